From an optimization exercise on the open Yosys and OpenROAD flow, aimed at small area and a short achievable clock period; shortcuts taken in it are not production practice. Where RTL was checked, it was by simulation tests only, not by an equivalence proof against the original. Order is by start time. A run may have started before the one above it ended, and the first run may already hold edits. Some runs may be left out. An edit can pass the tests and still lose a function that they never use. The RTL of runs 8 to 10, 12 to 14 and 17 was laid out without a check of its function.

--- run.sh ---
#!/bin/bash
# synth_recipe.tcl (not shown) runs the flow's synth.tcl, then flattens the netlist and writes it again
# the make line also repeats each setting of config.mk as NAME=value (left out here)
make -C /OpenROAD-flow-scripts/flow DESIGN_CONFIG=/design/flow/config.mk WORK_HOME=/design/flow/orfs CLKGATE_MAP_FILE= SYNTH_SCRIPT=/design/flow/synth_recipe.tcl finish
--- config.mk ---
export PLATFORM = sky130hd
export DESIGN_NAME = intl_top
export DESIGN_NICKNAME = intl_top
export VERILOG_FILES = /design/flow/design.v
export SDC_FILE = /design/flow/constraint.sdc
export NUM_CORES = 4
export LEC_CHECK = 0
export CAP_MARGIN = 20
export CORE_MARGIN = 2
export CORE_UTILIZATION = 30
export SLEW_MARGIN = 20
--- constraint.sdc ---
create_clock -name core_clock -period 10.0 [get_ports {clk}]
set_input_delay 2.0000 -clock core_clock [delete_from_list [all_inputs] [get_ports {clk}]]
set_output_delay 2.0000 -clock core_clock [all_outputs]
set_load 0.01 [all_outputs]
--- design.v ---
`default_nettype none
package intl_pkg;
    localparam int SYM_W   = 2;      
    localparam int ADDR_W  = 12;     
    localparam int LOCAL_W = 10;     
    localparam int LANES   = 4;      
    localparam int STRIDE = 7;
    localparam logic [11:0] PB_LEN_16  = 12'd64;
    localparam logic [11:0] PB_LEN_136 = 12'd544;
    localparam logic [11:0] PB_LEN_520 = 12'd2080;
    typedef enum logic [1:0] {
        PB_16,
        PB_136,
        PB_520,
        PB_NONE
    } pb_size_e;
    typedef enum logic {
        IDLE,
        READ
    } seq_state_e;
endpackage
`default_nettype wire
`timescale 1ns/10ps
`default_nettype none
module pb_size_decode #(
    parameter int addr_w = intl_pkg::ADDR_W
) (
    input  wire  [addr_w-1:0]               pb_len,
    input  wire  [addr_w-1:0]               waddr,
    input  wire                             wen,
    output intl_pkg::pb_size_e              size_class,
    output logic [intl_pkg::LOCAL_W-1:0]    quarter_len,
    output logic                            wr_en,
    output logic [1:0]                      wr_bank,
    output logic [intl_pkg::LOCAL_W-1:0]    wr_local
);
    logic [addr_w-1:0] qtr;        
    logic [addr_w-1:0] half;
    logic [addr_w-1:0] three_q;
    logic [addr_w-1:0] base;
    logic [addr_w-1:0] offset;
    always_comb begin
        if (pb_len == addr_w'(intl_pkg::PB_LEN_16)) begin
            size_class  = intl_pkg::PB_16;
            quarter_len = (intl_pkg::LOCAL_W)'(intl_pkg::PB_LEN_16 >> 2);
        end else if (pb_len == addr_w'(intl_pkg::PB_LEN_136)) begin
            size_class  = intl_pkg::PB_136;
            quarter_len = (intl_pkg::LOCAL_W)'(intl_pkg::PB_LEN_136 >> 2);
        end else begin
            size_class  = intl_pkg::PB_NONE;
            quarter_len = '0;
        end
    end
    assign qtr     = addr_w'(quarter_len);
    assign half    = qtr << 1;
    assign three_q = qtr + half;
    always_comb begin
        if (waddr < qtr) begin
            wr_bank = 2'd0;
            base    = '0;
        end else if (waddr < half) begin
            wr_bank = 2'd1;
            base    = qtr;
        end else if (waddr < three_q) begin
            wr_bank = 2'd2;
            base    = half;
        end else begin
            wr_bank = 2'd3;
            base    = three_q;
        end
    end
    assign offset   = waddr - base;
    assign wr_local = offset[intl_pkg::LOCAL_W-1:0];
    assign wr_en    = wen && (size_class != intl_pkg::PB_NONE) && (waddr < pb_len);  
endmodule
`default_nettype wire
`timescale 1ns/10ps
`default_nettype none
module symbol_banks #(
    parameter int sym_w = intl_pkg::SYM_W
) (
    input  wire                                         clk,
    input  wire                                         wr_en,
    input  wire  [1:0]                                  wr_bank,
    input  wire  [intl_pkg::LOCAL_W-1:0]                wr_local,
    input  wire  [sym_w-1:0]                            wdata,
    input  wire                                         rd_en,
    input  wire  [intl_pkg::LOCAL_W-1:0]                rd_pos,
    output logic [intl_pkg::LANES*sym_w-1:0]            bank_rdata
);
    localparam int DEPTH = int'(intl_pkg::PB_LEN_136 >> 2);
    for (genvar b = 0; b < intl_pkg::LANES; b++) begin : g_bank
        logic [sym_w-1:0] mem [0:DEPTH-1];
        logic [sym_w-1:0] rd_q;
        always_ff @(posedge clk) begin
            if (wr_en && (wr_bank == 2'(b))) begin
                mem[wr_local] <= wdata;
            end
        end
        always_ff @(posedge clk) begin
            if (rd_en) begin
                rd_q <= mem[rd_pos];
            end
        end
        assign bank_rdata[b*sym_w +: sym_w] = rd_q;
    end
endmodule
`default_nettype wire
`timescale 1ns/10ps
`default_nettype none
module read_sequencer #(
    parameter int stride = intl_pkg::STRIDE
) (
    input  wire                             clk,
    input  wire                             n_rst,
    input  wire                             start,
    input  wire  intl_pkg::pb_size_e        size_class,
    input  wire  [intl_pkg::LOCAL_W-1:0]    quarter_len,
    output logic                            rd_en,
    output logic [intl_pkg::LOCAL_W-1:0]    rd_pos,
    output logic [1:0]                      rd_rot
);
    intl_pkg::seq_state_e             state;
    logic [intl_pkg::LOCAL_W-1:0]     q_len;       
    logic [intl_pkg::LOCAL_W-1:0]     step;
    logic [intl_pkg::LOCAL_W-1:0]     pos;
    logic [1:0]             rot;
    logic [intl_pkg::LOCAL_W:0]       pos_sum;
    logic [intl_pkg::LOCAL_W-1:0]     pos_next;
    logic                   accept;
    logic                   last;
    assign accept  = (state == intl_pkg::IDLE) && start && (size_class != intl_pkg::PB_NONE);
    assign last    = (step == q_len - (intl_pkg::LOCAL_W)'(1));
    assign pos_sum  = {1'b0, pos} + (intl_pkg::LOCAL_W+1)'(stride);
    assign pos_next = (pos_sum >= {1'b0, q_len}) ? (intl_pkg::LOCAL_W)'(pos_sum - {1'b0, q_len})
                                                 : pos_sum[intl_pkg::LOCAL_W-1:0];
    always_ff @(posedge clk or negedge n_rst) begin
        if (!n_rst) begin
            state <= intl_pkg::IDLE;
            q_len <= '0;
            step  <= '0;
            pos   <= '0;
            rot   <= '0;
        end else begin
            case (state)
                intl_pkg::IDLE: begin
                    if (accept) begin
                        state <= intl_pkg::READ;
                        q_len <= quarter_len;
                        step  <= '0;
                        pos   <= '0;
                        rot   <= '0;
                    end
                end
                intl_pkg::READ: begin              
                    step <= step + (intl_pkg::LOCAL_W)'(1);
                    pos  <= pos_next;
                    rot  <= rot + 2'd1;
                    if (last) begin
                        state <= intl_pkg::IDLE;
                    end
                end
            endcase
        end
    end
    always_ff @(posedge clk or negedge n_rst) begin
        if (!n_rst) begin
            rd_en  <= 1'b0;
            rd_pos <= '0;
            rd_rot <= '0;
        end else begin
            rd_en <= (state == intl_pkg::READ);
            if (state == intl_pkg::READ) begin
                rd_pos <= pos;
                rd_rot <= rot;
            end
        end
    end
endmodule
`default_nettype wire
`timescale 1ns/10ps
`default_nettype none
module lane_rotator #(
    parameter int sym_w = intl_pkg::SYM_W
) (
    input  wire                                 clk,
    input  wire                                 n_rst,
    input  wire                                 rd_en,
    input  wire  [1:0]                          rd_rot,
    input  wire  [intl_pkg::LANES*sym_w-1:0]    bank_rdata,
    output logic [sym_w-1:0]                    rdata0,
    output logic [sym_w-1:0]                    rdata1,
    output logic [sym_w-1:0]                    rdata2,
    output logic [sym_w-1:0]                    rdata3,
    output logic                                dout_vld
);
    logic               vld_d;           
    logic [1:0]         rot_d;
    logic [sym_w-1:0]   lane [intl_pkg::LANES];
    always_ff @(posedge clk or negedge n_rst) begin
        if (!n_rst) begin
            vld_d <= 1'b0;
            rot_d <= '0;
        end else begin
            vld_d <= rd_en;
            rot_d <= rd_rot;
        end
    end
    always_comb begin
        logic [1:0] sel;
        for (int j = 0; j < intl_pkg::LANES; j++) begin
            sel     = 2'(j) + rot_d;
            lane[j] = bank_rdata[sel*sym_w +: sym_w];
        end
    end
    always_ff @(posedge clk or negedge n_rst) begin
        if (!n_rst) begin
            rdata0   <= '0;
            rdata1   <= '0;
            rdata2   <= '0;
            rdata3   <= '0;
            dout_vld <= 1'b0;
        end else begin
            dout_vld <= vld_d;
            if (vld_d) begin             
                rdata0 <= lane[0];
                rdata1 <= lane[1];
                rdata2 <= lane[2];
                rdata3 <= lane[3];
            end
        end
    end
endmodule
`default_nettype wire
`timescale 1ns/10ps
`default_nettype none
module intl_top #(
    parameter int sym_w  = intl_pkg::SYM_W,
    parameter int addr_w = intl_pkg::ADDR_W,
    parameter int stride = intl_pkg::STRIDE
) (
    input  wire                 clk,
    input  wire                 n_rst,
    input  wire  [sym_w-1:0]    wdata,
    input  wire  [addr_w-1:0]   waddr,
    input  wire                 wen,
    input  wire  [addr_w-1:0]   pb_len,    
    input  wire                 start,
    output logic [sym_w-1:0]    rdata0,
    output logic [sym_w-1:0]    rdata1,
    output logic [sym_w-1:0]    rdata2,
    output logic [sym_w-1:0]    rdata3,
    output logic                dout_vld
);
    intl_pkg::pb_size_e                   size_class;
    logic [intl_pkg::LOCAL_W-1:0]         quarter_len;
    logic                       wr_en;
    logic [1:0]                 wr_bank;
    logic [intl_pkg::LOCAL_W-1:0]         wr_local;
    logic                       rd_en;
    logic [intl_pkg::LOCAL_W-1:0]         rd_pos;
    logic [1:0]                 rd_rot;
    logic [intl_pkg::LANES*sym_w-1:0]     bank_rdata;
    pb_size_decode #(
        .addr_w      (addr_w)
    ) u_decode (
        .pb_len      (pb_len),
        .waddr       (waddr),
        .wen         (wen),
        .size_class  (size_class),
        .quarter_len (quarter_len),
        .wr_en       (wr_en),
        .wr_bank     (wr_bank),
        .wr_local    (wr_local)
    );
    symbol_banks #(
        .sym_w      (sym_w)
    ) u_banks (
        .clk        (clk),
        .wr_en      (wr_en),
        .wr_bank    (wr_bank),
        .wr_local   (wr_local),
        .wdata      (wdata),
        .rd_en      (rd_en),
        .rd_pos     (rd_pos),
        .bank_rdata (bank_rdata)
    );
    read_sequencer #(
        .stride      (stride)
    ) u_seq (
        .clk         (clk),
        .n_rst       (n_rst),
        .start       (start),
        .size_class  (size_class),
        .quarter_len (quarter_len),
        .rd_en       (rd_en),
        .rd_pos      (rd_pos),
        .rd_rot      (rd_rot)
    );
    lane_rotator #(
        .sym_w      (sym_w)
    ) u_rot (
        .clk        (clk),
        .n_rst      (n_rst),
        .rd_en      (rd_en),
        .rd_rot     (rd_rot),
        .bank_rdata (bank_rdata),
        .rdata0     (rdata0),
        .rdata1     (rdata1),
        .rdata2     (rdata2),
        .rdata3     (rdata3),
        .dout_vld   (dout_vld)
    );
endmodule
`default_nettype wire
==> summary.txt, run 1 <==
I/O pin count - 39
area growth from synthesis to layout - 12.48%
vias in the first global route - 29.90k
DP Wirelength - 80,800 µm
max-cap violation count - 0
status - finished clean
CTS resizes - 0
number of buffers created by CTS - 113
area occupied by multi-input gates - 14,310 µm²
HP Class - reg -> reg
number of synthesized register bits - 1,144
max-slew violations - 0
CP max FO - 13
crit path launch type - input port
CP arrival - 8.56 ns
antenna violations before repair - 4
final instance area - 55,850 µm²
hold_sp - u_seq.rd_rot[1]
Main synth FF type - edfxtp_1
Cells after Synth - 3,174
RD Place Congestion - 0.8542
die area - 168,800 µm²
clk buf depth - 3
IO Port Bufs - 38
Hold EP - u_rot.rot_d[1]
Worst-path clk slew - 0.06 ns
setup TNS - 0 ns
Post-Synthesis Cell Area - 49,650 µm²
dominant cell type by area after synthesis - edfxtp_1
most frequent cell after synthesis - edfxtp_1
top cells by area, synth - edfxtp_1 66%, mux4_2 9.7%, nor3_1 3.5%
core area - 164,600 µm²
Layout fillers - 15.62k
period utilisation layout - 81.63%
Reg2Reg Depth - 7
FF-to-FF Start - u_seq.rd_pos[1]
Post-synth top cells - 1,096 x edfxtp_1, 344 x nor3_1, 228 x nor4_1
Synth cell types - 69
Root Driver - clkbuf_16
Hold Vio Cnt, Final - 0
syn avg cell area - 15.64 µm²
Worst Max-Slew Pin Slew - 1.202 ns
vias per inst - 5.488
via count - 29.55k
Total Nets Final - 3,165
final core utilization - 33.92%
Post-synth EDFFs - 1,096
R2R Setup Slk - 5.39 ns
first-pass GRT wire length - 197,600 µm
Max-slew headroom - 19.88%
Skew-Pair Late Insertion Delay - 0.73 ns
DR iter-0 viols - 3,210
gr usage total - 15.48%
Hold-fix buffers, CTS - 0
DR WL/cell - 24.80 µm
Peak Freq - 122.5 MHz
Chip Width - 410.8 µm
CP Data Required Time - 10.39 ns
RSZ-0062 raised after global routing - false
post-route ant nets - 0
Initial Util - 30.16%
Std-Cell Rows - 149
final clock skew - 0.04138 ns
hold depth - 0
postcts setup bufs - 0
clk sink count - 1,144
drt total wl - 133,500 µm
Residual DRC - 0
share of cells above drive strength 1 - 16.31%
Seq/Total Area, Yosys - 68.70%
R2R Path End - u_banks.g_bank[3].rd_q[0]
H-tree levels - 3
Post-DP Area - 52,310 µm²
Synthesis Warnings - 5
CP Class - in -> reg
Register Area - 34,120 µm²
First-pass DRT Iterations - 7
Vert. Die Dim - 410.8 µm
total gr overflow - 0
min cycle time layout - 8.163 ns
Final Setup Violations - 0
largest net degree at the start of global routing - 216
FFs w/ async S/R, synth - 4.196%
Synth top area share - 66.29%
CTS tree - built
crit path capture type - flop
## how the worst max path moves through the flow
stage,cells after the start,to,start,slack [ns]
floorplan,16,u_banks.g_bank[1].mem[133][0],pb_len[0],2.89
global placement,14,u_banks.g_bank[3].mem[9][0],pb_len[0],1.36
detailed placement,15,u_banks.g_bank[0].mem[99][1],pb_len[0],1.25
CTS,15,u_banks.g_bank[0].mem[99][0],pb_len[0],2.04
global route,15,u_banks.g_bank[0].mem[131][0],pb_len[0],1.60
finish,15,u_banks.g_bank[0].mem[19][1],pb_len[0],1.84
## metrics by stage
stage                     std cells  hold WS [ns]  setup WS [ns]
final                          5384        0.3778          1.837
after global routing           5384        0.3871          1.604
after CTS                      5383        0.3831          2.040
after detailed placement       5176        0.3658          1.254
after global placement         5176        0.3594          1.365
after floorplan                3176        0.3501          2.889
## cell type report
type,instances,area share [%]
clock inverters,75,1.035
multi-input cells,1699,25.62
flip-flops and latches,1144,61.10
well taps,2189,4.904
repair buffers,114,1.869
clock buffers,132,5.267
diodes,1,0.004481
inverters,30,0.2016
## logic make-up after synthesis
group / count (synthesis) / share of synthesized area (%)
AO/OA/AOI/OAI: 288 / 4.042
XOR/XNOR: 25 / 0.4561
adder cells (fa/ha/maj): 33 / 0.8618
buffers and inverters: 333 / 2.704
flip-flops: 1144 / 68.70
multiplexers: 383 / 13.13
other: 1 / 0.007553
AND/OR/NAND/NOR: 967 / 10.09
## per-layer routing
metal  wire length (µm)  GRT usage, %  share of wire [%]
met1              54410         20.85                 41
met3              10600         2.917                7.9
met2              63570         24.81                 48
met5                 23             0              0.017
met4               4925         5.908                3.7
## worst max-delay path, cell delays in order
cell             delay (ns)
clkdlybuf4s50_1        0.43
or4_1                  0.63
or4_1                  0.75
ha_1                   0.27
nor4_1                 0.34
nand2_1                0.11
a21oi_1                0.48
a211oi_4               0.20
ha_1                   0.32
buf_4                  0.19
nor2b_1                0.67
nand3_1                0.84
buf_4                  0.49
or2_2                  0.50
nor3_1                 0.31
## cells in the final DEF (no fill, tap or decap), types with 22 or more instances in the layout
cell / synthesis / layout
ha_1: 31 / 31
edfxtp_1: 1096 / 1096
nor2_1: 70 / 70
clkinv_2: 0 / 31
clkdlybuf4s50_1: 0 / 35
dfrtp_1: 48 / 44
a22oi_1: 22 / 22
mux4_2: 213 / 213
nor4_1: 228 / 227
nor3_1: 344 / 341
inv_1: 29 / 28
mux2i_1: 152 / 152
clkbuf_16: 0 / 115
clkinv_1: 1 / 28
o21ai_0: 52 / 52
nand3_1: 59 / 58
a21oi_1: 38 / 38
o22ai_1: 46 / 46
nand2_1: 161 / 155
buf_4: 0 / 69
## state kept, by name, indices dropped and copies added (netlist names), 2 cells and up
name                 flops
u_rot.rdata2             2
u_banks.g_bank.rd_q      8
u_seq.rd_pos             8
u_rot.rot_d              2
u_rot.rdata3             2
u_rot.rdata0             2
u_seq.rd_rot             2
u_seq.q_len              2
u_rot.rdata1             2
u_seq.rot                2
u_seq.pos               10
u_seq.step              10
u_banks.g_bank.mem    1088
Power of run 1 is not shown: the default activity estimate is doubtful for this run.
==> run 2: changes to the inputs <==
==> design.v (replaced) <==
`default_nettype none
package intl_pkg;
    localparam int SYM_W   = 2;      
    localparam int ADDR_W  = 12;     
    localparam int POS_W   = 8;      
    localparam int LANES   = 4;      
    localparam int DEPTH   = 136;    
    localparam int STRIDE  = 7;
    localparam logic [11:0] PB_LEN_16  = 12'd64;
    localparam logic [11:0] PB_LEN_136 = 12'd544;
endpackage
`default_nettype wire
`timescale 1ns/10ps
`default_nettype none
module pb_size_decode (
    input  wire  [11:0] pb_len,
    input  wire  [11:0] waddr,
    input  wire         wen,
    input  wire         start,
    output logic        is64,
    output logic        wr_ok,
    output logic        st_ok
);
    logic is544;
    assign is64  = (pb_len == intl_pkg::PB_LEN_16);
    assign is544 = (pb_len == intl_pkg::PB_LEN_136);
    assign wr_ok = wen && ((is64 && (waddr[11:6] == 6'd0)) ||
                           (is544 && (waddr < intl_pkg::PB_LEN_136)));
    assign st_ok = start && (is64 || is544);
endmodule
`default_nettype wire
`timescale 1ns/10ps
`default_nettype none
module symbol_banks (
    input  wire                                 clk,
    input  wire                                 wr_en,
    input  wire  [1:0]                          wr_lane,
    input  wire  [intl_pkg::POS_W-1:0]          wr_pos,
    input  wire  [1:0]                          wdata,
    input  wire  [intl_pkg::POS_W-1:0]          rd_pos,
    output logic [intl_pkg::LANES*2-1:0]        lanes
);
    for (genvar j = 0; j < intl_pkg::LANES; j++) begin : g_lane
        logic [1:0] mem [0:intl_pkg::DEPTH-1];
        always_ff @(posedge clk) begin
            if (wr_en && (wr_lane == 2'(j))) begin
                mem[wr_pos] <= wdata;
            end
        end
        assign lanes[j*2 +: 2] = mem[rd_pos];
    end
endmodule
`default_nettype wire
`timescale 1ns/10ps
`default_nettype none
module read_sequencer #(
    parameter int stride = intl_pkg::STRIDE
) (
    input  wire                         clk,
    input  wire                         n_rst,
    input  wire                         st_a,
    input  wire                         md_a,
    output logic                        busy,
    output logic [intl_pkg::POS_W-1:0]  pos
);
    localparam int PW = intl_pkg::POS_W;
    logic          st_b, md_b;
    logic          q16;
    logic          last;
    logic [PW-1:0] pos_sum;
    logic [PW-1:0] pos_next;
    assign last    = q16 ? (pos[3:0] == 4'd9) : (pos == PW'(136 - stride));
    assign pos_sum = pos + PW'(stride);
    always_comb begin
        if (q16)
            pos_next = {4'd0, pos_sum[3:0]};
        else if (pos_sum >= PW'(136))
            pos_next = pos_sum - PW'(136);
        else
            pos_next = pos_sum;
    end
    always_ff @(posedge clk or negedge n_rst) begin
        if (!n_rst) begin
            st_b <= 1'b0;
            busy <= 1'b0;
        end else begin
            st_b <= st_a;
            if (!busy) begin
                busy <= st_b;
            end else if (last) begin
                busy <= 1'b0;
            end
        end
    end
    always_ff @(posedge clk) begin
        md_b <= md_a;
        if (!busy) begin
            pos <= '0;
            q16 <= md_b;
        end else begin
            pos <= pos_next;
        end
    end
endmodule
`default_nettype wire
`timescale 1ns/10ps
`default_nettype none
module lane_rotator (
    input  wire                             clk,
    input  wire                             n_rst,
    input  wire                             busy,
    input  wire  [intl_pkg::LANES*2-1:0]    lanes,
    output logic [1:0]                      rdata0,
    output logic [1:0]                      rdata1,
    output logic [1:0]                      rdata2,
    output logic [1:0]                      rdata3,
    output logic                            dout_vld
);
    always_ff @(posedge clk or negedge n_rst) begin
        if (!n_rst) dout_vld <= 1'b0;
        else        dout_vld <= busy;
    end
    always_ff @(posedge clk) begin
        rdata0 <= lanes[1:0];
        rdata1 <= lanes[3:2];
        rdata2 <= lanes[5:4];
        rdata3 <= lanes[7:6];
    end
endmodule
`default_nettype wire
`timescale 1ns/10ps
`default_nettype none
module intl_top #(
    parameter int sym_w  = intl_pkg::SYM_W,
    parameter int addr_w = intl_pkg::ADDR_W,
    parameter int stride = intl_pkg::STRIDE
) (
    input  wire                 clk,
    input  wire                 n_rst,
    input  wire  [sym_w-1:0]    wdata,
    input  wire  [addr_w-1:0]   waddr,
    input  wire                 wen,
    input  wire  [addr_w-1:0]   pb_len,
    input  wire                 start,
    output logic [sym_w-1:0]    rdata0,
    output logic [sym_w-1:0]    rdata1,
    output logic [sym_w-1:0]    rdata2,
    output logic [sym_w-1:0]    rdata3,
    output logic                dout_vld
);
    localparam int PW = intl_pkg::POS_W;
    logic        is64, wr_ok, st_ok;
    pb_size_decode u_decode (
        .pb_len (pb_len),
        .waddr  (waddr),
        .wen    (wen),
        .start  (start),
        .is64   (is64),
        .wr_ok  (wr_ok),
        .st_ok  (st_ok)
    );
    logic        wv_a, st_a;
    logic        md_a;
    logic [9:0]  addr_a;
    logic [1:0]  wd_a;
    always_ff @(posedge clk or negedge n_rst) begin
        if (!n_rst) begin
            wv_a <= 1'b0;
            st_a <= 1'b0;
        end else begin
            wv_a <= wr_ok;
            st_a <= st_ok;
        end
    end
    always_ff @(posedge clk) begin
        md_a   <= is64;
        addr_a <= waddr[9:0];
        wd_a   <= wdata;
    end
    logic [1:0]    qb;
    logic [9:0]    base;
    logic [9:0]    off;
    logic [PW-1:0] wp;
    logic [1:0]    wl;
    always_comb begin
        if (addr_a >= 10'd408) begin
            qb = 2'd3; base = 10'd408;
        end else if (addr_a >= 10'd272) begin
            qb = 2'd2; base = 10'd272;
        end else if (addr_a >= 10'd136) begin
            qb = 2'd1; base = 10'd136;
        end else begin
            qb = 2'd0; base = 10'd0;
        end
        off = addr_a - base;
        if (md_a) begin
            qb = addr_a[5:4];
            wp = {4'd0, addr_a[3:0]};
        end else begin
            wp = off[PW-1:0];
        end
        wl = qb + wp[1:0];
    end
    logic          wv_b;
    logic [1:0]    wl_b;
    logic [PW-1:0] wp_b;
    logic [1:0]    wd_b;
    always_ff @(posedge clk or negedge n_rst) begin
        if (!n_rst) wv_b <= 1'b0;
        else        wv_b <= wv_a;
    end
    always_ff @(posedge clk) begin
        wl_b <= wl;
        wp_b <= wp;
        wd_b <= wd_a;
    end
    logic          rd_busy;
    logic [PW-1:0] rd_pos;
    read_sequencer #(
        .stride  (stride)
    ) u_seq (
        .clk     (clk),
        .n_rst   (n_rst),
        .st_a    (st_a),
        .md_a    (md_a),
        .busy    (rd_busy),
        .pos     (rd_pos)
    );
    logic [intl_pkg::LANES*sym_w-1:0] lanes;
    symbol_banks u_banks (
        .clk     (clk),
        .wr_en   (wv_b),
        .wr_lane (wl_b),
        .wr_pos  (wp_b),
        .wdata   (wd_b),
        .rd_pos  (rd_pos),
        .lanes   (lanes)
    );
    lane_rotator u_out (
        .clk      (clk),
        .n_rst    (n_rst),
        .busy     (rd_busy),
        .lanes    (lanes),
        .rdata0   (rdata0),
        .rdata1   (rdata1),
        .rdata2   (rdata2),
        .rdata3   (rdata3),
        .dout_vld (dout_vld)
    );
endmodule
`default_nettype wire
==> summary.txt, run 2 <==
status - finished clean
area occupied by multi-input gates - 11,910 µm² (-17%)
CP arrival - 4.92 ns (-3.64 ns)
commonest cells after routing, fill and taps aside - 1,089 x edfxtp_1, 587 x nor2_1, 246 x mux4_2, 201 x nand2_1, 115 x clkbuf_16
final core utilization - 34.37% (+0.45 points)
dominant cell type by area after synthesis - edfxtp_1
WP buf/inv - 2 (-1)
largest registers - u_banks.g_lane.mem (1088), addr_a (10)
Post-synth top cells - 1,089 x edfxtp_1, 592 x nor2_1, 246 x mux4_2
Max-slew headroom - 20.77% (+0.89 points)
share of cells above drive strength 1 - 18.42% (+2.1 points)
via count - 25.09k (-15%)
critical path endpoint - u_out.rdata2[1]
non-filler cells in the finished layout - 4,939 (-8.3%)
FFs w/ async S/R, synth - 0.5277% (-3.7 points)
Residual DRC - 0 (unchanged)
CP max FO - 46 (+33)
H-tree levels - 3 (unchanged)
crit path launch type - flop
die area - 158,100 µm² (-6.3%)
Cells after Synth - 2,761 (-13%)
crit path capture type - flop
Seq/Total Area, Yosys - 72.49% (+3.8 points)
largest net degree at the start of global routing - 248 (+15%)
vias in the first global route - 25.68k (-14%)
Synth cell types - 71 (+2.9%)
family with the most delay on the worst path - buffers and inverters
DR iter-0 viols - 3,218 (+0.25%)
Hold-fix buffers, CTS - 0 (unchanged)
Worst Max-Slew Pin Slew - 1.187 ns (-0.01465 ns)
clk buf depth - 3 (unchanged)
Skew-Pair Late Insertion Delay - 0.72 ns (about the same)
total gr overflow - 0 (unchanged)
R2R Setup Slk - 5.71 ns (+0.32 ns)
CTS tree - built
min cycle time layout - 4.288 ns (-3.875 ns)
FF-to-FF Start - u_seq.pos[3]
core area - 154,000 µm² (-6.4%)
Worst-path clk slew - 0.07 ns (about the same)
Main synth FF type - edfxtp_1
Critical Path Stages - 8 (-7)
CP Class - reg -> reg
HP Class - reg -> reg
syn avg cell area - 16.83 µm² (+7.6%)
Final Setup Violations - 0 (unchanged)
Vert. Die Dim - 397.6 µm (-3.2%)
Root Driver - clkbuf_16
Hold Vio Cnt, Final - 0 (unchanged)
R2R Path End - u_out.rdata2[1]
Register Area - 33,720 µm² (-1.2%)
post-route ant nets - 0 (unchanged)
postcts setup bufs - 0 (unchanged)
First-pass DRT Iterations - 5 (-2)
final clock skew - 0.02700 ns (-0.01438 ns)
Post-Synthesis Cell Area - 46,480 µm² (-6.4%)
clk sink count - 1,137 (-0.61%)
DR WL/cell - 24.40 µm (-1.6%)
Post-synth EDFFs - 1,089 (-0.64%)
first-pass GRT wire length - 176,100 µm (-11%)
Initial Util - 30.17% (about the same)
vias per inst - 5.080 (-7.4%)
setup TNS - 0 ns (unchanged)
total placed cells including tap cells - 4,721 (-8.8%)
IO Port Bufs - 38 (unchanged)
antenna violations before repair - 2 (-2)
DP Wirelength - 75,180 µm (-6.9%)
worst stage delay on the critical path - 1.04 ns (+0.20 ns)
Layout fillers - 14.62k (-6.4%)
worst-path cell chain - buf_4 -> buf_4 -> nor2b_2 -> a22oi_1 -> a21oi_1 -> a21oi_1 -> and3_1 -> o31ai_1
Critical path origin - u_seq.pos[3]
max-cap violation count - 0 (unchanged)
number of synthesized register bits - 1,137 (-0.61%)
I/O pin count - 39 (unchanged)
area growth from synthesis to layout - 13.93%
Synth top area share - 70.36% (+4.1 points)
most frequent cell after synthesis - edfxtp_1
period utilisation layout - 42.88% (-39 points)
Peak Freq - 233.2 MHz (+90%)
CTS resizes - 0 (unchanged)
max reg flops - 1,088 (unchanged)
Total Nets Final - 2,832 (-11%)
RD Place Congestion - 0.8364 (-2.1%)
most common cell after layout, fill and taps aside - edfxtp_1
Synthesis Warnings - 4 (-1)
Biggest register - u_banks.g_lane.mem
number of buffers created by CTS - 113 (unchanged)
top cells by area, synth - edfxtp_1 70%, mux4_2 12%, nor2_1 4.8%
Chip Width - 397.6 µm (-3.2%)
max-slew violations - 0 (unchanged)
crit path max-delay cell type - nor2b_2
CP Data Required Time - 10.63 ns (+0.24 ns)
gr usage total - 15.10% (-0.38 points)
Reg2Reg Depth - 8 (+1)
RSZ-0062 raised after global routing - false
drt total wl - 120,500 µm (-9.7%)
Std-Cell Rows - 144 (-3.4%)
-- run 2: cell count changes after synthesis, moves of 32 or more --
| cell | delta |
|---|---|
| dfxtp_1 | +42 |
| mux4_2 | +33 |
| nor3_1 | -324 |
| nand3_1 | -48 |
| nor4_1 | -222 |
| nor2_1 | +522 |
| clkbuf_1 | -93 |
| buf_2 | -41 |
| mux2i_1 | -61 |
| dfrtp_1 | -42 |
| o22ai_1 | -32 |
| nand2_1 | +40 |
| buf_1 | -34 |
| o21ai_0 | -41 |
-- run 2: logic make-up (layout without fill, tap and decap cells) --
group                      count (synthesis)  after routing  share of synthesized area, %
muxes                                    363            363                         14.61
other                                      0              1                             0
AOI/OAI and AO/OA                        167            167                         2.679
and+or+nand+nor                          889            889                         7.681
adders and majority gates                  7              7                        0.2046
xor gates and xnor gates                  12             12                        0.2261
buffers and inverters                    186            319                         2.108
DFF                                     1137           1137                         72.49
-- run 2: worst register-to-register path, stage by stage, from the launching register on --
cell     delay [ns]
dfxtp_4        0.62
buf_4          0.62
buf_4          0.78
nor2b_2        1.08
a22oi_1        0.26
a21oi_1        0.20
a21oi_1        0.12
and3_1         0.28
o31ai_1        0.23
-- run 2: worst min path at each step --
stage / start / to / slack [ns] / cells after the start
global route: wd_a[0] / wd_b[0] / 0.33 / 0
detailed placement: wd_a[0] / wd_b[0] / 0.31 / 0
global placement: wd_a[0] / wd_b[0] / 0.31 / 0
floorplan: wd_a[0] / wd_b[0] / 0.31 / 0
CTS: wd_a[0] / wd_b[0] / 0.33 / 0
finish: wd_a[0] / wd_b[0] / 0.32 / 0
-- run 2: final cells by class --
cell class	instances	share of cell area, %
Tap cell	2044	4.830
Sequential cell	1137	63.67
Inverter	12	0.08507
Antenna cell	1	0.004726
Clock inverter	76	1.638
Multi-Input combinational cell	1438	22.49
Timing Repair Buffer	93	1.645
Clock buffer	138	5.636
-- run 2: through the flow --
stage	setup slack (ns)	hold WS, ns	instance area (µm²)
3_5_place_dp	5.669	0.3140	49030
6_report	5.712	0.3246	52950
2_1_floorplan	1.524	0.3096	46480
5_1_grt	5.295	0.3280	52950
4_1_cts	5.677	0.3271	52880
3_3_place_gp	5.593	0.3136	49030
-- run 2: metal layers --
layer	GRT usage, %	wire length, µm	up-vias
met5	0	0	-
met4	5.506	4469	0
met3	4.042	10920	228
met2	23.18	55160	1078
met1	20.56	49970	13019
li1	-	-	10766
Power of run 2 is not shown: the default activity estimate is doubtful for this run.
==> run 3: changes to the inputs <==
--- a/design.v
+++ b/design.v
@@ -33,21 +33,55 @@
 `default_nettype none
 module symbol_banks (
     input  wire                                 clk,
-    input  wire                                 wr_en,
-    input  wire  [1:0]                          wr_lane,
+    input  wire  [3:0]                          wr_en,
     input  wire  [intl_pkg::POS_W-1:0]          wr_pos,
-    input  wire  [1:0]                          wdata,
-    input  wire  [intl_pkg::POS_W-1:0]          rd_pos,
+    input  wire  [1:0]                          wdata0,
+    input  wire  [1:0]                          wdata1,
+    input  wire  [1:0]                          wdata2,
+    input  wire  [1:0]                          wdata3,
+    input  wire  [15:0]                         sel_lo,
+    input  wire  [8:0]                          sel_hi,
     output logic [intl_pkg::LANES*2-1:0]        lanes
 );
+    localparam int D  = intl_pkg::DEPTH;
+    localparam int NG = (D + 15) / 16;
+    logic [1:0] wd [4];
+    assign wd[0] = wdata0;
+    assign wd[1] = wdata1;
+    assign wd[2] = wdata2;
+    assign wd[3] = wdata3;
+    logic [15:0] wlo;
+    for (genvar m = 0; m < 16; m++) begin : g_wlo
+        assign wlo[m] = (wr_pos[3:0] == 4'(m));
+    end
     for (genvar j = 0; j < intl_pkg::LANES; j++) begin : g_lane
-        logic [1:0] mem [0:intl_pkg::DEPTH-1];
-        always_ff @(posedge clk) begin
-            if (wr_en && (wr_lane == 2'(j))) begin
-                mem[wr_pos] <= wdata;
-            end
-        end
-        assign lanes[j*2 +: 2] = mem[rd_pos];
+        logic [1:0]    mem [0:D-1];
+        logic [NG-1:0] whi;
+        for (genvar g = 0; g < NG; g++) begin : g_whi
+            assign whi[g] = wr_en[j] && (wr_pos[7:4] == 4'(g));
+        end
+        for (genvar r = 0; r < D; r++) begin : g_row
+            always_ff @(posedge clk) begin
+                if (whi[r / 16] && wlo[r % 16]) begin
+                    mem[r] <= wd[j];
+                end
+            end
+        end
+        for (genvar b = 0; b < 2; b++) begin : g_bit
+            logic [NG-1:0] grp;
+            for (genvar g = 0; g < NG; g++) begin : g_grp
+                logic [15:0] t;
+                for (genvar m = 0; m < 16; m++) begin : g_m
+                    if (g * 16 + m < D) begin : g_in
+                        assign t[m] = sel_lo[m] & mem[g * 16 + m][b];
+                    end else begin : g_out
+                        assign t[m] = 1'b0;
+                    end
+                end
+                assign grp[g] = sel_hi[g] & (|t);
+            end
+            assign lanes[j*2 + b] = |grp;
+        end
     end
 endmodule
 `default_nettype wire
@@ -56,19 +90,22 @@
 module read_sequencer #(
     parameter int stride = intl_pkg::STRIDE
 ) (
-    input  wire                         clk,
-    input  wire                         n_rst,
-    input  wire                         st_a,
-    input  wire                         md_a,
-    output logic                        busy,
-    output logic [intl_pkg::POS_W-1:0]  pos
+    input  wire           clk,
+    input  wire           n_rst,
+    input  wire           st_a,
+    input  wire           md_a,
+    output logic          busy,
+    output logic [15:0]   sel_lo,
+    output logic [8:0]    sel_hi
 );
     localparam int PW = intl_pkg::POS_W;
     logic          st_b, md_b;
     logic          q16;
     logic          last;
+    logic [PW-1:0] pos;
     logic [PW-1:0] pos_sum;
     logic [PW-1:0] pos_next;
+    logic [PW-1:0] pos_d;
     assign last    = q16 ? (pos[3:0] == 4'd9) : (pos == PW'(136 - stride));
     assign pos_sum = pos + PW'(stride);
     always_comb begin
@@ -79,6 +116,7 @@
         else
             pos_next = pos_sum;
     end
+    assign pos_d = busy ? pos_next : '0;
     always_ff @(posedge clk or negedge n_rst) begin
         if (!n_rst) begin
             st_b <= 1'b0;
@@ -95,11 +133,11 @@
     always_ff @(posedge clk) begin
         md_b <= md_a;
         if (!busy) begin
-            pos <= '0;
             q16 <= md_b;
-        end else begin
-            pos <= pos_next;
-        end
+        end
+        pos <= pos_d;
+        for (int i = 0; i < 16; i++) sel_lo[i] <= (pos_d[3:0] == 4'(i));
+        for (int i = 0; i < 9; i++)  sel_hi[i] <= (pos_d[7:4] == 4'(i));
     end
 endmodule
 `default_nettype wire
@@ -201,21 +239,29 @@
         end
         wl = qb + wp[1:0];
     end
-    logic          wv_b;
-    logic [1:0]    wl_b;
+    logic [3:0]    wv_b;
     logic [PW-1:0] wp_b;
-    logic [1:0]    wd_b;
+    logic [1:0]    wd_b [4];
     always_ff @(posedge clk or negedge n_rst) begin
-        if (!n_rst) wv_b <= 1'b0;
-        else        wv_b <= wv_a;
+        if (!n_rst) begin
+            wv_b <= '0;
+        end else begin
+            for (int j = 0; j < 4; j++) begin
+                wv_b[j] <= wv_a && (wl == 2'(j));
+            end
+        end
     end
     always_ff @(posedge clk) begin
-        wl_b <= wl;
         wp_b <= wp;
-        wd_b <= wd_a;
+        for (int j = 0; j < 4; j++) begin
+            if (wl == 2'(j)) begin
+                wd_b[j] <= wd_a;
+            end
+        end
     end
     logic          rd_busy;
-    logic [PW-1:0] rd_pos;
+    logic [15:0]   rd_lo;
+    logic [8:0]    rd_hi;
     read_sequencer #(
         .stride  (stride)
     ) u_seq (
@@ -224,16 +270,20 @@
         .st_a    (st_a),
         .md_a    (md_a),
         .busy    (rd_busy),
-        .pos     (rd_pos)
+        .sel_lo  (rd_lo),
+        .sel_hi  (rd_hi)
     );
     logic [intl_pkg::LANES*sym_w-1:0] lanes;
     symbol_banks u_banks (
         .clk     (clk),
         .wr_en   (wv_b),
-        .wr_lane (wl_b),
         .wr_pos  (wp_b),
-        .wdata   (wd_b),
-        .rd_pos  (rd_pos),
+        .wdata0  (wd_b[0]),
+        .wdata1  (wd_b[1]),
+        .wdata2  (wd_b[2]),
+        .wdata3  (wd_b[3]),
+        .sel_lo  (rd_lo),
+        .sel_hi  (rd_hi),
         .lanes   (lanes)
     );
     lane_rotator u_out (
==> summary.txt, run 3 <==
crit path capture type - output port
antenna violations before repair - 1 (-1)
HP Class - reg -> reg
period utilisation layout - 37.86% (-5.0 points)
total gr overflow - 0 (unchanged)
DR iter-0 viols - 3,487 (+8.4%)
hold_ws - 0.3469 ns (+0.02230 ns)
Synth top area share - 74.67% (+4.3 points)
First-pass DRT Iterations - 6 (+1)
worst stage delay on the critical path - 0.60 ns (-0.44 ns)
I/O pin count - 39 (unchanged)
family with the most delay on the worst path - buffers and inverters
Root Driver - clkbuf_16
via count - 26.68k (+6.3%)
RD Place Congestion - 0.7845 (-6.2%)
FFs w/ async S/R, synth - 0.7699% (+0.24 points)
most common cell after layout, fill and taps aside - edfxtp_1
Worst-path clk slew - 0.06 ns (about the same)
largest net degree at the start of global routing - 115 (-54%)
most frequent cell after synthesis - edfxtp_1
clk buf depth - 3 (unchanged)
first-pass GRT wire length - 182,700 µm (+3.8%)
final clock skew - 0.03253 ns (+0.005535 ns)
H-tree levels - 3 (unchanged)
commonest cells after routing, fill and taps aside - 1,097 x edfxtp_1, 581 x nor2_1, 256 x a22o_1, 256 x a221oi_1, 119 x clkbuf_16
Std-Cell Rows - 140 (-2.8%)
syn avg cell area - 15.64 µm² (-7.1%)
Main synth FF type - edfxtp_1
Max-slew headroom - 22.57% (+1.8 points)
CTS tree - built
max reg flops - 1,088 (unchanged)
Layout fillers - 13.98k (-4.4%)
postcts setup bufs - 0 (unchanged)
number of synthesized register bits - 1,169 (+2.8%)
DP Wirelength - 66,140 µm (-12%)
CP arrival - 1.79 ns (-3.13 ns)
max-cap violation count - 0 (unchanged)
Vert. Die Dim - 387.5 µm (-2.5%)
Register Area - 34,490 µm² (+2.3%)
CP max FO - 1 (-98%)
crit path max-delay cell type - clkdlybuf4s50_1
CP Data Required Time - 8.00 ns (-2.63 ns)
gr usage total - 16.33% (+1.2 points)
min cycle time layout - 3.786 ns (-0.5020 ns)
Biggest register - u_banks.g_lane.mem
Post-synth top cells - 1,097 x edfxtp_1, 581 x nor2_1, 256 x a221oi_1, 256 x a22o_1, 175 x clkbuf_1
max-slew violations - 0 (unchanged)
core area - 145,700 µm² (-5.4%)
Cells after Synth - 2,821 (+2.2%)
Chip Width - 387.5 µm (-2.5%)
DR WL/cell - 26.34 µm (+8.0%)
post-route ant nets - 0 (unchanged)
Synthesis Warnings - 11 (+7)
area growth from synthesis to layout - 13.63%
final instance area - 50,130 µm² (-5.3%)
worst-path cell chain - clkdlybuf4s50_1
share of cells above drive strength 1 - 8.849% (-9.6 points)
Post-synth EDFFs - 1,097 (+0.73%)
Post-DP Area - 46,590 µm² (-5.0%)
WP buf/inv - 1 (-1)
top cells by area, synth - edfxtp_1 75%, a221oi_1 5.1%, a22o_1 5.1%
vias per inst - 5.544 (+9.1%)
status - finished clean
Worst Max-Slew Pin Slew - 1.155 ns (-0.03197 ns)
CTS resizes - 0 (unchanged)
dominant cell type by area after synthesis - edfxtp_1
IO Port Bufs - 38 (unchanged)
setup TNS - 0 ns (unchanged)
largest registers - u_banks.g_lane.mem (1088), u_seq.sel_lo (16), addr_a (10)
clk sink count - 1,169 (+2.8%)
Hold Vio Cnt, Final - 0 (unchanged)
Synth cell types - 54 (-24%)
CP Class - reg -> out
die area - 150,100 µm² (-5.0%)
Hold-fix buffers, CTS - 0 (unchanged)
number of buffers created by CTS - 114 (+0.88%)
area occupied by multi-input gates - 8880 µm² (-25%)
Seq/Total Area, Yosys - 78.04% (+5.5 points)
crit path launch type - flop
Post-Synthesis Cell Area - 44,120 µm² (-5.1%)
Final Setup Violations - 0 (unchanged)
Peak Freq - 264.2 MHz (+13%)
Skew-Pair Late Insertion Delay - 0.69 ns (-0.03 ns)
Total Nets Final - 2,843 (+0.39%)
RSZ-0062 raised after global routing - false
Initial Util - 30.27% (+0.10 points)
drt total wl - 126,800 µm (+5.2%)
Residual DRC - 0 (unchanged)
vias in the first global route - 26.60k (+3.6%)
[run 3: per-stage QoR]
step | util [%] | worst slack [ns] | cells
after global routing | 34.39 | 6.144 | 4810
after detailed placement | 31.97 | 6.058 | 4607
final | 34.40 | 6.214 | 4812
after global placement | 31.97 | 5.944 | 4607
after floorplan | - | 6.613 | 2821
after CTS | 34.39 | 6.160 | 4810
[run 3: logic make-up (layout without fill, tap and decap cells)]
| logic type | Yosys count | after routing | share of synthesized area, % |
|---|---|---|---|
| xor+xnor | 14 | 14 | 0.2779 |
| buf+inv | 235 | 307 | 2.028 |
| simple gates | 787 | 787 | 7.507 |
| mux | 5 | 5 | 0.1248 |
| flops | 1169 | 1169 | 78.04 |
| fa+ha+maj | 7 | 7 | 0.2155 |
| compound gates | 604 | 604 | 11.81 |
| other cells | 0 | 2 | 0 |
[run 3: final cells by class]
type,instances,area share [%]
Antenna cell,2,0.009984
Clock buffer,150,6.272
Clock inverter,53,0.7662
Inverter,14,0.1048
Multi-Input combinational cell,1417,17.71
Sequential cell,1169,68.80
Tap cell,1917,4.785
Timing Repair Buffer,90,1.552
[run 3: routing by layer]
metal,up-vias,global-route usage [%],share of wire [%]
li1,11218,-,-
met1,13948,22.36,42
met2,1295,26.31,47
met3,213,2.838,8.6
met4,2,5.341,3.0
met5,-,0,0.010
[run 3: path summary, 6_finish.rpt]
kind                                 startpoint         endpoint  slack (ns)  depth (start not counted)
worst min-delay path                       st_a       u_seq.st_b        0.35                          0
worst min register to register             st_a       u_seq.st_b        0.35                          0
max in group asynchronous                 n_rst          wv_b[0]        8.02                          1
min in group asynchronous                 n_rst       u_seq.st_b        1.64                          1
worst max-delay path            u_out.rdata2[0]        rdata2[0]        6.21                          1
worst max register to register  u_seq.sel_lo[0]  u_out.rdata3[1]        6.97                          6
[run 3: worst register-to-register path, cell delays in order, from the launching register on]
cell	delay, ns
dfxtp_4	0.47
buf_4	0.44
a22o_1	0.39
a221oi_1	0.29
nand4_1	0.19
a222oi_1	0.74
nand4_1	0.30
Power of run 3 is not shown: the default activity estimate is doubtful for this run.
==> run 4: changes to the inputs <==
--- a/config.mk
+++ b/config.mk
@@ -8,4 +8,6 @@
 export CAP_MARGIN = 20
 export CORE_MARGIN = 2
 export CORE_UTILIZATION = 30
+export CTS_BUF_LIST = sky130_fd_sc_hd__clkbuf_8
+export CTS_CLUSTER_SIZE = 30
 export SLEW_MARGIN = 20
==> summary.txt, run 4 <==
largest registers - u_banks.g_lane.mem (1088), u_seq.sel_lo (16), addr_a (10)
drt total wl - 127,800 µm (+0.80%)
Max-slew headroom - 25.40% (+2.8 points)
CTS resizes - 0 (unchanged)
Std-Cell Rows - 140 (unchanged)
Peak Freq - 251.7 MHz (-4.7%)
met2 wire len - 59,810 µm (+0.72%)
DR iter-0 viols - 3,362 (-3.6%)
met1 wire length - 52,030 µm (-1.2%)
Residual DRC - 0 (unchanged)
hold_sp - st_a
die area - 150,100 µm² (unchanged)
via count - 27.04k (+1.3%)
vias per inst - 5.472 (-1.3%)
setup TNS - 0 ns (unchanged)
IO Port Bufs - 38 (unchanged)
Chip Width - 387.5 µm (unchanged)
most frequent cell after synthesis - edfxtp_1
Root Driver - clkbuf_8
vias in the first global route - 27.33k (+2.7%)
Synthesis Warnings - 11 (unchanged)
Vert. Die Dim - 387.5 µm (unchanged)
area occupied by multi-input gates - 8880 µm² (unchanged)
final clock skew - 0.02874 ns (-0.003789 ns)
clk buf depth - 3 (unchanged)
Hold EP - u_seq.st_b
CTS tree - built
R2R Setup Slk - 7.04 ns (+0.07 ns)
H-tree levels - 4 (+1)
commonest cells after routing, fill and taps aside - 1,097 x edfxtp_1, 581 x nor2_1, 256 x a22o_1, 256 x a221oi_1, 198 x clkbuf_8
hold depth - 0 (unchanged)
FFs w/ async S/R, synth - 0.7699% (unchanged)
Hold-fix buffers, CTS - 0 (unchanged)
max-cap violation count - 0 (unchanged)
area growth from synthesis to layout - 13.34%
Reg2Reg Depth - 6 (unchanged)
R2R Path End - u_out.rdata3[0]
I/O pin count - 39 (unchanged)
DR WL met3 - 11,950 µm (+10%)
crit path max-delay cell type - clkdlybuf4s50_1
CP arrival - 1.97 ns (+0.18 ns)
top cells by area, synth - edfxtp_1 75%, a221oi_1 5.1%, a22o_1 5.1%
syn avg cell area - 15.64 µm² (unchanged)
Biggest register - u_banks.g_lane.mem
share of cells above drive strength 1 - 11.02% (+2.2 points)
RD Place Congestion - 0.7845 (unchanged)
first-pass GRT wire length - 184,700 µm (+1.1%)
CP max FO - 1 (unchanged)
clk sink count - 1,169 (unchanged)
Main synth FF type - edfxtp_1
DP Wirelength - 66,140 µm (unchanged)
Hold Vio Cnt, Final - 0 (unchanged)
Post-synth EDFFs - 1,097 (unchanged)
status - finished clean
Skew-Pair Late Insertion Delay - 0.86 ns (+0.17 ns)
Total Nets Final - 2,914 (+2.5%)
number of buffers created by CTS - 185 (+62%)
core area - 145,700 µm² (unchanged)
min cycle time layout - 3.973 ns (+0.1878 ns)
Register Area - 34,490 µm² (unchanged)
crit path launch type - flop
Post-Synthesis Cell Area - 44,120 µm² (unchanged)
max-slew violations - 0 (unchanged)
antenna violations before repair - 1 (unchanged)
highest metal used - met4
gr usage total - 16.56% (+0.22 points)
number of synthesized register bits - 1,169 (unchanged)
postcts setup bufs - 0 (unchanged)
period utilisation layout - 39.73% (+1.9 points)
Seq/Total Area, Yosys - 78.04% (unchanged)
max reg flops - 1,088 (unchanged)
dominant cell type by area after synthesis - edfxtp_1
family with the most delay on the worst path - buffers and inverters
Worst Max-Slew Pin Slew - 1.115 ns (-0.04035 ns)
FF-to-FF Start - u_seq.sel_lo[5]
post-route ant nets - 0 (unchanged)
RSZ-0062 raised after global routing - false
WP buf/inv - 1 (unchanged)
First-pass DRT Iterations - 5 (-1)
CP Class - reg -> out
CP Data Required Time - 8.00 ns (about the same)
HP Class - reg -> reg
worst-path cell chain - clkdlybuf4s50_1
crit path capture type - output port
most common cell after layout, fill and taps aside - edfxtp_1
Cells after Synth - 2,821 (unchanged)
Synth cell types - 54 (unchanged)
DR WL/cell - 25.86 µm (-1.8%)
largest net degree at the start of global routing - 115 (unchanged)
Post-synth top cells - 1,097 x edfxtp_1, 581 x nor2_1, 256 x a221oi_1, 256 x a22o_1, 175 x clkbuf_1
Initial Util - 30.27% (unchanged)
Synth top area share - 74.67% (unchanged)
total gr overflow - 0 (unchanged)
Final Setup Violations - 0 (unchanged)
Layout fillers - 14.07k (+0.69%)
worst stage delay on the critical path - 0.61 ns (about the same)
Worst-path clk slew - 0.06 ns (about the same)
-- run 4: cell counts after synthesis --
No cell type changed its count.
-- run 4: area by class of cell --
cell class | instances | share of cell area (%)
timing repair buffer | 90 | 1.557
inverter | 14 | 0.1051
clock inverter | 134 | 1.344
clock buffer | 198 | 5.450
tap | 1917 | 4.797
multi-input combinational | 1417 | 17.76
sequential | 1169 | 68.98
antenna | 2 | 0.01001
-- run 4: routing by layer --
metal	up-vias	GRT usage (%)
li1	11389	-
met1	14039	22.21
met2	1383	26.35
met3	224	3.445
met4	0	6.335
met5	-	0
-- run 4: cells by family (layout without fill, tap and decap cells) --
logic type,after synthesis,count (layout),synth area share (%)
AOI/OAI and AO/OA,604,604,11.81
xor gates and xnor gates,14,14,0.2779
adders and majority gates,7,7,0.2155
buffers and inverters,235,436,2.028
DFF,1169,1169,78.04
muxes,5,5,0.1248
other,0,2,0
and+or+nand+nor,787,787,7.507
-- run 4: stage by stage --
step / std cells / util [%] / worst slack (ns) / hold slack [ns] / cell area (µm²)
final: 4941 / 34.31 / 6.027 / 0.3530 / 50000
after global routing: 4940 / 34.31 / 6.023 / 0.3675 / 50000
after CTS: 4939 / 34.30 / 5.989 / 0.3569 / 49990
after detailed placement: 4607 / 31.97 / 6.058 / 0.3432 / 46590
after global placement: 4607 / 31.97 / 5.944 / 0.3353 / 46590
after floorplan: 2821 / - / 6.613 / 0.3096 / 44120
-- run 4: worst max-delay path by stage --
stage | from | end | cells past startpoint
floorplan | pb_len[2] | wv_a | 6
global placement | pb_len[2] | wv_a | 7
detailed placement | pb_len[2] | wv_a | 7
CTS | u_out.rdata2[0] | rdata2[0] | 1
global route | u_out.rdata2[1] | rdata2[1] | 1
finish | u_out.rdata2[0] | rdata2[0] | 1
Power of run 4 is not shown: the default activity estimate is doubtful for this run.
==> run 5: changes to the inputs <==
==> flow/run.sh (new file) <==
#!/bin/bash
# Standard ORFS layout, with repair_timing asked for extra setup slack so that
# the achieved period (not only the 10 ns constraint) is optimised, and the
# ports buffered with a fast buffer. Each step's log stays in orfs/logs.
set -euo pipefail
MARGIN=${MARGIN:-6.5}
bash standard.sh SETUP_SLACK_MARGIN=$MARGIN TNS_END_PERCENT=20 \
    "BUFFER_PORTS_ARGS=-buffer_cell sky130_fd_sc_hd__buf_4" finish > standard.log 2>&1
==> standard.sh (new file) <==
#!/bin/bash
# synth_recipe.tcl (not shown) runs the flow's synth.tcl, then flattens the netlist and writes it again
# the make line also repeats each setting of config.mk as NAME=value (left out here)
make -C /OpenROAD-flow-scripts/flow DESIGN_CONFIG=/design/flow/config.mk WORK_HOME=/design/flow/orfs CLKGATE_MAP_FILE= SYNTH_SCRIPT=/design/flow/synth_recipe.tcl "${@:-finish}"
--- a/config.mk
+++ b/config.mk
@@ -8,6 +8,4 @@
 export CAP_MARGIN = 20
 export CORE_MARGIN = 2
 export CORE_UTILIZATION = 30
-export CTS_BUF_LIST = sky130_fd_sc_hd__clkbuf_8
-export CTS_CLUSTER_SIZE = 30
 export SLEW_MARGIN = 20
removed: run.sh
==> summary.txt, run 5 <==
CTS tree - built
RSZ-0062 raised after global routing - false
Synth cell types - 54 (unchanged)
CP max FO - 1 (unchanged)
max reg flops - 1,088 (unchanged)
Post-synth top cells - 1,097 x edfxtp_1, 581 x nor2_1, 256 x a221oi_1, 256 x a22o_1, 175 x clkbuf_1
met3 Use GR - 2.440% (-1.0 points)
largest registers - u_banks.g_lane.mem (1088), u_seq.sel_lo (16), addr_a (10)
CP arrival - 1.40 ns (-0.57 ns)
RD Place Congestion - 0.7769 (-0.97%)
Initial Util - 30.27% (unchanged)
first-pass GRT wire length - 183,300 µm (-0.74%)
Worst Max-Slew Pin Slew - 1.153 ns (+0.03846 ns)
Synthesis Warnings - 11 (unchanged)
WP buf/inv - 1 (unchanged)
via count - 26.67k (-1.4%)
most frequent cell after synthesis - edfxtp_1
Worst-path clk slew - 0.06 ns (about the same)
vias per inst - 5.529 (+1.1%)
Hold Vio Cnt, Final - 0 (unchanged)
gr usage total - 16.37% (-0.19 points)
met1 usage - 22.27% (+0.066 points)
final clock skew - 0.02526 ns (-0.003481 ns)
DR iter-0 viols - 3,512 (+4.5%)
max-slew violations - 0 (unchanged)
clk sink count - 1,169 (unchanged)
Residual DRC - 0 (unchanged)
Max-slew headroom - 22.84% (-2.6 points)
Layout fillers - 13.95k (-0.88%)
number of synthesized register bits - 1,169 (unchanged)
HP Class - reg -> reg
CP Class - reg -> out
Synth top area share - 74.67% (unchanged)
Skew-Pair Late Insertion Delay - 0.69 ns (-0.17 ns)
most common cell after layout, fill and taps aside - edfxtp_1
Chip Width - 387.5 µm (unchanged)
crit path max-delay cell type - dfxtp_1
Biggest register - u_banks.g_lane.mem
Final Setup Violations - 0 (unchanged)
largest net degree at the start of global routing - 114 (-0.87%)
DR WL/cell - 26.31 µm (+1.7%)
dominant cell type by area after synthesis - edfxtp_1
period utilisation layout - 34.05% (-5.7 points)
H-tree levels - 3 (-1)
worst stage delay on the critical path - 0.52 ns (-0.09 ns)
Main synth FF type - edfxtp_1
Post-Synthesis Cell Area - 44,120 µm² (unchanged)
postcts setup bufs - 0 (unchanged)
Total Nets Final - 2,846 (-2.3%)
drt total wl - 126,900 µm (-0.70%)
worst-path cell chain - buf_4
Peak Freq - 293.7 MHz (+17%)
Std-Cell Rows - 140 (unchanged)
Hold-fix buffers, CTS - 0 (unchanged)
die area - 150,100 µm² (unchanged)
FFs w/ async S/R, synth - 0.7699% (unchanged)
I/O pin count - 39 (unchanged)
vias in the first global route - 26.69k (-2.4%)
GR Util met2 - 27.08% (+0.73 points)
antenna violations before repair - 1 (unchanged)
Post-synth EDFFs - 1,097 (unchanged)
top cells by area, synth - edfxtp_1 75%, a221oi_1 5.1%, a22o_1 5.1%
IO Port Bufs - 38 (unchanged)
setup TNS - 0 ns (unchanged)
clk buf depth - 3 (unchanged)
crit path capture type - output port
Root Driver - clkbuf_16
number of buffers created by CTS - 115 (-38%)
status - finished clean
total gr overflow - 0 (unchanged)
max-cap violation count - 0 (unchanged)
DP Wirelength - 66,490 µm (+0.52%)
First-pass DRT Iterations - 6 (+1)
number of inserted diodes - 0 (-2)
syn avg cell area - 15.64 µm² (unchanged)
core area - 145,700 µm² (unchanged)
GR peak layer - met2
post-route ant nets - 0 (unchanged)
CTS resizes - 0 (unchanged)
family with the most delay on the worst path - flip-flops
Seq/Total Area, Yosys - 78.04% (unchanged)
area growth from synthesis to layout - 14.06%
Cells after Synth - 2,821 (unchanged)
min cycle time layout - 3.405 ns (-0.5688 ns)
share of cells above drive strength 1 - 10.70% (-0.32 points)
CP Data Required Time - 8.00 ns (about the same)
crit path launch type - flop
commonest cells after routing, fill and taps aside - 1,097 x edfxtp_1, 581 x nor2_1, 256 x a22o_1, 256 x a221oi_1, 118 x clkbuf_16
Vert. Die Dim - 387.5 µm (unchanged)
run 5: cell counts after synthesis:
Identical to the previous run, type by type.
run 5: final timing paths:
kind / startpoint / endpoint / slack [ns] / depth (start not counted)
setup / recovery: u_out.rdata2[1] / rdata2[1] / 6.60 / 1
setup reg to reg: wp_b[2] / u_banks.g_lane[2].mem[119][1] / 7.10 / 4
min in group asynchronous: n_rst / wv_b[2] / 1.14 / 1
hold / removal: st_a / u_seq.st_b / 0.35 / 0
max in group asynchronous: n_rst / u_seq.busy / 8.72 / 1
hold reg to reg: st_a / u_seq.st_b / 0.35 / 0
run 5: layout make-up:
| type | count | area, µm² | share of cell area (%) |
|---|---|---|---|
| clock buffer | 151 | 3177 | 6.314 |
| clock inverter | 63 | 615.6 | 1.223 |
| inverter | 14 | 52.55 | 0.1044 |
| multi-input combinational | 1417 | 8880 | 17.65 |
| sequential | 1169 | 34490 | 68.54 |
| tap | 1917 | 2399 | 4.767 |
| timing repair buffer | 92 | 705.7 | 1.402 |
run 5: per-stage QoR:
step	cell area, µm²	worst slack [ns]	utilization, %	hold WS (ns)	instances
6_report	50320	6.595	34.53	0.3511	4823
5_1_grt	50320	6.570	34.53	0.3622	4823
4_1_cts	50300	6.563	34.51	0.3551	4822
3_5_place_dp	46510	6.316	31.91	0.3419	4608
3_3_place_gp	46490	6.215	31.90	0.3358	4607
2_1_floorplan	44120	6.613	-	0.3096	2821
run 5: kinds of logic after synthesis:
| logic type | after synthesis | share of synthesized area [%] |
|---|---|---|
| adder cells (fa/ha/maj) | 7 | 0.2155 |
| AO/OA/AOI/OAI | 604 | 11.81 |
| flip-flops | 1169 | 78.04 |
| AND/OR/NAND/NOR | 787 | 7.507 |
| buffers and inverters | 235 | 2.028 |
| multiplexers | 5 | 0.1248 |
| XOR/XNOR | 14 | 0.2779 |
run 5: metal layers:
| metal | wire length (µm) | vias up |
|---|---|---|
| met3 | 10650 | 227 |
| met4 | 3568 | 0 |
| met2 | 60430 | 1310 |
| li1 | - | 11218 |
| met5 | 0 | - |
| met1 | 52240 | 13913 |
Power of run 5 is not shown: the default activity estimate is doubtful for this run.
==> run 6: changes to the inputs <==
--- a/flow/run.sh
+++ b/flow/run.sh
@@ -3,6 +3,6 @@
 # the achieved period (not only the 10 ns constraint) is optimised, and the
 # ports buffered with a fast buffer. Each step's log stays in orfs/logs.
 set -euo pipefail
-MARGIN=${MARGIN:-6.5}
+MARGIN=7.0
 bash standard.sh SETUP_SLACK_MARGIN=$MARGIN TNS_END_PERCENT=20 \
     "BUFFER_PORTS_ARGS=-buffer_cell sky130_fd_sc_hd__buf_4" finish > standard.log 2>&1
==> summary.txt, run 6 <==
status - finished clean
Peak Freq - 314.6 MHz (+7.1%)
Critical path origin - u_out.rdata3[0]
most frequent cell after synthesis - edfxtp_1
max-slew violations - 0 (unchanged)
period utilisation layout - 31.79% (-2.3 points)
Biggest register - u_banks.g_lane.mem
worst stage delay on the critical path - 0.36 ns (-0.16 ns)
die area - 150,100 µm² (unchanged)
area growth from synthesis to layout - 14.02% (about the same)
Worst-path clk slew - 0.06 ns (about the same)
Hold Vio Cnt, Final - 0 (unchanged)
crit path capture type - output port
xor and xnor area share after synthesis - 0.2779% (unchanged)
RD Place Congestion - 0.7996 (+2.9%)
post-route ant nets - 0 (unchanged)
Layout fillers - 13.89k (-0.41%)
top cells by area, synth - edfxtp_1 75%, a221oi_1 5.1%, a22o_1 5.1%
largest family of logic cells by synthesized area - compound AO/OA/AOI/OAI gates
crit path launch type - flop
crit path max-delay cell type - dfxtp_4
IO Port Bufs - 38 (unchanged)
DR WL/cell - 26.20 µm (-0.41%)
number of buffers created by CTS - 118 (+2.6%)
CTS tree - built
Worst Max-Slew Pin Slew - 1.143 ns (-0.01050 ns)
First-pass DRT Iterations - 8 (+2)
Register Area - 34,500 µm² (about the same)
I/O pin count - 39 (unchanged)
HP Class - reg -> reg
DR iter-0 viols - 3,514 (+0.057%)
Synthesis Warnings - 11 (unchanged)
Synth top area share - 74.67% (unchanged)
max-cap violation count - 0 (unchanged)
hold_sp - st_a
number of inserted diodes - 0 (unchanged)
first-pass GRT wire length - 181,700 µm (-0.89%)
commonest cells after routing, fill and taps aside - 1,097 x edfxtp_1, 581 x nor2_1, 256 x a22o_1, 256 x a221oi_1, 124 x clkbuf_16
Cells after Synth - 2,821 (unchanged)
Post-synth top cells - 1,097 x edfxtp_1, 581 x nor2_1, 256 x a221oi_1, 256 x a22o_1, 175 x clkbuf_1
Skew-Pair Late Insertion Delay - 0.70 ns (about the same)
syn avg cell area - 15.64 µm² (unchanged)
Vert. Die Dim - 387.5 µm (unchanged)
H-tree levels - 3 (unchanged)
R2R Setup Slk - 6.99 ns (-0.11 ns)
CP Class - reg -> out
RSZ-0062 raised after global routing - true
Post-Synthesis Cell Area - 44,120 µm² (unchanged)
Total Nets Final - 2,848 (+0.070%)
Chip Width - 387.5 µm (unchanged)
via count - 26.57k (-0.37%)
antenna violations before repair - 1 (unchanged)
Post-synth EDFFs - 1,097 (unchanged)
vias per inst - 5.508 (-0.39%)
core area - 145,700 µm² (unchanged)
worst-path cell chain - buf_6
FFs w/ async S/R, synth - 0.7699% (unchanged)
clk buf depth - 3 (unchanged)
Compound-Gate Fraction of Synth Area - 11.81% (unchanged)
total gr overflow - 0 (unchanged)
adder-cell share of the synthesized area - 0.2155% (unchanged)
gr usage total - 16.24% (-0.12 points)
DP Wirelength - 65,960 µm (-0.79%)
Synth cell types - 54 (unchanged)
Std-Cell Rows - 140 (unchanged)
Initial Util - 30.27% (unchanged)
Seq/Total Area, Yosys - 78.04% (unchanged)
final clock skew - 0.02462 ns (-0.0006392 ns)
area occupied by multi-input gates - 8894 µm² (+0.15%)
FF-to-FF Start - wp_b[2]
worst slack, placed - 6.439 ns (+0.1234 ns)
largest registers - u_banks.g_lane.mem (1088), u_seq.sel_lo (16), addr_a (10)
most common cell after layout, fill and taps aside - edfxtp_1
CP max FO - 1 (unchanged)
WP buf/inv - 1 (unchanged)
Main synth FF type - edfxtp_1
max reg flops - 1,088 (unchanged)
Final Setup Violations - 0 (unchanged)
setup TNS - 0 ns (unchanged)
share of cells above drive strength 1 - 10.63% (-0.072 points)
Max-slew headroom - 23.81% (+0.97 points)
post-synthesis simple-gate area fraction - 7.507% (unchanged)
final core utilization - 34.51% (about the same)
mux contribution to synthesized area - 0.1248% (unchanged)
vias in the first global route - 26.52k (-0.64%)
Residual DRC - 0 (unchanged)
min cycle time layout - 3.179 ns (-0.2258 ns)
number of synthesized register bits - 1,169 (unchanged)
Root Driver - clkbuf_16
CP arrival - 1.18 ns (-0.22 ns)
hold_ws - 0.3513 ns (+0.0002190 ns)
final setup margin - 6.821 ns (+0.2258 ns)
family with the most delay on the worst path - flip-flops
dominant cell type by area after synthesis - edfxtp_1
drt total wl - 126,400 µm (-0.39%)
CP Data Required Time - 8.00 ns (about the same)
largest net degree at the start of global routing - 107 (-6.1%)
clk sink count - 1,169 (unchanged)
run 6: cell types whose count changed in the layout (fill, tap and decap cells not counted), moves of 3 or more:
| cell | before | now |
|---|---|---|
| clkbuf_1 | 23 | 34 |
| dfxtp_4 | 16 | 19 |
| bufinv_16 | 11 | 6 |
| clkbuf_16 | 118 | 124 |
| clkinv_2 | 21 | 17 |
| dfxtp_1 | 47 | 42 |
| buf_6 | 2 | 6 |
| buf_4 | 89 | 85 |
run 6: kinds of logic (layout without fill, tap and decap cells):
group	after synthesis	count (layout)
buffers and inverters	235	321
muxes	5	5
adders and majority gates	7	7
and+or+nand+nor	787	787
DFF	1169	1169
xor gates and xnor gates	14	14
AOI/OAI and AO/OA	604	604
run 6: area by class of cell:
cell class | count | share of cell area, %
Timing Repair Buffer | 91 | 1.403
Sequential cell | 1169 | 68.59
Multi-Input combinational cell | 1417 | 17.68
Clock buffer | 166 | 6.641
Clock inverter | 50 | 0.8134
Inverter | 14 | 0.1045
Tap cell | 1917 | 4.768
run 6: timing repair:
action	in CTS	in global routing
endpoints found under the setup margin	9	29
setup buffers	0	0
hold buffers	0	0
resized for setup	11	3
run 6: layer usage:
metal | GRT usage [%] | vias up | wire (µm)
met3 | 2.474 | 208 | 10650
met4 | 5.291 | 0 | 3870
met5 | 0 | - | 0
met1 | 22.02 | 13841 | 51410
met2 | 26.70 | 1304 | 60460
li1 | - | 11216 | -
run 6: through the flow:
stage	instances	area (µm²)
5_1_grt	4824	50300
3_5_place_dp	4608	46520
4_1_cts	4824	50290
2_1_floorplan	2821	44130
6_report	4824	50300
3_3_place_gp	4608	46520
run 6: path summary, 6_finish.rpt:
path                                           endpoint  cells past startpoint
min in group asynchronous                       wv_b[2]                      1
max                                           rdata3[0]                      1
min                                          u_seq.st_b                      0
min reg2reg                                  u_seq.st_b                      0
max in group asynchronous                    u_seq.busy                      1
max reg2reg                u_banks.g_lane[3].mem[87][1]                      4
run 6: worst reg2reg max path, stage by stage (launching register included):
cell and delay (ns):
dfxtp_1 0.49, nor2b_1 0.44, nand3_2 0.85, buf_4 0.62, nor2_1 0.28
Power of run 6 is not shown: the default activity estimate is doubtful for this run.
==> run 7: changes to the inputs <==
==> run.sh (new file) <==
#!/bin/bash
# synth_recipe.tcl (not shown) runs the flow's synth.tcl, then flattens the netlist and writes it again
# the make line also repeats each setting of config.mk as NAME=value (left out here)
make -C /OpenROAD-flow-scripts/flow DESIGN_CONFIG=/design/flow/config.mk WORK_HOME=/design/flow/orfs CLKGATE_MAP_FILE= SYNTH_SCRIPT=/design/flow/synth_recipe.tcl finish
--- a/config.mk
+++ b/config.mk
@@ -7,5 +7,7 @@
 export LEC_CHECK = 0
 export CAP_MARGIN = 20
 export CORE_MARGIN = 2
-export CORE_UTILIZATION = 30
+export CORE_UTILIZATION = 55
+export CTS_CLUSTER_DIAMETER = 150
+export CTS_CLUSTER_SIZE = 28
 export SLEW_MARGIN = 20
removed: flow/run.sh
removed: standard.sh
==> summary.txt, run 7 <==
total gr overflow - 0 (unchanged)
crit path launch type - flop
worst-path cell chain - clkdlybuf4s50_1
hold_sp - addr_a[2]
antenna violations before repair - 3 (+2)
FF-to-FF Start - wp_b[0]
Initial Util - 55.66% (+25 points)
Synth cell types - 54 (unchanged)
share of cells above drive strength 1 - 5.409% (-5.2 points)
CP arrival - 1.85 ns (+0.67 ns)
Final Setup Violations - 0 (unchanged)
most common cell after layout, fill and taps aside - edfxtp_1
Biggest register - u_banks.g_lane.mem
dominant cell type by area after synthesis - edfxtp_1
Main synth FF type - edfxtp_1
setup TNS - 0 ns (unchanged)
non-filler cells in the finished layout - 3,825 (-21%)
vias per inst - 6.908 (+25%)
max reg flops - 1,088 (unchanged)
family with the most delay on the worst path - buffers and inverters
Critical path origin - u_out.rdata1[0]
worst stage delay on the critical path - 0.63 ns (+0.27 ns)
Hold-fix buffers, CTS - 0 (unchanged)
Seq/Total Area, Yosys - 78.04% (unchanged)
min cycle time layout - 3.852 ns (+0.6726 ns)
Skew-Pair Late Insertion Delay - 0.65 ns (-0.05 ns)
Worst-path clk slew - 0.10 ns (+0.04 ns)
syn avg cell area - 15.64 µm² (unchanged)
die area - 82,490 µm² (-45%)
core area - 79,260 µm² (-46%)
Peak Freq - 259.6 MHz (-17%)
CTS resizes - 0 (-11)
Post-synth EDFFs - 1,097 (unchanged)
max-slew violations - 0 (unchanged)
vias in the first global route - 25.94k (-2.2%)
first-pass GRT wire length - 179,300 µm (-1.3%)
Layout fillers - 6,172 (-56%)
Synth top area share - 74.67% (unchanged)
most frequent cell after synthesis - edfxtp_1
period utilisation layout - 38.52% (+6.7 points)
I/O pin count - 39 (unchanged)
DR iter-0 viols - 3,401 (-3.2%)
Post-Synthesis Cell Area - 44,120 µm² (unchanged)
CP Data Required Time - 8.00 ns (about the same)
Max-slew headroom - 18.21% (-5.6 points)
area growth from synthesis to layout - 6.245%
Hold Vio Cnt, Final - 0 (unchanged)
Post-synth top cells - 1,097 x edfxtp_1, 581 x nor2_1, 256 x a221oi_1, 256 x a22o_1, 175 x clkbuf_1
WP buf/inv - 1 (unchanged)
total placed cells including tap cells - 3,736 (-19%)
Register Area - 34,490 µm² (about the same)
Cells after Synth - 2,821 (unchanged)
crit path max-delay cell type - clkdlybuf4s50_1
HP Class - reg -> reg
post-route ant nets - 0 (unchanged)
H-tree levels - 2 (-1)
Chip Width - 287.2 µm (-26%)
commonest cells after routing, fill and taps aside - 1,097 x edfxtp_1, 581 x nor2_1, 256 x a22o_1, 256 x a221oi_1, 83 x nand4_1
Vert. Die Dim - 287.2 µm (-26%)
Root Driver - clkbuf_16
Residual DRC - 0 (unchanged)
DR WL/cell - 32.69 µm (+25%)
largest net degree at the start of global routing - 119 (+11%)
max-cap violation count - 0 (unchanged)
drt total wl - 125,000 µm (-1.1%)
postcts setup bufs - 0 (unchanged)
CTS tree - built
clk sink count - 1,169 (unchanged)
Std-Cell Rows - 103 (-26%)
RD Place Congestion - 0.8244 (+3.1%)
via count - 26.42k (-0.55%)
largest registers - u_banks.g_lane.mem (1088), u_seq.sel_lo (16), addr_a (10)
Synthesis Warnings - 11 (unchanged)
top cells by area, synth - edfxtp_1 75%, a221oi_1 5.1%, a22o_1 5.1%
clk buf depth - 3 (unchanged)
gr usage total - 30.28% (+14 points)
DP Wirelength - 65,760 µm (-0.30%)
final clock skew - 0.03368 ns (+0.009060 ns)
RSZ-0062 raised after global routing - false
FFs w/ async S/R, synth - 0.7699% (unchanged)
CP Class - reg -> out
Worst Max-Slew Pin Slew - 1.220 ns (+0.07736 ns)
Total Nets Final - 2,773 (-2.6%)
status - finished clean
First-pass DRT Iterations - 6 (-2)
crit path capture type - output port
IO Port Bufs - 38 (unchanged)
number of synthesized register bits - 1,169 (unchanged)
area occupied by multi-input gates - 8879 µm² (-0.17%)
number of buffers created by CTS - 47 (-60%)
CP max FO - 1 (unchanged)
-- run 7: cell count changes in the layout (fill, tap and decap cells not counted), sizes merged --
| cell | previous run | this run |
|---|---|---|
| inv | 16 | 15 |
| bufinv | 6 | 0 |
| buf | 91 | 49 |
| diode | 0 | 2 |
| clkinv | 40 | 0 |
| clkinvlp | 2 | 0 |
| clkdlybuf4s50 | 0 | 38 |
| clkbuf | 166 | 85 |
-- run 7: final timing paths --
kind	end	slack, ns	cells after the start
hold / removal	wp_b[2]	0.36	0
min in group asynchronous	u_out.dout_vld	1.68	1
setup / recovery	rdata1[0]	6.15	1
hold reg to reg	wp_b[2]	0.36	0
setup reg to reg	u_banks.g_lane[0].mem[77][1]	6.90	4
max in group asynchronous	u_seq.busy	7.96	1
-- run 7: layer usage --
metal  part of all wire (%)  GRT usage [%]  vias up  wire (µm)
met3                    9.3          4.143      211      11660
met2                     47          47.98     1436      59090
li1                       -              -    10992          -
met5                      0              0        -          0
met1                     40          44.23    13785      50570
met4                    3.0          9.063        0       3711
-- run 7: cell families after synthesis --
kind of cell | count (synthesis) | share of synthesized area [%]
xor+xnor | 14 | 0.2779
fa+ha+maj | 7 | 0.2155
flops | 1169 | 78.04
mux | 5 | 0.1248
compound gates | 604 | 11.81
buf+inv | 235 | 2.028
simple gates | 787 | 7.507
-- run 7: cell type report --
type,instances,share of cell area (%)
Clock inverter,1,0.01869
Timing Repair Buffer,87,1.628
Antenna cell,2,0.01068
Clock buffer,85,2.904
Tap cell,1050,2.803
Inverter,14,0.1121
Multi-Input combinational cell,1417,18.94
Sequential cell,1169,73.58
-- run 7: through the flow --
step	util [%]	setup WS (ns)	hold WS [ns]	cell area (µm²)
6_report	59.14	6.148	0.3555	46870
5_1_grt	59.13	6.125	0.3640	46870
4_1_cts	59.10	6.122	0.3561	46840
3_5_place_dp	57.37	5.990	0.3340	45470
3_3_place_gp	57.37	5.904	0.3355	45470
2_1_floorplan	-	6.613	0.3096	44120
Power of run 7 is not shown: the default activity estimate is doubtful for this run.
==> run 8: changes to the inputs <==
--- a/design.v
+++ b/design.v
@@ -33,55 +33,35 @@
 `default_nettype none
 module symbol_banks (
     input  wire                                 clk,
-    input  wire  [3:0]                          wr_en,
+    input  wire                                 wr_en,
     input  wire  [intl_pkg::POS_W-1:0]          wr_pos,
-    input  wire  [1:0]                          wdata0,
-    input  wire  [1:0]                          wdata1,
-    input  wire  [1:0]                          wdata2,
-    input  wire  [1:0]                          wdata3,
+    input  wire  [7:0]                          wr_row,
     input  wire  [15:0]                         sel_lo,
     input  wire  [8:0]                          sel_hi,
-    output logic [intl_pkg::LANES*2-1:0]        lanes
+    output logic [7:0]                          lanes
 );
     localparam int D  = intl_pkg::DEPTH;
     localparam int NG = (D + 15) / 16;
-    logic [1:0] wd [4];
-    assign wd[0] = wdata0;
-    assign wd[1] = wdata1;
-    assign wd[2] = wdata2;
-    assign wd[3] = wdata3;
-    logic [15:0] wlo;
-    for (genvar m = 0; m < 16; m++) begin : g_wlo
-        assign wlo[m] = (wr_pos[3:0] == 4'(m));
-    end
-    for (genvar j = 0; j < intl_pkg::LANES; j++) begin : g_lane
-        logic [1:0]    mem [0:D-1];
-        logic [NG-1:0] whi;
-        for (genvar g = 0; g < NG; g++) begin : g_whi
-            assign whi[g] = wr_en[j] && (wr_pos[7:4] == 4'(g));
-        end
-        for (genvar r = 0; r < D; r++) begin : g_row
-            always_ff @(posedge clk) begin
-                if (whi[r / 16] && wlo[r % 16]) begin
-                    mem[r] <= wd[j];
+    logic [7:0] mem [0:D-1];
+    always_ff @(posedge clk) begin
+        if (wr_en) begin
+            mem[wr_pos] <= wr_row;
+        end
+    end
+    for (genvar b = 0; b < 8; b++) begin : g_bit
+        logic [NG-1:0] grp;
+        for (genvar g = 0; g < NG; g++) begin : g_grp
+            logic [15:0] t;
+            for (genvar m = 0; m < 16; m++) begin : g_m
+                if (g * 16 + m < D) begin : g_in
+                    assign t[m] = sel_lo[m] & mem[g * 16 + m][b];
+                end else begin : g_out
+                    assign t[m] = 1'b0;
                 end
             end
-        end
-        for (genvar b = 0; b < 2; b++) begin : g_bit
-            logic [NG-1:0] grp;
-            for (genvar g = 0; g < NG; g++) begin : g_grp
-                logic [15:0] t;
-                for (genvar m = 0; m < 16; m++) begin : g_m
-                    if (g * 16 + m < D) begin : g_in
-                        assign t[m] = sel_lo[m] & mem[g * 16 + m][b];
-                    end else begin : g_out
-                        assign t[m] = 1'b0;
-                    end
-                end
-                assign grp[g] = sel_hi[g] & (|t);
-            end
-            assign lanes[j*2 + b] = |grp;
-        end
+            assign grp[g] = sel_hi[g] & (|t);
+        end
+        assign lanes[b] = |grp;
     end
 endmodule
 `default_nettype wire
@@ -90,19 +70,20 @@
 module read_sequencer #(
     parameter int stride = intl_pkg::STRIDE
 ) (
-    input  wire           clk,
-    input  wire           n_rst,
-    input  wire           st_a,
-    input  wire           md_a,
-    output logic          busy,
-    output logic [15:0]   sel_lo,
-    output logic [8:0]    sel_hi
+    input  wire                         clk,
+    input  wire                         n_rst,
+    input  wire                         st_a,
+    input  wire                         md_a,
+    input  wire  [intl_pkg::POS_W-1:0]  wr_pos,
+    output logic                        busy,
+    output logic [intl_pkg::POS_W-1:0]  pos,
+    output logic [15:0]                 sel_lo,
+    output logic [8:0]                  sel_hi
 );
     localparam int PW = intl_pkg::POS_W;
     logic          st_b, md_b;
     logic          q16;
     logic          last;
-    logic [PW-1:0] pos;
     logic [PW-1:0] pos_sum;
     logic [PW-1:0] pos_next;
     logic [PW-1:0] pos_d;
@@ -116,7 +97,11 @@
         else
             pos_next = pos_sum;
     end
-    assign pos_d = busy ? pos_next : '0;
+    always_comb begin
+        if (busy)      pos_d = pos_next;
+        else if (st_b) pos_d = '0;
+        else           pos_d = wr_pos;
+    end
     always_ff @(posedge clk or negedge n_rst) begin
         if (!n_rst) begin
             st_b <= 1'b0;
@@ -239,27 +224,19 @@
         end
         wl = qb + wp[1:0];
     end
-    logic [3:0]    wv_b;
-    logic [PW-1:0] wp_b;
-    logic [1:0]    wd_b [4];
-    always_ff @(posedge clk or negedge n_rst) begin
-        if (!n_rst) begin
-            wv_b <= '0;
-        end else begin
-            for (int j = 0; j < 4; j++) begin
-                wv_b[j] <= wv_a && (wl == 2'(j));
-            end
-        end
-    end
-    always_ff @(posedge clk) begin
-        wp_b <= wp;
-        for (int j = 0; j < 4; j++) begin
-            if (wl == 2'(j)) begin
-                wd_b[j] <= wd_a;
-            end
-        end
+    logic          wv_b;
+    logic [1:0]    wl_b;
+    logic [1:0]    wd_b;
+    always_ff @(posedge clk or negedge n_rst) begin
+        if (!n_rst) wv_b <= 1'b0;
+        else        wv_b <= wv_a;
+    end
+    always_ff @(posedge clk) begin
+        wl_b <= wl;
+        wd_b <= wd_a;
     end
     logic          rd_busy;
+    logic [PW-1:0] row_b;
     logic [15:0]   rd_lo;
     logic [8:0]    rd_hi;
     read_sequencer #(
@@ -269,28 +246,45 @@
         .n_rst   (n_rst),
         .st_a    (st_a),
         .md_a    (md_a),
+        .wr_pos  (wp),
         .busy    (rd_busy),
+        .pos     (row_b),
         .sel_lo  (rd_lo),
         .sel_hi  (rd_hi)
     );
-    logic [intl_pkg::LANES*sym_w-1:0] lanes;
+    logic [7:0]    row_rd;       
+    logic          wv_c;
+    logic [PW-1:0] row_c;
+    logic [7:0]    wrow_c;
+    logic [7:0]    base_row;
+    logic [7:0]    new_row;
+    assign base_row = (wv_c && (row_c == row_b)) ? wrow_c : row_rd;
+    always_comb begin
+        new_row = base_row;
+        new_row[wl_b*2 +: 2] = wd_b;
+    end
+    always_ff @(posedge clk or negedge n_rst) begin
+        if (!n_rst) wv_c <= 1'b0;
+        else        wv_c <= wv_b;
+    end
+    always_ff @(posedge clk) begin
+        row_c  <= row_b;
+        wrow_c <= new_row;
+    end
     symbol_banks u_banks (
         .clk     (clk),
-        .wr_en   (wv_b),
-        .wr_pos  (wp_b),
-        .wdata0  (wd_b[0]),
-        .wdata1  (wd_b[1]),
-        .wdata2  (wd_b[2]),
-        .wdata3  (wd_b[3]),
+        .wr_en   (wv_c),
+        .wr_pos  (row_c),
+        .wr_row  (wrow_c),
         .sel_lo  (rd_lo),
         .sel_hi  (rd_hi),
-        .lanes   (lanes)
+        .lanes   (row_rd)
     );
     lane_rotator u_out (
         .clk      (clk),
         .n_rst    (n_rst),
         .busy     (rd_busy),
-        .lanes    (lanes),
+        .lanes    (row_rd),
         .rdata0   (rdata0),
         .rdata1   (rdata1),
         .rdata2   (rdata2),
==> flow/run.sh (new file) <==
#!/bin/bash
# Standard ORFS layout, with repair_timing asked for extra setup slack so that
# the achieved period (not only the 10 ns constraint) is optimised, and the
# ports buffered with a fast buffer. Each step's log stays in orfs/logs.
set -euo pipefail
MARGIN=7.0
bash standard.sh SETUP_SLACK_MARGIN=$MARGIN TNS_END_PERCENT=20 \
    "BUFFER_PORTS_ARGS=-buffer_cell sky130_fd_sc_hd__buf_4" finish > standard.log 2>&1
==> standard.sh (new file) <==
#!/bin/bash
# synth_recipe.tcl (not shown) runs the flow's synth.tcl, then flattens the netlist and writes it again
# the make line also repeats each setting of config.mk as NAME=value (left out here)
make -C /OpenROAD-flow-scripts/flow DESIGN_CONFIG=/design/flow/config.mk WORK_HOME=/design/flow/orfs CLKGATE_MAP_FILE= SYNTH_SCRIPT=/design/flow/synth_recipe.tcl "${@:-finish}"
--- a/config.mk
+++ b/config.mk
@@ -7,7 +7,5 @@
 export LEC_CHECK = 0
 export CAP_MARGIN = 20
 export CORE_MARGIN = 2
-export CORE_UTILIZATION = 55
-export CTS_CLUSTER_DIAMETER = 150
-export CTS_CLUSTER_SIZE = 28
+export CORE_UTILIZATION = 30
 export SLEW_MARGIN = 20
removed: run.sh
==> summary.txt, run 8 <==
status - finished clean
final clock skew - 0.02366 ns (-0.01002 ns)
Seq/Total Area, Yosys - 80.80% (+2.8 points)
R2R Path End - wrow_c[7]
commonest cells after routing, fill and taps aside - 1,089 x edfxtp_1, 250 x a22o_1, 240 x a221oi_1, 155 x nor2_1, 120 x clkbuf_16
min cycle time layout - 3.229 ns (-0.6229 ns)
first-pass GRT wire length - 179,000 µm (-0.18%)
crit path capture type - flop
vias per inst - 5.561 (-19%)
top cells by area, synth - edfxtp_1 77%, a22o_1 5.1%, a221oi_1 5.1%
hold_sp - wd_a[1]
Max-slew headroom - 13.54% (-4.7 points)
Peak Freq - 309.7 MHz (+19%)
Synth top area share - 76.85% (+2.2 points)
period utilisation layout - 32.29% (-6.2 points)
Final Setup Violations - 0 (unchanged)
Post-Synthesis Cell Area - 42,550 µm² (-3.6%)
DP Wirelength - 70,520 µm (+7.2%)
Post-synth top cells - 1,089 x edfxtp_1, 250 x a22o_1, 249 x a221oi_1
share of cells above drive strength 1 - 14.58% (+9.2 points)
Reg2Reg Depth - 9 (+5)
worst-path cell chain - buf_16 -> buf_16 -> a22o_1 -> a221oi_2 -> nand4_1 -> a222oi_1 -> nand4_1 -> mux2i_1 -> o21ai_1
hold depth - 0 (unchanged)
setup TNS - 0 ns (unchanged)
H-tree levels - 3 (+1)
syn avg cell area - 17.94 µm² (+15%)
Total Nets Final - 2,524 (-9.0%)
I/O pin count - 39 (unchanged)
antenna violations before repair - 2 (-1)
crit path launch type - flop
Hold EP - wd_b[1]
gr usage total - 16.95% (-13 points)
die area - 144,900 µm² (+76%)
post-route ant nets - 0 (unchanged)
Worst Max-Slew Pin Slew - 1.293 ns (+0.07314 ns)
drt total wl - 130,800 µm (+4.6%)
Hold-fix buffers, CTS - 0 (unchanged)
Vert. Die Dim - 380.6 µm (+33%)
FFs w/ async S/R, synth - 0.5978% (-0.17 points)
max-slew violations - 0 (unchanged)
Chip Width - 380.6 µm (+33%)
CP Data Required Time - 10.57 ns (+2.57 ns)
area growth from synthesis to layout - 17.23%
Biggest register - u_banks.mem
clk sink count - 1,171 (+0.17%)
total gr overflow - 0 (unchanged)
Initial Util - 30.13% (-26 points)
DR iter-0 viols - 3,896 (+15%)
via count - 24.86k (-5.9%)
family with the most delay on the worst path - compound AO/OA/AOI/OAI gates
max-cap violation count - 0 (unchanged)
clk buf depth - 3 (unchanged)
Layout fillers - 13.25k (+110%)
Synth cell types - 64 (+19%)
RD Place Congestion - 0.8472 (+2.8%)
R2R Setup Slk - 6.77 ns (-0.13 ns)
crit path max-delay cell type - a222oi_1
First-pass DRT Iterations - 6 (unchanged)
Std-Cell Rows - 138 (+34%)
largest registers - u_banks.mem (1088), u_seq.sel_lo (16), addr_a (10)
FF-to-FF Start - u_seq.sel_lo[14]
vias in the first global route - 24.07k (-7.2%)
CP arrival - 3.80 ns (+1.95 ns)
CP max FO - 8 (+7)
Residual DRC - 0 (unchanged)
core area - 141,200 µm² (+78%)
Worst-path clk slew - 0.06 ns (-0.04 ns)
Hold Vio Cnt, Final - 0 (unchanged)
worst stage delay on the critical path - 1.07 ns (+0.44 ns)
most frequent cell after synthesis - edfxtp_1
IO Port Bufs - 38 (unchanged)
most common cell after layout, fill and taps aside - edfxtp_1
Root Driver - clkbuf_16
Post-synth EDFFs - 1,089 (-0.73%)
hold_ws - 0.3273 ns (-0.02816 ns)
Cells after Synth - 2,372 (-16%)
CP Class - reg -> reg
Skew-Pair Late Insertion Delay - 0.71 ns (+0.06 ns)
DR WL/cell - 29.27 µm (-10%)
WP buf/inv - 2 (+1)
number of synthesized register bits - 1,171 (+0.17%)
HP Class - reg -> reg
dominant cell type by area after synthesis - edfxtp_1
largest net degree at the start of global routing - 100 (-16%)
RSZ-0062 raised after global routing - true
CTS tree - built
max reg flops - 1,088 (unchanged)
number of buffers created by CTS - 112 (+140%)
Synthesis Warnings - 4 (-7)
Main synth FF type - edfxtp_1
[run 8: cell families (layout without fill, tap and decap cells)]
group           Yosys count  after routing  synth area share [%]
fa+ha+maj                11             11                0.3411
compound gates          618            618                 12.46
mux                       8              8                0.1882
xor+xnor                 19             19                0.3911
flops                  1171           1171                 80.80
buf+inv                 164            370                 1.544
other cells               0              2                     0
simple gates            381            381                 4.279
[run 8: stage by stage]
stage	worst slack, ns	std cells	cell area (µm²)	util (%)
detailed placement	6.414	4192	45000	31.86
finish	6.771	4470	49880	35.32
floorplan	6.804	2372	42560	-
global placement	6.423	4192	45000	31.86
CTS	6.777	4419	49110	34.77
global route	6.773	4468	49880	35.31
[run 8: area by class of cell]
class                   count  area [µm²]  share of cell area (%)
repair buffers            144        1752                   3.512
well taps                1890        2365                   4.741
clock buffers             147        2974                   5.962
inverters                  17       63.81                  0.1279
flip-flops and latches   1171       34480                   69.11
clock inverters            62       613.1                   1.229
multi-input cells        1037        7634                   15.30
diodes                      2       5.005                 0.01003
[run 8: layer usage]
layer,vias up,global-route usage [%],share of wire [%]
li1,10149,-,-
met2,1572,26.68,46
met3,252,3.744,11
met1,12884,22.77,39
met4,2,6.697,3.4
met5,-,0,0.0099
[run 8: worst reg2reg max path, stage by stage, from the launching register on]
cell and delay, ns:
dfxtp_4 0.37, buf_16 0.15, buf_16 0.16, a22o_1 0.21, a221oi_2 0.18, nand4_1 0.28
a222oi_1 1.07, nand4_1 0.36, mux2i_1 0.24, o21ai_1 0.07
[run 8: worst max path at each step]
stage                                 from         to  slack (ns)  cells after the start
after global routing        u_out.dout_vld   dout_vld        6.77                      1
after floorplan                  pb_len[2]       wv_a        6.80                      7
after detailed placement   u_seq.sel_lo[0]  wrow_c[0]        6.41                      9
after CTS                   u_out.dout_vld   dout_vld        6.78                      1
after global placement     u_seq.sel_lo[4]  wrow_c[7]        6.42                      9
final                     u_seq.sel_lo[14]  wrow_c[7]        6.77                      9
[run 8: what timing repair did]
action	CTS	global route
endpoints found under the setup margin	146	407
pin swaps	12	3
cloned	2	8
gates resized for setup	64	38
setup buffers	16	41
Power of run 8 is not shown: the default activity estimate is doubtful for this run.
==> run 9: changes to the inputs <==
--- a/config.mk
+++ b/config.mk
@@ -7,5 +7,7 @@
 export LEC_CHECK = 0
 export CAP_MARGIN = 20
 export CORE_MARGIN = 2
-export CORE_UTILIZATION = 30
+export CORE_UTILIZATION = 55
+export CTS_CLUSTER_DIAMETER = 150
+export CTS_CLUSTER_SIZE = 28
 export SLEW_MARGIN = 20
==> summary.txt, run 9 <==
Biggest register - u_banks.mem
critical path endpoint - u_banks.mem[83][6]
max reg flops - 1,088 (unchanged)
RD Place Congestion - 0.8678 (+2.4%)
Layout fillers - 5,590 (-58%)
first-pass GRT wire length - 171,600 µm (-4.1%)
Worst Max-Slew Pin Slew - 1.162 ns (-0.1316 ns)
crit path launch type - flop
FFs w/ async S/R, synth - 0.5978% (unchanged)
vias per inst - 7.050 (+27%)
Hold Vio Cnt, Final - 0 (unchanged)
Cells after Synth - 2,372 (unchanged)
Synthesis Warnings - 4 (unchanged)
setup TNS - 0 ns (unchanged)
R2R Path End - u_banks.mem[83][6]
Seq/Total Area, Yosys - 80.80% (unchanged)
RSZ-0062 raised after global routing - true
Skew-Pair Late Insertion Delay - 0.64 ns (-0.07 ns)
Vert. Die Dim - 282.1 µm (-26%)
commonest cells after routing, fill and taps aside - 1,089 x edfxtp_1, 250 x a22o_1, 238 x a221oi_1, 158 x nor2_1, 81 x nand4_1
top cells by area, synth - edfxtp_1 77%, a22o_1 5.1%, a221oi_1 5.1%
CTS tree - built
max-cap violation count - 0 (unchanged)
DR iter-0 viols - 3,982 (+2.2%)
number of synthesized register bits - 1,171 (unchanged)
number of inserted diodes - 0 (-2)
largest net degree at the start of global routing - 111 (+11%)
Initial Util - 55.75% (+26 points)
Synth top area share - 76.85% (unchanged)
clk buf depth - 3 (unchanged)
Post-synth EDFFs - 1,089 (unchanged)
DR WL/cell - 36.39 µm (+24%)
Final Setup Violations - 0 (unchanged)
min cycle time layout - 3.201 ns (-0.02793 ns)
Hold-fix buffers, CTS - 0 (unchanged)
gr usage total - 30.88% (+14 points)
Total Nets Final - 2,433 (-3.6%)
Peak Freq - 312.4 MHz (+0.87%)
total gr overflow - 0 (unchanged)
syn avg cell area - 17.94 µm² (unchanged)
area occupied by multi-input gates - 7665 µm² (+0.41%)
DP Wirelength - 70,230 µm (-0.41%)
largest registers - u_banks.mem (1088), u_seq.sel_lo (16), addr_a (10)
CP Data Required Time - 10.26 ns (-0.31 ns)
Root Driver - clkbuf_16
max-slew violations - 0 (unchanged)
post-route ant nets - 0 (unchanged)
drt total wl - 125,200 µm (-4.3%)
First-pass DRT Iterations - 6 (unchanged)
CP arrival - 3.46 ns (-0.34 ns)
most frequent cell after synthesis - edfxtp_1
Critical path origin - wv_c
via count - 24.27k (-2.4%)
Reg2Reg Depth - 3 (-6)
I/O pin count - 39 (unchanged)
Max-slew headroom - 22.27% (+8.7 points)
IO Port Bufs - 38 (unchanged)
share of cells above drive strength 1 - 10.41% (-4.2 points)
Worst-path clk slew - 0.11 ns (+0.05 ns)
CP Class - reg -> reg
die area - 79,600 µm² (-45%)
Main synth FF type - edfxtp_1
most common cell after layout, fill and taps aside - edfxtp_1
Chip Width - 282.1 µm (-26%)
period utilisation layout - 32.01% (-0.28 points)
Post-synth top cells - 1,089 x edfxtp_1, 250 x a22o_1, 249 x a221oi_1
dominant cell type by area after synthesis - edfxtp_1
Post-Synthesis Cell Area - 42,550 µm² (unchanged)
Std-Cell Rows - 101 (-27%)
H-tree levels - 2 (-1)
core area - 76,330 µm² (-46%)
R2R Setup Slk - 6.80 ns (+0.03 ns)
CP max FO - 8 (unchanged)
final clock skew - 0.02545 ns (+0.001793 ns)
Residual DRC - 0 (unchanged)
status - finished clean
number of buffers created by CTS - 47 (-58%)
clk sink count - 1,171 (unchanged)
area growth from synthesis to layout - 8.481%
Register Area - 34,470 µm² (about the same)
vias in the first global route - 22.68k (-5.8%)
crit path capture type - flop
Synth cell types - 64 (unchanged)
antenna violations before repair - 3 (+1)
FF-to-FF Start - wv_c
HP Class - reg -> reg
run 9: how the worst min path moves through the flow:
stage	to	cells after the start	slack, ns	from
6_report	wd_b[1]	0	0.34	wd_a[1]
5_1_grt	wd_b[0]	0	0.35	wd_a[0]
4_1_cts	wd_b[1]	0	0.34	wd_a[1]
3_5_place_dp	wd_b[1]	0	0.32	wd_a[1]
3_3_place_gp	wd_b[0]	0	0.31	wd_a[0]
2_1_floorplan	wd_b[0]	0	0.31	wd_a[0]
run 9: cells by family after synthesis:
kind of cell / synth area share, %
AO/OA/AOI/OAI: 12.46
XOR/XNOR: 0.3911
multiplexers: 0.1882
AND/OR/NAND/NOR: 4.279
adder cells (fa/ha/maj): 0.3411
flip-flops: 80.80
buffers and inverters: 1.544
run 9: what timing repair did:
| item | in CTS | in global routing |
|---|---|---|
| resized for setup | 61 | 35 |
| pin swaps | 6 | 8 |
| setup buffers | 7 | 26 |
| gates cloned | 2 | 4 |
| setup endpoints to repair | 87 | 353 |
run 9: worst max-delay path, cell delays in order, from the launching register on:
cell and delay [ns]:
dfrtp_1 0.45, nor3b_1 0.41, nand3_1 0.84, nor2_1 1.12
run 9: cell type report:
| class | instances | share of cell area, % |
|---|---|---|
| clock buffers | 68 | 2.811 |
| clock inverters | 1 | 0.01626 |
| inverters | 17 | 0.1382 |
| multi-input cells | 1037 | 16.61 |
| flip-flops and latches | 1171 | 74.69 |
| well taps | 1030 | 2.792 |
| repair buffers | 118 | 2.949 |
run 9: through the flow:
| stage | util (%) | instance area (µm²) | cells | setup WS, ns | hold slack, ns |
|---|---|---|---|---|---|
| floorplan | - | 42560 | 2372 | 6.804 | 0.3096 |
| global route | 60.47 | 46160 | 3442 | 6.802 | 0.3539 |
| CTS | 59.76 | 45610 | 3410 | 6.835 | 0.3446 |
| finish | 60.47 | 46160 | 3442 | 6.799 | 0.3448 |
| global placement | 57.52 | 43910 | 3332 | 6.473 | 0.3145 |
| detailed placement | 57.54 | 43920 | 3332 | 6.428 | 0.3192 |
run 9: per-layer routing:
metal	share of wire (%)	track usage, %	up-vias	wire (µm)
met4	3.3	9.659	4	4104
met2	46	47.27	1529	57760
met3	11	5.988	211	13560
met5	0.036	0	-	45
li1	-	-	9890	-
met1	40	45.37	12633	49770
Power of run 9 is not shown: the default activity estimate is doubtful for this run.
==> run 10: changes to the inputs <==
--- a/flow/run.sh
+++ b/flow/run.sh
@@ -3,6 +3,6 @@
 # the achieved period (not only the 10 ns constraint) is optimised, and the
 # ports buffered with a fast buffer. Each step's log stays in orfs/logs.
 set -euo pipefail
-MARGIN=7.0
+MARGIN=7.5
 bash standard.sh SETUP_SLACK_MARGIN=$MARGIN TNS_END_PERCENT=20 \
     "BUFFER_PORTS_ARGS=-buffer_cell sky130_fd_sc_hd__buf_4" finish > standard.log 2>&1
==> summary.txt, run 10 <==
Seq/Total Area, Yosys - 80.80% (unchanged)
Worst-path clk slew - 0.11 ns (about the same)
Post-synth top cells - 1,089 x edfxtp_1, 250 x a22o_1, 249 x a221oi_1
Initial Util - 55.75% (unchanged)
Residual DRC - 0 (unchanged)
H-tree levels - 2 (unchanged)
largest registers - u_banks.mem (1088), u_seq.sel_lo (16), addr_a (10)
number of buffers created by CTS - 47 (unchanged)
DP Wirelength - 70,230 µm (unchanged)
max-slew violations - 0 (unchanged)
final clock skew - 0.02463 ns (-0.0008174 ns)
RSZ-0062 raised after global routing - true
syn avg cell area - 17.94 µm² (unchanged)
Main synth FF type - edfxtp_1
First-pass DRT Iterations - 6 (unchanged)
Synthesis Warnings - 4 (unchanged)
DR iter-0 viols - 4,592 (+15%)
CP Data Required Time - 10.26 ns (about the same)
Std-Cell Rows - 101 (unchanged)
min cycle time layout - 3.166 ns (-0.03482 ns)
drt total wl - 138,300 µm (+10%)
Post-synth EDFFs - 1,089 (unchanged)
Skew-Pair Late Insertion Delay - 0.65 ns (about the same)
total placed cells including tap cells - 3,332 (unchanged)
CP Class - reg -> reg
vias per inst - 7.230 (+2.5%)
Layout fillers - 5,380 (-3.8%)
die area - 79,600 µm² (unchanged)
CP arrival - 3.42 ns (-0.04 ns)
Post-Synthesis Cell Area - 42,550 µm² (unchanged)
clk buf depth - 3 (unchanged)
Max-slew headroom - 15.90% (-6.4 points)
Synth top area share - 76.85% (unchanged)
most frequent cell after synthesis - edfxtp_1
setup TNS - 0 ns (unchanged)
most common cell after layout, fill and taps aside - edfxtp_1
top cells by area, synth - edfxtp_1 77%, a22o_1 5.1%, a221oi_1 5.1%
IO Port Bufs - 38 (unchanged)
number of synthesized register bits - 1,171 (unchanged)
FFs w/ async S/R, synth - 0.5978% (unchanged)
antenna violations before repair - 2 (-1)
Worst Max-Slew Pin Slew - 1.258 ns (+0.09680 ns)
CTS tree - built
largest net degree at the start of global routing - 111 (unchanged)
crit path capture type - flop
Vert. Die Dim - 282.1 µm (unchanged)
Root Driver - clkbuf_16
area growth from synthesis to layout - 13.77%
max-cap violation count - 0 (unchanged)
Synth cell types - 64 (unchanged)
dominant cell type by area after synthesis - edfxtp_1
max reg flops - 1,088 (unchanged)
vias in the first global route - 23.70k (+4.5%)
total gr overflow - 0 (unchanged)
status - finished clean
crit path launch type - flop
Hold Vio Cnt, Final - 0 (unchanged)
RD Place Congestion - 0.8678 (unchanged)
HP Class - reg -> reg
CP max FO - 15 (+7)
Biggest register - u_banks.mem
share of cells above drive strength 1 - 17.97% (+7.6 points)
via count - 25.44k (+4.8%)
gr usage total - 34.82% (+3.9 points)
first-pass GRT wire length - 189,400 µm (+10%)
Total Nets Final - 2,509 (+3.1%)
hold_ws - 0.3456 ns (+0.0008170 ns)
clk sink count - 1,171 (unchanged)
Peak Freq - 315.9 MHz (+1.1%)
post-route ant nets - 0 (unchanged)
I/O pin count - 39 (unchanged)
period utilisation layout - 31.66% (-0.35 points)
number of inserted diodes - 0 (unchanged)
commonest cells after routing, fill and taps aside - 1,089 x edfxtp_1, 250 x a22o_1, 185 x a221oi_1, 125 x nor2_1, 102 x buf_4
final core utilization - 63.42% (+2.9 points)
Cells after Synth - 2,372 (unchanged)
non-filler cells in the finished layout - 3,518 (+2.2%)
Hold-fix buffers, CTS - 0 (unchanged)
Chip Width - 282.1 µm (unchanged)
core area - 76,330 µm² (unchanged)
Final Setup Violations - 0 (unchanged)
DR WL/cell - 39.30 µm (+8.0%)
==> run 10: what timing repair did <==
action / 4_1_cts / 5_1_grt
setup buffers: 89 / 0
gates cloned: 26 / 0
resized for setup: 289 / 34
setup endpoints to repair: 988 / 979
pin swaps: 68 / 0
==> run 10: final cells by class <==
cell class | count | area (µm²) | share of cell area, %
clock buffer | 68 | 1297 | 2.680
clock inverter | 1 | 7.507 | 0.01551
inverter | 17 | 63.81 | 0.1318
multi-input combinational | 1037 | 8432 | 17.42
sequential | 1171 | 34500 | 71.26
tap | 1030 | 1289 | 2.662
timing repair buffer | 194 | 2821 | 5.829
==> run 10: per-layer routing <==
metal  share of wire, %  wire, µm  up-vias  GRT usage (%)
met5              0.012        16        -         0.5495
met4                4.5      6163        2          13.49
met1                 39     53380    13236          50.22
met2                 46     63250     1854          52.98
li1                   -         -    10066              -
met3                 11     15450      277          6.839
==> run 10: through the flow <==
stage                     worst slack [ns]  area (µm²)
after CTS                            6.835       48250
after floorplan                      6.804       42560
after global placement               6.473       43910
after detailed placement             6.428       43920
final                                6.834       48410
after global routing                 6.828       48410
==> run 10: logic make-up (layout without fill, tap and decap cells) <==
group,Yosys count,in the layout,share of synthesized area (%)
mux,8,8,0.1882
buf+inv,164,280,1.544
xor+xnor,19,19,0.3911
fa+ha+maj,11,11,0.3411
flops,1171,1171,80.80
compound gates,618,618,12.46
simple gates,381,381,4.279
==> run 10: critical path: stages (launching register included) <==
cell     delay (ns)
dfxtp_1        0.73
nor2b_1        0.37
nand2_1        0.61
nor2_1         1.05
==> run 10: worst paths after layout <==
path / from / to / slack, ns / cells past startpoint
worst max-delay path: row_c[0] / u_banks.mem[69][2] / 6.83 / 3
worst min-delay path: wd_a[1] / wd_b[1] / 0.35 / 0
worst max register to register: row_c[0] / u_banks.mem[69][2] / 6.83 / 3
worst min register to register: wd_a[1] / wd_b[1] / 0.35 / 0
max in group asynchronous: n_rst / u_seq.st_b / 8.70 / 1
min in group asynchronous: n_rst / wv_b / 1.16 / 1
Power of run 10 is not shown: the default activity estimate is doubtful for this run.
==> run 11: changes to the inputs <==
==> design.v: back to that of run 3 <==
--- a/flow/run.sh
+++ b/flow/run.sh
@@ -3,6 +3,6 @@
 # the achieved period (not only the 10 ns constraint) is optimised, and the
 # ports buffered with a fast buffer. Each step's log stays in orfs/logs.
 set -euo pipefail
-MARGIN=7.5
+MARGIN=7.0
 bash standard.sh SETUP_SLACK_MARGIN=$MARGIN TNS_END_PERCENT=20 \
     "BUFFER_PORTS_ARGS=-buffer_cell sky130_fd_sc_hd__buf_4" finish > standard.log 2>&1
==> summary.txt, run 11 <==
final setup margin - 6.828 ns (-0.005970 ns)
crit path capture type - output port
R2R Setup Slk - 7.05 ns (+0.22 ns)
total placed cells including tap cells - 3,741 (+12%)
First-pass DRT Iterations - 6 (unchanged)
Biggest register - u_banks.g_lane.mem
Critical path origin - u_out.rdata3[1]
via count - 26.44k (+4.0%)
number of buffers created by CTS - 47 (unchanged)
final clock skew - 0.02744 ns (+0.002806 ns)
worst slack, placed - 6.348 ns (-0.07988 ns)
crit path max-delay cell type - dfxtp_4
HP Class - reg -> reg
CP max FO - 1 (-14)
Main synth FF type - edfxtp_1
commonest cells after routing, fill and taps aside - 1,097 x edfxtp_1, 581 x nor2_1, 256 x a22o_1, 256 x a221oi_1, 83 x nand4_1
worst stage delay on the critical path - 0.40 ns (-0.65 ns)
clk buf depth - 3 (unchanged)
FFs w/ async S/R, synth - 0.7699% (+0.17 points)
Worst-path clk slew - 0.11 ns (about the same)
gr usage total - 30.36% (-4.5 points)
setup TNS - 0 ns (unchanged)
Synth top area share - 74.67% (-2.2 points)
Post-synth top cells - 1,097 x edfxtp_1, 581 x nor2_1, 256 x a221oi_1, 256 x a22o_1, 175 x clkbuf_1
CP arrival - 1.17 ns (-2.25 ns)
share of cells above drive strength 1 - 7.343% (-11 points)
RD Place Congestion - 0.8304 (-4.3%)
Chip Width - 287.2 µm (+1.8%)
IO Port Bufs - 38 (unchanged)
drt total wl - 125,800 µm (-9.0%)
CP Class - reg -> out
post-route ant nets - 0 (unchanged)
min cycle time layout - 3.172 ns (+0.005970 ns)
Synthesis Warnings - 11 (+7)
antenna violations before repair - 3 (+1)
period utilisation layout - 31.72% (+0.060 points)
DR WL/cell - 32.84 µm (-16%)
Residual DRC - 0 (unchanged)
dominant cell type by area after synthesis - edfxtp_1
largest net degree at the start of global routing - 105 (-5.4%)
Seq/Total Area, Yosys - 78.04% (-2.8 points)
first-pass GRT wire length - 179,600 µm (-5.2%)
WP buf/inv - 1 (+1)
die area - 82,490 µm² (+3.6%)
crit path launch type - flop
clk sink count - 1,169 (-0.17%)
max-cap violation count - 0 (unchanged)
most common cell after layout, fill and taps aside - edfxtp_1
area growth from synthesis to layout - 6.268%
CTS tree - built
Vert. Die Dim - 287.2 µm (+1.8%)
non-filler cells in the finished layout - 3,831 (+8.9%)
DR iter-0 viols - 3,795 (-17%)
Worst Max-Slew Pin Slew - 1.125 ns (-0.1336 ns)
vias per inst - 6.902 (-4.5%)
critical path endpoint - rdata3[1]
Initial Util - 55.66% (-0.084 points)
DP Wirelength - 66,640 µm (-5.1%)
Skew-Pair Late Insertion Delay - 0.65 ns (about the same)
Root Driver - clkbuf_16
core area - 79,260 µm² (+3.8%)
Std-Cell Rows - 103 (+2.0%)
H-tree levels - 2 (unchanged)
status - finished clean
CP Data Required Time - 8.00 ns (-2.26 ns)
Cells after Synth - 2,821 (+19%)
most frequent cell after synthesis - edfxtp_1
Peak Freq - 315.3 MHz (-0.19%)
R2R Path End - u_out.rdata0[1]
I/O pin count - 39 (unchanged)
Final Setup Violations - 0 (unchanged)
max-slew violations - 0 (unchanged)
Hold-fix buffers, CTS - 0 (unchanged)
Total Nets Final - 2,778 (+11%)
worst-path cell chain - buf_6
Reg2Reg Depth - 6 (+3)
final core utilization - 59.15% (-4.3 points)
Post-synth EDFFs - 1,097 (+0.73%)
syn avg cell area - 15.64 µm² (-13%)
Max-slew headroom - 24.60% (+8.7 points)
Post-Synthesis Cell Area - 44,120 µm² (+3.7%)
FF-to-FF Start - u_seq.sel_lo[6]
Synth cell types - 54 (-16%)
vias in the first global route - 25.89k (+9.2%)
largest registers - u_banks.g_lane.mem (1088), u_seq.sel_lo (16), addr_a (10)
family with the most delay on the worst path - flip-flops
Hold Vio Cnt, Final - 0 (unchanged)
number of synthesized register bits - 1,169 (-0.17%)
RSZ-0062 raised after global routing - true
top cells by area, synth - edfxtp_1 75%, a221oi_1 5.1%, a22o_1 5.1%
max reg flops - 1,088 (unchanged)
Critical Path Stages - 1 (-2)
total gr overflow - 0 (unchanged)
run 11: repair_timing:
action	4_1_cts	5_1_grt
gates resized for setup	10	11
pin swaps	0	0
setup buffers	0	0
setup endpoints to repair	9	48
run 11: worst min path at each step:
| stage | start | endpoint | slack [ns] | cells after the start |
|---|---|---|---|---|
| finish | addr_a[2] | wp_b[2] | 0.35 | 0 |
| global route | addr_a[2] | wp_b[2] | 0.35 | 0 |
| CTS | addr_a[2] | wp_b[2] | 0.35 | 0 |
| detailed placement | addr_a[2] | wp_b[2] | 0.32 | 0 |
| global placement | addr_a[2] | wp_b[2] | 0.32 | 0 |
| floorplan | addr_a[2] | wp_b[2] | 0.31 | 0 |
run 11: through the flow:
stage               hold WS (ns)  cell area, µm²
floorplan                 0.3096           44130
global placement          0.3230           45430
detailed placement        0.3161           45430
CTS                       0.3461           46830
global route              0.3511           46870
finish                    0.3464           46880
run 11: final cells by class:
type / count / area [µm²]
Antenna cell: 3 / 7.507
Clock buffer: 85 / 1361
Clock inverter: 1 / 8.758
Fill cell: 6103 / 32380
Inverter: 14 / 52.55
Multi-Input combinational cell: 1417 / 8897
Sequential cell: 1169 / 34510
Tap cell: 1050 / 1314
Timing Repair Buffer: 92 / 732.0
run 11: cell families after synthesis:
group | after synthesis | share of synthesized area (%)
AO/OA/AOI/OAI | 604 | 11.81
XOR/XNOR | 14 | 0.2779
adder cells (fa/ha/maj) | 7 | 0.2155
buffers and inverters | 235 | 2.028
flip-flops | 1169 | 78.04
multiplexers | 5 | 0.1248
AND/OR/NAND/NOR | 787 | 7.507
run 11: layer usage:
metal	global-route usage [%]	up-vias	routed length (µm)	part of all wire [%]
li1	-	11001	-	-
met3	3.675	155	11610	9.2
met2	48.54	1417	59530	47
met1	44.68	13869	51410	41
met4	8.203	0	3270	2.6
met5	0	-	0	0
Power of run 11 is not shown: the default activity estimate is doubtful for this run.
==> run 12: changes to the inputs <==
==> design.v (replaced) <==
`default_nettype none
package intl_pkg;
    localparam int SYM_W   = 2;      
    localparam int ADDR_W  = 12;     
    localparam int POS_W   = 8;      
    localparam int LANES   = 4;      
    localparam int DEPTH   = 136;    
    localparam int STRIDE  = 7;
    localparam logic [11:0] PB_LEN_16  = 12'd64;
    localparam logic [11:0] PB_LEN_136 = 12'd544;
endpackage
`default_nettype wire
`timescale 1ns/10ps
`default_nettype none
module pb_size_decode (
    input  wire  [11:0] pb_len,
    input  wire  [11:0] waddr,
    output logic        is64,
    output logic        is544,
    output logic        lt64,
    output logic        lt544
);
    assign is64  = (pb_len == intl_pkg::PB_LEN_16);
    assign is544 = (pb_len == intl_pkg::PB_LEN_136);
    assign lt64  = (waddr < intl_pkg::PB_LEN_16);
    assign lt544 = (waddr < intl_pkg::PB_LEN_136);
endmodule
`default_nettype wire
`timescale 1ns/10ps
`default_nettype none
module symbol_banks (
    input  wire                                 clk,
    input  wire  [8:0]                          wr_hi_n,
    input  wire  [15:0]                         wr_lo_n,
    input  wire  [7:0]                          wr_row,
    input  wire  [15:0]                         sel_lo,
    input  wire  [8:0]                          sel_hi,
    output logic [7:0]                          lanes
);
    localparam int D  = intl_pkg::DEPTH;
    localparam int NG = (D + 15) / 16;
    logic [7:0] mem [0:D-1];
    for (genvar r = 0; r < D; r++) begin : g_row
        always_ff @(posedge clk) begin
            if (!wr_hi_n[r / 16] && !wr_lo_n[r % 16]) begin
                mem[r] <= wr_row;
            end
        end
    end
    for (genvar b = 0; b < 8; b++) begin : g_bit
        logic [NG-1:0] grp;
        for (genvar g = 0; g < NG; g++) begin : g_grp
            logic [15:0] t;
            for (genvar m = 0; m < 16; m++) begin : g_m
                if (g * 16 + m < D) begin : g_in
                    assign t[m] = sel_lo[m] & mem[g * 16 + m][b];
                end else begin : g_out
                    assign t[m] = 1'b0;
                end
            end
            assign grp[g] = sel_hi[g] & (|t);
        end
        assign lanes[b] = |grp;
    end
endmodule
`default_nettype wire
`timescale 1ns/10ps
`default_nettype none
module read_sequencer #(
    parameter int stride = intl_pkg::STRIDE
) (
    input  wire                         clk,
    input  wire                         n_rst,
    input  wire                         st_a,
    input  wire                         md_a,
    input  wire  [intl_pkg::POS_W-1:0]  wr_pos,
    output logic                        busy,
    output logic [intl_pkg::POS_W-1:0]  pos,
    output logic [15:0]                 sel_lo,
    output logic [8:0]                  sel_hi
);
    localparam int PW = intl_pkg::POS_W;
        logic          q16;
    logic          last;
    logic [PW-1:0] pos_sum;
    logic [PW-1:0] pos_next;
    logic [PW-1:0] pos_d;
    assign last    = q16 ? (pos[3:0] == 4'd9) : (pos == PW'(136 - stride));
    assign pos_sum = pos + PW'(stride);
    always_comb begin
        if (q16)
            pos_next = {4'd0, pos_sum[3:0]};
        else if (pos_sum >= PW'(136))
            pos_next = pos_sum - PW'(136);
        else
            pos_next = pos_sum;
    end
    always_comb begin
        if (busy)      pos_d = pos_next;
        else if (st_a) pos_d = '0;
        else           pos_d = wr_pos;
    end
    always_ff @(posedge clk or negedge n_rst) begin
        if (!n_rst) begin
            busy <= 1'b0;
        end else begin
            if (!busy) begin
                busy <= st_a;
            end else if (last) begin
                busy <= 1'b0;
            end
        end
    end
    always_ff @(posedge clk) begin
        if (!busy) begin
            q16 <= md_a;
        end
        pos <= pos_d;
        for (int i = 0; i < 16; i++) sel_lo[i] <= (pos_d[3:0] == 4'(i));
        for (int i = 0; i < 9; i++)  sel_hi[i] <= (pos_d[7:4] == 4'(i));
    end
endmodule
`default_nettype wire
`timescale 1ns/10ps
`default_nettype none
module lane_rotator (
    input  wire                             clk,
    input  wire                             n_rst,
    input  wire                             busy,
    input  wire  [intl_pkg::LANES*2-1:0]    lanes,
    output logic [1:0]                      rdata0,
    output logic [1:0]                      rdata1,
    output logic [1:0]                      rdata2,
    output logic [1:0]                      rdata3,
    output logic                            dout_vld
);
    logic                           vld_q;
    logic [intl_pkg::LANES*2-1:0]   lanes_q;
    always_ff @(posedge clk or negedge n_rst) begin
        if (!n_rst) begin
            vld_q    <= 1'b0;
            dout_vld <= 1'b0;
        end else begin
            vld_q    <= busy;
            dout_vld <= vld_q;
        end
    end
    always_ff @(posedge clk) begin
        lanes_q <= lanes;
        rdata0  <= lanes_q[1:0];
        rdata1  <= lanes_q[3:2];
        rdata2  <= lanes_q[5:4];
        rdata3  <= lanes_q[7:6];
    end
endmodule
`default_nettype wire
`timescale 1ns/10ps
`default_nettype none
module intl_top #(
    parameter int sym_w  = intl_pkg::SYM_W,
    parameter int addr_w = intl_pkg::ADDR_W,
    parameter int stride = intl_pkg::STRIDE
) (
    input  wire                 clk,
    input  wire                 n_rst,
    input  wire  [sym_w-1:0]    wdata,
    input  wire  [addr_w-1:0]   waddr,
    input  wire                 wen,
    input  wire  [addr_w-1:0]   pb_len,
    input  wire                 start,
    output logic [sym_w-1:0]    rdata0,
    output logic [sym_w-1:0]    rdata1,
    output logic [sym_w-1:0]    rdata2,
    output logic [sym_w-1:0]    rdata3,
    output logic                dout_vld
);
    localparam int PW = intl_pkg::POS_W;
    logic        is64, is544, lt64, lt544;
    pb_size_decode u_decode (
        .pb_len (pb_len),
        .waddr  (waddr),
        .is64   (is64),
        .is544  (is544),
        .lt64   (lt64),
        .lt544  (lt544)
    );
    logic        wen_a, start_a;
    logic        md_a, l544_a, lt64_a, lt544_a;
    logic [9:0]  addr_a;
    logic [1:0]  wd_a;
    logic        wv_a, st_a;
    always_ff @(posedge clk or negedge n_rst) begin
        if (!n_rst) begin
            wen_a   <= 1'b0;
            start_a <= 1'b0;
        end else begin
            wen_a   <= wen;
            start_a <= start;
        end
    end
    always_ff @(posedge clk) begin
        md_a    <= is64;
        l544_a  <= is544;
        lt64_a  <= lt64;
        lt544_a <= lt544;
        addr_a  <= waddr[9:0];
        wd_a    <= wdata;
    end
    assign wv_a = wen_a && ((md_a && lt64_a) || (l544_a && lt544_a));
    assign st_a = start_a && (md_a || l544_a);
    logic [1:0]    qb;
    logic [9:0]    base;
    logic [9:0]    off;
    logic [PW-1:0] wp;
    logic [1:0]    wl;
    always_comb begin
        if (addr_a >= 10'd408) begin
            qb = 2'd3; base = 10'd408;
        end else if (addr_a >= 10'd272) begin
            qb = 2'd2; base = 10'd272;
        end else if (addr_a >= 10'd136) begin
            qb = 2'd1; base = 10'd136;
        end else begin
            qb = 2'd0; base = 10'd0;
        end
        off = addr_a - base;
        if (md_a) begin
            qb = addr_a[5:4];
            wp = {4'd0, addr_a[3:0]};
        end else begin
            wp = off[PW-1:0];
        end
        wl = qb + wp[1:0];
    end
    logic          wv_b;
    logic [1:0]    wl_b;
    logic [1:0]    wd_b;
    always_ff @(posedge clk or negedge n_rst) begin
        if (!n_rst) wv_b <= 1'b0;
        else        wv_b <= wv_a;
    end
    always_ff @(posedge clk) begin
        wl_b <= wl;
        wd_b <= wd_a;
    end
    logic          rd_busy;
    logic [PW-1:0] row_b;
    logic [15:0]   rd_lo;
    logic [8:0]    rd_hi;
    read_sequencer #(
        .stride  (stride)
    ) u_seq (
        .clk     (clk),
        .n_rst   (n_rst),
        .st_a    (st_a),
        .md_a    (md_a),
        .wr_pos  (wp),
        .busy    (rd_busy),
        .pos     (row_b),
        .sel_lo  (rd_lo),
        .sel_hi  (rd_hi)
    );
    logic [7:0]    row_rd;       
    logic [15:0]   wlo_cn;       
    logic [8:0]    whi_cn;       
    logic [7:0]    wrow_c;
    logic          hit;
    logic [7:0]    base_row;
    logic [7:0]    new_row;
    assign hit      = (|(~whi_cn & rd_hi)) && (|(~wlo_cn & rd_lo));
    assign base_row = hit ? wrow_c : row_rd;
    always_comb begin
        new_row = base_row;
        new_row[wl_b*2 +: 2] = wd_b;
    end
    always_ff @(posedge clk) begin
        whi_cn <= wv_b ? ~rd_hi : '1;
        wlo_cn <= ~rd_lo;
        wrow_c <= new_row;
    end
    symbol_banks u_banks (
        .clk     (clk),
        .wr_hi_n (whi_cn),
        .wr_lo_n (wlo_cn),
        .wr_row  (wrow_c),
        .sel_lo  (rd_lo),
        .sel_hi  (rd_hi),
        .lanes   (row_rd)
    );
    lane_rotator u_out (
        .clk      (clk),
        .n_rst    (n_rst),
        .busy     (rd_busy),
        .lanes    (base_row),
        .rdata0   (rdata0),
        .rdata1   (rdata1),
        .rdata2   (rdata2),
        .rdata3   (rdata3),
        .dout_vld (dout_vld)
    );
endmodule
`default_nettype wire
==> summary.txt, run 12 <==
status - finished clean
final clock skew - 0.02505 ns (-0.002393 ns)
CTS tree - built
worst-path cell chain - buf_4 -> a22o_1 -> a221oi_1 -> nand4_1 -> a22oi_1 -> and3_1 -> a31oi_1 -> o2bb2ai_1
Residual DRC - 0 (unchanged)
Peak Freq - 317.4 MHz (+0.67%)
area growth from synthesis to layout - 6.447%
setup TNS - 0 ns (unchanged)
Hold-fix buffers, CTS - 0 (unchanged)
Post-synth EDFFs - 1,089 (-0.73%)
drt total wl - 127,500 µm (+1.3%)
DR WL met3 - 12,660 µm (+9.0%)
share of cells above drive strength 1 - 7.733% (+0.39 points)
worst stage delay on the critical path - 0.75 ns (+0.35 ns)
Main synth FF type - edfxtp_1
met2 wire len - 59,230 µm (-0.50%)
xor and xnor area share after synthesis - 0.1825% (-0.095 points)
crit path capture type - flop
total gr overflow - 0 (unchanged)
Max-slew headroom - 20.31% (-4.3 points)
DR iter-0 viols - 3,978 (+4.8%)
period utilisation layout - 31.51% (-0.21 points)
Vert. Die Dim - 284.3 µm (-1.0%)
First-pass DRT Iterations - 6 (unchanged)
WP buf/inv - 1 (unchanged)
dominant cell type by area after synthesis - edfxtp_1
total placed cells including tap cells - 3,374 (-9.8%)
die area - 80,810 µm² (-2.0%)
clk sink count - 1,197 (+2.4%)
CP Data Required Time - 10.56 ns (+2.56 ns)
non-filler cells in the finished layout - 3,472 (-9.4%)
DR WL/cell - 36.71 µm (+12%)
vias per inst - 7.051 (+2.2%)
antenna violations before repair - 3 (unchanged)
Hold Vio Cnt, Final - 0 (unchanged)
max reg flops - 1,088 (unchanged)
Chip Width - 284.3 µm (-1.0%)
Worst-path clk slew - 0.11 ns (about the same)
mux contribution to synthesized area - 0.1216% (-0.0032 points)
H-tree levels - 2 (unchanged)
CP Class - reg -> reg
largest registers - u_banks.mem (1088), u_seq.sel_lo (16), wlo_cn (16)
Worst Max-Slew Pin Slew - 1.191 ns (+0.06604 ns)
CP arrival - 3.71 ns (+2.54 ns)
Seq/Total Area, Yosys - 80.77% (+2.7 points)
IO Port Bufs - 38 (unchanged)
post-synthesis simple-gate area fraction - 4.040% (-3.5 points)
Std-Cell Rows - 102 (-0.97%)
crit path launch type - flop
most frequent cell after synthesis - edfxtp_1
Post-synth top cells - 1,089 x edfxtp_1, 221 x a22o_1, 220 x a221oi_1
met1 wire length - 50,220 µm (-2.3%)
FFs w/ async S/R, synth - 0.5013% (-0.27 points)
RD Place Congestion - 0.8852 (+6.6%)
Synthesis Warnings - 5 (-6)
largest net degree at the start of global routing - 106 (+0.95%)
Final Setup Violations - 0 (unchanged)
highest metal used - met4
Root Driver - clkbuf_16
vias in the first global route - 23.68k (-8.5%)
number of synthesized register bits - 1,197 (+2.4%)
via count - 24.48k (-7.4%)
CP max FO - 39 (+38)
number of buffers created by CTS - 48 (+2.1%)
Biggest register - u_banks.mem
adder-cell share of the synthesized area - 0.3359% (+0.12 points)
Compound-Gate Fraction of Synth Area - 12.51% (+0.71 points)
syn avg cell area - 17.73 µm² (+13%)
post-route ant nets - 0 (unchanged)
Initial Util - 55.68% (about the same)
max-cap violation count - 0 (unchanged)
Total Nets Final - 2,434 (-12%)
Layout fillers - 5,866 (-3.9%)
HP Class - reg -> reg
I/O pin count - 39 (unchanged)
max-slew violations - 0 (unchanged)
Cells after Synth - 2,437 (-14%)
RSZ-0062 raised after global routing - true
family with the most delay on the worst path - compound AO/OA/AOI/OAI gates
min cycle time layout - 3.151 ns (-0.02111 ns)
Synth top area share - 75.69% (+1.0 points)
clk buf depth - 3 (unchanged)
first-pass GRT wire length - 177,700 µm (-1.0%)
final core utilization - 59.27% (+0.12 points)
DP Wirelength - 72,290 µm (+8.5%)
most common cell after layout, fill and taps aside - edfxtp_1
top cells by area, synth - edfxtp_1 76%, dfxtp_1 4.7%, a22o_1 4.5%
Skew-Pair Late Insertion Delay - 0.64 ns (about the same)
gr usage total - 31.06% (+0.70 points)
core area - 77,590 µm² (-2.1%)
largest family of logic cells by synthesized area - compound AO/OA/AOI/OAI gates
commonest cells after routing, fill and taps aside - 1,089 x edfxtp_1, 220 x a22o_1, 219 x a221oi_1, 154 x nor2_1, 133 x a22oi_1
hold_ws - 0.3352 ns (-0.01119 ns)
Synth cell types - 66 (+22%)
Post-Synthesis Cell Area - 43,200 µm² (-2.1%)
crit path max-delay cell type - buf_4
-- run 12: changes by cell type in the layout (fill, tap and decap cells not counted), sizes merged, moves of 11 or more --
cell | before | now
buf | 92 | 78
inv | 15 | 43
o22ai | 0 | 12
o21ai | 9 | 20
dfxtp | 63 | 102
nor2 | 581 | 166
nand2 | 60 | 28
nand3 | 7 | 28
nor3 | 19 | 6
a221oi | 256 | 220
a22o | 256 | 221
a22oi | 56 | 134
-- run 12: final cells by class --
cell class,instances,area [µm²],share of cell area [%]
well taps,1040,1301,2.830
diodes,1,2.502,0.005441
multi-input cells,1025,7471,16.25
inverters,43,161.4,0.3510
clock inverters,1,8.758,0.01905
repair buffers,78,689.4,1.499
flip-flops and latches,1197,34980,76.07
clock buffers,87,1369,2.976
-- run 12: worst register-to-register path, delay by kind of cell, from the launching register on --
| kind | cells | cell delay, ns |
|---|---|---|
| compound gates | 5 | 1.01 |
| buf+inv | 1 | 0.80 |
| flops | 1 | 0.74 |
| simple gates | 2 | 0.54 |
-- run 12: kinds of logic (layout without fill, tap and decap cells) --
kind of cell | count (synthesis) | count (layout)
xor+xnor | 9 | 9
mux | 5 | 5
fa+ha+maj | 11 | 11
compound gates | 649 | 649
flops | 1197 | 1197
other cells | 0 | 1
simple gates | 351 | 351
buf+inv | 215 | 209
-- run 12: per-stage QoR --
step	cell area (µm²)	setup slack (ns)
finish	45990	6.849
global route	45990	6.811
CTS	45890	6.820
detailed placement	44410	6.588
global placement	44390	6.556
floorplan	43200	7.080
-- run 12: path summary, 6_finish.rpt --
path | start | to | slack, ns | depth (start not counted)
hold / removal | wd_a[1] | wd_b[1] | 0.34 | 0
min in group asynchronous | n_rst | u_out.vld_q | 1.15 | 1
max in group asynchronous | n_rst | u_seq.busy | 8.72 | 1
setup reg to reg | u_seq.sel_lo[1] | wrow_c[5] | 6.85 | 8
setup / recovery | u_seq.sel_lo[1] | wrow_c[5] | 6.85 | 8
hold reg to reg | wd_a[1] | wd_b[1] | 0.34 | 0
-- run 12: per-layer routing --
layer / GRT usage, % / vias up
met5: 0 / -
met4: 10.93 / 0
met3: 5.265 / 271
met2: 48.93 / 1420
met1: 44.29 / 12877
li1: - / 9912
-- run 12: what timing repair did --
| item | 4_1_cts | 5_1_grt |
|---|---|---|
| gates resized for setup | 7 | 5 |
| pin swaps | 1 | 1 |
| endpoints found under the setup margin | 21 | 22 |
| gates cloned | 0 | 0 |
| setup buffers | 5 | 1 |
Power of run 12 is not shown: the default activity estimate is doubtful for this run.
==> run 13: changes to the inputs <==
--- a/design.v
+++ b/design.v
@@ -30,37 +30,55 @@
 `default_nettype none
 module symbol_banks (
     input  wire                                 clk,
-    input  wire  [8:0]                          wr_hi_n,
-    input  wire  [15:0]                         wr_lo_n,
-    input  wire  [7:0]                          wr_row,
+    input  wire  [3:0]                          wr_en,
+    input  wire  [intl_pkg::POS_W-1:0]          wr_pos,
+    input  wire  [1:0]                          wdata0,
+    input  wire  [1:0]                          wdata1,
+    input  wire  [1:0]                          wdata2,
+    input  wire  [1:0]                          wdata3,
     input  wire  [15:0]                         sel_lo,
     input  wire  [8:0]                          sel_hi,
-    output logic [7:0]                          lanes
+    output logic [intl_pkg::LANES*2-1:0]        lanes
 );
     localparam int D  = intl_pkg::DEPTH;
     localparam int NG = (D + 15) / 16;
-    logic [7:0] mem [0:D-1];
-    for (genvar r = 0; r < D; r++) begin : g_row
-        always_ff @(posedge clk) begin
-            if (!wr_hi_n[r / 16] && !wr_lo_n[r % 16]) begin
-                mem[r] <= wr_row;
+    logic [1:0] wd [4];
+    assign wd[0] = wdata0;
+    assign wd[1] = wdata1;
+    assign wd[2] = wdata2;
+    assign wd[3] = wdata3;
+    logic [15:0] wlo;
+    for (genvar m = 0; m < 16; m++) begin : g_wlo
+        assign wlo[m] = (wr_pos[3:0] == 4'(m));
+    end
+    for (genvar j = 0; j < intl_pkg::LANES; j++) begin : g_lane
+        logic [1:0]    mem [0:D-1];
+        logic [NG-1:0] whi;
+        for (genvar g = 0; g < NG; g++) begin : g_whi
+            assign whi[g] = wr_en[j] && (wr_pos[7:4] == 4'(g));
+        end
+        for (genvar r = 0; r < D; r++) begin : g_row
+            always_ff @(posedge clk) begin
+                if (whi[r / 16] && wlo[r % 16]) begin
+                    mem[r] <= wd[j];
+                end
             end
         end
-    end
-    for (genvar b = 0; b < 8; b++) begin : g_bit
-        logic [NG-1:0] grp;
-        for (genvar g = 0; g < NG; g++) begin : g_grp
-            logic [15:0] t;
-            for (genvar m = 0; m < 16; m++) begin : g_m
-                if (g * 16 + m < D) begin : g_in
-                    assign t[m] = sel_lo[m] & mem[g * 16 + m][b];
-                end else begin : g_out
-                    assign t[m] = 1'b0;
+        for (genvar b = 0; b < 2; b++) begin : g_bit
+            logic [NG-1:0] grp;
+            for (genvar g = 0; g < NG; g++) begin : g_grp
+                logic [15:0] t;
+                for (genvar m = 0; m < 16; m++) begin : g_m
+                    if (g * 16 + m < D) begin : g_in
+                        assign t[m] = sel_lo[m] & mem[g * 16 + m][b];
+                    end else begin : g_out
+                        assign t[m] = 1'b0;
+                    end
                 end
+                assign grp[g] = sel_hi[g] & (|t);
             end
-            assign grp[g] = sel_hi[g] & (|t);
+            assign lanes[j*2 + b] = |grp;
         end
-        assign lanes[b] = |grp;
     end
 endmodule
 `default_nettype wire
@@ -69,19 +87,18 @@
 module read_sequencer #(
     parameter int stride = intl_pkg::STRIDE
 ) (
-    input  wire                         clk,
-    input  wire                         n_rst,
-    input  wire                         st_a,
-    input  wire                         md_a,
-    input  wire  [intl_pkg::POS_W-1:0]  wr_pos,
-    output logic                        busy,
-    output logic [intl_pkg::POS_W-1:0]  pos,
-    output logic [15:0]                 sel_lo,
-    output logic [8:0]                  sel_hi
+    input  wire           clk,
+    input  wire           n_rst,
+    input  wire           st_a,
+    input  wire           md_a,
+    output logic          busy,
+    output logic [15:0]   sel_lo,
+    output logic [8:0]    sel_hi
 );
     localparam int PW = intl_pkg::POS_W;
         logic          q16;
     logic          last;
+    logic [PW-1:0] pos;
     logic [PW-1:0] pos_sum;
     logic [PW-1:0] pos_next;
     logic [PW-1:0] pos_d;
@@ -95,11 +112,7 @@
         else
             pos_next = pos_sum;
     end
-    always_comb begin
-        if (busy)      pos_d = pos_next;
-        else if (st_a) pos_d = '0;
-        else           pos_d = wr_pos;
-    end
+    assign pos_d = busy ? pos_next : '0;
     always_ff @(posedge clk or negedge n_rst) begin
         if (!n_rst) begin
             busy <= 1'b0;
@@ -232,19 +245,27 @@
         end
         wl = qb + wp[1:0];
     end
-    logic          wv_b;
-    logic [1:0]    wl_b;
-    logic [1:0]    wd_b;
+    logic [3:0]    wv_b;
+    logic [PW-1:0] wp_b;
+    logic [1:0]    wd_b [4];
     always_ff @(posedge clk or negedge n_rst) begin
-        if (!n_rst) wv_b <= 1'b0;
-        else        wv_b <= wv_a;
+        if (!n_rst) begin
+            wv_b <= '0;
+        end else begin
+            for (int j = 0; j < 4; j++) begin
+                wv_b[j] <= wv_a && (wl == 2'(j));
+            end
+        end
     end
     always_ff @(posedge clk) begin
-        wl_b <= wl;
-        wd_b <= wd_a;
+        wp_b <= wp;
+        for (int j = 0; j < 4; j++) begin
+            if (wl == 2'(j)) begin
+                wd_b[j] <= wd_a;
+            end
+        end
     end
     logic          rd_busy;
-    logic [PW-1:0] row_b;
     logic [15:0]   rd_lo;
     logic [8:0]    rd_hi;
     read_sequencer #(
@@ -254,44 +275,28 @@
         .n_rst   (n_rst),
         .st_a    (st_a),
         .md_a    (md_a),
-        .wr_pos  (wp),
         .busy    (rd_busy),
-        .pos     (row_b),
         .sel_lo  (rd_lo),
         .sel_hi  (rd_hi)
     );
-    logic [7:0]    row_rd;       
-    logic [15:0]   wlo_cn;       
-    logic [8:0]    whi_cn;       
-    logic [7:0]    wrow_c;
-    logic          hit;
-    logic [7:0]    base_row;
-    logic [7:0]    new_row;
-    assign hit      = (|(~whi_cn & rd_hi)) && (|(~wlo_cn & rd_lo));
-    assign base_row = hit ? wrow_c : row_rd;
-    always_comb begin
-        new_row = base_row;
-        new_row[wl_b*2 +: 2] = wd_b;
-    end
-    always_ff @(posedge clk) begin
-        whi_cn <= wv_b ? ~rd_hi : '1;
-        wlo_cn <= ~rd_lo;
-        wrow_c <= new_row;
-    end
+    logic [intl_pkg::LANES*sym_w-1:0] lanes;
     symbol_banks u_banks (
         .clk     (clk),
-        .wr_hi_n (whi_cn),
-        .wr_lo_n (wlo_cn),
-        .wr_row  (wrow_c),
+        .wr_en   (wv_b),
+        .wr_pos  (wp_b),
+        .wdata0  (wd_b[0]),
+        .wdata1  (wd_b[1]),
+        .wdata2  (wd_b[2]),
+        .wdata3  (wd_b[3]),
         .sel_lo  (rd_lo),
         .sel_hi  (rd_hi),
-        .lanes   (row_rd)
+        .lanes   (lanes)
     );
     lane_rotator u_out (
         .clk      (clk),
         .n_rst    (n_rst),
         .busy     (rd_busy),
-        .lanes    (base_row),
+        .lanes    (lanes),
         .rdata0   (rdata0),
         .rdata1   (rdata1),
         .rdata2   (rdata2),
==> summary.txt, run 13 <==
crit path max-delay cell type - dfrtp_1
vias per inst - 6.929 (-1.7%)
H-tree levels - 2 (unchanged)
post-route ant nets - 0 (unchanged)
Max-slew headroom - 20.89% (+0.58 points)
drt total wl - 125,700 µm (-1.4%)
met2 wire len - 59,730 µm (+0.84%)
Post-synth EDFFs - 1,097 (+0.73%)
final setup margin - 6.855 ns (+0.006050 ns)
RSZ-0062 raised after global routing - true
Peak Freq - 318.0 MHz (+0.19%)
DP Wirelength - 67,570 µm (-6.5%)
worst slack, placed - 6.895 ns (+0.3073 ns)
I/O pin count - 39 (unchanged)
IO Port Bufs - 38 (unchanged)
Post-DP Area - 45,770 µm² (+3.1%)
most frequent cell after synthesis - edfxtp_1
Biggest register - u_banks.g_lane.mem
vias in the first global route - 26.16k (+10%)
Worst-path clk slew - 0.11 ns (about the same)
hold depth - 0 (unchanged)
Reg2Reg Depth - 8 (unchanged)
period utilisation layout - 31.45% (-0.061 points)
area growth from synthesis to layout - 6.056%
commonest cells after routing, fill and taps aside - 1,097 x edfxtp_1, 565 x nor2_1, 257 x a22o_1, 256 x a221oi_1, 89 x buf_4
HP Class - reg -> reg
DR iter-0 viols - 3,828 (-3.8%)
Worst Max-Slew Pin Slew - 1.185 ns (-0.005887 ns)
DR WL met3 - 12,380 µm (-2.2%)
DR WL/cell - 32.52 µm (-11%)
CP arrival - 1.14 ns (-2.57 ns)
CTS tree - built
family with the most delay on the worst path - flip-flops
CP max FO - 1 (-97%)
highest metal used - met5
CP Class - reg -> out
Hold Vio Cnt, Final - 0 (unchanged)
min cycle time layout - 3.145 ns (-0.006050 ns)
Chip Width - 288.5 µm (+1.5%)
antenna violations before repair - 4 (+1)
Skew-Pair Late Insertion Delay - 0.64 ns (about the same)
R2R Path End - u_seq.sel_lo[14]
syn avg cell area - 15.61 µm² (-12%)
core area - 80,290 µm² (+3.5%)
clk buf depth - 3 (unchanged)
Initial Util - 55.43% (-0.25 points)
First-pass DRT Iterations - 6 (unchanged)
WP buf/inv - 1 (unchanged)
max reg flops - 1,088 (unchanged)
FFs w/ async S/R, synth - 0.7634% (+0.26 points)
Hold EP - wp_b[2]
Layout fillers - 6,092 (+3.9%)
number of synthesized register bits - 1,179 (-1.5%)
hold_ws - 0.3560 ns (+0.02087 ns)
max-slew violations - 0 (unchanged)
Vert. Die Dim - 288.5 µm (+1.5%)
Post-synth top cells - 1,097 x edfxtp_1, 565 x nor2_1, 257 x a22o_1
top cells by area, synth - edfxtp_1 74%, a22o_1 5.1%, a221oi_1 5.0%
CP Data Required Time - 8.00 ns (-2.56 ns)
crit path capture type - output port
largest registers - u_banks.g_lane.mem (1088), u_seq.sel_lo (16), addr_a (10)
crit path launch type - flop
total gr overflow - 0 (unchanged)
Main synth FF type - edfxtp_1
Root Driver - clkbuf_16
Synth top area share - 74.02% (-1.7 points)
clk sink count - 1,179 (-1.5%)
FF-to-FF Start - u_seq.pos[0]
max-cap violation count - 0 (unchanged)
hold_sp - addr_a[2]
most common cell after layout, fill and taps aside - edfxtp_1
largest net degree at the start of global routing - 109 (+2.8%)
RD Place Congestion - 0.8277 (-6.5%)
Seq/Total Area, Yosys - 77.81% (-3.0 points)
Post-Synthesis Cell Area - 44,500 µm² (+3.0%)
die area - 83,210 µm² (+3.0%)
Synthesis Warnings - 11 (+6)
postcts setup bufs - 0 (-5)
share of cells above drive strength 1 - 6.962% (-0.77 points)
Residual DRC - 0 (unchanged)
via count - 26.78k (+9.4%)
gr usage total - 30.19% (-0.88 points)
first-pass GRT wire length - 180,100 µm (+1.4%)
worst stage delay on the critical path - 0.39 ns (-0.36 ns)
status - finished clean
setup TNS - 0 ns (unchanged)
R2R Setup Slk - 7.17 ns (+0.32 ns)
Final Setup Violations - 0 (unchanged)
number of buffers created by CTS - 48 (unchanged)
Synth cell types - 57 (-14%)
final clock skew - 0.04002 ns (+0.01497 ns)
Total Nets Final - 2,804 (+15%)
Cells after Synth - 2,851 (+17%)
Std-Cell Rows - 104 (+2.0%)
final instance area - 47,200 µm² (+2.6%)
met1 wire length - 50,000 µm (-0.42%)
worst-path cell chain - buf_6
dominant cell type by area after synthesis - edfxtp_1
==> run 13: cell types whose count changed after synthesis, sizes merged, moves of 10 or more <==
| cell | change |
|---|---|
| o22ai | -12 |
| a22o | +36 |
| nand4 | +10 |
| nor3 | +16 |
| o21ai | -10 |
| nand3 | -17 |
| nor2 | +400 |
| nand2 | +36 |
| buf | -47 |
| a22oi | -77 |
| clkbuf | +102 |
| a221oi | +37 |
| dfxtp | -29 |
| inv | -31 |
==> run 13: worst max-delay path by stage <==
| stage | slack [ns] | to | cells after the start | startpoint |
|---|---|---|---|---|
| after detailed placement | 6.90 | lt544_a | 4 | waddr[8] |
| after global placement | 6.88 | lt544_a | 4 | waddr[8] |
| after CTS | 6.81 | dout_vld | 1 | u_out.dout_vld |
| final | 6.86 | dout_vld | 1 | u_out.dout_vld |
| after floorplan | 7.08 | lt544_a | 3 | waddr[8] |
| after global routing | 6.81 | dout_vld | 1 | u_out.dout_vld |
==> run 13: repair_timing <==
action,4_1_cts,5_1_grt
hold buffers,0,0
endpoints found under the setup margin,9,24
resized for setup,1,3
==> run 13: final cells by class <==
type	count	area [µm²]	area share, %
Tap cell	1060	1326	2.810
Inverter	11	41.29	0.08748
Multi-Input combinational cell	1434	9031	19.13
Clock inverter	1	30.03	0.06362
Antenna cell	3	7.507	0.01591
Sequential cell	1179	34690	73.49
Clock buffer	83	1354	2.868
Timing Repair Buffer	93	720.7	1.527
==> run 13: logic make-up after synthesis <==
family	Yosys count	share of synthesized area, %
flip-flops	1179	77.81
XOR/XNOR	13	0.2558
multiplexers	3	0.07590
AO/OA/AOI/OAI	624	12.02
buffers and inverters	238	2.097
AND/OR/NAND/NOR	787	7.532
adder cells (fa/ha/maj)	7	0.2137
==> run 13: metal layers <==
| metal | vias up | global-route usage (%) |
|---|---|---|
| met1 | 13903 | 44.03 |
| met4 | 2 | 8.122 |
| li1 | 11146 | - |
| met3 | 179 | 4.226 |
| met5 | - | 0 |
| met2 | 1545 | 48.30 |
==> run 13: through the flow <==
step                util, %  std cells
floorplan                 -       2851
global placement      56.99       3774
detailed placement    57.01       3775
CTS                   58.73       3859
global route          58.78       3861
finish                58.79       3864
Power of run 13 is not shown: the default activity estimate is doubtful for this run.
==> run 14: changes to the inputs <==
--- a/design.v
+++ b/design.v
@@ -30,55 +30,37 @@
 `default_nettype none
 module symbol_banks (
     input  wire                                 clk,
-    input  wire  [3:0]                          wr_en,
-    input  wire  [intl_pkg::POS_W-1:0]          wr_pos,
-    input  wire  [1:0]                          wdata0,
-    input  wire  [1:0]                          wdata1,
-    input  wire  [1:0]                          wdata2,
-    input  wire  [1:0]                          wdata3,
-    input  wire  [15:0]                         sel_lo,
-    input  wire  [8:0]                          sel_hi,
-    output logic [intl_pkg::LANES*2-1:0]        lanes
+    input  wire  [4:0]                          wr_hi_n,
+    input  wire  [31:0]                         wr_lo_n,
+    input  wire  [7:0]                          wr_row,
+    input  wire  [31:0]                         sel_lo,
+    input  wire  [4:0]                          sel_hi,
+    output logic [7:0]                          lanes
 );
     localparam int D  = intl_pkg::DEPTH;
-    localparam int NG = (D + 15) / 16;
-    logic [1:0] wd [4];
-    assign wd[0] = wdata0;
-    assign wd[1] = wdata1;
-    assign wd[2] = wdata2;
-    assign wd[3] = wdata3;
-    logic [15:0] wlo;
-    for (genvar m = 0; m < 16; m++) begin : g_wlo
-        assign wlo[m] = (wr_pos[3:0] == 4'(m));
-    end
-    for (genvar j = 0; j < intl_pkg::LANES; j++) begin : g_lane
-        logic [1:0]    mem [0:D-1];
-        logic [NG-1:0] whi;
-        for (genvar g = 0; g < NG; g++) begin : g_whi
-            assign whi[g] = wr_en[j] && (wr_pos[7:4] == 4'(g));
-        end
-        for (genvar r = 0; r < D; r++) begin : g_row
-            always_ff @(posedge clk) begin
-                if (whi[r / 16] && wlo[r % 16]) begin
-                    mem[r] <= wd[j];
-                end
+    localparam int NG = (D + 31) / 32;
+    logic [7:0] mem [0:D-1];
+    for (genvar r = 0; r < D; r++) begin : g_row
+        always_ff @(posedge clk) begin
+            if (!wr_hi_n[r / 32] && !wr_lo_n[r % 32]) begin
+                mem[r] <= wr_row;
             end
         end
-        for (genvar b = 0; b < 2; b++) begin : g_bit
-            logic [NG-1:0] grp;
-            for (genvar g = 0; g < NG; g++) begin : g_grp
-                logic [15:0] t;
-                for (genvar m = 0; m < 16; m++) begin : g_m
-                    if (g * 16 + m < D) begin : g_in
-                        assign t[m] = sel_lo[m] & mem[g * 16 + m][b];
-                    end else begin : g_out
-                        assign t[m] = 1'b0;
-                    end
+    end
+    for (genvar b = 0; b < 8; b++) begin : g_bit
+        logic [NG-1:0] grp;
+        for (genvar g = 0; g < NG; g++) begin : g_grp
+            logic [31:0] t;
+            for (genvar m = 0; m < 32; m++) begin : g_m
+                if (g * 32 + m < D) begin : g_in
+                    assign t[m] = sel_lo[m] & mem[g * 32 + m][b];
+                end else begin : g_out
+                    assign t[m] = 1'b0;
                 end
-                assign grp[g] = sel_hi[g] & (|t);
             end
-            assign lanes[j*2 + b] = |grp;
+            assign grp[g] = sel_hi[g] & (|t);
         end
+        assign lanes[b] = |grp;
     end
 endmodule
 `default_nettype wire
@@ -87,18 +69,19 @@
 module read_sequencer #(
     parameter int stride = intl_pkg::STRIDE
 ) (
-    input  wire           clk,
-    input  wire           n_rst,
-    input  wire           st_a,
-    input  wire           md_a,
-    output logic          busy,
-    output logic [15:0]   sel_lo,
-    output logic [8:0]    sel_hi
+    input  wire                         clk,
+    input  wire                         n_rst,
+    input  wire                         st_a,
+    input  wire                         md_a,
+    input  wire  [intl_pkg::POS_W-1:0]  wr_pos,
+    output logic                        busy,
+    output logic [intl_pkg::POS_W-1:0]  pos,
+    output logic [31:0]                 sel_lo,
+    output logic [4:0]                  sel_hi
 );
     localparam int PW = intl_pkg::POS_W;
         logic          q16;
     logic          last;
-    logic [PW-1:0] pos;
     logic [PW-1:0] pos_sum;
     logic [PW-1:0] pos_next;
     logic [PW-1:0] pos_d;
@@ -112,7 +95,11 @@
         else
             pos_next = pos_sum;
     end
-    assign pos_d = busy ? pos_next : '0;
+    always_comb begin
+        if (busy)      pos_d = pos_next;
+        else if (st_a) pos_d = '0;
+        else           pos_d = wr_pos;
+    end
     always_ff @(posedge clk or negedge n_rst) begin
         if (!n_rst) begin
             busy <= 1'b0;
@@ -129,8 +116,8 @@
             q16 <= md_a;
         end
         pos <= pos_d;
-        for (int i = 0; i < 16; i++) sel_lo[i] <= (pos_d[3:0] == 4'(i));
-        for (int i = 0; i < 9; i++)  sel_hi[i] <= (pos_d[7:4] == 4'(i));
+        for (int i = 0; i < 32; i++) sel_lo[i] <= (pos_d[4:0] == 5'(i));
+        for (int i = 0; i < 5; i++)  sel_hi[i] <= (pos_d[7:5] == 3'(i));
     end
 endmodule
 `default_nettype wire
@@ -245,29 +232,21 @@
         end
         wl = qb + wp[1:0];
     end
-    logic [3:0]    wv_b;
-    logic [PW-1:0] wp_b;
-    logic [1:0]    wd_b [4];
+    logic          wv_b;
+    logic [1:0]    wl_b;
+    logic [1:0]    wd_b;
     always_ff @(posedge clk or negedge n_rst) begin
-        if (!n_rst) begin
-            wv_b <= '0;
-        end else begin
-            for (int j = 0; j < 4; j++) begin
-                wv_b[j] <= wv_a && (wl == 2'(j));
-            end
-        end
+        if (!n_rst) wv_b <= 1'b0;
+        else        wv_b <= wv_a;
     end
     always_ff @(posedge clk) begin
-        wp_b <= wp;
-        for (int j = 0; j < 4; j++) begin
-            if (wl == 2'(j)) begin
-                wd_b[j] <= wd_a;
-            end
-        end
+        wl_b <= wl;
+        wd_b <= wd_a;
     end
     logic          rd_busy;
-    logic [15:0]   rd_lo;
-    logic [8:0]    rd_hi;
+    logic [PW-1:0] row_b;
+    logic [31:0]   rd_lo;
+    logic [4:0]    rd_hi;
     read_sequencer #(
         .stride  (stride)
     ) u_seq (
@@ -275,28 +254,44 @@
         .n_rst   (n_rst),
         .st_a    (st_a),
         .md_a    (md_a),
+        .wr_pos  (wp),
         .busy    (rd_busy),
+        .pos     (row_b),
         .sel_lo  (rd_lo),
         .sel_hi  (rd_hi)
     );
-    logic [intl_pkg::LANES*sym_w-1:0] lanes;
+    logic [7:0]    row_rd;       
+    logic [31:0]   wlo_cn;       
+    logic [4:0]    whi_cn;       
+    logic [7:0]    wrow_c;
+    logic          hit;
+    logic [7:0]    base_row;
+    logic [7:0]    new_row;
+    assign hit      = (|(~whi_cn & rd_hi)) && (|(~wlo_cn & rd_lo));
+    assign base_row = hit ? wrow_c : row_rd;
+    always_comb begin
+        new_row = base_row;
+        new_row[wl_b*2 +: 2] = wd_b;
+    end
+    always_ff @(posedge clk) begin
+        whi_cn <= wv_b ? ~rd_hi : '1;
+        wlo_cn <= ~rd_lo;
+        wrow_c <= new_row;
+    end
     symbol_banks u_banks (
         .clk     (clk),
-        .wr_en   (wv_b),
-        .wr_pos  (wp_b),
-        .wdata0  (wd_b[0]),
-        .wdata1  (wd_b[1]),
-        .wdata2  (wd_b[2]),
-        .wdata3  (wd_b[3]),
+        .wr_hi_n (whi_cn),
+        .wr_lo_n (wlo_cn),
+        .wr_row  (wrow_c),
         .sel_lo  (rd_lo),
         .sel_hi  (rd_hi),
-        .lanes   (lanes)
+        .lanes   (row_rd)
     );
     lane_rotator u_out (
         .clk      (clk),
         .n_rst    (n_rst),
         .busy     (rd_busy),
-        .lanes    (lanes),
+        .lanes    (base_row),
         .rdata0   (rdata0),
         .rdata1   (rdata1),
         .rdata2   (rdata2),
==> summary.txt, run 14 <==
max-cap violation count - 0 (unchanged)
vias in the first global route - 24.65k (-5.8%)
RD Place Congestion - 0.8934 (+7.9%)
Main synth FF type - edfxtp_1
period utilisation layout - 31.67% (+0.22 points)
vias per inst - 7.113 (+2.6%)
dominant cell type by area after synthesis - edfxtp_1
Root Driver - clkbuf_16
Seq/Total Area, Yosys - 80.94% (+3.1 points)
xor and xnor area share after synthesis - 0.2004% (-0.055 points)
Initial Util - 55.41% (about the same)
largest registers - u_banks.mem (1088), u_seq.sel_lo (32), wlo_cn (32)
hold depth - 0 (unchanged)
setup TNS - 0 ns (unchanged)
worst-path cell chain - buf_6
commonest cells after routing, fill and taps aside - 1,089 x edfxtp_1, 378 x a22oi_1, 151 x buf_4, 125 x nor2_1, 87 x a22o_1
Skew-Pair Late Insertion Delay - 0.67 ns (+0.03 ns)
I/O pin count - 39 (unchanged)
WP buf/inv - 1 (unchanged)
CP Data Required Time - 8.00 ns (about the same)
adder-cell share of the synthesized area - 0.3321% (+0.12 points)
number of buffers created by CTS - 49 (+2.1%)
max-slew violations - 0 (unchanged)
Compound-Gate Fraction of Synth Area - 11.52% (-0.50 points)
DR iter-0 viols - 4,632 (+21%)
largest net degree at the start of global routing - 118 (+8.3%)
final core utilization - 60.34% (+1.5 points)
Worst-path clk slew - 0.11 ns (about the same)
drt total wl - 143,600 µm (+14%)
Total Nets Final - 2,617 (-6.7%)
first-pass GRT wire length - 195,500 µm (+8.5%)
area growth from synthesis to layout - 8.883%
CP Class - reg -> out
non-filler cells in the finished layout - 3,668 (-5.1%)
Post-DP Area - 45,720 µm² (about the same)
top cells by area, synth - edfxtp_1 75%, a22oi_1 6.5%, dfxtp_1 5.8%
Hold-fix buffers, CTS - 0 (unchanged)
core area - 78,870 µm² (-1.8%)
min cycle time layout - 3.167 ns (+0.02237 ns)
most frequent cell after synthesis - edfxtp_1
mux contribution to synthesized area - 0.1947% (+0.12 points)
post-synthesis simple-gate area fraction - 4.947% (-2.6 points)
Chip Width - 285.9 µm (-0.89%)
clk sink count - 1,221 (+3.6%)
gr usage total - 34.75% (+4.6 points)
via count - 26.09k (-2.6%)
total placed cells including tap cells - 3,564 (-5.6%)
Post-Synthesis Cell Area - 43,710 µm² (-1.8%)
syn avg cell area - 17.41 µm² (+12%)
Residual DRC - 0 (unchanged)
HP Class - reg -> reg
worst stage delay on the critical path - 0.39 ns (about the same)
crit path capture type - output port
clk buf depth - 3 (unchanged)
Max-slew headroom - 20.74% (-0.15 points)
Post-synth top cells - 1,089 x edfxtp_1, 380 x a22oi_1, 149 x nor2_1
total gr overflow - 0 (unchanged)
final clock skew - 0.04105 ns (+0.001030 ns)
family with the most delay on the worst path - flip-flops
DP Wirelength - 84,850 µm (+26%)
First-pass DRT Iterations - 6 (unchanged)
CP max FO - 1 (unchanged)
crit path max-delay cell type - dfrtp_1
die area - 81,740 µm² (-1.8%)
Cells after Synth - 2,511 (-12%)
H-tree levels - 2 (unchanged)
most common cell after layout, fill and taps aside - edfxtp_1
Vert. Die Dim - 285.9 µm (-0.89%)
IO Port Bufs - 38 (unchanged)
Std-Cell Rows - 103 (-0.96%)
RSZ-0062 raised after global routing - true
Final Setup Violations - 0 (unchanged)
Biggest register - u_banks.mem
Worst Max-Slew Pin Slew - 1.185 ns (-0.0005393 ns)
Synth top area share - 74.82% (+0.80 points)
CTS tree - built
Critical Path Stages - 1 (unchanged)
largest family of logic cells by synthesized area - compound AO/OA/AOI/OAI gates
CP arrival - 1.17 ns (+0.03 ns)
Peak Freq - 315.7 MHz (-0.71%)
antenna violations before repair - 4 (unchanged)
status - finished clean
FFs w/ async S/R, synth - 0.4914% (-0.27 points)
number of synthesized register bits - 1,221 (+3.6%)
share of cells above drive strength 1 - 12.84% (+5.9 points)
DR WL/cell - 39.14 µm (+20%)
max reg flops - 1,088 (unchanged)
Hold Vio Cnt, Final - 0 (unchanged)
post-route ant nets - 0 (unchanged)
Synthesis Warnings - 5 (-6)
Post-synth EDFFs - 1,089 (-0.73%)
final instance area - 47,590 µm² (+0.82%)
Synth cell types - 63 (+11%)
Reg2Reg Depth - 8 (unchanged)
crit path launch type - flop
[run 14: area by class of cell]
cell class              count  area (µm²)
multi-input cells        1087        7879
clock buffers              90        1423
fillers                  5877       31280
diodes                      1       2.502
flip-flops and latches   1221       35460
clock inverters             2       25.02
repair buffers            163        1272
inverters                  54       211.5
well taps                1050        1314
[run 14: logic make-up after synthesis]
group | Yosys count
simple gates | 422
buf+inv | 204
flops | 1221
xor+xnor | 10
fa+ha+maj | 11
compound gates | 635
mux | 8
[run 14: path summary, 6_finish.rpt]
path	start	to	slack (ns)
max in group asynchronous	n_rst	u_out.dout_vld	8.75
max reg2reg	u_seq.sel_lo[21]	wrow_c[1]	6.87
min	wd_a[0]	wd_b[0]	0.34
min reg2reg	wd_a[0]	wd_b[0]	0.34
max	u_out.dout_vld	dout_vld	6.83
min in group asynchronous	n_rst	wen_a	1.13
[run 14: stage by stage]
step	hold WS [ns]	worst slack, ns
floorplan	0.3096	7.080
global placement	0.3110	6.376
detailed placement	0.3220	6.333
CTS	0.3465	6.799
global route	0.3490	6.797
finish	0.3432	6.833
[run 14: layer usage]
metal / track usage, % / routed length, µm / up-vias
li1: - / - / 10365
met1: 48.26 / 53090 / 13393
met2: 53.71 / 65130 / 2020
met3: 8.413 / 18730 / 306
met4: 13.49 / 6586 / 6
met5: 0 / 40 / -
[run 14: timing repair]
item / CTS / global route
pin swaps: 1 / 11
resized for setup: 13 / 44
cloned: 0 / 1
setup endpoints to repair: 55 / 62
setup buffers: 3 / 4
Power of run 14 is not shown: the default activity estimate is doubtful for this run.
==> run 15: changes to the inputs <==
--- a/design.v
+++ b/design.v
@@ -15,34 +15,37 @@
 module pb_size_decode (
     input  wire  [11:0] pb_len,
     input  wire  [11:0] waddr,
+    input  wire         wen,
+    input  wire         start,
     output logic        is64,
-    output logic        is544,
-    output logic        lt64,
-    output logic        lt544
-);
+    output logic        wr_ok,
+    output logic        st_ok
+);
+    logic is544;
     assign is64  = (pb_len == intl_pkg::PB_LEN_16);
     assign is544 = (pb_len == intl_pkg::PB_LEN_136);
-    assign lt64  = (waddr < intl_pkg::PB_LEN_16);
-    assign lt544 = (waddr < intl_pkg::PB_LEN_136);
+    assign wr_ok = wen && ((is64 && (waddr[11:6] == 6'd0)) ||
+                           (is544 && (waddr < intl_pkg::PB_LEN_136)));
+    assign st_ok = start && (is64 || is544);
 endmodule
 `default_nettype wire
 `timescale 1ns/10ps
 `default_nettype none
 module symbol_banks (
     input  wire                                 clk,
-    input  wire  [4:0]                          wr_hi_n,
-    input  wire  [31:0]                         wr_lo_n,
+    input  wire  [8:0]                          wr_hi_n,
+    input  wire  [15:0]                         wr_lo_n,
     input  wire  [7:0]                          wr_row,
-    input  wire  [31:0]                         sel_lo,
-    input  wire  [4:0]                          sel_hi,
+    input  wire  [15:0]                         sel_lo,
+    input  wire  [8:0]                          sel_hi,
     output logic [7:0]                          lanes
 );
     localparam int D  = intl_pkg::DEPTH;
-    localparam int NG = (D + 31) / 32;
+    localparam int NG = (D + 15) / 16;
     logic [7:0] mem [0:D-1];
     for (genvar r = 0; r < D; r++) begin : g_row
         always_ff @(posedge clk) begin
-            if (!wr_hi_n[r / 32] && !wr_lo_n[r % 32]) begin
+            if (!wr_hi_n[r / 16] && !wr_lo_n[r % 16]) begin
                 mem[r] <= wr_row;
             end
         end
@@ -50,10 +53,10 @@
     for (genvar b = 0; b < 8; b++) begin : g_bit
         logic [NG-1:0] grp;
         for (genvar g = 0; g < NG; g++) begin : g_grp
-            logic [31:0] t;
-            for (genvar m = 0; m < 32; m++) begin : g_m
-                if (g * 32 + m < D) begin : g_in
-                    assign t[m] = sel_lo[m] & mem[g * 32 + m][b];
+            logic [15:0] t;
+            for (genvar m = 0; m < 16; m++) begin : g_m
+                if (g * 16 + m < D) begin : g_in
+                    assign t[m] = sel_lo[m] & mem[g * 16 + m][b];
                 end else begin : g_out
                     assign t[m] = 1'b0;
                 end
@@ -76,11 +79,12 @@
     input  wire  [intl_pkg::POS_W-1:0]  wr_pos,
     output logic                        busy,
     output logic [intl_pkg::POS_W-1:0]  pos,
-    output logic [31:0]                 sel_lo,
-    output logic [4:0]                  sel_hi
+    output logic [15:0]                 sel_lo,
+    output logic [8:0]                  sel_hi
 );
     localparam int PW = intl_pkg::POS_W;
-        logic          q16;
+    logic          st_b, md_b;
+    logic          q16;
     logic          last;
     logic [PW-1:0] pos_sum;
     logic [PW-1:0] pos_next;
@@ -97,27 +101,30 @@
     end
     always_comb begin
         if (busy)      pos_d = pos_next;
-        else if (st_a) pos_d = '0;
+        else if (st_b) pos_d = '0;
         else           pos_d = wr_pos;
     end
     always_ff @(posedge clk or negedge n_rst) begin
         if (!n_rst) begin
+            st_b <= 1'b0;
             busy <= 1'b0;
         end else begin
+            st_b <= st_a;
             if (!busy) begin
-                busy <= st_a;
+                busy <= st_b;
             end else if (last) begin
                 busy <= 1'b0;
             end
         end
     end
     always_ff @(posedge clk) begin
+        md_b <= md_a;
         if (!busy) begin
-            q16 <= md_a;
+            q16 <= md_b;
         end
         pos <= pos_d;
-        for (int i = 0; i < 32; i++) sel_lo[i] <= (pos_d[4:0] == 5'(i));
-        for (int i = 0; i < 5; i++)  sel_hi[i] <= (pos_d[7:5] == 3'(i));
+        for (int i = 0; i < 16; i++) sel_lo[i] <= (pos_d[3:0] == 4'(i));
+        for (int i = 0; i < 9; i++)  sel_hi[i] <= (pos_d[7:4] == 4'(i));
     end
 endmodule
 `default_nettype wire
@@ -134,23 +141,15 @@
     output logic [1:0]                      rdata3,
     output logic                            dout_vld
 );
-    logic                           vld_q;
-    logic [intl_pkg::LANES*2-1:0]   lanes_q;
-    always_ff @(posedge clk or negedge n_rst) begin
-        if (!n_rst) begin
-            vld_q    <= 1'b0;
-            dout_vld <= 1'b0;
-        end else begin
-            vld_q    <= busy;
-            dout_vld <= vld_q;
-        end
-    end
-    always_ff @(posedge clk) begin
-        lanes_q <= lanes;
-        rdata0  <= lanes_q[1:0];
-        rdata1  <= lanes_q[3:2];
-        rdata2  <= lanes_q[5:4];
-        rdata3  <= lanes_q[7:6];
+    always_ff @(posedge clk or negedge n_rst) begin
+        if (!n_rst) dout_vld <= 1'b0;
+        else        dout_vld <= busy;
+    end
+    always_ff @(posedge clk) begin
+        rdata0 <= lanes[1:0];
+        rdata1 <= lanes[3:2];
+        rdata2 <= lanes[5:4];
+        rdata3 <= lanes[7:6];
     end
 endmodule
 `default_nettype wire
@@ -175,39 +174,34 @@
     output logic                dout_vld
 );
     localparam int PW = intl_pkg::POS_W;
-    logic        is64, is544, lt64, lt544;
+    logic        is64, wr_ok, st_ok;
     pb_size_decode u_decode (
         .pb_len (pb_len),
         .waddr  (waddr),
+        .wen    (wen),
+        .start  (start),
         .is64   (is64),
-        .is544  (is544),
-        .lt64   (lt64),
-        .lt544  (lt544)
-    );
-    logic        wen_a, start_a;
-    logic        md_a, l544_a, lt64_a, lt544_a;
+        .wr_ok  (wr_ok),
+        .st_ok  (st_ok)
+    );
+    logic        wv_a, st_a;
+    logic        md_a;
     logic [9:0]  addr_a;
     logic [1:0]  wd_a;
-    logic        wv_a, st_a;
     always_ff @(posedge clk or negedge n_rst) begin
         if (!n_rst) begin
-            wen_a   <= 1'b0;
-            start_a <= 1'b0;
-        end else begin
-            wen_a   <= wen;
-            start_a <= start;
-        end
-    end
-    always_ff @(posedge clk) begin
-        md_a    <= is64;
-        l544_a  <= is544;
-        lt64_a  <= lt64;
-        lt544_a <= lt544;
-        addr_a  <= waddr[9:0];
-        wd_a    <= wdata;
-    end
-    assign wv_a = wen_a && ((md_a && lt64_a) || (l544_a && lt544_a));
-    assign st_a = start_a && (md_a || l544_a);
+            wv_a <= 1'b0;
+            st_a <= 1'b0;
+        end else begin
+            wv_a <= wr_ok;
+            st_a <= st_ok;
+        end
+    end
+    always_ff @(posedge clk) begin
+        md_a   <= is64;
+        addr_a <= waddr[9:0];
+        wd_a   <= wdata;
+    end
     logic [1:0]    qb;
     logic [9:0]    base;
     logic [9:0]    off;
@@ -245,8 +239,8 @@
     end
     logic          rd_busy;
     logic [PW-1:0] row_b;
-    logic [31:0]   rd_lo;
-    logic [4:0]    rd_hi;
+    logic [15:0]   rd_lo;
+    logic [8:0]    rd_hi;
     read_sequencer #(
         .stride  (stride)
     ) u_seq (
@@ -261,8 +255,8 @@
         .sel_hi  (rd_hi)
     );
     logic [7:0]    row_rd;       
-    logic [31:0]   wlo_cn;       
-    logic [4:0]    whi_cn;       
+    logic [15:0]   wlo_cn;       
+    logic [8:0]    whi_cn;       
     logic [7:0]    wrow_c;
     logic          hit;
     logic [7:0]    base_row;
@@ -291,7 +285,7 @@
         .clk      (clk),
         .n_rst    (n_rst),
         .busy     (rd_busy),
-        .lanes    (base_row),
+        .lanes    (row_rd),
         .rdata0   (rdata0),
         .rdata1   (rdata1),
         .rdata2   (rdata2),
==> summary.txt, run 15 <==
HP Class - reg -> reg
Total Nets Final - 2,480 (-5.2%)
Worst Max-Slew Pin Slew - 1.198 ns (+0.01353 ns)
Residual DRC - 0 (unchanged)
clk sink count - 1,187 (-2.8%)
hold_sp - wd_a[1]
max-slew violations - 0 (unchanged)
first-pass GRT wire length - 174,800 µm (-11%)
status - finished clean
family with the most delay on the worst path - flip-flops
syn avg cell area - 17.55 µm² (+0.84%)
clk buf depth - 3 (unchanged)
period utilisation layout - 31.63% (-0.045 points)
Chip Width - 285.4 µm (-0.16%)
Initial Util - 55.32% (-0.090 points)
gr usage total - 30.13% (-4.6 points)
commonest cells after routing, fill and taps aside - 1,089 x edfxtp_1, 194 x a22oi_1, 186 x a22o_1, 170 x a221oi_1, 165 x nor2_1
Final Setup Violations - 0 (unchanged)
Post-synth EDFFs - 1,089 (unchanged)
First-pass DRT Iterations - 8 (+2)
H-tree levels - 2 (unchanged)
DR WL/cell - 35.04 µm (-10%)
Hold-fix buffers, CTS - 0 (unchanged)
largest registers - u_banks.mem (1088), u_seq.sel_lo (16), wlo_cn (16)
IO Port Bufs - 38 (unchanged)
max-cap violation count - 0 (unchanged)
crit path max-delay cell type - dfxtp_4
Synth top area share - 75.07% (+0.24 points)
Skew-Pair Late Insertion Delay - 0.65 ns (-0.02 ns)
crit path capture type - output port
DR iter-0 viols - 3,656 (-21%)
share of cells above drive strength 1 - 7.671% (-5.2 points)
RSZ-0062 raised after global routing - true
Cells after Synth - 2,482 (-1.2%)
Root Driver - clkbuf_16
die area - 81,470 µm² (-0.32%)
Biggest register - u_banks.mem
worst stage delay on the critical path - 0.38 ns (about the same)
RD Place Congestion - 0.8674 (-2.9%)
Vert. Die Dim - 285.4 µm (-0.16%)
max reg flops - 1,088 (unchanged)
CP max FO - 1 (unchanged)
core area - 78,740 µm² (-0.16%)
Synthesis Warnings - 5 (unchanged)
FFs w/ async S/R, synth - 0.5055% (+0.014 points)
CTS tree - built
drt total wl - 123,600 µm (-14%)
Hold Vio Cnt, Final - 0 (unchanged)
most common cell after layout, fill and taps aside - edfxtp_1
setup TNS - 0 ns (unchanged)
Post-synth top cells - 1,089 x edfxtp_1, 194 x a22oi_1, 186 x a22o_1
CP arrival - 1.16 ns (about the same)
crit path launch type - flop
via count - 24.52k (-6.0%)
Main synth FF type - edfxtp_1
number of buffers created by CTS - 48 (-2.0%)
Std-Cell Rows - 103 (unchanged)
Max-slew headroom - 19.83% (-0.91 points)
largest net degree at the start of global routing - 114 (-3.4%)
dominant cell type by area after synthesis - edfxtp_1
vias in the first global route - 23.81k (-3.4%)
Post-Synthesis Cell Area - 43,560 µm² (-0.33%)
antenna violations before repair - 0 (-4)
Synth cell types - 72 (+14%)
min cycle time layout - 3.163 ns (-0.004490 ns)
vias per inst - 6.951 (-2.3%)
Critical path origin - u_out.rdata0[1]
CP Data Required Time - 8.00 ns (about the same)
number of synthesized register bits - 1,187 (-2.8%)
Worst-path clk slew - 0.12 ns (about the same)
number of inserted diodes - 0 (-1)
most frequent cell after synthesis - edfxtp_1
area growth from synthesis to layout - 5.793%
I/O pin count - 39 (unchanged)
CP Class - reg -> out
final clock skew - 0.02660 ns (-0.01445 ns)
Seq/Total Area, Yosys - 79.64% (-1.3 points)
DP Wirelength - 70,800 µm (-17%)
worst-path cell chain - buf_4
WP buf/inv - 1 (unchanged)
Peak Freq - 316.2 MHz (+0.14%)
FF-to-FF Start - u_seq.sel_lo[4]
total gr overflow - 0 (unchanged)
post-route ant nets - 0 (unchanged)
top cells by area, synth - edfxtp_1 75%, dfxtp_1 4.2%, a22o_1 3.7%
## run 15: cell types whose count changed after synthesis, sizes merged, moves of 17 or more
cell	change
a22oi	-186
a22o	+99
a221oi	+93
buf	+89
clkbuf	-67
dfxtp	-34
nand2	+34
nand3	-31
nand4	-29
nor4	-28
nor2	+25
o31ai	+22
o41ai	-19
inv	-17
## run 15: through the flow
stage          util (%)  hold WS, ns  instance area (µm²)  setup WS (ns)  cells
2_1_floorplan         -       0.3096                43570          6.800   2482
3_3_place_gp      56.58       0.3142                44560          6.393   3434
3_5_place_dp      56.62       0.3171                44580          6.480   3436
4_1_cts           58.41       0.3416                46000          6.803   3524
5_1_grt           58.53       0.3521                46090          6.808   3527
6_report          58.53       0.3375                46090          6.837   3527
## run 15: kinds of logic (layout without fill, tap and decap cells)
kind of cell	Yosys count	in the layout	synth area share (%)
xor+xnor	10	10	0.2011
buf+inv	209	204	2.559
simple gates	399	399	4.458
compound gates	663	663	12.74
flops	1187	1187	79.64
fa+ha+maj	11	11	0.3332
mux	3	3	0.06893
## run 15: final timing paths
check	to	cells past startpoint	slack, ns
min in group asynchronous	u_out.dout_vld	1	1.15
setup reg to reg	wrow_c[0]	7	6.93
hold / removal	wd_b[1]	0	0.34
hold reg to reg	wd_b[1]	0	0.34
setup / recovery	rdata0[1]	1	6.84
max in group asynchronous	wv_b	1	8.74
## run 15: timing repair
action / CTS / global route
endpoints found under the setup margin: 16 / 32
pin swaps: 0 / 3
setup buffers: 0 / 1
resized for setup: 11 / 10
## run 15: metal layers
metal	share of wire, %	global-route usage (%)	routed length, µm	vias to the layer above
met4	3.6	10.14	4505	0
met1	40	44.05	49740	12792
met3	10	5.120	12370	242
met5	0	0	0	-
met2	46	46.58	56980	1409
li1	-	-	-	10072
## run 15: cell type report
cell class | instances | area (µm²)
tap | 1050 | 1314
fill | 5905 | 32660
sequential | 1187 | 34800
multi-input combinational | 1086 | 7809
timing repair buffer | 79 | 634.4
clock buffer | 87 | 1369
clock inverter | 1 | 20.02
inverter | 37 | 141.4
Power of run 15 is not shown: the default activity estimate is doubtful for this run.
==> run 16: changes to the inputs <==
--- a/config.mk
+++ b/config.mk
@@ -7,7 +7,7 @@
 export LEC_CHECK = 0
 export CAP_MARGIN = 20
 export CORE_MARGIN = 2
-export CORE_UTILIZATION = 55
+export CORE_UTILIZATION = 65
 export CTS_CLUSTER_DIAMETER = 150
 export CTS_CLUSTER_SIZE = 28
 export SLEW_MARGIN = 20
==> summary.txt, run 16 <==
status - finished clean
CP Data Required Time - 8.00 ns (about the same)
family with the most delay on the worst path - flip-flops
Total Nets Final - 2,485 (+0.20%)
I/O pin count - 39 (unchanged)
R2R Path End - wrow_c[4]
critical path endpoint - rdata3[0]
Worst Max-Slew Pin Slew - 1.234 ns (+0.03638 ns)
RSZ-0062 raised after global routing - true
Synth top area share - 75.07% (unchanged)
crit path max-delay cell type - dfxtp_2
Hold Vio Cnt, Final - 0 (unchanged)
gr usage total - 35.14% (+5.0 points)
CTS tree - built
vias per inst - 7.443 (+7.1%)
Critical Path Stages - 1 (unchanged)
Skew-Pair Late Insertion Delay - 0.65 ns (about the same)
via count - 24.85k (+1.3%)
post-route ant nets - 0 (unchanged)
Synth cell types - 72 (unchanged)
final clock skew - 0.02622 ns (-0.0003797 ns)
Cells after Synth - 2,482 (unchanged)
Reg2Reg Depth - 7 (unchanged)
worst stage delay on the critical path - 0.39 ns (about the same)
R2R Setup Slk - 6.87 ns (-0.06 ns)
CP max FO - 1 (unchanged)
Peak Freq - 317.4 MHz (+0.37%)
WP buf/inv - 1 (unchanged)
Layout fillers - 4,252 (-28%)
clk sink count - 1,187 (unchanged)
Std-Cell Rows - 94 (-8.7%)
dominant cell type by area after synthesis - edfxtp_1
Seq/Total Area, Yosys - 79.64% (unchanged)
antenna violations before repair - 1 (+1)
Final Setup Violations - 0 (unchanged)
First-pass DRT Iterations - 7 (-1)
Post-Synthesis Cell Area - 43,560 µm² (unchanged)
largest net degree at the start of global routing - 121 (+6.1%)
min cycle time layout - 3.151 ns (-0.01165 ns)
IO Port Bufs - 38 (unchanged)
clk buf depth - 3 (unchanged)
Synthesis Warnings - 5 (unchanged)
hold_sp - wd_a[1]
vias in the first global route - 23.69k (-0.52%)
CP arrival - 1.15 ns (about the same)
FFs w/ async S/R, synth - 0.5055% (unchanged)
hold depth - 0 (unchanged)
number of buffers created by CTS - 48 (unchanged)
crit path launch type - flop
Main synth FF type - edfxtp_1
worst-path cell chain - buf_4
Post-synth top cells - 1,089 x edfxtp_1, 194 x a22oi_1, 186 x a22o_1
top cells by area, synth - edfxtp_1 75%, dfxtp_1 4.2%, a22o_1 3.7%
Post-synth EDFFs - 1,089 (unchanged)
Worst-path clk slew - 0.11 ns (about the same)
max-cap violation count - 0 (unchanged)
setup TNS - 0 ns (unchanged)
DR iter-0 viols - 3,884 (+6.2%)
largest registers - u_banks.mem (1088), u_seq.sel_lo (16), wlo_cn (16)
Max-slew headroom - 17.40% (-2.4 points)
RD Place Congestion - 0.8715 (+0.47%)
max reg flops - 1,088 (unchanged)
crit path capture type - output port
die area - 69,110 µm² (-15%)
FF-to-FF Start - u_seq.sel_lo[3]
total gr overflow - 0 (unchanged)
CP Class - reg -> out
area occupied by multi-input gates - 7820 µm² (+0.14%)
HP Class - reg -> reg
core area - 66,100 µm² (-16%)
most frequent cell after synthesis - edfxtp_1
Vert. Die Dim - 262.9 µm (-7.9%)
DP Wirelength - 69,130 µm (-2.4%)
first-pass GRT wire length - 172,300 µm (-1.5%)
Root Driver - clkbuf_16
Critical path origin - u_out.rdata3[0]
Initial Util - 65.91% (+11 points)
share of cells above drive strength 1 - 8.128% (+0.46 points)
Chip Width - 262.9 µm (-7.9%)
number of synthesized register bits - 1,187 (unchanged)
Biggest register - u_banks.mem
syn avg cell area - 17.55 µm² (unchanged)
max-slew violations - 0 (unchanged)
DR WL/cell - 36.60 µm (+4.5%)
most common cell after layout, fill and taps aside - edfxtp_1
drt total wl - 122,200 µm (-1.1%)
H-tree levels - 2 (unchanged)
Register Area - 34,790 µm² (about the same)
commonest cells after routing, fill and taps aside - 1,089 x edfxtp_1, 194 x a22oi_1, 186 x a22o_1, 169 x a221oi_1, 164 x nor2_1
area growth from synthesis to layout - 5.385%
period utilisation layout - 31.51% (-0.12 points)
Residual DRC - 0 (unchanged)
[run 16: what timing repair did]
item / 4_1_cts / 5_1_grt
setup buffers: 0 / 3
setup endpoints to repair: 14 / 32
hold endpoints to repair: 0 / 0
gates cloned: 0 / 0
hold buffers: 0 / 0
pin swaps: 0 / 4
resized for setup: 9 / 26
[run 16: layout make-up]
cell class                      instances  share of cell area (%)
Inverter                               37                  0.3080
Tap cell                              864                   2.355
Multi-Input combinational cell       1086                   17.03
Timing Repair Buffer                   84                   1.559
Sequential cell                      1187                   75.79
Clock inverter                          1                 0.04361
Clock buffer                           78                   2.908
Antenna cell                            1                0.005451
[run 16: metal layers]
metal | track usage, % | vias up | wire (µm)
met4 | 13.13 | 2 | 5002
met2 | 54.79 | 1770 | 57060
met1 | 49.76 | 12710 | 45370
met3 | 7.440 | 285 | 14730
li1 | - | 10078 | -
met5 | 0 | - | 13
[run 16: cell families after synthesis]
| group | count (synthesis) | share of synthesized area, % |
|---|---|---|
| adder cells (fa/ha/maj) | 11 | 0.3332 |
| buffers and inverters | 209 | 2.559 |
| AND/OR/NAND/NOR | 399 | 4.458 |
| multiplexers | 3 | 0.06893 |
| flip-flops | 1187 | 79.64 |
| AO/OA/AOI/OAI | 663 | 12.74 |
| XOR/XNOR | 10 | 0.2011 |
[run 16: stage by stage]
| stage | instance area [µm²] | worst slack, ns | hold WS, ns | std cells | util [%] |
|---|---|---|---|---|---|
| after floorplan | 43570 | 6.800 | 0.3096 | 2482 | - |
| after global placement | 44340 | 6.481 | 0.3140 | 3250 | 67.07 |
| after detailed placement | 44340 | 6.534 | 0.3135 | 3250 | 67.08 |
| after CTS | 45710 | 6.823 | 0.3383 | 3329 | 69.15 |
| after global routing | 45910 | 6.815 | 0.3466 | 3337 | 69.45 |
| final | 45910 | 6.849 | 0.3384 | 3338 | 69.46 |
[run 16: worst min path at each step]
stage,endpoint,slack [ns]
floorplan,wd_b[0],0.31
global placement,wd_b[1],0.31
detailed placement,wd_b[1],0.31
CTS,wd_b[1],0.34
global route,wd_b[1],0.35
finish,wd_b[1],0.34
Power of run 16 is not shown: the default activity estimate is doubtful for this run.
==> run 17: changes to the inputs <==
--- a/design.v
+++ b/design.v
@@ -15,18 +15,15 @@
 module pb_size_decode (
     input  wire  [11:0] pb_len,
     input  wire  [11:0] waddr,
-    input  wire         wen,
-    input  wire         start,
     output logic        is64,
-    output logic        wr_ok,
-    output logic        st_ok
+    output logic        is544,
+    output logic        lt64,
+    output logic        lt544
 );
-    logic is544;
     assign is64  = (pb_len == intl_pkg::PB_LEN_16);
     assign is544 = (pb_len == intl_pkg::PB_LEN_136);
-    assign wr_ok = wen && ((is64 && (waddr[11:6] == 6'd0)) ||
-                           (is544 && (waddr < intl_pkg::PB_LEN_136)));
-    assign st_ok = start && (is64 || is544);
+    assign lt64  = (waddr < intl_pkg::PB_LEN_16);
+    assign lt544 = (waddr < intl_pkg::PB_LEN_136);
 endmodule
 `default_nettype wire
 `timescale 1ns/10ps
@@ -37,6 +34,7 @@
     input  wire  [15:0]                         wr_lo_n,
     input  wire  [7:0]                          wr_row,
     input  wire  [15:0]                         sel_lo,
+    input  wire  [15:0]                         sel_lo_n,    
     input  wire  [8:0]                          sel_hi,
     output logic [7:0]                          lanes
 );
@@ -56,7 +54,7 @@
             logic [15:0] t;
             for (genvar m = 0; m < 16; m++) begin : g_m
                 if (g * 16 + m < D) begin : g_in
-                    assign t[m] = sel_lo[m] & mem[g * 16 + m][b];
+                    assign t[m] = ((b < 4) ? sel_lo[m] : !sel_lo_n[m]) & mem[g * 16 + m][b];
                 end else begin : g_out
                     assign t[m] = 1'b0;
                 end
@@ -80,11 +78,11 @@
     output logic                        busy,
     output logic [intl_pkg::POS_W-1:0]  pos,
     output logic [15:0]                 sel_lo,
+    output logic [15:0]                 sel_lo_n,
     output logic [8:0]                  sel_hi
 );
     localparam int PW = intl_pkg::POS_W;
-    logic          st_b, md_b;
-    logic          q16;
+        logic          q16;
     logic          last;
     logic [PW-1:0] pos_sum;
     logic [PW-1:0] pos_next;
@@ -101,29 +99,27 @@
     end
     always_comb begin
         if (busy)      pos_d = pos_next;
-        else if (st_b) pos_d = '0;
+        else if (st_a) pos_d = '0;
         else           pos_d = wr_pos;
     end
     always_ff @(posedge clk or negedge n_rst) begin
         if (!n_rst) begin
-            st_b <= 1'b0;
             busy <= 1'b0;
         end else begin
-            st_b <= st_a;
             if (!busy) begin
-                busy <= st_b;
+                busy <= st_a;
             end else if (last) begin
                 busy <= 1'b0;
             end
         end
     end
     always_ff @(posedge clk) begin
-        md_b <= md_a;
         if (!busy) begin
-            q16 <= md_b;
+            q16 <= md_a;
         end
         pos <= pos_d;
         for (int i = 0; i < 16; i++) sel_lo[i] <= (pos_d[3:0] == 4'(i));
+        for (int i = 0; i < 16; i++) sel_lo_n[i] <= (pos_d[3:0] != 4'(i));
         for (int i = 0; i < 9; i++)  sel_hi[i] <= (pos_d[7:4] == 4'(i));
     end
 endmodule
@@ -141,15 +137,23 @@
     output logic [1:0]                      rdata3,
     output logic                            dout_vld
 );
+    logic                           vld_q;
+    logic [intl_pkg::LANES*2-1:0]   lanes_q;
     always_ff @(posedge clk or negedge n_rst) begin
-        if (!n_rst) dout_vld <= 1'b0;
-        else        dout_vld <= busy;
+        if (!n_rst) begin
+            vld_q    <= 1'b0;
+            dout_vld <= 1'b0;
+        end else begin
+            vld_q    <= busy;
+            dout_vld <= vld_q;
+        end
     end
     always_ff @(posedge clk) begin
-        rdata0 <= lanes[1:0];
-        rdata1 <= lanes[3:2];
-        rdata2 <= lanes[5:4];
-        rdata3 <= lanes[7:6];
+        lanes_q <= lanes;
+        rdata0  <= lanes_q[1:0];
+        rdata1  <= lanes_q[3:2];
+        rdata2  <= lanes_q[5:4];
+        rdata3  <= lanes_q[7:6];
     end
 endmodule
 `default_nettype wire
@@ -174,34 +178,39 @@
     output logic                dout_vld
 );
     localparam int PW = intl_pkg::POS_W;
-    logic        is64, wr_ok, st_ok;
+    logic        is64, is544, lt64, lt544;
     pb_size_decode u_decode (
         .pb_len (pb_len),
         .waddr  (waddr),
-        .wen    (wen),
-        .start  (start),
         .is64   (is64),
-        .wr_ok  (wr_ok),
-        .st_ok  (st_ok)
+        .is544  (is544),
+        .lt64   (lt64),
+        .lt544  (lt544)
     );
-    logic        wv_a, st_a;
-    logic        md_a;
+    logic        wen_a, start_a;
+    logic        md_a, l544_a, lt64_a, lt544_a;
     logic [9:0]  addr_a;
     logic [1:0]  wd_a;
+    logic        wv_a, st_a;
     always_ff @(posedge clk or negedge n_rst) begin
         if (!n_rst) begin
-            wv_a <= 1'b0;
-            st_a <= 1'b0;
+            wen_a   <= 1'b0;
+            start_a <= 1'b0;
         end else begin
-            wv_a <= wr_ok;
-            st_a <= st_ok;
+            wen_a   <= wen;
+            start_a <= start;
         end
     end
     always_ff @(posedge clk) begin
-        md_a   <= is64;
-        addr_a <= waddr[9:0];
-        wd_a   <= wdata;
+        md_a    <= is64;
+        l544_a  <= is544;
+        lt64_a  <= lt64;
+        lt544_a <= lt544;
+        addr_a  <= waddr[9:0];
+        wd_a    <= wdata;
     end
+    assign wv_a = wen_a && ((md_a && lt64_a) || (l544_a && lt544_a));
+    assign st_a = start_a && (md_a || l544_a);
     logic [1:0]    qb;
     logic [9:0]    base;
     logic [9:0]    off;
@@ -240,6 +249,7 @@
     logic          rd_busy;
     logic [PW-1:0] row_b;
     logic [15:0]   rd_lo;
+    logic [15:0]   rd_lo_n;
     logic [8:0]    rd_hi;
     read_sequencer #(
         .stride  (stride)
@@ -252,6 +262,7 @@
         .busy    (rd_busy),
         .pos     (row_b),
         .sel_lo  (rd_lo),
+        .sel_lo_n(rd_lo_n),
         .sel_hi  (rd_hi)
     );
     logic [7:0]    row_rd;       
@@ -278,6 +289,7 @@
         .wr_lo_n (wlo_cn),
         .wr_row  (wrow_c),
         .sel_lo  (rd_lo),
+        .sel_lo_n(rd_lo_n),
         .sel_hi  (rd_hi),
         .lanes   (row_rd)
     );
@@ -285,7 +297,7 @@
         .clk      (clk),
         .n_rst    (n_rst),
         .busy     (rd_busy),
-        .lanes    (row_rd),
+        .lanes    (base_row),
         .rdata0   (rdata0),
         .rdata1   (rdata1),
         .rdata2   (rdata2),
--- a/config.mk
+++ b/config.mk
@@ -7,7 +7,7 @@
 export LEC_CHECK = 0
 export CAP_MARGIN = 20
 export CORE_MARGIN = 2
-export CORE_UTILIZATION = 65
+export CORE_UTILIZATION = 55
 export CTS_CLUSTER_DIAMETER = 150
 export CTS_CLUSTER_SIZE = 28
 export SLEW_MARGIN = 20
==> summary.txt, run 17 <==
via count - 25.64k (+3.2%)
Seq/Total Area, Yosys - 80.23% (+0.59 points)
RD Place Congestion - 0.8943 (+2.6%)
die area - 82,080 µm² (+19%)
I/O pin count - 39 (unchanged)
core area - 79,000 µm² (+20%)
Skew-Pair Late Insertion Delay - 0.66 ns (about the same)
Peak Freq - 315.8 MHz (-0.50%)
Synthesis Warnings - 5 (unchanged)
top cells by area, synth - edfxtp_1 75%, dfxtp_1 5.4%, a22o_1 4.2%
area growth from synthesis to layout - 8.284%
Total Nets Final - 2,580 (+3.8%)
syn avg cell area - 17.38 µm² (-0.96%)
H-tree levels - 2 (unchanged)
CTS tree - built
max-cap violation count - 0 (unchanged)
CP Data Required Time - 8.00 ns (about the same)
Residual DRC - 0 (unchanged)
period utilisation layout - 31.67% (+0.16 points)
Worst-path clk slew - 0.10 ns (about the same)
vias per inst - 7.062 (-5.1%)
Max-slew headroom - 16.59% (-0.81 points)
CP Class - reg -> out
number of buffers created by CTS - 49 (+2.1%)
antenna violations before repair - 3 (+2)
Vert. Die Dim - 286.5 µm (+9.0%)
worst-path cell chain - buf_6
WP buf/inv - 1 (unchanged)
setup TNS - 0 ns (unchanged)
Synth cell types - 70 (-2.8%)
min cycle time layout - 3.167 ns (+0.01568 ns)
DP Wirelength - 80,900 µm (+17%)
Post-synth top cells - 1,089 x edfxtp_1, 212 x a22o_1, 170 x nor2_1
max-slew violations - 0 (unchanged)
Layout fillers - 5,803 (+36%)
Post-synth EDFFs - 1,089 (unchanged)
most common cell after layout, fill and taps aside - edfxtp_1
dominant cell type by area after synthesis - edfxtp_1
CP max FO - 1 (unchanged)
vias in the first global route - 24.38k (+2.9%)
gr usage total - 32.51% (-2.6 points)
status - finished clean
Post-DP Area - 45,420 µm² (+2.4%)
Biggest register - u_banks.mem
clk buf depth - 3 (unchanged)
Hold-fix buffers, CTS - 0 (unchanged)
most frequent cell after synthesis - edfxtp_1
worst stage delay on the critical path - 0.39 ns (about the same)
CP arrival - 1.17 ns (+0.02 ns)
crit path launch type - flop
post-route ant nets - 0 (unchanged)
Main synth FF type - edfxtp_1
Hold Vio Cnt, Final - 0 (unchanged)
Root Driver - clkbuf_16
DR iter-0 viols - 3,856 (-0.72%)
crit path capture type - output port
DR WL/cell - 37.19 µm (+1.6%)
number of inserted diodes - 0 (-1)
total gr overflow - 0 (unchanged)
Final Setup Violations - 0 (unchanged)
family with the most delay on the worst path - flip-flops
Worst Max-Slew Pin Slew - 1.249 ns (+0.01503 ns)
final clock skew - 0.01916 ns (-0.007061 ns)
Synth top area share - 74.51% (-0.56 points)
share of cells above drive strength 1 - 10.89% (+2.8 points)
number of synthesized register bits - 1,213 (+2.2%)
Post-Synthesis Cell Area - 43,890 µm² (+0.75%)
clk sink count - 1,213 (+2.2%)
Chip Width - 286.5 µm (+9.0%)
First-pass DRT Iterations - 5 (-2)
Cells after Synth - 2,525 (+1.7%)
final instance area - 47,530 µm² (+3.5%)
crit path max-delay cell type - dfrtp_1
RSZ-0062 raised after global routing - true
drt total wl - 135,000 µm (+10%)
max reg flops - 1,088 (unchanged)
FFs w/ async S/R, synth - 0.4946% (-0.011 points)
IO Port Bufs - 38 (unchanged)
Std-Cell Rows - 103 (+9.6%)
first-pass GRT wire length - 186,400 µm (+8.2%)
commonest cells after routing, fill and taps aside - 1,089 x edfxtp_1, 212 x a22o_1, 157 x a22oi_1, 155 x nor2_1, 112 x a221oi_1
Initial Util - 55.56% (-10 points)
HP Class - reg -> reg
largest net degree at the start of global routing - 109 (-9.9%)
-- run 17: cell count changes after synthesis, moves of 19 or more --
cell / before / now
nor2b_1: 11 / 63
a22o_1: 186 / 212
buf_6: 29 / 3
a2111oi_0: 1 / 20
a221oi_1: 170 / 114
nand3_1: 17 / 45
o41ai_1: 0 / 33
buf_2: 66 / 9
nand2_1: 64 / 42
dfxtp_1: 92 / 118
a221o_1: 8 / 32
o31ai_1: 22 / 0
a22oi_1: 194 / 162
clkbuf_1: 51 / 120
-- run 17: layer usage --
metal,global-route usage (%),routed length [µm],vias up
li1,-,-,10305
met1,47.61,52350,13166
met2,48.16,60190,1878
met3,8.378,17640,281
met4,10.46,4738,6
met5,0,94,-
-- run 17: stage by stage --
stage	hold slack, ns	cells	utilization [%]	setup slack [ns]
after detailed placement	0.3193	3519	57.49	5.990
after global routing	0.3491	3630	60.16	6.793
after floorplan	0.3096	2525	-	7.080
after CTS	0.3439	3616	59.70	6.796
after global placement	0.3138	3516	57.40	5.897
final	0.3455	3630	60.16	6.833
-- run 17: cells by family after synthesis --
kind of cell,Yosys count,share of synthesized area [%]
fa+ha+maj,11,0.3307
xor+xnor,12,0.2395
flops,1213,80.23
compound gates,638,12.22
simple gates,435,4.940
buf+inv,210,1.893
mux,6,0.1482
-- run 17: path summary, 6_finish.rpt --
kind,slack (ns),cells after the start,to,startpoint
min in group asynchronous,1.13,1,wv_b,n_rst
setup / recovery,6.83,1,dout_vld,u_out.dout_vld
max in group asynchronous,8.75,1,wen_a,n_rst
setup reg to reg,6.86,9,wrow_c[2],u_seq.sel_lo[12]
hold / removal,0.35,0,u_out.rdata1[0],u_out.lanes_q[2]
hold reg to reg,0.35,0,u_out.rdata1[0],u_out.lanes_q[2]
-- run 17: layout make-up --
cell class	instances	area, µm²	share of cell area, %
clock buffer	90	1423	2.993
clock inverter	2	28.78	0.06055
inverter	56	222.7	0.4686
multi-input combinational	1102	8254	17.37
sequential	1213	35310	74.28
tap	1050	1314	2.764
timing repair buffer	117	979.7	2.061
-- run 17: timing repair --
action                                  CTS  global route
pin swaps                                 2            10
gates cloned                              0             1
endpoints found under the setup margin   23            40
setup buffers                             5            12
gates resized for setup                  45            59
Power of run 17 is not shown: the default activity estimate is doubtful for this run.
==> run 18: changes to the inputs <==
==> design.v: back to that of run 15 <==
--- a/flow/run.sh
+++ b/flow/run.sh
@@ -3,6 +3,6 @@
 # the achieved period (not only the 10 ns constraint) is optimised, and the
 # ports buffered with a fast buffer. Each step's log stays in orfs/logs.
 set -euo pipefail
-MARGIN=7.0
+MARGIN=7.2
 bash standard.sh SETUP_SLACK_MARGIN=$MARGIN TNS_END_PERCENT=20 \
     "BUFFER_PORTS_ARGS=-buffer_cell sky130_fd_sc_hd__buf_4" finish > standard.log 2>&1
==> summary.txt, run 18 <==
clk buf depth - 3 (unchanged)
critical path endpoint - rdata0[1]
vias in the first global route - 23.80k (-2.4%)
Vert. Die Dim - 285.4 µm (-0.37%)
commonest cells after routing, fill and taps aside - 1,089 x edfxtp_1, 194 x a22oi_1, 186 x a22o_1, 170 x a221oi_1, 164 x nor2_1
share of cells above drive strength 1 - 8.454% (-2.4 points)
R2R Path End - u_out.rdata2[0]
R2R Setup Slk - 6.93 ns (+0.07 ns)
DR WL/cell - 35.03 µm (-5.8%)
DP Wirelength - 70,800 µm (-12%)
First-pass DRT Iterations - 7 (+2)
setup TNS - 0 ns (unchanged)
I/O pin count - 39 (unchanged)
Std-Cell Rows - 103 (unchanged)
Max-slew headroom - 24.00% (+7.4 points)
non-filler cells in the finished layout - 3,534 (-2.6%)
crit path capture type - output port
number of synthesized register bits - 1,187 (-2.1%)
Reg2Reg Depth - 7 (-2)
DR iter-0 viols - 3,715 (-3.7%)
status - finished clean
dominant cell type by area after synthesis - edfxtp_1
max-cap violation count - 0 (unchanged)
first-pass GRT wire length - 174,800 µm (-6.2%)
FF-to-FF Start - u_seq.sel_lo[4]
Root Driver - clkbuf_16
Chip Width - 285.4 µm (-0.37%)
max reg flops - 1,088 (unchanged)
CP max FO - 1 (unchanged)
WP buf/inv - 1 (unchanged)
most common cell after layout, fill and taps aside - edfxtp_1
Skew-Pair Late Insertion Delay - 0.65 ns (about the same)
final clock skew - 0.02089 ns (+0.001737 ns)
CP arrival - 1.16 ns (about the same)
vias per inst - 6.960 (-1.4%)
post-route ant nets - 0 (unchanged)
Total Nets Final - 2,487 (-3.6%)
worst stage delay on the critical path - 0.38 ns (about the same)
total placed cells including tap cells - 3,436 (-2.4%)
min cycle time layout - 3.157 ns (-0.009340 ns)
Peak Freq - 316.7 MHz (+0.30%)
crit path max-delay cell type - dfxtp_4
Initial Util - 55.32% (-0.23 points)
Layout fillers - 5,893 (+1.6%)
CP Class - reg -> out
Main synth FF type - edfxtp_1
Post-synth top cells - 1,089 x edfxtp_1, 194 x a22oi_1, 186 x a22o_1
Worst-path clk slew - 0.11 ns (about the same)
Synth cell types - 72 (+2.9%)
largest net degree at the start of global routing - 114 (+4.6%)
Post-Synthesis Cell Area - 43,560 µm² (-0.75%)
largest registers - u_banks.mem (1088), u_seq.sel_lo (16), wlo_cn (16)
total gr overflow - 0 (unchanged)
H-tree levels - 2 (unchanged)
HP Class - reg -> reg
max-slew violations - 0 (unchanged)
Residual DRC - 0 (unchanged)
FFs w/ async S/R, synth - 0.5055% (+0.011 points)
gr usage total - 30.13% (-2.4 points)
Final Setup Violations - 0 (unchanged)
period utilisation layout - 31.57% (-0.093 points)
worst-path cell chain - buf_4
Hold Vio Cnt, Final - 0 (unchanged)
Critical path origin - u_out.rdata0[1]
top cells by area, synth - edfxtp_1 75%, dfxtp_1 4.2%, a22o_1 3.7%
antenna violations before repair - 0 (-3)
family with the most delay on the worst path - flip-flops
Hold-fix buffers, CTS - 0 (unchanged)
Biggest register - u_banks.mem
Worst Max-Slew Pin Slew - 1.136 ns (-0.1136 ns)
drt total wl - 123,800 µm (-8.3%)
Synth top area share - 75.07% (+0.56 points)
syn avg cell area - 17.55 µm² (+0.97%)
via count - 24.60k (-4.0%)
die area - 81,470 µm² (-0.74%)
RD Place Congestion - 0.8674 (-3.0%)
core area - 78,740 µm² (-0.33%)
number of inserted diodes - 0 (unchanged)
most frequent cell after synthesis - edfxtp_1
RSZ-0062 raised after global routing - true
CP Data Required Time - 8.00 ns (about the same)
hold depth - 0 (unchanged)
IO Port Bufs - 38 (unchanged)
Cells after Synth - 2,482 (-1.7%)
hold_ws - 0.3381 ns (-0.007384 ns)
Synthesis Warnings - 5 (unchanged)
clk sink count - 1,187 (-2.1%)
Seq/Total Area, Yosys - 79.64% (-0.59 points)
crit path launch type - flop
Critical Path Stages - 1 (unchanged)
Post-synth EDFFs - 1,089 (unchanged)
number of buffers created by CTS - 48 (-2.0%)
area growth from synthesis to layout - 6.072%
CTS tree - built
-- run 18: changes by cell type after synthesis, sizes merged, moves of 28 or more --
cell | before | now
nand3 | 45 | 17
a22oi | 162 | 194
o41ai | 33 | 1
buf | 34 | 120
a221oi | 114 | 176
clkbuf | 120 | 52
nor2b | 63 | 11
-- run 18: cell type report --
class,instances,area [µm²],share of cell area (%)
Clock buffer,87,1369,2.962
Clock inverter,1,20.02,0.04332
Inverter,37,141.4,0.3060
Multi-Input combinational cell,1086,7850,16.99
Sequential cell,1187,34820,75.35
Tap cell,1050,1314,2.843
Timing Repair Buffer,86,698.2,1.511
-- run 18: worst min path at each step --
stage | from | slack, ns | endpoint
floorplan | wd_a[0] | 0.31 | wd_b[0]
global placement | wd_a[1] | 0.31 | wd_b[1]
detailed placement | wd_a[1] | 0.32 | wd_b[1]
CTS | wd_a[1] | 0.34 | wd_b[1]
global route | wd_a[1] | 0.35 | wd_b[1]
finish | wd_a[1] | 0.34 | wd_b[1]
-- run 18: through the flow --
step	setup WS, ns	utilization, %	instance area, µm²
after floorplan	6.800	-	43570
after global placement	6.393	56.58	44560
after detailed placement	6.480	56.62	44580
after CTS	6.803	58.43	46010
after global routing	6.807	58.68	46210
final	6.843	58.68	46210
-- run 18: metal layers --
layer / vias to the layer above / global-route usage, % / share of wire [%]
met5: - / 0 / 0
met4: 0 / 10.08 / 3.8
met3: 244 / 5.112 / 9.6
met2: 1406 / 46.60 / 46
met1: 12869 / 44.06 / 40
li1: 10079 / - / -
-- run 18: kinds of logic (layout without fill, tap and decap cells) --
group | Yosys count | in the layout | share of synthesized area, %
adders and majority gates | 11 | 11 | 0.3332
buffers and inverters | 209 | 211 | 2.559
xor gates and xnor gates | 10 | 10 | 0.2011
and+or+nand+nor | 399 | 399 | 4.458
DFF | 1187 | 1187 | 79.64
AOI/OAI and AO/OA | 663 | 663 | 12.74
muxes | 3 | 3 | 0.06893
-- run 18: what timing repair did --
action | 4_1_cts | 5_1_grt
pin swaps | 0 | 10
setup buffers | 0 | 8
setup endpoints to repair | 35 | 48
gates resized for setup | 16 | 27
Power of run 18 is not shown: the default activity estimate is doubtful for this run.
==> run 19: changes to the inputs <==
--- a/flow/run.sh
+++ b/flow/run.sh
@@ -3,6 +3,6 @@
 # the achieved period (not only the 10 ns constraint) is optimised, and the
 # ports buffered with a fast buffer. Each step's log stays in orfs/logs.
 set -euo pipefail
-MARGIN=7.2
+MARGIN=7.0
 bash standard.sh SETUP_SLACK_MARGIN=$MARGIN TNS_END_PERCENT=20 \
     "BUFFER_PORTS_ARGS=-buffer_cell sky130_fd_sc_hd__buf_4" finish > standard.log 2>&1
--- a/config.mk
+++ b/config.mk
@@ -8,6 +8,6 @@
 export CAP_MARGIN = 20
 export CORE_MARGIN = 2
 export CORE_UTILIZATION = 55
-export CTS_CLUSTER_DIAMETER = 150
+export CTS_CLUSTER_DIAMETER = 100
 export CTS_CLUSTER_SIZE = 28
 export SLEW_MARGIN = 20
==> summary.txt, run 19 <==
status - finished clean
Synth cell types - 72 (unchanged)
Vert. Die Dim - 285.4 µm (unchanged)
DP Wirelength - 70,800 µm (unchanged)
Worst-path clk slew - 0.11 ns (about the same)
R2R Setup Slk - 6.82 ns (-0.11 ns)
Final Setup Violations - 0 (unchanged)
Post-synth top cells - 1,089 x edfxtp_1, 194 x a22oi_1, 186 x a22o_1
Post-synth EDFFs - 1,089 (unchanged)
max reg flops - 1,088 (unchanged)
Total Nets Final - 2,480 (-0.28%)
total gr overflow - 0 (unchanged)
Root Driver - clkbuf_16
Hold-fix buffers, CTS - 0 (unchanged)
CP arrival - 3.72 ns (+2.56 ns)
largest registers - u_banks.mem (1088), u_seq.sel_lo (16), wlo_cn (16)
Peak Freq - 314.7 MHz (-0.63%)
area growth from synthesis to layout - 5.747%
Post-Synthesis Cell Area - 43,560 µm² (unchanged)
period utilisation layout - 31.77% (+0.20 points)
via count - 24.43k (-0.69%)
First-pass DRT Iterations - 6 (-1)
die area - 81,470 µm² (unchanged)
Main synth FF type - edfxtp_1
Layout fillers - 5,897 (+0.068%)
post-route ant nets - 0 (unchanged)
RSZ-0062 raised after global routing - true
gr usage total - 30.09% (-0.033 points)
CP Data Required Time - 10.55 ns (+2.55 ns)
Initial Util - 55.32% (unchanged)
vias per inst - 6.942 (-0.27%)
area occupied by multi-input gates - 7815 µm² (-0.45%)
number of buffers created by CTS - 48 (unchanged)
I/O pin count - 39 (unchanged)
RD Place Congestion - 0.8674 (unchanged)
DR WL/cell - 35.05 µm (about the same)
crit path capture type - flop
setup TNS - 0 ns (unchanged)
Biggest register - u_banks.mem
min cycle time layout - 3.177 ns (+0.02010 ns)
DR iter-0 viols - 3,579 (-3.7%)
Worst Max-Slew Pin Slew - 1.147 ns (+0.01108 ns)
FFs w/ async S/R, synth - 0.5055% (unchanged)
antenna violations before repair - 0 (unchanged)
final clock skew - 0.02207 ns (+0.001173 ns)
first-pass GRT wire length - 174,400 µm (-0.20%)
commonest cells after routing, fill and taps aside - 1,089 x edfxtp_1, 194 x a22oi_1, 186 x a22o_1, 170 x a221oi_1, 164 x nor2_1
Chip Width - 285.4 µm (unchanged)
CP Class - reg -> reg
H-tree levels - 2 (unchanged)
largest net degree at the start of global routing - 114 (unchanged)
Max-slew headroom - 23.26% (-0.74 points)
most common cell after layout, fill and taps aside - edfxtp_1
Skew-Pair Late Insertion Delay - 0.65 ns (about the same)
max-cap violation count - 0 (unchanged)
Synthesis Warnings - 5 (unchanged)
clk buf depth - 3 (unchanged)
syn avg cell area - 17.55 µm² (unchanged)
drt total wl - 123,400 µm (-0.34%)
max-slew violations - 0 (unchanged)
Std-Cell Rows - 103 (unchanged)
most frequent cell after synthesis - edfxtp_1
IO Port Bufs - 38 (unchanged)
Residual DRC - 0 (unchanged)
CTS tree - built
Seq/Total Area, Yosys - 79.64% (unchanged)
core area - 78,740 µm² (unchanged)
Register Area - 34,800 µm² (about the same)
Synth top area share - 75.07% (unchanged)
Cells after Synth - 2,482 (unchanged)
crit path launch type - flop
number of synthesized register bits - 1,187 (unchanged)
dominant cell type by area after synthesis - edfxtp_1
CP max FO - 38 (+37)
vias in the first global route - 23.73k (-0.28%)
share of cells above drive strength 1 - 7.736% (-0.72 points)
clk sink count - 1,187 (unchanged)
number of inserted diodes - 0 (unchanged)
Hold Vio Cnt, Final - 0 (unchanged)
HP Class - reg -> reg
top cells by area, synth - edfxtp_1 75%, dfxtp_1 4.2%, a22o_1 3.7%
run 19: cell counts after synthesis:
Identical to the previous run, type by type.
run 19: timing repair:
action	in CTS	in global routing
resized for setup	10	6
pin swaps	0	2
endpoints found under the setup margin	15	32
setup buffers	0	1
run 19: per-stage QoR:
stage / cell area, µm² / utilization, % / std cells / worst slack, ns / hold WS (ns)
after floorplan: 43570 / - / 2482 / 6.800 / 0.3096
after global placement: 44560 / 56.58 / 3434 / 6.393 / 0.3142
after detailed placement: 44580 / 56.62 / 3436 / 6.480 / 0.3171
after CTS: 45980 / 58.39 / 3516 / 6.794 / 0.3416
after global routing: 46070 / 58.50 / 3519 / 6.803 / 0.3521
final: 46070 / 58.50 / 3519 / 6.823 / 0.3373
run 19: metal layers:
metal	wire length, µm	global-route usage [%]	vias up
li1	-	-	10069
met1	49920	44.21	12731
met2	57360	46.70	1408
met3	11840	4.833	220
met4	4225	9.725	0
met5	0	0	-
run 19: cell families (layout without fill, tap and decap cells):
logic type / Yosys count / count (layout) / share of synthesized area, %
fa+ha+maj: 11 / 11 / 0.3332
compound gates: 663 / 663 / 12.74
simple gates: 399 / 399 / 4.458
xor+xnor: 10 / 10 / 0.2011
mux: 3 / 3 / 0.06893
flops: 1187 / 1187 / 79.64
buf+inv: 209 / 196 / 2.559
run 19: critical path: stages (launching register included):
cell and delay [ns]:
dfxtp_4 0.53, buf_4 0.46, a22o_1 0.31, a221oi_1 0.23, nand4_1 0.54, a221o_1 0.49
nor4_1 0.31, o31ai_1 0.11
run 19: layout make-up:
| type | count | share of cell area, % |
|---|---|---|
| multi-input cells | 1086 | 16.96 |
| inverters | 37 | 0.3069 |
| well taps | 1050 | 2.852 |
| repair buffers | 79 | 1.361 |
| flip-flops and latches | 1187 | 75.53 |
| clock inverters | 2 | 0.03802 |
| clock buffers | 78 | 2.944 |
run 19: path summary, 6_finish.rpt:
kind | endpoint | from | depth (start not counted)
max in group asynchronous | wv_b | n_rst | 1
worst min-delay path | wd_b[1] | wd_a[1] | 0
worst max-delay path | wrow_c[3] | u_seq.sel_lo[2] | 7
worst max register to register | wrow_c[3] | u_seq.sel_lo[2] | 7
worst min register to register | wd_b[1] | wd_a[1] | 0
min in group asynchronous | u_out.dout_vld | n_rst | 1
Power of run 19 is not shown: the default activity estimate is doubtful for this run.

-- separate check: timing with driven ports --
The results above use ideal ports. As a check the final layouts listed here were re-extracted and re-timed, cells and wires unchanged.
Step 1 (the two cells are an assumption about what drives the block):
set clk [get_ports {clk}]
set_driving_cell -lib_cell sky130_fd_sc_hd__clkbuf_16 $clk
set_driving_cell -lib_cell sky130_fd_sc_hd__buf_2 [delete_from_list [all_inputs] $clk]
Step 2 adds t to the input delays and takes it off the output delays; t is the mean of the earliest and latest rising clock arrival at the registers after step 1. Input paths then give back, and output paths get back, about the clock's delay inside the block.
Three values: ideal, step 1, step 2; two values: the first two.
run	shift t [ns]	setup WS [ns]	worst slew at a driven data input, ns
run 1	0.782	1.837 / 1.889 / 1.107	0.06
run 2	0.783	5.712 / 5.712 / 5.712	0.06
run 3	0.748	6.214 / 6.144 / 6.050	0.06
run 4	0.905	6.027 / 5.962 / 6.035	0.05
run 5	0.748	6.595 / 6.524 / 6.306	0.05
run 6	0.751	6.821 / 6.752 / 6.443	0.06
run 7	0.699	6.148 / 6.082 / 5.986	0.04
run 8	0.759	6.771 / 6.741 / 6.496	0.04
run 9	0.699	6.799 / 6.789 / 6.423	0.05
run 10	0.710	6.834 / 6.781 / 6.432	0.05
run 11	0.706	6.828 / 6.764 / 6.370	0.05
run 12	0.698	6.849 / 6.781 / 6.849	0.05
run 13	0.688	6.855 / 6.789 / 6.912	0.25
run 14	0.720	6.833 / 6.763 / 6.874	0.04
run 15	0.704	6.837 / 6.770 / 6.505	0.05
run 16	0.704	6.849 / 6.782 / 6.556	0.04
run 17	0.718	6.833 / 6.765 / 6.861	0.04
run 18	0.698	6.843 / 6.778 / 6.508	0.05
run 19	0.706	6.823 / 6.761 / 6.521	0.05
After both steps setup and hold are still met in every run listed. The setup slack of run 1, which loses most, moves by +0.052 ns with the drivers and by -0.730 ns with both steps.
